This design comes from an exercise in tuning for small area, a short achievable clock period and few clock cycles per item on the open sky130 flow, not from production work.
RTL that was checked went through simulation tests only; none was proved equivalent to the original.
Runs are listed by start time; runs that overlapped did not see each other's results, and the first one shown may already differ from the original design.
Some runs may be left out. An edit can pass the tests and still lose a function that they never use.
For runs 3 and 4, only the layout was checked, not whether the RTL still works.
No driver is modelled on the clock port, so clocking that relies on it looks cheaper here than on a real chip.
No activity file was given, so power comes from the tool's default toggle rates.

--- design/flow/run.sh ---
#!/bin/bash
# synth_recipe.tcl (not shown) runs the flow's synth.tcl, then flattens the netlist and writes it again
# the make line also repeats each setting of config.mk as NAME=value (left out here)
make -C /OpenROAD-flow-scripts/flow DESIGN_CONFIG=/design/flow/config.mk WORK_HOME=/design/flow/orfs CLKGATE_MAP_FILE= SYNTH_SCRIPT=/design/flow/synth_recipe.tcl finish
--- design/flow/config.mk ---
export PLATFORM = sky130hd
export DESIGN_NAME = per_key_chatter_filter_top
export DESIGN_NICKNAME = per_key_chatter_filter_top
export VERILOG_FILES = /design/flow/design.v
export SDC_FILE = /design/flow/constraint.sdc
export NUM_CORES = 4
export LEC_CHECK = 0
export CAP_MARGIN = 20
export CORE_MARGIN = 2
export CORE_UTILIZATION = 40
export SLEW_MARGIN = 20
--- design/flow/constraint.sdc ---
create_clock -name core_clock -period 5.0 [get_ports {clk}]
set_input_delay 1.0000 -clock core_clock [delete_from_list [all_inputs] [get_ports {clk}]]
set_output_delay 1.0000 -clock core_clock [all_outputs]
set_load 0.01 [all_outputs]
--- design/flow/design.v ---
package pcf_pkg;
  localparam int TABLE_ENTRIES_DEF = 32;
  localparam int CMD_W  = 1;
  localparam int IDX_IN_W = 5;
  localparam int KEY_W  = 8;
  localparam int HOLD_W = 16;
  localparam int TIME_W = 48;
  localparam int CFG_W  = 6;
  localparam int IDX_EXT_W = 9;
  localparam int NEED_W = 26;
  localparam logic [NEED_W-1:0] US_PER_MS = NEED_W'(1000);
  localparam logic [CMD_W-1:0] CMD_LOAD  = 1'b0;
  localparam logic [CMD_W-1:0] CMD_PRESS = 1'b1;
  typedef struct packed {
    logic [HOLD_W-1:0] hold;
    logic [TIME_W-1:0] stamp;
  } pcf_record_t;
  localparam int REC_W = HOLD_W + TIME_W;
  typedef struct packed {
    logic done;
    logic pass;
  } pcf_verdict_t;
endpackage
module pcf_ram #(
  parameter int WIDTH = 8,
  parameter int DEPTH = 32
) (
  input  logic                                      clk,
  input  logic                                      we,
  input  logic [((DEPTH > 1) ? $clog2(DEPTH) : 1)-1:0] waddr,
  input  logic [WIDTH-1:0]                          wdata,
  input  logic [((DEPTH > 1) ? $clog2(DEPTH) : 1)-1:0] raddr,
  output logic [WIDTH-1:0]                          rdata
);
  logic [WIDTH-1:0] mem [DEPTH];
  always_ff @(posedge clk) begin
    if (we) begin
      mem[waddr] <= wdata;
    end
    rdata <= mem[raddr];
  end
endmodule
import pcf_pkg::*;
module pcf_hold_check (
  input  logic              clk,
  input  logic              rst,
  input  logic              start,
  input  logic [TIME_W-1:0] now,
  input  pcf_pkg::pcf_record_t rec,
  output pcf_pkg::pcf_verdict_t verdict
);
  logic              s1_valid;
  logic [TIME_W-1:0] elapsed;
  logic [NEED_W-1:0] need;
  always_ff @(posedge clk) begin
    elapsed <= now - rec.stamp;
    need    <= {{(NEED_W-HOLD_W){1'b0}}, rec.hold} * US_PER_MS;
    if (rst) begin
      s1_valid <= 1'b0;
    end else begin
      s1_valid <= start;
    end
  end
  always_ff @(posedge clk) begin
    verdict.pass <= (elapsed >= TIME_W'(need));
    if (rst) begin
      verdict.done <= 1'b0;
    end else begin
      verdict.done <= s1_valid;
    end
  end
endmodule
import pcf_pkg::*;
module per_key_chatter_filter_top #(
  parameter int TABLE_ENTRIES = TABLE_ENTRIES_DEF
) (
  input  logic                clk,
  input  logic                rst,
  input  logic                cfg_wr_en,
  input  logic [CFG_W-1:0]    cfg_wr_data,
  input  logic                in_valid,
  output logic                in_ready,
  input  logic [CMD_W-1:0]    command,
  input  logic [IDX_IN_W-1:0] entry_index,
  input  logic [KEY_W-1:0]    key_code,
  input  logic [HOLD_W-1:0]   hold_off_ms,
  input  logic [TIME_W-1:0]   time_us,
  output logic                out_valid,
  input  logic                out_ready,
  output logic                pass_event,
  output logic                key_matched
);
  localparam int IDX_W = (TABLE_ENTRIES > 1) ? $clog2(TABLE_ENTRIES) : 1;
  localparam int CNT_W = $clog2(TABLE_ENTRIES + 1);
  typedef enum logic [2:0] {
    S_IDLE,
    S_SCAN,
    S_REC_RD,
    S_CHECK,
    S_EMIT
  } state_t;
  state_t            state;
  logic [CFG_W-1:0]  entries_in_use;
  logic [KEY_W-1:0]  item_key;
  logic [TIME_W-1:0] item_time;
  logic [CNT_W-1:0]  limit;
  logic [CNT_W-1:0]  scan_cnt;
  logic              chk_valid;
  logic [IDX_W-1:0]  chk_idx;
  logic              res_pass;
  logic              res_match;
  logic                 accept;
  logic                 load_ok;
  logic [IDX_EXT_W-1:0] idx_ext;
  logic [IDX_W-1:0]     load_addr;
  logic                 hit;
  logic                 scan_end;
  logic                 out_free;
  logic              codes_we;
  logic [KEY_W-1:0]  codes_rdata;
  logic              rec_we;
  logic [IDX_W-1:0]  rec_waddr;
  pcf_pkg::pcf_record_t rec_wdata;
  pcf_pkg::pcf_record_t rec_rdata;
  pcf_pkg::pcf_verdict_t verdict;
  assign in_ready = (state == S_IDLE);
  assign accept   = in_valid && in_ready;
  assign out_free = !out_valid || out_ready;
  assign idx_ext   = {{(IDX_EXT_W-IDX_IN_W){1'b0}}, entry_index};
  assign load_addr = idx_ext[IDX_W-1:0];
  assign load_ok   = accept && (command == CMD_LOAD)
                     && (32'(entry_index) < 32'(TABLE_ENTRIES));
  assign hit      = chk_valid && (codes_rdata == item_key);
  assign scan_end = (scan_cnt == limit);
  assign codes_we = load_ok;
  always_comb begin
    rec_we    = load_ok || (state == S_REC_RD);
    rec_waddr = load_addr;
    rec_wdata = {hold_off_ms, time_us};
    if (state == S_REC_RD) begin
      rec_waddr = chk_idx;
      rec_wdata = {rec_rdata.hold, item_time};
    end
  end
  pcf_ram #(
    .WIDTH (KEY_W),
    .DEPTH (TABLE_ENTRIES)
  ) u_codes_ram (
    .clk   (clk),
    .we    (codes_we),
    .waddr (load_addr),
    .wdata (key_code),
    .raddr (scan_cnt[IDX_W-1:0]),
    .rdata (codes_rdata)
  );
  pcf_ram #(
    .WIDTH (REC_W),
    .DEPTH (TABLE_ENTRIES)
  ) u_rec_ram (
    .clk   (clk),
    .we    (rec_we),
    .waddr (rec_waddr),
    .wdata (rec_wdata),
    .raddr (chk_idx),
    .rdata (rec_rdata)
  );
  pcf_hold_check u_hold_check (
    .clk     (clk),
    .rst     (rst),
    .start   (state == S_REC_RD),
    .now     (item_time),
    .rec     (rec_rdata),
    .verdict (verdict)
  );
  always_ff @(posedge clk) begin
    if (rst) begin
      state          <= S_IDLE;
      entries_in_use <= '0;
      limit          <= '0;
      scan_cnt       <= '0;
      chk_valid      <= 1'b0;
      out_valid      <= 1'b0;
    end else begin
      if (cfg_wr_en) begin
        entries_in_use <= cfg_wr_data;
      end
      if ((state == S_EMIT) && out_free) begin
        out_valid <= 1'b1;
      end else if (out_ready) begin
        out_valid <= 1'b0;
      end
      unique case (state)
        S_IDLE: begin
          if (accept) begin
            item_key  <= key_code;
            item_time <= time_us;
            limit     <= (32'(entries_in_use) > 32'(TABLE_ENTRIES))
                         ? CNT_W'(TABLE_ENTRIES) : CNT_W'(entries_in_use);
            scan_cnt  <= '0;
            chk_valid <= 1'b0;
            if (command == CMD_LOAD) begin
              res_pass  <= 1'b0;
              res_match <= 1'b0;
              state     <= S_EMIT;
            end else begin
              state <= S_SCAN;
            end
          end
        end
        S_SCAN: begin
          if (hit) begin
            state <= S_REC_RD;
          end else if (scan_end) begin
            res_pass  <= 1'b1;
            res_match <= 1'b0;
            chk_valid <= 1'b0;
            state     <= S_EMIT;
          end else begin
            chk_valid <= 1'b1;
            chk_idx   <= scan_cnt[IDX_W-1:0];
            scan_cnt  <= scan_cnt + CNT_W'(1);
          end
        end
        S_REC_RD: begin
          state <= S_CHECK;
        end
        S_CHECK: begin
          if (verdict.done) begin
            res_pass  <= verdict.pass;
            res_match <= 1'b1;
            state     <= S_EMIT;
          end
        end
        S_EMIT: begin
          if (out_free) begin
            pass_event  <= res_pass;
            key_matched <= res_match;
            state       <= S_IDLE;
          end
        end
        default: begin
          state <= S_IDLE;
        end
      endcase
    end
  end
endmodule
==> run_results.csv, run 1 <==
group,metric,value,unit
floorplanning,fp.dieW,505.2,um
detailed_routing,firstDrtPassIters,5,
logic_synthesis,yosysTopAreaCell,"edfxtp_1",
min_path,hold_end,"u_hold_check.verdict[1]",
logic_synthesis,synth_warnings,4,
detailed_routing,postRouteAntennaNets,0,
setup_path,critical_path_class,"flip-flop to flip-flop",
floorplanning,dieArea,255200,um^2
setup_path,critPathMaxFanout,6,
detailed_routing,vias,48423,
sta,min_period_over_period,90.99,%
logic_synthesis,async_reset_ff_share,0,%
final_layout,post-route-util,46.56,%
cts,holdBufCountCts,0,
detailed_routing,vias_per_cell,5.619,
sta,clock_skew,0.06206,ns
grt,grt_overflow,0,
pwr,peakVddDrop,0.0003658,V
sta,setup_viol,0,
cts,clock_path_buffers,4,
cts,h-tree-depth,5,
setup_path,arrival,5.39,ns
setup_path,r2r-end,"u_hold_check.need[24]",
logic_synthesis,ys_seq_area_share,74.17,%
logic_synthesis,syn_nets,5029,
sta,fmaxAchievable,219.8,MHz
logic_synthesis,synth_edf_count,2369,
logic_synthesis,ys_types,63,
logic_synthesis,ys_top_cells_by_area,"edfxtp_1 (71%), mux4_2 (16%), dfxtp_1 (3.4%)",
floorplanning,core_region_area,249100,um^2
min_path,hold_depth,1,
placed_design,dpl.cell_count,8133,
logic_synthesis,yosys_register_bits,2538,
floorplanning,start_util,40.33,%
pwr,p_leak,37.53,nW
placed_design,routabilityCongestion,0.8175,
cts,numCtsBuffers,278,
grt,grt_pass1_wl,364300,um
setup_path,required,5.84,ns
grt,grt_most_used_layer,"met2",
detailed_routing,drt_iter0_drc,5309,
sta,rsz0062_at_grt,"no",
setup_path,rr_startpoint,"u_rec_ram.rdata[48]",
setup_path,worstRegToRegCells,14,
sta,slew_headroom,26.68,%
sta,setup_tns,0,ns
cts,cts_root_buf,"clkbuf_16",
final_layout,area_growth,15.43,%
detailed_routing,wirelength,253200,um
floorplanning,io_pins,93,
setup_path,critPathCaptureType,"flip-flop",
logic_synthesis,yosysTopAreaCellShare,70.80,%
sta,drv_slew,0,
pwr,p_per_area,399.8,nW/um^2
logic_synthesis,syn-cell-area,100500,um^2
floorplanning,fp.dieH,505.2,um
run,maxCapViolCount,0,
min_path,hold_path.class,"flip-flop to flip-flop",
cts,clkSinkCount,2538,
final_layout,fin_cells,8617,
logic_synthesis,synth_area_per_cell,21.10,um^2
floorplanning,row_count,183,
grt,grt_usage,19.72,%
logic_synthesis,syn_inst,4761,
setup_path,startpoint_type,"flip-flop",
final_layout,nets,5355,
detailed_routing,wl_per_cell,29.39,um
grt,grt_pass1_vias,49825,
placed_design,portBuffers,92,
final_layout,antenna_cells,0,
grt,grtUsageMet1,27.74,%
pwr,finalPower,46.37,mW
cts,cts_setup_buffers,0,
final_layout,layout-drive-gt1-share,26.86,%
grt,antenna_found_initial,3,
cts,clk_latency,0.93,ns
sta,fin_crit,4.549,ns
cts,cts-resized-gates,0,
setup_path,regToRegSetupSlack,0.45,ns
grt,grt_max_degree,104,
cts,path_clk_slew,0.07,ns
cts,tritoncts,"done",
grt,grtUsageMet3,3.422,%
grt,grt_use_met2,31.67,%
logic_synthesis,synth-main-ff-cell,"edfxtp_1",
placed_design,dp_hpwl,142300,um
sta,tightest_slew,1.072,ns
status,status,"timing/DRC/antenna clean",
sta,hold_viol_final,0,
setup_path,crit_start,"u_rec_ram.rdata[48]",
detailed_routing,drc,0,
min_path,min_from,"u_hold_check.s1_valid",
worst max path at each step:
stage                            endpoint  slack (ns)  cells past startpoint
floorplan             u_rec_ram.mem[4][0]       0.008                      6
global placement    u_hold_check.need[24]        0.50                     14
detailed placement  u_hold_check.need[24]        0.47                     14
CTS                 u_hold_check.need[24]        0.43                     14
global route        u_hold_check.need[24]        0.17                     14
finish              u_hold_check.need[24]        0.45                     14
critical path: stages (launching register included):
cell and delay (ns):
dfxtp_1 0.39, fa_1 0.61, inv_1 0.07, fa_1 0.57, fa_1 0.44, fa_1 0.50, inv_1 0.04, ha_1 0.31
a21oi_1 0.26, o211ai_1 0.15, a21o_1 0.20, a211oi_2 0.32, o21ai_1 0.16, a221oi_1 0.33, xnor2_1 0.15
per-layer routing:
layer,wire [um],vias up
li1,-,20146
met1,106600,26073
met2,122100,1846
met3,17480,356
met4,7044,2
met5,13,-
registers in the layout, indices dropped and copies added (netlist names), 8 cells and up:
| signal | count |
|---|---|
| u_rec_ram.rdata | 64 |
| u_codes_ram.rdata | 8 |
| u_rec_ram.mem | 2048 |
| u_hold_check.need | 23 |
| u_hold_check.elapsed | 48 |
| u_codes_ram.mem | 256 |
| item_time | 48 |
| item_key | 8 |
cell type report:
type / instances / area [um^2]
Tap cell: 3330 / 4167
Multi-Input combinational cell: 1841 / 24780
Inverter: 171 / 641.9
Clock buffer: 372 / 7762
Clock inverter: 108 / 1013
Sequential cell: 2538 / 74530
Timing Repair Buffer: 257 / 3088
Fill cell: 20748 / 133100
cells by family (layout without fill, tap and decap cells):
logic type	after synthesis	count (layout)	synth area share, %
xor+xnor	76	76	0.6625
mux	800	800	17.03
buf+inv	382	908	1.528
compound gates	295	295	1.861
simple gates	491	491	2.113
flops	2538	2538	74.17
fa+ha+maj	179	179	2.640
cells in the final DEF, fill, tap and decap left out, drive strengths merged, types with 6 or more instances in the layout:
cell type,n
o211ai,8
nand3,23
nor3b,9
o21bai,13
a21o,44
a31oi,8
a21oi,103
nor4,6
dfxtp,169
inv,176
clkinvlp,9
ha,124
bufinv,17
xnor2,52
buf,168
nand2,247
mux4,720
nand4,12
and3,9
fa,55
mux2i,8
nor2b,9
a211oi,10
clkbuf,372
xor2,24
o21a,9
edfxtp,2369
nand2b,12
o21ai,67
nand3b,6
nor2,128
mux2,72
nor3,14
clkinv,77
clkdlybuf4s50,89
cell usage after synthesis (14+ instances only):
master       n
edfxtp_1  2369
mux4_2     720
nand2_1    247
inv_1      171
dfxtp_1    169
nor2_1     128
ha_1       124
clkbuf_1   122
a21oi_1    102
mux2_2      72
o21ai_0     62
fa_1        55
xnor2_1     52
buf_2       45
a21o_1      44
buf_1       36
xor2_1      24
nand3_1     23
nor3_1      14
metrics by stage:
| stage | cell area [um^2] | hold WS [ns] | setup slack, ns |
|---|---|---|---|
| CTS | 115900 | 0.4272 | 0.4311 |
| floorplan | 100500 | 0.4003 | 0.008027 |
| global placement | 107100 | 0.4172 | 0.5011 |
| global route | 116000 | 0.4373 | 0.1714 |
| finish | 116000 | 0.4269 | 0.4506 |
| detailed placement | 107100 | 0.4156 | 0.4684 |
where the power goes:
part	internal, mW	leakage, nW	switching, mW	total, mW
logic	1.11	10.5	1.68	2.79
clock network	11.8	4.30	8.08	19.8
registers	23.5	22.7	0.211	23.7
Testbench counts, summed over its fixed seeds: cycles 342,698, items 16,000.
==> run 2, diff against run 1 <==
==> design/flow/design.v (replaced) <==
package pcf_pkg;
  localparam int TABLE_ENTRIES_DEF = 32;
  localparam int CMD_W  = 1;
  localparam int IDX_IN_W = 5;
  localparam int KEY_W  = 8;
  localparam int HOLD_W = 16;
  localparam int TIME_W = 48;
  localparam int CFG_W  = 6;
  localparam int IDX_EXT_W = 9;
  localparam int NEED_W = 26;
  localparam logic [NEED_W-1:0] US_PER_MS = NEED_W'(1000);
  localparam logic [CMD_W-1:0] CMD_LOAD  = 1'b0;
  localparam logic [CMD_W-1:0] CMD_PRESS = 1'b1;
  typedef struct packed {
    logic [HOLD_W-1:0] hold;
    logic [TIME_W-1:0] stamp;
  } pcf_record_t;
  localparam int REC_W = HOLD_W + TIME_W;
  typedef struct packed {
    logic done;
    logic pass;
  } pcf_verdict_t;
endpackage
import pcf_pkg::*;
module pcf_code_cam #(
  parameter int DEPTH = 32
) (
  input  logic             clk,
  input  logic [DEPTH-1:0] in_range,
  input  logic             search,
  input  logic [KEY_W-1:0] key,
  input  logic             load,
  input  logic [DEPTH-1:0] load_oh,
  output logic [DEPTH-1:0] match
);
  logic [KEY_W-1:0] codes [DEPTH];
  always_ff @(posedge clk) begin
    for (int j = 0; j < DEPTH; j++) begin
      if (load && load_oh[j]) begin
        codes[j] <= key;
      end
    end
  end
  always_comb begin
    for (int j = 0; j < DEPTH; j++) begin
      match[j] = search && in_range[j] && (codes[j] == key);
    end
  end
endmodule
module pcf_ram #(
  parameter int DEPTH = 32
) (
  input  logic              clk,
  input  logic [DEPTH-1:0]  sel,
  input  logic              load,
  input  logic [HOLD_W-1:0] hold_in,
  input  logic [TIME_W-1:0] time_in,
  output logic [HOLD_W-1:0] hold_out,
  output logic [TIME_W-1:0] stamp_out
);
  logic [HOLD_W-1:0] holds  [DEPTH];
  logic [TIME_W-1:0] stamps [DEPTH];
  always_ff @(posedge clk) begin
    for (int j = 0; j < DEPTH; j++) begin
      if (sel[j]) begin
        stamps[j] <= time_in;
        if (load) begin
          holds[j] <= hold_in;
        end
      end
    end
  end
  always_comb begin
    hold_out  = '0;
    stamp_out = '0;
    for (int j = 0; j < DEPTH; j++) begin
      hold_out  = hold_out  | (holds[j]  & {HOLD_W{sel[j]}});
      stamp_out = stamp_out | (stamps[j] & {TIME_W{sel[j]}});
    end
  end
endmodule
import pcf_pkg::*;
module pcf_hold_check (
  input  logic              clk,
  input  logic [TIME_W-1:0] now,
  input  logic [TIME_W-1:0] stamp,
  input  logic [HOLD_W-1:0] hold,
  output logic              pass
);
  logic [NEED_W-1:0] elapsed_lo;
  logic              elapsed_hi;
  logic [NEED_W-1:0] need;
  logic [TIME_W-1:0] elapsed;
  assign elapsed = now - stamp;
  always_ff @(posedge clk) begin
    elapsed_lo <= elapsed[NEED_W-1:0];
    elapsed_hi <= |elapsed[TIME_W-1:NEED_W];
    need       <= {{(NEED_W-HOLD_W){1'b0}}, hold} * US_PER_MS;
  end
  assign pass = elapsed_hi || (elapsed_lo >= need);
endmodule
import pcf_pkg::*;
module per_key_chatter_filter_top (
  input  logic                clk,
  input  logic                rst,
  input  logic                cfg_wr_en,
  input  logic [CFG_W-1:0]    cfg_wr_data,
  input  logic                in_valid,
  output logic                in_ready,
  input  logic [CMD_W-1:0]    command,
  input  logic [IDX_IN_W-1:0] entry_index,
  input  logic [KEY_W-1:0]    key_code,
  input  logic [HOLD_W-1:0]   hold_off_ms,
  input  logic [TIME_W-1:0]   time_us,
  output logic                out_valid,
  input  logic                out_ready,
  output logic                pass_event,
  output logic                key_matched
);
  localparam int N     = TABLE_ENTRIES_DEF;
  localparam int FIFO_D = 8;
  localparam int CAP   = FIFO_D + 1;
  logic accept;
  assign accept = in_valid && in_ready && !rst;
  logic [CFG_W-1:0] entries_in_use;
  logic [N-1:0]     in_range;
  always_ff @(posedge clk) begin
    if (rst) begin
      entries_in_use <= '0;
    end else if (cfg_wr_en) begin
      entries_in_use <= cfg_wr_data;
    end
  end
  always_comb begin
    for (int j = 0; j < N; j++) begin
      in_range[j] = entries_in_use[CFG_W-1] || (CFG_W'(j) < entries_in_use);
    end
  end
  logic                c_v;
  logic [CMD_W-1:0]    c_cmd;
  logic [IDX_IN_W-1:0] c_idx;
  logic [KEY_W-1:0]    c_key;
  logic [HOLD_W-1:0]   c_hold;
  logic [TIME_W-1:0]   c_time;
  logic [N-1:0]        c_idx_oh;
  logic [N-1:0]        c_match;
  logic                c_load;
  always_ff @(posedge clk) begin
    c_v    <= rst ? 1'b0 : accept;
    c_cmd  <= command;
    c_idx  <= entry_index;
    c_key  <= key_code;
    c_hold <= hold_off_ms;
    c_time <= time_us;
  end
  assign c_load = c_v && (c_cmd == CMD_LOAD);
  always_comb begin
    for (int j = 0; j < N; j++) begin
      c_idx_oh[j] = (c_idx == IDX_IN_W'(j));
    end
  end
  pcf_code_cam #(
    .DEPTH (N)
  ) u_cam (
    .clk      (clk),
    .in_range (in_range),
    .search   (c_v && (c_cmd == CMD_PRESS)),
    .key      (c_key),
    .load     (c_load),
    .load_oh  (c_idx_oh),
    .match    (c_match)
  );
  logic              p_v;
  logic              p_load;
  logic [N-1:0]      p_match;
  logic [N-1:0]      p_load_oh;
  logic [HOLD_W-1:0] p_hold;
  logic [TIME_W-1:0] p_time;
  logic [N-1:0]      p_first;
  always_ff @(posedge clk) begin
    p_v       <= rst ? 1'b0 : c_v;
    p_load    <= c_load;
    p_match   <= c_match;
    p_load_oh <= c_load ? c_idx_oh : '0;
    p_hold    <= c_hold;
    p_time    <= c_time;
  end
  always_comb begin
    logic seen;
    seen = 1'b0;
    for (int j = 0; j < N; j++) begin
      p_first[j] = p_match[j] && !seen;
      seen       = seen || p_match[j];
    end
  end
  logic              r_v;
  logic              r_load;
  logic              r_any;
  logic [N-1:0]      r_sel;
  logic [HOLD_W-1:0] r_hold;
  logic [TIME_W-1:0] r_time;
  logic [HOLD_W-1:0] r_hold_rd;
  logic [TIME_W-1:0] r_stamp_rd;
  always_ff @(posedge clk) begin
    r_v    <= rst ? 1'b0 : p_v;
    r_load <= p_load;
    r_any  <= |p_match;
    r_sel  <= p_load_oh | p_first;
    r_hold <= p_hold;
    r_time <= p_time;
  end
  pcf_ram #(
    .DEPTH (N)
  ) u_rec (
    .clk       (clk),
    .sel       (r_sel),
    .load      (r_load),
    .hold_in   (r_hold),
    .time_in   (r_time),
    .hold_out  (r_hold_rd),
    .stamp_out (r_stamp_rd)
  );
  logic              v1_v, v1_load, v1_any;
  logic [HOLD_W-1:0] v1_hold;
  logic [TIME_W-1:0] v1_stamp;
  logic [TIME_W-1:0] v1_time;
  logic              v2_v, v2_load, v2_any;
  logic              v2_pass;
  always_ff @(posedge clk) begin
    v1_v     <= rst ? 1'b0 : r_v;
    v1_load  <= r_load;
    v1_any   <= r_any;
    v1_hold  <= r_hold_rd;
    v1_stamp <= r_stamp_rd;
    v1_time  <= r_time;
    v2_v     <= rst ? 1'b0 : v1_v;
    v2_load  <= v1_load;
    v2_any   <= v1_any;
  end
  pcf_hold_check u_hold_check (
    .clk   (clk),
    .now   (v1_time),
    .stamp (v1_stamp),
    .hold  (v1_hold),
    .pass  (v2_pass)
  );
  logic res_pass, res_match;
  assign res_pass  = !v2_load && (!v2_any || v2_pass);
  assign res_match = !v2_load && v2_any;
  logic [1:0]                fifo [FIFO_D];
  logic [$clog2(FIFO_D)-1:0] f_rd, f_wr;
  logic [$clog2(FIFO_D):0]   f_cnt;
  logic                      out_free, f_empty, f_push, f_pop;
  logic [$clog2(CAP):0]      owed, owed_next;
  logic                      take;
  assign out_free = !out_valid || out_ready;
  assign f_empty  = (f_cnt == '0);
  assign f_pop    = out_free && !f_empty;
  assign f_push   = v2_v && !(out_free && f_empty);
  assign take     = out_valid && out_ready;
  always_ff @(posedge clk) begin
    if (f_push) begin
      fifo[f_wr] <= {res_pass, res_match};
    end
    if (out_free) begin
      if (!f_empty) begin
        {pass_event, key_matched} <= fifo[f_rd];
      end else begin
        {pass_event, key_matched} <= {res_pass, res_match};
      end
    end
    if (rst) begin
      out_valid <= 1'b0;
      f_rd      <= '0;
      f_wr      <= '0;
      f_cnt     <= '0;
    end else begin
      if (out_free) begin
        out_valid <= !f_empty || v2_v;
      end
      if (f_push) begin
        f_wr <= f_wr + 1'b1;
      end
      if (f_pop) begin
        f_rd <= f_rd + 1'b1;
      end
      f_cnt <= f_cnt + f_push - f_pop;
    end
  end
  assign owed_next = owed + accept - take;
  always_ff @(posedge clk) begin
    if (rst) begin
      owed     <= '0;
      in_ready <= 1'b1;
    end else begin
      owed     <= owed_next;
      in_ready <= (owed_next < CAP);
    end
  end
endmodule
==> run_results.csv, run 2 <==
group,metric,value,unit
cts,cts_root_buf,"clkbuf_16",
setup_path,startpoint_type,"flip-flop",
detailed_routing,drt_iter0_drc,6314,
pwr,peakVddDrop,0.0004329,V
logic_synthesis,synth_edf_count,2322,
sta,fin_crit,4.729,ns
min_path,hold_path.class,"flip-flop to flip-flop",
placed_design,dp_hpwl,144800,um
logic_synthesis,syn_nets,6206,
detailed_routing,wirelength,264100,um
cts,h-tree-depth,5,
cts,tritoncts,"done",
pwr,p_leak,38.88,nW
logic_synthesis,syn_inst,5925,
floorplanning,core_region_area,253500,um^2
sta,fmaxAchievable,211.5,MHz
floorplanning,io_pins,93,
grt,grt_usage,20.11,%
setup_path,critical_path_class,"flip-flop to flip-flop",
final_layout,top_register,"u_rec.stamps",
logic_synthesis,yosysTopAreaCellShare,68.60,%
grt,grt_overflow,0,
final_layout,post-route-util,46.29,%
sta,min_period_over_period,94.57,%
grt,antenna_found_initial,17,
cts,numCtsBuffers,310,
detailed_routing,firstDrtPassIters,6,
final_layout,nets,6449,
cts,clk_latency,0.95,ns
logic_synthesis,syn-cell-area,101600,um^2
sta,rsz0062_at_grt,"no",
final_layout,area_growth,15.43,%
logic_synthesis,synth-main-ff-cell,"edfxtp_1",
run,maxCapViolCount,0,
sta,setup_tns,0,ns
floorplanning,row_count,185,
detailed_routing,drc,0,
sta,drv_slew,0,
setup_path,critPathCaptureType,"flip-flop",
cts,clock_path_buffers,4,
logic_synthesis,async_reset_ff_share,0,%
status,status,"timing/DRC/antenna clean",
setup_path,critPathMaxFanout,5,
detailed_routing,vias,55003,
floorplanning,fp.dieW,508.1,um
logic_synthesis,ys_top_cells_by_count,"edfxtp_1 (2322), a22oi_1 (768), dfxtp_1 (502)",
sta,setup_viol,0,
floorplanning,fp.dieH,508.1,um
cts,path_clk_slew,0.06,ns
setup_path,required,5.89,ns
floorplanning,dieArea,258200,um^2
setup_path,arrival,5.62,ns
logic_synthesis,synth_warnings,7,
floorplanning,start_util,40.10,%
grt,grt_pass1_wl,380700,um
logic_synthesis,ys_types,69,
sta,hold_viol_final,0,
cts,clkSinkCount,2824,
placed_design,routabilityCongestion,0.8292,
logic_synthesis,synth_area_per_cell,17.15,um^2
final_layout,largest_register_ffs,1536,
cts,cts_setup_buffers,0,
logic_synthesis,yosysTopAreaCell,"edfxtp_1",
sta,slew_headroom,26.49,%
detailed_routing,wl_per_cell,27.02,um
final_layout,final_cell_mix,"edfxtp_1 (2322), a22oi_1 (768), dfxtp_1 (439), clkbuf_16 (319), inv_1 (189)",
final_layout,mostFrequentLayoutCell,"edfxtp_1",
pwr,p_per_area,430.7,nW/um^2
logic_synthesis,ys_seq_area_share,78.49,%
sta,clock_skew,0.07311,ns
final_layout,layout-drive-gt1-share,10.51,%
grt,grt_max_degree,93,
logic_synthesis,ys_top_cells_by_area,"edfxtp_1 (69%), dfxtp_1 (9.9%), a22oi_1 (5.7%)",
final_layout,biggestRegsByFlops,"u_rec.stamps: 1536 flops, u_rec.holds: 512 flops, u_cam.codes: 256 flops",
sta,tightest_slew,1.101,ns
grt,grt_pass1_vias,54952,
detailed_routing,postRouteAntennaNets,0,
logic_synthesis,yosys_register_bits,2824,
logic_synthesis,synth.most_common_cell,"edfxtp_1",
detailed_routing,vias_per_cell,5.628,
placed_design,portBuffers,92,
-- run 2: logic make-up after synthesis --
family / after synthesis / synth area share (%)
AOI/OAI and AO/OA: 1288 / 9.608
xor gates and xnor gates: 317 / 2.732
adders and majority gates: 192 / 2.785
buffers and inverters: 479 / 1.769
DFF: 2824 / 78.49
muxes: 18 / 0.2290
and+or+nand+nor: 807 / 4.389
-- run 2: final timing paths --
kind	slack, ns	endpoint	start	depth (start not counted)
hold reg to reg	0.28	p_hold[13]	c_hold[13]	0
setup reg to reg	0.27	u_hold_check.need[25]	v1_hold[1]	18
hold / removal	0.28	p_hold[13]	c_hold[13]	0
setup / recovery	0.27	u_hold_check.need[25]	v1_hold[1]	18
-- run 2: timing repair --
item / in CTS / in global routing
gates resized for setup: 0 / 3
endpoints found under the setup margin: 0 / 3
hold buffers: 0 / 0
-- run 2: cell type report --
cell class              count  area (um^2)
fillers                 21456       136100
flip-flops and latches   2824        79960
multi-input cells        2622        20080
clock buffers             441         8811
well taps                3366         4212
repair buffers            221         2392
clock inverters           104         1144
inverters                 189        709.4
diodes                      6        15.01
-- run 2: power by group --
part,switching (mW),leakage [nW],internal [mW],total [mW]
combinational,1.06,8.98,0.852,1.91
clock,8.94,4.84,13.3,22.3
sequential,0.541,25.1,25.8,26.3
total,10.5,38.9,40.0,50.5
-- run 2: routing by layer --
metal / global-route usage [%] / up-vias / part of all wire (%)
li1: - / 24010 / -
met1: 28.24 / 28269 / 43
met2: 31.56 / 2331 / 46
met3: 4.305 / 393 / 8.5
met4: 5.721 / 0 / 2.4
met5: 0 / - / 0
-- run 2: worst max-delay path, stage by stage, from the launching register on --
cell and delay (ns):
dfxtp_2 0.40, fa_1 0.48, fa_1 0.54, inv_1 0.05, fa_1 0.49, inv_1 0.05
fa_1 0.43, ha_1 0.33, nor2b_1 0.14, o21a_1 0.18, o41ai_1 0.27, buf_4 0.19
o2111ai_1 0.18, a31oi_1 0.24, a211oi_1 0.13, and2_1 0.18, o21a_1 0.17, nor2_1 0.11
xnor2_1 0.12
-- run 2: metrics by stage --
step | cell area [um^2] | hold WS [ns] | instances | power (mW) | setup slack (ns)
6_report | 117300 | 0.2843 | 9773 | 50.53 | 0.2713
5_1_grt | 117300 | 0.2987 | 9768 | 52.18 | 0.009623
4_1_cts | 117200 | 0.2991 | 9765 | 50.98 | 0.1228
3_5_place_dp | 107300 | 0.3121 | 9220 | 28.75 | 0.1621
3_3_place_gp | 107300 | 0.3096 | 9220 | 28.70 | 0.1757
2_1_floorplan | 101600 | 0.3096 | 5925 | 27.91 | 0.3601
Testbench counts for the RTL of run 2, summed over its fixed seeds: cycles 16,048, items 16,000.
==> run 3, diff against run 2 <==
--- a/design/flow/design.v
+++ b/design/flow/design.v
@@ -28,8 +28,6 @@
   input  logic             clk,
   input  logic [DEPTH-1:0] in_range,
-  input  logic             search,
   input  logic [KEY_W-1:0] key,
-  input  logic             load,
-  input  logic [DEPTH-1:0] load_oh,
+  input  logic [DEPTH-1:0] write,
   output logic [DEPTH-1:0] match
 );
@@ -37,5 +35,5 @@
   always_ff @(posedge clk) begin
     for (int j = 0; j < DEPTH; j++) begin
-      if (load && load_oh[j]) begin
+      if (write[j]) begin
         codes[j] <= key;
       end
@@ -44,5 +42,5 @@
   always_comb begin
     for (int j = 0; j < DEPTH; j++) begin
-      match[j] = search && in_range[j] && (codes[j] == key);
+      match[j] = in_range[j] && (codes[j] == key);
     end
   end
@@ -88,15 +86,25 @@
   output logic              pass
 );
-  logic [NEED_W-1:0] elapsed_lo;
-  logic              elapsed_hi;
-  logic [NEED_W-1:0] need;
-  logic [TIME_W-1:0] elapsed;
+  localparam int CMP_W = NEED_W + 2;
+  logic [TIME_W-1:0]   elapsed;
+  logic [NEED_W-1:0]   elapsed_lo;
+  logic                elapsed_hi;
+  logic [HOLD_W-1:0]   hold_q;
+  logic [HOLD_W+1:0]   hold3;
   assign elapsed = now - stamp;
   always_ff @(posedge clk) begin
     elapsed_lo <= elapsed[NEED_W-1:0];
     elapsed_hi <= |elapsed[TIME_W-1:NEED_W];
-    need       <= {{(NEED_W-HOLD_W){1'b0}}, hold} * US_PER_MS;
-  end
-  assign pass = elapsed_hi || (elapsed_lo >= need);
+    hold_q     <= hold;
+    hold3      <= {2'b00, hold} + {1'b0, hold, 1'b0};
+  end
+  logic [CMP_W-1:0] op_a, op_b, op_c, csa_s, csa_c, diff;
+  assign op_a  = {2'b00, elapsed_lo};
+  assign op_b  = {{(CMP_W-HOLD_W-5){1'b0}}, hold3, 3'b000};
+  assign op_c  = ~{{(CMP_W-HOLD_W-10){1'b0}}, hold_q, 10'b0};
+  assign csa_s = op_a ^ op_b ^ op_c;
+  assign csa_c = ((op_a & op_b) | (op_a & op_c) | (op_b & op_c)) << 1;
+  assign diff  = csa_s + csa_c + {{(CMP_W-1){1'b0}}, 1'b1};
+  assign pass = elapsed_hi || !diff[CMP_W-1];
 endmodule
 import pcf_pkg::*;
@@ -119,5 +127,5 @@
 );
   localparam int N     = TABLE_ENTRIES_DEF;
-  localparam int FIFO_D = 8;
+  localparam int FIFO_D = 4;
   localparam int CAP   = FIFO_D + 1;
   logic accept;
@@ -137,25 +145,18 @@
     end
   end
-  logic                c_v;
-  logic [CMD_W-1:0]    c_cmd;
-  logic [IDX_IN_W-1:0] c_idx;
-  logic [KEY_W-1:0]    c_key;
-  logic [HOLD_W-1:0]   c_hold;
-  logic [TIME_W-1:0]   c_time;
-  logic [N-1:0]        c_idx_oh;
-  logic [N-1:0]        c_match;
-  logic                c_load;
-  always_ff @(posedge clk) begin
-    c_v    <= rst ? 1'b0 : accept;
-    c_cmd  <= command;
-    c_idx  <= entry_index;
-    c_key  <= key_code;
-    c_hold <= hold_off_ms;
-    c_time <= time_us;
-  end
-  assign c_load = c_v && (c_cmd == CMD_LOAD);
-  always_comb begin
+  logic              is_load;
+  logic [N-1:0]      idx_oh;
+  logic [N-1:0]      match;
+  logic [N-1:0]      first;
+  logic [N-1:0]      code_we;
+  assign is_load = (command == CMD_LOAD);
+  always_comb begin
+    logic seen;
+    seen = 1'b0;
     for (int j = 0; j < N; j++) begin
-      c_idx_oh[j] = (c_idx == IDX_IN_W'(j));
+      idx_oh[j]  = (entry_index == IDX_IN_W'(j));
+      code_we[j] = accept && is_load && idx_oh[j];
+      first[j]   = match[j] && !seen;
+      seen       = seen || match[j];
     end
   end
@@ -165,33 +166,8 @@
     .clk      (clk),
     .in_range (in_range),
-    .search   (c_v && (c_cmd == CMD_PRESS)),
-    .key      (c_key),
-    .load     (c_load),
-    .load_oh  (c_idx_oh),
-    .match    (c_match)
+    .key      (key_code),
+    .write    (code_we),
+    .match    (match)
   );
-  logic              p_v;
-  logic              p_load;
-  logic [N-1:0]      p_match;
-  logic [N-1:0]      p_load_oh;
-  logic [HOLD_W-1:0] p_hold;
-  logic [TIME_W-1:0] p_time;
-  logic [N-1:0]      p_first;
-  always_ff @(posedge clk) begin
-    p_v       <= rst ? 1'b0 : c_v;
-    p_load    <= c_load;
-    p_match   <= c_match;
-    p_load_oh <= c_load ? c_idx_oh : '0;
-    p_hold    <= c_hold;
-    p_time    <= c_time;
-  end
-  always_comb begin
-    logic seen;
-    seen = 1'b0;
-    for (int j = 0; j < N; j++) begin
-      p_first[j] = p_match[j] && !seen;
-      seen       = seen || p_match[j];
-    end
-  end
   logic              r_v;
   logic              r_load;
@@ -203,10 +179,10 @@
   logic [TIME_W-1:0] r_stamp_rd;
   always_ff @(posedge clk) begin
-    r_v    <= rst ? 1'b0 : p_v;
-    r_load <= p_load;
-    r_any  <= |p_match;
-    r_sel  <= p_load_oh | p_first;
-    r_hold <= p_hold;
-    r_time <= p_time;
+    r_v    <= accept;
+    r_load <= is_load;
+    r_any  <= |match;
+    r_sel  <= !accept ? '0 : is_load ? idx_oh : first;
+    r_hold <= hold_off_ms;
+    r_time <= time_us;
   end
   pcf_ram #(
--- a/design/flow/config.mk
+++ b/design/flow/config.mk
@@ -9,3 +9,4 @@
 export CORE_MARGIN = 2
 export CORE_UTILIZATION = 40
+export SETUP_SLACK_MARGIN = 2.3
 export SLEW_MARGIN = 20
==> run_results.csv, run 3 <==
group,metric,value,unit
sta,layout_setup_ws,1.497,ns
logic_synthesis,synth_area_per_cell,17.11,um^2
final_layout,top_register,"u_rec.stamps",
floorplanning,core_region_area,238300,um^2
grt,grt_usage,20.84,%
setup_path,rr_startpoint,"v1_stamp[15]",
floorplanning,row_count,179,
setup_path,startpoint_type,"flip-flop",
logic_synthesis,synth-main-ff-cell,"edfxtp_1",
logic_synthesis,async_reset_ff_share,0,%
logic_synthesis,yosysTopAreaCell,"edfxtp_1",
cts,clkSinkCount,2612,
placed_design,routabilityCongestion,0.8645,
sta,min_period_over_period,70.07,%
sta,setup_viol,0,
detailed_routing,firstDrtPassIters,5,
pwr,switchingPower,9.808,mW
setup_path,critPathMaxFanout,10,
sta,fmaxAchievable,285.4,MHz
final_layout,post-route-util,46.90,%
setup_path,slowest_delay,0.42,ns
min_path,hold_path.class,"flip-flop to flip-flop",
logic_synthesis,syn_nets,5822,
setup_path,crit_chain,"inv_1, ha_1, nand3_1, o2111ai_1, a2111o_1, a2111o_1, nand3_2, a21oi_2, a211o_1, a211oi_2, o21bai_1, mux2_1, or4_1",
sta,tightest_slew,1.247,ns
setup_path,critPathCaptureType,"flip-flop",
pwr,clkPwrFrac,43.4,%
setup_path,critical_path_class,"flip-flop to flip-flop",
detailed_routing,vias,53858,
pwr,internal-power,36.81,mW
sta,setup_tns,0,ns
setup_path,arrival,4.29,ns
pwr,p_per_area,417.1,nW/um^2
cts,path_clk_slew,0.06,ns
logic_synthesis,synth.most_common_cell,"edfxtp_1",
pwr,seqPwrFrac,52.3,%
logic_synthesis,syn-cell-area,95960,um^2
floorplanning,dieArea,243800,um^2
final_layout,mostFrequentLayoutCell,"edfxtp_1",
final_layout,largest_register_ffs,1536,
grt,grt_max_degree,66,
setup_path,regToRegSetupSlack,1.50,ns
final_layout,fin_cells,9277,
final_layout,nets,6111,
floorplanning,start_util,40.27,%
final_layout,final_area,111800,um^2
setup_path,crit_start,"v1_stamp[15]",
placed_design,dp_slack,1.108,ns
sta,hold_viol_final,0,
status,status,"timing/DRC/antenna clean",
detailed_routing,vias_per_cell,5.806,
logic_synthesis,yosys_register_bits,2612,
sta,drv_slew,0,
logic_synthesis,ys_top_cells_by_area,"edfxtp_1 (72%), dfxtp_1 (6.2%), a22oi_1 (6.0%)",
pwr,p_leak,36.33,nW
logic_synthesis,syn_inst,5607,
detailed_routing,wirelength,260300,um
setup_path,crit_top_cell,"a2111o_1",
detailed_routing,postRouteAntennaNets,0,
placed_design,dpl.cell_count,8724,
setup_path,worstRegToRegCells,13,
detailed_routing,drc,0,
sta,rsz0062_at_grt,"yes",
placed_design,dp_hpwl,142200,um
final_layout,final_cell_mix,"edfxtp_1 (2314), a22oi_1 (770), clkbuf_16 (296), dfxtp_1 (231), nand4_1 (177)",
detailed_routing,drt_iter0_drc,6382,
final_layout,area_growth,16.46,%
logic_synthesis,ys_top_cells_by_count,"edfxtp_1 (2314), a22oi_1 (770), dfxtp_1 (298)",
grt,grt_overflow,0,
final_layout,fillCellCount,20093,
pwr,swShare,21.04,%
setup_path,cpMaxStageDelayCell,"ha_1",
cts,clock_path_buffers,4,
pwr,peakVddDrop,0.0002729,V
floorplanning,io_pins,93,
setup_path,r2r-end,"u_hold_check.elapsed_hi",
final_layout,layout-drive-gt1-share,13.68,%
logic_synthesis,ys_seq_area_share,78.63,%
cts,h-tree-depth,5,
min_path,hold_depth,0,
cts,holdBufCountCts,0,
setup_path,required,5.79,ns
placed_design,dpl-instance-area,101600,um^2
cts,numCtsBuffers,289,
sta,hold_slack,0.3249,ns
grt,antenna_found_initial,11,
sta,slew_headroom,16.86,%
cts,cts_root_buf,"clkbuf_16",
cts,tritoncts,"done",
cts,clk_latency,0.95,ns
final_layout,multi_input_area,19520,um^2
min_path,min_from,"v1_any",
logic_synthesis,ys_types,78,
grt,grt_pass1_wl,373500,um
pwr,finalPower,46.62,mW
logic_synthesis,yosysTopAreaCellShare,72.41,%
min_path,hold_end,"v2_any",
detailed_routing,wl_per_cell,28.06,um
pwr,combPwrFrac,4.4,%
final_layout,biggestRegsByFlops,"u_rec.stamps: 1536 flops, u_rec.holds: 512 flops, u_cam.codes: 256 flops",
run,maxCapViolCount,0,
floorplanning,fp.dieW,493.8,um
sta,clock_skew,0.04845,ns
grt,grt_pass1_vias,52983,
placed_design,portBuffers,92,
sta,fin_crit,3.503,ns
final_layout,seqCellArea,75640,um^2
floorplanning,fp.dieH,493.8,um
logic_synthesis,synth_edf_count,2314,
logic_synthesis,synth_warnings,7,
run 3: cell count changes after synthesis, moves of 20 or more:
cell	delta
buf_1	-33
nor3_1	+22
dfxtp_1	-204
ha_1	-25
fa_1	-41
buf_2	+27
a21o_1	-20
nor2_1	-54
run 3: cell type report:
type | count | area share [%]
Tap cell | 3167 | 3.546
Timing Repair Buffer | 294 | 2.689
Inverter | 172 | 0.5811
Multi-Input combinational cell | 2527 | 17.47
Sequential cell | 2612 | 67.68
Clock inverter | 104 | 0.7736
Clock buffer | 396 | 7.250
Antenna cell | 5 | 0.01120
run 3: cell families (layout without fill, tap and decap cells):
group | after synthesis | in the layout | share of synthesized area, %
AND/OR/NAND/NOR | 783 | 783 | 4.488
multiplexers | 16 | 16 | 0.1982
flip-flops | 2612 | 2612 | 78.63
adder cells (fa/ha/maj) | 126 | 126 | 1.768
buffers and inverters | 468 | 966 | 1.878
other | 0 | 5 | 0
AO/OA/AOI/OAI | 1296 | 1296 | 10.25
XOR/XNOR | 306 | 306 | 2.793
run 3: what timing repair did:
action | CTS | global route
resized for setup | 111 | 86
pin swaps | 44 | 46
endpoints found under the setup margin | 132 | 131
setup buffers | 24 | 22
run 3: worst max-delay path by stage:
stage,depth (start not counted),endpoint
after global placement,12,r_sel[30]
after global routing,14,u_hold_check.elapsed_hi
after detailed placement,12,r_sel[30]
after CTS,13,u_hold_check.elapsed_hi
after floorplan,13,u_hold_check.elapsed_hi
final,13,u_hold_check.elapsed_hi
run 3: worst max-delay path: cells and delay by family (launching register included):
family / cells / cell delay [ns]
buffers and inverters: 1 / 0.04
AND/OR/NAND/NOR: 3 / 0.70
flip-flops: 1 / 0.31
adder cells (fa/ha/maj): 1 / 0.42
AO/OA/AOI/OAI: 7 / 1.59
multiplexers: 1 / 0.31
run 3: power groups by stage:
stage / Clock (mW) / Sequential [mW] / Combinational (mW)
6_report: 20.2 / 24.4 / 2.03
5_1_grt: 21.4 / 24.4 / 2.24
4_1_cts: 20.6 / 24.4 / 1.96
3_5_place_dp: 0 / 24.8 / 1.85
3_3_place_gp: 0 / 24.8 / 1.83
2_1_floorplan: 0 / 24.7 / 1.23
run 3: per-layer routing:
metal  vias up  wire length (um)  global-route usage, %
met1     28048            113100                  30.04
met3       371             19650                  3.337
met5         -                18                      0
met4         2              6422                  5.933
met2      2260            121100                  32.76
li1      23177                 -                      -
==> run 4, diff against run 3 <==
--- a/design/flow/config.mk
+++ b/design/flow/config.mk
@@ -9,4 +9,6 @@
 export CORE_MARGIN = 2
 export CORE_UTILIZATION = 40
+export CTS_BUF_LIST = sky130_fd_sc_hd__clkbuf_8
+export CTS_CLUSTER_SIZE = 30
 export SETUP_SLACK_MARGIN = 2.3
 export SLEW_MARGIN = 20
==> run_results.csv, run 4 <==
group,metric,value,unit
status,status,"timing/DRC/antenna clean",
sta,hold_viol_final,0,
cts,path_clk_slew,0.07,ns
logic_synthesis,ys_seq_area_share,78.63,%
detailed_routing,drt_iter0_drc,6006,
grt,grt_most_used_layer,"met2",
final_layout,post-route-util,46.48,%
grt,grt_use_met2,33.00,%
detailed_routing,firstDrtPassIters,6,
sta,hold_slack,0.2566,ns
sta,slew_headroom,25.83,%
pwr,p_per_area,396.2,nW/um^2
sta,clock_skew,0.07798,ns
final_layout,nets,6247,
logic_synthesis,syn_nets,5822,
setup_path,crit_top_cell,"buf_4",
placed_design,dp_hpwl,142200,um
pwr,p_leak,36.65,nW
logic_synthesis,ys_types,78,
sta,setup_tns,0,ns
final_layout,biggestRegsByFlops,"u_rec.stamps: 1536 flops, u_rec.holds: 512 flops, u_cam.codes: 256 flops",
final_layout,top_register,"u_rec.stamps",
run,maxCapViolCount,0,
grt,grt_pass1_wl,375000,um
logic_synthesis,synth_edf_count,2314,
final_layout,largest_register_ffs,1536,
logic_synthesis,synth_warnings,7,
sta,drv_slew,0,
logic_synthesis,synth_comb_area_leader,"compound AO/OA/AOI/OAI gates",
logic_synthesis,ys_top_cells_by_area,"edfxtp_1 (72%), dfxtp_1 (6.2%), a22oi_1 (6.0%)",
setup_path,path_buf_inv,3,
floorplanning,fp.dieW,493.8,um
detailed_routing,wl_per_cell,27.39,um
setup_path,rr_startpoint,"v1_time[0]",
logic_synthesis,synth-simple-area-share,4.488,%
floorplanning,fp.dieH,493.8,um
floorplanning,row_count,179,
cts,numCtsBuffers,424,
logic_synthesis,synth_area_per_cell,17.11,um^2
final_layout,mostFrequentLayoutCell,"edfxtp_1",
final_layout,area_growth,15.42,%
grt,grt_max_degree,66,
placed_design,routabilityCongestion,0.8645,
setup_path,startpoint_type,"flip-flop",
sta,setup_viol,0,
detailed_routing,vias_per_cell,5.709,
logic_synthesis,syn_inst,5607,
pwr,peakVddDrop,0.0003037,V
setup_path,slowest_delay,0.53,ns
placed_design,dp_slack,1.108,ns
detailed_routing,postRouteAntennaNets,0,
logic_synthesis,synthAdderAreaFrac,1.768,%
setup_path,cpMaxStageDelayCell,"or4_1",
logic_synthesis,synth_compound_area_share,10.25,%
grt,grt_pass1_vias,54145,
logic_synthesis,yosysTopAreaCell,"edfxtp_1",
setup_path,required,5.96,ns
placed_design,portBuffers,92,
logic_synthesis,syn-cell-area,95960,um^2
detailed_routing,wirelength,261500,um
grt,antenna_found_initial,13,
setup_path,arrival,4.47,ns
grt,grt_overflow,0,
setup_path,crit_family,"simple AND/OR/NAND/NOR gates",
detailed_routing,vias,54499,
min_path,min_from,"key_code[2]",
cts,clkSinkCount,2612,
placed_design,dpl-instance-area,101600,um^2
grt,grtUsageMet3,3.687,%
grt,grtUsageMet1,29.68,%
sta,fmaxAchievable,284.4,MHz
setup_path,critPathMaxFanout,3,
cts,clk_latency,1.11,ns
final_layout,layout-drive-gt1-share,15.24,%
logic_synthesis,async_reset_ff_share,0,%
cts,cts_root_buf,"clkbuf_8",
logic_synthesis,synth.most_common_cell,"edfxtp_1",
logic_synthesis,ys_top_cells_by_count,"edfxtp_1 (2314), a22oi_1 (770), dfxtp_1 (298)",
logic_synthesis,yosys_register_bits,2612,
logic_synthesis,muxShareOfSynthArea,0.1982,%
floorplanning,core_region_area,238300,um^2
sta,tightest_slew,1.111,ns
floorplanning,start_util,40.27,%
setup_path,crit_chain,"inv_2, ha_4, fa_2, nor2b_2, o31a_1, buf_4, o31ai_4, nand3_2, buf_4, nand4b_1, a31oi_2, xnor2_1, o221ai_1, nor3_2, nand4_1, or4_1",
logic_synthesis,synth-xor-area-share,2.793,%
logic_synthesis,synth-main-ff-cell,"edfxtp_1",
grt,grt_usage,20.89,%
sta,rsz0062_at_grt,"yes",
cts,holdBufCountCts,0,
detailed_routing,drc,0,
sta,min_period_over_period,70.33,%
logic_synthesis,yosysTopAreaCellShare,72.41,%
min_path,hold_path.class,"primary input to flip-flop",
setup_path,critPathCaptureType,"flip-flop",
final_layout,final_area,110800,um^2
cts,clock_path_buffers,4,
cts,h-tree-depth,5,
sta,layout_setup_ws,1.483,ns
floorplanning,io_pins,93,
cts,tritoncts,"done",
floorplanning,dieArea,243800,um^2
final_layout,final_cell_mix,"edfxtp_1 (2314), a22oi_1 (770), clkbuf_8 (481), inv_1 (329), dfxtp_1 (231)",
sta,fin_crit,3.517,ns
setup_path,critical_path_class,"flip-flop to flip-flop",
setup_path,crit_start,"v1_time[0]",
[run 4: changes by cell type in the layout (fill, tap and decap cells not counted), sizes merged]
cell         delta
inv           +163
clkbuf         +86
clkinv         +20
buf             +4
bufinv          -4
dlygate4sd2     -4
clkinvlp        +3
diode           +1
[run 4: final timing paths]
| check | endpoint | slack (ns) | cells after the start |
|---|---|---|---|
| worst max register to register | u_hold_check.elapsed_hi | 1.48 | 16 |
| worst min register to register | v2_any | 0.32 | 0 |
| worst max-delay path | u_hold_check.elapsed_hi | 1.48 | 16 |
| worst min-delay path | u_cam.codes[10][2] | 0.26 | 1 |
[run 4: timing repair]
| item | in CTS | in global routing |
|---|---|---|
| endpoints found under the setup margin | 56 | 45 |
| resized for setup | 106 | 73 |
| hold endpoints to repair | 0 | 0 |
| setup buffers | 24 | 24 |
| pin swaps | 41 | 48 |
[run 4: area by class of cell]
cell class                 instances  area [um^2]
clock inverter                   286         1433
inverter                         172        645.6
antenna                            6        15.01
clock buffer                     481         6620
multi-input combinational       2527        19510
tap                             3167         3963
timing repair buffer             295         2947
sequential                      2612        75630
fill                           20401       127500
[run 4: through the flow]
stage	cells	power, mW
after floorplan	5607	25.91
after global placement	8724	26.64
after detailed placement	8724	26.68
after CTS	9515	44.13
after global routing	9543	45.41
final	9546	43.88
[run 4: where the power goes]
part           internal [mW]  total (mW)  switching [mW]
Clock                   9.22        17.5            8.25
Sequential              24.0        24.4           0.386
Combinational          0.851        2.03            1.18
Total                   34.1        43.9            9.81
[run 4: logic make-up after synthesis]
logic type | after synthesis
XOR/XNOR | 306
adder cells (fa/ha/maj) | 126
flip-flops | 2612
AND/OR/NAND/NOR | 783
multiplexers | 16
AO/OA/AOI/OAI | 1296
buffers and inverters | 468
[run 4: worst register-to-register path: cells and delay by family, from the launching register on]
kind / cells / cell delay (ns)
simple gates: 6 / 1.16
flops: 1 / 0.32
compound gates: 4 / 0.90
fa+ha+maj: 2 / 0.37
buf+inv: 3 / 0.40
xor+xnor: 1 / 0.21
[run 4: routing by layer]
metal / vias to the layer above / wire [um]
li1: 23514 / -
met1: 28191 / 113300
met2: 2376 / 122000
met3: 414 / 19720
met4: 4 / 6419
met5: - / 31
==> run 5, diff against run 4 <==
--- a/design/flow/design.v
+++ b/design/flow/design.v
@@ -86,25 +86,42 @@
   output logic              pass
 );
-  localparam int CMP_W = NEED_W + 2;
-  logic [TIME_W-1:0]   elapsed;
-  logic [NEED_W-1:0]   elapsed_lo;
-  logic                elapsed_hi;
-  logic [HOLD_W-1:0]   hold_q;
-  logic [HOLD_W+1:0]   hold3;
-  assign elapsed = now - stamp;
-  always_ff @(posedge clk) begin
-    elapsed_lo <= elapsed[NEED_W-1:0];
-    elapsed_hi <= |elapsed[TIME_W-1:NEED_W];
-    hold_q     <= hold;
-    hold3      <= {2'b00, hold} + {1'b0, hold, 1'b0};
-  end
-  logic [CMP_W-1:0] op_a, op_b, op_c, csa_s, csa_c, diff;
-  assign op_a  = {2'b00, elapsed_lo};
-  assign op_b  = {{(CMP_W-HOLD_W-5){1'b0}}, hold3, 3'b000};
-  assign op_c  = ~{{(CMP_W-HOLD_W-10){1'b0}}, hold_q, 10'b0};
-  assign csa_s = op_a ^ op_b ^ op_c;
-  assign csa_c = ((op_a & op_b) | (op_a & op_c) | (op_b & op_c)) << 1;
-  assign diff  = csa_s + csa_c + {{(CMP_W-1){1'b0}}, 1'b1};
-  assign pass = elapsed_hi || !diff[CMP_W-1];
+  localparam int HI_W = TIME_W - NEED_W;
+  localparam int V_W  = NEED_W + 1;
+  localparam int Y_W  = HOLD_W + 5;
+  logic [NEED_W-1:0] now_lo, stamp_lo;
+  logic [HI_W-1:0]   now_hi, stamp_hi;
+  assign {now_hi, now_lo}     = now;
+  assign {stamp_hi, stamp_lo} = stamp;
+  logic [HI_W-1:0] x, y;
+  logic            eq0, eq1;
+  assign x = now_hi;
+  assign y = ~stamp_hi;
+  always_comb begin
+    eq0 = (now_hi == stamp_hi);
+    eq1 = !(x[0] ^ y[0]);
+    for (int i = 1; i < HI_W; i++) begin
+      eq1 = eq1 && ((x[i] ^ y[i]) == (x[i-1] | y[i-1]));
+    end
+  end
+  logic borrow;
+  assign borrow = (now_lo < stamp_lo);
+  logic [V_W-1:0] a0, a1, a2, cs_s, cs_c, w;
+  assign a0   = {1'b0, now_lo};
+  assign a1   = {1'b1, ~stamp_lo};
+  assign a2   = ~{{(V_W-HOLD_W-10){1'b0}}, hold, 10'b0};
+  assign cs_s = a0 ^ a1 ^ a2;
+  assign cs_c = ((a0 & a1) | (a0 & a2) | (a1 & a2)) << 1;
+  assign w    = cs_s + cs_c + {{(V_W-2){1'b0}}, 2'b10};
+  logic           hi_differs;
+  logic [V_W-1:0] v;
+  logic [Y_W-1:0] y24;
+  always_ff @(posedge clk) begin
+    hi_differs <= borrow ? !eq1 : !eq0;
+    v          <= w ^ {borrow, {(V_W-1){1'b0}}};
+    y24        <= {1'b0, hold, 4'b0} + {2'b0, hold, 3'b0};
+  end
+  logic [V_W:0] total;
+  assign total = {v[V_W-1], v} + {{(V_W+1-Y_W){1'b0}}, y24};
+  assign pass = hi_differs || !total[V_W];
 endmodule
 import pcf_pkg::*;
--- a/design/flow/config.mk
+++ b/design/flow/config.mk
@@ -8,7 +8,6 @@
 export CAP_MARGIN = 20
 export CORE_MARGIN = 2
-export CORE_UTILIZATION = 40
+export CORE_UTILIZATION = 65
 export CTS_BUF_LIST = sky130_fd_sc_hd__clkbuf_8
-export CTS_CLUSTER_SIZE = 30
 export SETUP_SLACK_MARGIN = 2.3
 export SLEW_MARGIN = 20
==> run_results.csv, run 5 <==
group,metric,value,unit
status,status,"timing/DRC/antenna clean",
sta,drv_slew,0,
logic_synthesis,yosysTopAreaCellShare,72.69,%
grt,grt_pass1_wl,355200,um
logic_synthesis,synth.most_common_cell,"edfxtp_1",
final_layout,mostFrequentLayoutCell,"edfxtp_1",
logic_synthesis,synth_warnings,7,
setup_path,regToRegSetupSlack,1.87,ns
final_layout,biggestRegsByFlops,"u_rec.stamps: 1536 flops, u_rec.holds: 512 flops, u_cam.codes: 256 flops",
logic_synthesis,synth_area_per_cell,17.60,um^2
floorplanning,io_pins,93,
grt,grt_use_met2,49.98,%
cts,holdBufCountCts,0,
grt,antenna_found_initial,11,
cts,cts_root_buf,"clkbuf_8",
final_layout,nets,6072,
min_path,hold_path.class,"flip-flop to flip-flop",
logic_synthesis,syn_inst,5430,
final_layout,top_register,"u_rec.stamps",
logic_synthesis,ys_top_cells_by_count,"edfxtp_1 (2314), a22oi_1 (768), dfxtp_1 (281)",
floorplanning,dieArea,150100,um^2
cts,path_clk_slew,0.06,ns
setup_path,critPathCaptureType,"flip-flop",
run,maxCapViolCount,0,
grt,grt_usage,32.47,%
sta,fmaxAchievable,319.8,MHz
logic_synthesis,synth_edf_count,2314,
grt,grt_overflow,0,
logic_synthesis,ys_types,84,
cts,tritoncts,"done",
sta,fin_crit,3.127,ns
pwr,peakVddDrop,0.0003089,V
logic_synthesis,yosysTopAreaCell,"edfxtp_1",
floorplanning,core_region_area,145900,um^2
detailed_routing,wl_per_cell,30.34,um
sta,tightest_slew,1.091,ns
sta,hold_viol_final,0,
floorplanning,row_count,140,
final_layout,multi_input_area,19230,um^2
detailed_routing,postRouteAntennaNets,0,
placed_design,portBuffers,92,
logic_synthesis,syn-cell-area,95590,um^2
setup_path,arrival,4.03,ns
logic_synthesis,ys_top_cells_by_area,"edfxtp_1 (73%), a22oi_1 (6.0%), dfxtp_1 (5.9%)",
logic_synthesis,async_reset_ff_share,0,%
pwr,p_per_area,400.4,nW/um^2
detailed_routing,drt_iter0_drc,6490,
detailed_routing,vias_per_cell,6.635,
final_layout,final_area,107700,um^2
pwr,p_leak,36.14,nW
cts,clock_path_buffers,4,
sta,setup_tns,0,ns
sta,setup_viol,0,
grt,grtUsageMet3,5.163,%
detailed_routing,wirelength,244900,um
final_layout,area_growth,12.66,%
cts,clkSinkCount,2595,
grt,grt_max_degree,83,
final_layout,final_cell_mix,"edfxtp_1 (2314), a22oi_1 (768), clkbuf_8 (459), inv_1 (266), xor2_1 (226)",
floorplanning,start_util,65.51,%
detailed_routing,drc,0,
logic_synthesis,ys_seq_area_share,78.57,%
detailed_routing,vias,53551,
floorplanning,fp.dieW,387.5,um
setup_path,critPathMaxFanout,3,
cts,clk_latency,1.03,ns
grt,grt_pass1_vias,52563,
sta,min_period_over_period,62.53,%
placed_design,dp_hpwl,132600,um
placed_design,routabilityCongestion,0.8593,
sta,slew_headroom,27.18,%
detailed_routing,firstDrtPassIters,7,
sta,clock_skew,0.05536,ns
logic_synthesis,syn_nets,5685,
cts,h-tree-depth,5,
sta,rsz0062_at_grt,"yes",
logic_synthesis,synth-main-ff-cell,"edfxtp_1",
cts,numCtsBuffers,408,
final_layout,fillCellCount,8946,
final_layout,layout-drive-gt1-share,14.59,%
placed_design,dpl-instance-area,99280,um^2
final_layout,largest_register_ffs,1536,
grt,grtUsageMet1,48.61,%
logic_synthesis,yosys_register_bits,2595,
setup_path,required,5.90,ns
setup_path,critical_path_class,"flip-flop to flip-flop",
floorplanning,fp.dieH,387.5,um
grt,grt_most_used_layer,"met2",
final_layout,seqCellArea,75280,um^2
setup_path,startpoint_type,"flip-flop",
==> run 5: cell types whose count changed after synthesis, moves of 26 or more <==
cell,change
clkbuf_1,-36
ha_1,+36
inv_1,-41
nand2_1,-26
nor2_1,-26
xnor2_1,-68
xor2_1,+82
==> run 5: cell families after synthesis <==
logic type	count (synthesis)	share of synthesized area, %
AOI/OAI and AO/OA	1208	9.749
DFF	2595	78.57
buffers and inverters	413	1.946
xor gates and xnor gates	320	2.932
and+or+nand+nor	717	4.325
muxes	11	0.1440
adders and majority gates	166	2.330
==> run 5: critical path, cell delays in order (launching register included) <==
cell      delay (ns)
dfxtp_1         0.34
inv_1           0.05
ha_1            0.26
inv_1           0.05
ha_1            0.32
fa_2            0.35
a21o_1          0.22
a221oi_4        0.27
a21bo_2         0.22
a21oi_4         0.08
a211oi_4        0.30
buf_6           0.17
o31ai_4         0.05
a21oi_2         0.20
xnor2_1         0.16
==> run 5: power by group <==
group	switching [mW]	internal [mW]
Combinational	1.16	0.971
Clock	7.93	8.74
Sequential	0.410	23.9
==> run 5: path summary, 6_finish.rpt <==
| check | from | endpoint | depth (start not counted) |
|---|---|---|---|
| setup reg to reg | v1_time[3] | u_hold_check.v[20] | 14 |
| setup / recovery | v1_time[3] | u_hold_check.v[20] | 14 |
| hold reg to reg | v1_load | v2_load | 0 |
| hold / removal | v1_load | v2_load | 0 |
==> run 5: layout make-up <==
class                   instances  area share, %
flip-flops and latches       2595          69.90
repair buffers                260          2.430
multi-input cells            2422          17.85
inverters                     130         0.4554
well taps                    1917          2.227
diodes                          6        0.01394
clock buffers                 459          5.866
clock inverters               282          1.251
==> run 5: layer usage <==
layer	routed length [um]	part of all wire, %
met1	100900	41
met5	20	0.0082
met3	23270	9.5
met2	113700	46
met4	6974	2.8
==> run 5: through the flow <==
| stage | power (mW) | setup WS (ns) | hold slack, ns | std cells | util (%) |
|---|---|---|---|---|---|
| floorplan | 25.93 | 1.980 | 0.3096 | 5430 | - |
| global placement | 26.57 | 1.305 | 0.3116 | 7290 | 68.02 |
| detailed placement | 26.63 | 1.231 | 0.3178 | 7291 | 68.04 |
| CTS | 43.15 | 1.919 | 0.3320 | 8052 | 73.51 |
| global route | 44.49 | 1.737 | 0.3388 | 8068 | 73.80 |
| finish | 43.12 | 1.874 | 0.3307 | 8071 | 73.81 |
==> run 5: what timing repair did <==
item,in CTS,in global routing
resized for setup,47,69
endpoints found under the setup margin,51,98
pin swaps,22,27
setup buffers,20,13
Testbench counts for the RTL of run 5, summed over its fixed seeds: cycles 16,032, items 16,000.
==> run 6, diff against run 5 <==
--- a/design/flow/design.v
+++ b/design/flow/design.v
@@ -27,5 +27,4 @@
 ) (
   input  logic             clk,
-  input  logic [DEPTH-1:0] in_range,
   input  logic [KEY_W-1:0] key,
   input  logic [DEPTH-1:0] write,
@@ -42,5 +41,5 @@
   always_comb begin
     for (int j = 0; j < DEPTH; j++) begin
-      match[j] = in_range[j] && (codes[j] == key);
+      match[j] = (codes[j] == key);
     end
   end
@@ -87,6 +86,5 @@
 );
   localparam int HI_W = TIME_W - NEED_W;
-  localparam int V_W  = NEED_W + 1;
-  localparam int Y_W  = HOLD_W + 5;
+  localparam int Q_W  = NEED_W - 3;
   logic [NEED_W-1:0] now_lo, stamp_lo;
   logic [HI_W-1:0]   now_hi, stamp_hi;
@@ -104,24 +102,25 @@
     end
   end
-  logic borrow;
-  assign borrow = (now_lo < stamp_lo);
-  logic [V_W-1:0] a0, a1, a2, cs_s, cs_c, w;
-  assign a0   = {1'b0, now_lo};
-  assign a1   = {1'b1, ~stamp_lo};
-  assign a2   = ~{{(V_W-HOLD_W-10){1'b0}}, hold, 10'b0};
-  assign cs_s = a0 ^ a1 ^ a2;
-  assign cs_c = ((a0 & a1) | (a0 & a2) | (a1 & a2)) << 1;
-  assign w    = cs_s + cs_c + {{(V_W-2){1'b0}}, 2'b10};
-  logic           hi_differs;
-  logic [V_W-1:0] v;
-  logic [Y_W-1:0] y24;
-  always_ff @(posedge clk) begin
-    hi_differs <= borrow ? !eq1 : !eq0;
-    v          <= w ^ {borrow, {(V_W-1){1'b0}}};
-    y24        <= {1'b0, hold, 4'b0} + {2'b0, hold, 3'b0};
-  end
-  logic [V_W:0] total;
-  assign total = {v[V_W-1], v} + {{(V_W+1-Y_W){1'b0}}, y24};
-  assign pass = hi_differs || !total[V_W];
+  logic [NEED_W:0] diff_lo;
+  assign diff_lo = {1'b0, now_lo} - {1'b0, stamp_lo};
+  logic              hi_differs_1;
+  logic [Q_W-1:0]    e8_1;
+  logic [HOLD_W+1:0] hold3_1;
+  logic [HOLD_W-1:0] hold_1;
+  always_ff @(posedge clk) begin
+    hi_differs_1 <= diff_lo[NEED_W] ? !eq1 : !eq0;
+    e8_1         <= diff_lo[NEED_W-1:3];
+    hold3_1      <= {2'b00, hold} + {1'b0, hold, 1'b0};
+    hold_1       <= hold;
+  end
+  logic           hi_differs_2;
+  logic [Q_W-1:0] e8_2;
+  logic [Q_W-1:0] need8_2;
+  always_ff @(posedge clk) begin
+    hi_differs_2 <= hi_differs_1;
+    e8_2         <= e8_1;
+    need8_2      <= {hold_1, 7'b0} - {{(Q_W-HOLD_W-2){1'b0}}, hold3_1};
+  end
+  assign pass = hi_differs_2 || (e8_2 >= need8_2);
 endmodule
 import pcf_pkg::*;
@@ -144,5 +143,5 @@
 );
   localparam int N     = TABLE_ENTRIES_DEF;
-  localparam int FIFO_D = 4;
+  localparam int FIFO_D = 5;
   localparam int CAP   = FIFO_D + 1;
   logic accept;
@@ -174,5 +173,5 @@
       idx_oh[j]  = (entry_index == IDX_IN_W'(j));
       code_we[j] = accept && is_load && idx_oh[j];
-      first[j]   = match[j] && !seen;
+      first[j]   = match[j] && !seen && in_range[j];
       seen       = seen || match[j];
     end
@@ -182,5 +181,4 @@
   ) u_cam (
     .clk      (clk),
-    .in_range (in_range),
     .key      (key_code),
     .write    (code_we),
@@ -198,5 +196,5 @@
     r_v    <= accept;
     r_load <= is_load;
-    r_any  <= |match;
+    r_any  <= |first;
     r_sel  <= !accept ? '0 : is_load ? idx_oh : first;
     r_hold <= hold_off_ms;
@@ -219,5 +217,6 @@
   logic [TIME_W-1:0] v1_time;
   logic              v2_v, v2_load, v2_any;
-  logic              v2_pass;
+  logic              v3_v, v3_load, v3_any;
+  logic              v3_pass;
   always_ff @(posedge clk) begin
     v1_v     <= rst ? 1'b0 : r_v;
@@ -230,4 +229,7 @@
     v2_load  <= v1_load;
     v2_any   <= v1_any;
+    v3_v     <= rst ? 1'b0 : v2_v;
+    v3_load  <= v2_load;
+    v3_any   <= v2_any;
   end
   pcf_hold_check u_hold_check (
@@ -236,9 +238,9 @@
     .stamp (v1_stamp),
     .hold  (v1_hold),
-    .pass  (v2_pass)
+    .pass  (v3_pass)
   );
   logic res_pass, res_match;
-  assign res_pass  = !v2_load && (!v2_any || v2_pass);
-  assign res_match = !v2_load && v2_any;
+  assign res_pass  = !v3_load && (!v3_any || v3_pass);
+  assign res_match = !v3_load && v3_any;
   logic [1:0]                fifo [FIFO_D];
   logic [$clog2(FIFO_D)-1:0] f_rd, f_wr;
@@ -250,5 +252,5 @@
   assign f_empty  = (f_cnt == '0);
   assign f_pop    = out_free && !f_empty;
-  assign f_push   = v2_v && !(out_free && f_empty);
+  assign f_push   = v3_v && !(out_free && f_empty);
   assign take     = out_valid && out_ready;
   always_ff @(posedge clk) begin
@@ -270,11 +272,11 @@
     end else begin
       if (out_free) begin
-        out_valid <= !f_empty || v2_v;
+        out_valid <= !f_empty || v3_v;
       end
       if (f_push) begin
-        f_wr <= f_wr + 1'b1;
+        f_wr <= (f_wr == FIFO_D - 1) ? '0 : f_wr + 1'b1;
       end
       if (f_pop) begin
-        f_rd <= f_rd + 1'b1;
+        f_rd <= (f_rd == FIFO_D - 1) ? '0 : f_rd + 1'b1;
       end
       f_cnt <= f_cnt + f_push - f_pop;
--- a/design/flow/config.mk
+++ b/design/flow/config.mk
@@ -8,6 +8,7 @@
 export CAP_MARGIN = 20
 export CORE_MARGIN = 2
-export CORE_UTILIZATION = 65
-export CTS_BUF_LIST = sky130_fd_sc_hd__clkbuf_8
+export CORE_UTILIZATION = 60
+export CTS_CLUSTER_DIAMETER = 100
+export CTS_CLUSTER_SIZE = 30
 export SETUP_SLACK_MARGIN = 2.3
 export SLEW_MARGIN = 20
==> run_results.csv, run 6 <==
group,metric,value,unit
logic_synthesis,syn_inst,5489,
cts,numCtsBuffers,98,
cts,clkSinkCount,2665,
detailed_routing,wl_per_cell,31.64,um
sta,fin_crit,2.781,ns
logic_synthesis,synth.most_common_cell,"edfxtp_1",
final_layout,area_growth,7.882,%
final_layout,top_register,"u_rec.stamps",
setup_path,cpMaxStageDelayCell,"or4_1",
logic_synthesis,ys_top_cells_by_area,"edfxtp_1 (72%), dfxtp_1 (7.2%), a22oi_1 (6.0%)",
setup_path,arrival,3.46,ns
logic_synthesis,ys_types,78,
setup_path,critical_path_class,"primary input to flip-flop",
final_layout,mostFrequentLayoutCell,"edfxtp_1",
logic_synthesis,synth-simple-area-share,4.384,%
pwr,p_per_area,356.5,nW/um^2
logic_synthesis,ys_seq_area_share,79.37,%
grt,grt_usage,29.18,%
setup_path,regToRegSetupSlack,2.32,ns
sta,drv_slew,0,
setup_path,crit_start,"key_code[1]",
sta,layout_setup_ws,2.219,ns
grt,grt_max_degree,90,
setup_path,crit_family,"simple AND/OR/NAND/NOR gates",
setup_path,required,5.68,ns
floorplanning,fp.dieH,404.9,um
logic_synthesis,synth_compound_area_share,9.652,%
sta,setup_viol,0,
detailed_routing,wirelength,244200,um
setup_path,crit_end,"r_sel[30]",
cts,tritoncts,"done",
placed_design,dp_slack,1.072,ns
setup_path,r2r-end,"u_rec.holds[24][3]",
grt,grt_overflow,0,
setup_path,critPathMaxFanout,11,
pwr,finalPower,37.09,mW
setup_path,crit_chain,"buf_2, buf_12, xor2_1, nor4_1, nand2_1, nand4_4, nor2_4, nand3_2, or4_1, or2_1, o32ai_2",
sta,tightest_slew,1.153,ns
setup_path,slowest_delay,0.60,ns
logic_synthesis,synthAdderAreaFrac,1.503,%
detailed_routing,drc,0,
setup_path,worstRegToRegCells,2,
grt,antenna_found_initial,5,
final_layout,largest_register_ffs,1536,
sta,setup_tns,0,ns
detailed_routing,vias,51222,
grt,grt_pass1_vias,48622,
grt,grt_pass1_wl,343200,um
sta,hold_slack,0.3339,ns
logic_synthesis,ys_top_cells_by_count,"edfxtp_1 (2316), a22oi_1 (768), dfxtp_1 (349)",
detailed_routing,drt_iter0_drc,6922,
sta,min_period_over_period,55.62,%
pwr,p_leak,33.22,nW
logic_synthesis,synth_area_per_cell,17.57,um^2
floorplanning,core_region_area,160000,um^2
sta,hold_viol_final,0,
sta,slew_headroom,23.02,%
placed_design,dp_hpwl,129800,um
pwr,peakVddDrop,0.0002989,V
detailed_routing,firstDrtPassIters,5,
logic_synthesis,synth_edf_count,2316,
final_layout,nets,5751,
logic_synthesis,async_reset_ff_share,0,%
logic_synthesis,synth-xor-area-share,3.043,%
placed_design,routabilityCongestion,0.8387,
logic_synthesis,yosysTopAreaCellShare,72.12,%
sta,rsz0062_at_grt,"yes",
setup_path,startpoint_type,"primary input",
floorplanning,start_util,60.26,%
setup_path,path_buf_inv,2,
cts,h-tree-depth,3,
setup_path,critPathCaptureType,"flip-flop",
detailed_routing,vias_per_cell,6.637,
logic_synthesis,syn_nets,5692,
logic_synthesis,synth_comb_area_leader,"compound AO/OA/AOI/OAI gates",
floorplanning,io_pins,93,
final_layout,final_cell_mix,"edfxtp_1 (2316), a22oi_1 (768), dfxtp_1 (292), xor2_1 (230), nand4_1 (160)",
cts,clk_latency,0.77,ns
min_path,hold_path.class,"flip-flop to flip-flop",
cts,path_clk_slew,0.12,ns
logic_synthesis,syn-cell-area,96430,um^2
sta,clock_skew,0.02595,ns
status,status,"timing/DRC/antenna clean",
cts,cts_root_buf,"clkbuf_16",
logic_synthesis,muxShareOfSynthArea,0.1622,%
run,maxCapViolCount,0,
cts,clock_path_buffers,3,
detailed_routing,postRouteAntennaNets,0,
logic_synthesis,yosysTopAreaCell,"edfxtp_1",
setup_path,rr_startpoint,"r_sel[24]",
final_layout,layout-drive-gt1-share,7.867,%
logic_synthesis,synth-main-ff-cell,"edfxtp_1",
logic_synthesis,synth_warnings,7,
sta,fmaxAchievable,359.6,MHz
floorplanning,row_count,147,
logic_synthesis,yosys_register_bits,2665,
floorplanning,fp.dieW,404.9,um
final_layout,biggestRegsByFlops,"u_rec.stamps: 1536 flops, u_rec.holds: 512 flops, u_cam.codes: 256 flops",
floorplanning,dieArea,163900,um^2
placed_design,portBuffers,92,
setup_path,worstSetupPathDepth,11,
## run 6: cell types whose count changed after synthesis, moves of 10 or more
cell     change
dfxtp_1     +68
ha_1        -35
nor2_1      +22
fa_1        -17
nor4_1      +15
nand3_1     -14
nand2_1     +13
nor3_1      -12
nand2_2     +11
xnor2_1     +11
inv_1       -10
## run 6: stage by stage
stage / cell area (um^2) / util [%] / instances
finish: 104000 / 65.01 / 7718
global route: 104000 / 65.01 / 7717
CTS: 103400 / 64.63 / 7698
detailed placement: 100100 / 62.57 / 7504
global placement: 100100 / 62.57 / 7504
floorplan: 96610 / - / 5489
## run 6: final cells by class
class / instances / area (um^2)
Tap cell: 2086 / 2610
Clock inverter: 7 / 75.07
Clock buffer: 176 / 2766
Inverter: 120 / 450.4
Sequential cell: 2665 / 76690
Fill cell: 11067 / 55990
Antenna cell: 1 / 2.502
Multi-Input combinational cell: 2427 / 18650
Timing Repair Buffer: 236 / 2789
## run 6: cell families (layout without fill, tap and decap cells)
group                      after synthesis  in the layout
other                                    0              1
muxes                                   13             13
DFF                                   2665           2665
buffers and inverters                  397            539
xor gates and xnor gates               335            335
and+or+nand+nor                        747            747
adders and majority gates              114            114
AOI/OAI and AO/OA                     1218           1218
## run 6: where the power goes
group	switching (mW)	internal, mW	leakage [nW]	total (mW)
combinational	1.06	0.879	8.14	1.94
sequential	0.442	24.5	23.7	25.0
clock	6.35	3.84	1.34	10.2
total	7.85	29.2	33.2	37.1
## run 6: how the worst min path moves through the flow
stage	from	to	slack, ns	cells after the start
2_1_floorplan	u_hold_check.e8_1[0]	u_hold_check.e8_2[0]	0.31	0
5_1_grt	u_hold_check.e8_1[3]	u_hold_check.e8_2[3]	0.34	0
6_report	u_hold_check.e8_1[13]	u_hold_check.e8_2[13]	0.33	0
3_3_place_gp	u_hold_check.e8_1[3]	u_hold_check.e8_2[3]	0.31	0
3_5_place_dp	u_hold_check.e8_1[13]	u_hold_check.e8_2[13]	0.31	0
4_1_cts	u_hold_check.e8_1[3]	u_hold_check.e8_2[3]	0.34	0
## run 6: routing by layer
| metal | vias to the layer above | GRT usage [%] | share of wire, % |
|---|---|---|---|
| li1 | 22092 | - | - |
| met2 | 2099 | 45.23 | 46 |
| met3 | 292 | 5.041 | 7.9 |
| met5 | - | 0 | 0.0053 |
| met4 | 2 | 6.998 | 2.6 |
| met1 | 26737 | 43.68 | 43 |
## run 6: repair_timing
action                     CTS  global route
gates resized for setup     73            74
setup buffers               11            11
pin swaps                   17            18
setup endpoints to repair  242           294
hold buffers                 0             0
cloned                       0             8
## run 6: worst register-to-register path, delay by kind of cell, from the launching register on
kind                   cells  cell delay (ns)
buffers and inverters      1             0.66
and+or+nand+nor            1             0.86
DFF                        1             0.78
Testbench counts for the RTL of run 6, summed over its fixed seeds: cycles 16,040, items 16,000.
==> run 7, diff against run 6 <==
==> design/flow/flow/run.sh (new file) <==
#!/bin/bash
# The standard layout (standard.sh, standard synthesis unchanged), with extra
# setup-timing repair passes after clock tree synthesis (flow/post_cts.tcl, run through
# ORFS's POST_CTS_TCL hook). The full output goes to standard.log in the work folder;
# ORFS keeps each step's own log under orfs/logs/.
set -euo pipefail
here="$(pwd)"
export POST_CTS_TCL="$here/flow/post_cts.tcl"
bash standard.sh > "$here/standard.log" 2>&1
==> design/flow/flow/post_cts.tcl (new file) <==
# Extra setup repair after CTS: the single repair_timing call that cts.tcl makes stops
# early, and further calls keep improving the worst slack. Placement is legalized again
# afterwards, as cts.tcl does after its own repair.
puts "post-CTS: extra setup repair"
estimate_parasitics -placement
report_worst_slack -max
for {set i 0} {$i < 6} {incr i} {
  repair_timing -setup -setup_margin 2.6 -repair_tns 100
  report_worst_slack -max
}
detailed_placement
check_placement -verbose
estimate_parasitics -placement
report_worst_slack -max
==> design/flow/standard.sh (new file) <==
#!/bin/bash
# synth_recipe.tcl (not shown) runs the flow's synth.tcl, then flattens the netlist and writes it again
# the make line also repeats each setting of config.mk as NAME=value (left out here)
make -C /OpenROAD-flow-scripts/flow DESIGN_CONFIG=/design/flow/config.mk WORK_HOME=/design/flow/orfs CLKGATE_MAP_FILE= SYNTH_SCRIPT=/design/flow/synth_recipe.tcl "${@:-finish}"
removed: design/flow/run.sh
==> run_results.csv, run 7 <==
group,metric,value,unit
status,status,"timing/DRC/antenna clean",
min_path,hold_depth,0,
pwr,p_per_area,353.7,nW/um^2
final_layout,mostFrequentLayoutCell,"edfxtp_1",
floorplanning,fp.dieH,404.9,um
min_path,min_from,"u_hold_check.e8_1[13]",
setup_path,critPathMaxFanout,15,
placed_design,portBuffers,92,
setup_path,critical_path_class,"primary input to flip-flop",
final_layout,top_register,"u_rec.stamps",
sta,rsz0062_at_grt,"yes",
logic_synthesis,synth_warnings,7,
setup_path,crit_family,"simple AND/OR/NAND/NOR gates",
detailed_routing,wl_per_cell,32.77,um
setup_path,regToRegSetupSlack,2.43,ns
floorplanning,dieArea,163900,um^2
sta,fin_crit,2.601,ns
detailed_routing,met1_length,106800,um
detailed_routing,wl_met2,116900,um
grt,grt_pass1_wl,359200,um
floorplanning,start_util,60.26,%
floorplanning,row_count,147,
logic_synthesis,syn_inst,5489,
grt,grt_max_degree,90,
final_layout,seqCellArea,76700,um^2
pwr,clkPwrFrac,27.4,%
sta,setup_tns,0,ns
logic_synthesis,synth.most_common_cell,"edfxtp_1",
logic_synthesis,synth-main-ff-cell,"edfxtp_1",
min_path,hold_path.class,"flip-flop to flip-flop",
sta,fmaxAchievable,384.4,MHz
sta,setup_viol,0,
logic_synthesis,ys_top_cells_by_area,"edfxtp_1 (72%), dfxtp_1 (7.2%), a22oi_1 (6.0%)",
logic_synthesis,async_reset_ff_share,0,%
detailed_routing,drc,0,
sta,layout_setup_ws,2.399,ns
pwr,swShare,21.29,%
pwr,combPwrFrac,5.6,%
logic_synthesis,synth_edf_count,2316,
setup_path,startpoint_type,"primary input",
detailed_routing,highest_layer,"met5",
logic_synthesis,synth_area_per_cell,17.57,um^2
final_layout,fin_cells,7789,
final_layout,fillCellCount,10938,
setup_path,critPathCaptureType,"flip-flop",
pwr,finalPower,37.26,mW
final_layout,largest_register_ffs,1536,
setup_path,crit_top_cell,"buf_16",
grt,grt_usage,30.94,%
logic_synthesis,ys_types,78,
setup_path,rr_startpoint,"v1_stamp[9]",
run,maxCapViolCount,0,
detailed_routing,wl_met3,23980,um
setup_path,slowest_delay,0.55,ns
placed_design,routabilityCongestion,0.8387,
min_path,hold_end,"u_hold_check.e8_2[13]",
sta,clock_skew,0.02823,ns
detailed_routing,drt_iter0_drc,7169,
sta,min_period_over_period,52.02,%
setup_path,cpMaxStageDelayCell,"or4_4",
grt,grt_pass1_vias,49916,
setup_path,path_buf_inv,3,
floorplanning,io_pins,93,
final_layout,area_growth,9.230,%
cts,clk_latency,0.77,ns
pwr,peakVddDrop,0.0002956,V
detailed_routing,wirelength,255300,um
pwr,switchingPower,7.933,mW
logic_synthesis,syn-cell-area,96430,um^2
placed_design,dpl.cell_count,7504,
detailed_routing,vias_per_cell,6.690,
cts,clkSinkCount,2665,
setup_path,crit_chain,"buf_16, buf_16, buf_12, xor2_1, nor4_1, nand2_1, nand3_1, nor2_4, nand3_2, or4_4, or2_1, o32ai_2",
logic_synthesis,ys_seq_area_share,79.37,%
grt,grt_overflow,0,
final_layout,final_area,105300,um^2
sta,hold_viol_final,0,
detailed_routing,vias,52107,
detailed_routing,postRouteAntennaNets,0,
setup_path,required,5.68,ns
final_layout,final_cell_mix,"edfxtp_1 (2316), a22oi_1 (768), dfxtp_1 (290), xor2_1 (224), nand4_1 (160)",
sta,tightest_slew,1.130,ns
final_layout,nets,5821,
logic_synthesis,yosysTopAreaCellShare,72.12,%
sta,drv_slew,0,
detailed_routing,firstDrtPassIters,5,
placed_design,dp_hpwl,129800,um
final_layout,multi_input_area,18980,um^2
floorplanning,core_region_area,160000,um^2
pwr,p_leak,33.83,nW
sta,slew_headroom,24.56,%
grt,antenna_found_initial,8,
cts,path_clk_slew,0.12,ns
placed_design,dpl-instance-area,100100,um^2
placed_design,dp_slack,1.072,ns
pwr,seqPwrFrac,67.0,%
cts,tritoncts,"done",
logic_synthesis,syn_nets,5692,
floorplanning,fp.dieW,404.9,um
logic_synthesis,yosysTopAreaCell,"edfxtp_1",
final_layout,biggestRegsByFlops,"u_rec.stamps: 1536 flops, u_rec.holds: 512 flops, u_cam.codes: 256 flops",
pwr,internal-power,29.33,mW
setup_path,worstRegToRegCells,11,
logic_synthesis,yosys_register_bits,2665,
setup_path,r2r-end,"u_hold_check.hi_differs_1",
final_layout,layout-drive-gt1-share,9.858,%
setup_path,arrival,3.28,ns
logic_synthesis,ys_top_cells_by_count,"edfxtp_1 (2316), a22oi_1 (768), dfxtp_1 (349)",
## run 7: power groups by stage
stage | Clock [mW] | Combinational, mW | Sequential (mW)
finish | 10.2 | 2.09 | 25.0
global route | 11.0 | 2.30 | 25.0
detailed placement | 0 | 1.77 | 25.5
global placement | 0 | 1.75 | 25.4
floorplan | 0 | 1.24 | 25.3
## run 7: worst max-delay path by stage
stage | startpoint | to | slack, ns | cells after the start
2_1_floorplan | key_code[1] | r_sel[28] | 2.04 | 11
3_3_place_gp | key_code[4] | r_sel[28] | 1.10 | 11
3_5_place_dp | key_code[4] | r_sel[28] | 1.07 | 11
5_1_grt | v1_stamp[9] | u_hold_check.hi_differs_1 | 2.29 | 11
6_report | key_code[0] | r_sel[30] | 2.40 | 12
## run 7: per-stage QoR
step	hold slack (ns)	util (%)
2_1_floorplan	0.3096	-
3_3_place_gp	0.3123	62.57
3_5_place_dp	0.3121	62.57
5_1_grt	0.3427	65.82
6_report	0.3321	65.82
## run 7: kinds of logic after synthesis
| kind of cell | after synthesis | synth area share [%] |
|---|---|---|
| adders and majority gates | 114 | 1.503 |
| xor gates and xnor gates | 335 | 3.043 |
| DFF | 2665 | 79.37 |
| buffers and inverters | 397 | 1.888 |
| AOI/OAI and AO/OA | 1218 | 9.652 |
| and+or+nand+nor | 747 | 4.384 |
| muxes | 13 | 0.1622 |
## run 7: final cells by class
| class | count | area share (%) |
|---|---|---|
| Clock inverter | 7 | 0.07127 |
| Tap cell | 2086 | 2.478 |
| Timing Repair Buffer | 306 | 3.547 |
| Inverter | 120 | 0.4276 |
| Sequential cell | 2665 | 72.82 |
| Clock buffer | 176 | 2.626 |
| Multi-Input combinational cell | 2427 | 18.02 |
| Antenna cell | 2 | 0.004752 |
## run 7: layer usage
metal  vias to the layer above  track usage, %
met5                         -               0
met4                         4           8.274
met3                       363           6.170
met2                      2458           47.57
met1                     27053           45.71
li1                      22229               -
## run 7: worst register-to-register path: stages (launching register included)
cell and delay (ns):
dfxtp_1 0.32, inv_1 0.21, ha_1 0.36, a21o_1 0.21
a21oi_1 0.14, nand2_1 0.12, o2111ai_2 0.25, a21oi_2 0.11
a2111oi_4 0.18, buf_4 0.21, a21oi_2 0.07, mux2_4 0.29
==> run 8, diff against run 7 <==
--- a/design/flow/design.v
+++ b/design/flow/design.v
@@ -49,6 +49,7 @@
 ) (
   input  logic              clk,
-  input  logic [DEPTH-1:0]  sel,
-  input  logic              load,
+  input  logic [DEPTH-1:0]  rd_sel,
+  input  logic [DEPTH-1:0]  stamp_we,
+  input  logic [DEPTH-1:0]  hold_we,
   input  logic [HOLD_W-1:0] hold_in,
   input  logic [TIME_W-1:0] time_in,
@@ -60,9 +61,9 @@
   always_ff @(posedge clk) begin
     for (int j = 0; j < DEPTH; j++) begin
-      if (sel[j]) begin
+      if (stamp_we[j]) begin
         stamps[j] <= time_in;
-        if (load) begin
-          holds[j] <= hold_in;
-        end
+      end
+      if (hold_we[j]) begin
+        holds[j] <= hold_in;
       end
     end
@@ -72,6 +73,6 @@
     stamp_out = '0;
     for (int j = 0; j < DEPTH; j++) begin
-      hold_out  = hold_out  | (holds[j]  & {HOLD_W{sel[j]}});
-      stamp_out = stamp_out | (stamps[j] & {TIME_W{sel[j]}});
+      hold_out  = hold_out  | (holds[j]  & {HOLD_W{rd_sel[j]}});
+      stamp_out = stamp_out | (stamps[j] & {TIME_W{rd_sel[j]}});
     end
   end
@@ -104,10 +105,12 @@
   logic [NEED_W:0] diff_lo;
   assign diff_lo = {1'b0, now_lo} - {1'b0, stamp_lo};
-  logic              hi_differs_1;
+  logic              borrow_1, eq0_1, eq1_1;
   logic [Q_W-1:0]    e8_1;
   logic [HOLD_W+1:0] hold3_1;
   logic [HOLD_W-1:0] hold_1;
   always_ff @(posedge clk) begin
-    hi_differs_1 <= diff_lo[NEED_W] ? !eq1 : !eq0;
+    borrow_1     <= diff_lo[NEED_W];
+    eq0_1        <= eq0;
+    eq1_1        <= eq1;
     e8_1         <= diff_lo[NEED_W-1:3];
     hold3_1      <= {2'b00, hold} + {1'b0, hold, 1'b0};
@@ -118,5 +121,5 @@
   logic [Q_W-1:0] need8_2;
   always_ff @(posedge clk) begin
-    hi_differs_2 <= hi_differs_1;
+    hi_differs_2 <= borrow_1 ? !eq1_1 : !eq0_1;
     e8_2         <= e8_1;
     need8_2      <= {hold_1, 7'b0} - {{(Q_W-HOLD_W-2){1'b0}}, hold3_1};
@@ -189,5 +192,4 @@
   logic              r_any;
   logic [N-1:0]      r_sel;
-  logic [HOLD_W-1:0] r_hold;
   logic [TIME_W-1:0] r_time;
   logic [HOLD_W-1:0] r_hold_rd;
@@ -196,7 +198,6 @@
     r_v    <= accept;
     r_load <= is_load;
-    r_any  <= |first;
+    r_any  <= |(match & in_range);
     r_sel  <= !accept ? '0 : is_load ? idx_oh : first;
-    r_hold <= hold_off_ms;
     r_time <= time_us;
   end
@@ -205,7 +206,8 @@
   ) u_rec (
     .clk       (clk),
-    .sel       (r_sel),
-    .load      (r_load),
-    .hold_in   (r_hold),
+    .rd_sel    (r_sel),
+    .stamp_we  (r_sel),
+    .hold_we   (code_we),
+    .hold_in   (hold_off_ms),
     .time_in   (r_time),
     .hold_out  (r_hold_rd),
==> design/flow/flow/run.sh (replaced) <==
#!/bin/bash
# The standard layout (standard.sh, standard synthesis unchanged), with extra
# setup-timing repair passes after clock tree synthesis and after global routing
# (flow/post_cts.tcl and flow/post_grt.tcl, run through ORFS's POST_CTS_TCL and
# POST_GLOBAL_ROUTE_TCL hooks), and buf_2 as the port buffer cell. The full output goes
# to standard.log in the work folder; ORFS keeps each step's own log under orfs/logs/.
set -euo pipefail
here="$(pwd)"
export POST_CTS_TCL="$here/flow/post_cts.tcl"
export POST_GLOBAL_ROUTE_TCL="$here/flow/post_grt.tcl"
export BUFFER_PORTS_ARGS="-buffer_cell sky130_fd_sc_hd__buf_2"
bash standard.sh > "$here/standard.log" 2>&1
==> design/flow/flow/post_grt.tcl (new file) <==
# Extra setup repair after global routing, on global-route parasitics, as
# global_route.tcl does for its own single repair_timing call: legalize, route the
# changed nets incrementally, and write the route guides again for detailed routing.
puts "post-GRT: extra setup repair"
estimate_parasitics -global_routing
report_worst_slack -max
for {set i 0} {$i < 4} {incr i} {
  repair_timing -setup -setup_margin 2.6 -repair_tns 100
  report_worst_slack -max
}
repair_timing -hold -hold_margin 0
global_route -start_incremental
detailed_placement
global_route -end_incremental -congestion_report_file $::env(REPORTS_DIR)/congestion_post_extra_repair.rpt
check_placement -verbose
estimate_parasitics -global_routing
report_worst_slack -max
report_worst_slack -min
write_guides $::env(RESULTS_DIR)/route.guide
--- a/design/flow/config.mk
+++ b/design/flow/config.mk
@@ -9,6 +9,6 @@
 export CORE_MARGIN = 2
 export CORE_UTILIZATION = 60
-export CTS_CLUSTER_DIAMETER = 100
-export CTS_CLUSTER_SIZE = 30
-export SETUP_SLACK_MARGIN = 2.3
+export CTS_CLUSTER_DIAMETER = 80
+export CTS_CLUSTER_SIZE = 24
+export SETUP_SLACK_MARGIN = 2.6
 export SLEW_MARGIN = 20
==> run_results.csv, run 8 <==
group,metric,value,unit
final_layout,layout-drive-gt1-share,14.55,%
detailed_routing,drc,0,
placed_design,dpl.cell_count,7481,
detailed_routing,vias,53712,
sta,min_period_over_period,53.37,%
pwr,switchingPower,8.581,mW
grt,grt_pass1_vias,50967,
grt,grt_max_degree,87,
setup_path,startpoint_type,"primary input",
floorplanning,row_count,146,
setup_path,critPathCaptureType,"flip-flop",
sta,setup_tns,0,ns
pwr,p_leak,34.88,nW
status,status,"timing/DRC/antenna clean",
floorplanning,io_pins,93,
sta,fin_crit,2.669,ns
detailed_routing,wirelength,269200,um
logic_synthesis,synth_warnings,7,
logic_synthesis,syn_nets,5664,
grt,grt_usage,31.84,%
final_layout,largest_register_ffs,1536,
detailed_routing,firstDrtPassIters,6,
placed_design,dp_hpwl,135800,um
logic_synthesis,yosys_register_bits,2651,
final_layout,final_cell_mix,"edfxtp_1 (2316), a22oi_1 (768), dfxtp_1 (280), buf_4 (180), nand4_1 (169)",
logic_synthesis,ys_top_cells_by_area,"edfxtp_1 (73%), dfxtp_1 (7.0%), a22oi_1 (6.0%)",
logic_synthesis,synthAdderAreaFrac,1.512,%
floorplanning,fp.dieW,403.7,um
setup_path,rr_startpoint,"u_cam.codes[0][4]",
pwr,p_per_area,369.2,nW/um^2
sta,hold_viol_final,0,
setup_path,crit_start,"rst",
pwr,clkPwrFrac,31.5,%
final_layout,top_register,"u_rec.stamps",
detailed_routing,vias_per_cell,6.782,
sta,fmaxAchievable,374.7,MHz
sta,tightest_slew,1.151,ns
logic_synthesis,ys_types,72,
cts,tritoncts,"done",
setup_path,critPathMaxFanout,25,
pwr,seqPwrFrac,62.6,%
grt,grt_pass1_wl,370700,um
logic_synthesis,async_reset_ff_share,0,%
detailed_routing,postRouteAntennaNets,0,
logic_synthesis,ys_top_cells_by_count,"edfxtp_1 (2316), a22oi_1 (768), dfxtp_1 (335)",
pwr,finalPower,39.59,mW
floorplanning,core_region_area,158600,um^2
floorplanning,dieArea,162900,um^2
grt,antenna_found_initial,18,
logic_synthesis,yosysTopAreaCell,"edfxtp_1",
logic_synthesis,synth_edf_count,2316,
min_path,hold_path.class,"primary input to flip-flop",
setup_path,arrival,3.34,ns
cts,clkSinkCount,2651,
logic_synthesis,ys_seq_area_share,79.57,%
logic_synthesis,synth.most_common_cell,"edfxtp_1",
final_layout,fin_cells,7920,
placed_design,routabilityCongestion,0.8653,
setup_path,regToRegSetupSlack,2.35,ns
logic_synthesis,synth_area_per_cell,17.55,um^2
pwr,internal-power,31.00,mW
logic_synthesis,synth-xor-area-share,3.025,%
logic_synthesis,synth-simple-area-share,4.277,%
setup_path,r2r-end,"r_sel[25]",
cts,path_clk_slew,0.09,ns
sta,clock_skew,0.03967,ns
setup_path,critical_path_class,"primary input to flip-flop",
cts,clk_latency,0.81,ns
logic_synthesis,syn_inst,5461,
logic_synthesis,syn-cell-area,95840,um^2
setup_path,crit_end,"r_sel[25]",
detailed_routing,wl_per_cell,33.98,um
final_layout,nets,5932,
floorplanning,fp.dieH,403.7,um
sta,layout_setup_ws,2.331,ns
final_layout,mostFrequentLayoutCell,"edfxtp_1",
detailed_routing,drt_iter0_drc,7724,
sta,drv_slew,0,
logic_synthesis,synth-main-ff-cell,"edfxtp_1",
logic_synthesis,muxShareOfSynthArea,0.1749,%
setup_path,required,5.68,ns
run,maxCapViolCount,0,
grt,grt_overflow,0,
placed_design,dp_slack,0.8827,ns
logic_synthesis,synth_compound_area_share,9.625,%
pwr,peakVddDrop,0.0003597,V
sta,setup_viol,0,
setup_path,worstRegToRegCells,10,
logic_synthesis,yosysTopAreaCellShare,72.57,%
final_layout,biggestRegsByFlops,"u_rec.stamps: 1536 flops, u_rec.holds: 512 flops, u_cam.codes: 256 flops",
placed_design,portBuffers,92,
final_layout,area_growth,11.89,%
sta,slew_headroom,23.16,%
pwr,combPwrFrac,5.9,%
floorplanning,start_util,60.44,%
pwr,swShare,21.68,%
logic_synthesis,synth_comb_area_leader,"compound AO/OA/AOI/OAI gates",
run 8: cell types whose count changed after synthesis, moves of 8 or more:
cell,change
and2_1,-35
buf_1,-8
dfxtp_1,-14
nand2_1,+16
nand2_2,-11
nand4_1,+9
nor2_1,+22
nor4_1,-12
o21ai_0,+8
o22ai_1,-9
xnor2_1,+53
xor2_1,-57
run 8: worst min path at each step:
| stage | start | end | slack, ns | cells after the start |
|---|---|---|---|---|
| 3_5_place_dp | u_hold_check.e8_1[21] | u_hold_check.e8_2[21] | 0.31 | 0 |
| 6_report | time_us[29] | r_time[29] | 0.30 | 1 |
| 3_3_place_gp | v1_load | v2_load | 0.31 | 0 |
| 2_1_floorplan | u_hold_check.e8_1[0] | u_hold_check.e8_2[0] | 0.31 | 0 |
run 8: stage by stage:
step                      hold WS (ns)  instance area [um^2]  util, %
final                           0.3001                107200    67.63
after detailed placement        0.3121                 99560    62.79
after global placement          0.3113                 99530    62.77
after floorplan                 0.3096                 96400        -
run 8: worst max-delay path: stages:
cell	delay, ns
clkbuf_4	0.25
or2_4	0.36
a211o_1	0.27
and4bb_1	0.30
and4b_2	0.33
buf_6	0.14
nand3_4	0.09
nor3_4	0.17
nand2_2	0.13
o32ai_2	0.28
run 8: layout make-up:
cell class | instances | area [um^2]
Fill cell | 10547 | 51330
Inverter | 121 | 456.7
Timing Repair Buffer | 399 | 4325
Clock inverter | 36 | 359.1
Multi-Input combinational cell | 2421 | 19230
Clock buffer | 213 | 3840
Antenna cell | 7 | 17.52
Tap cell | 2072 | 2592
Sequential cell | 2651 | 76410
run 8: cells by family after synthesis:
family	Yosys count
flops	2651
compound gates	1210
simple gates	744
buf+inv	397
xor+xnor	331
fa+ha+maj	114
mux	14
run 8: metal layers:
metal | global-route usage, % | up-vias | wire [um]
met5 | 0 | - | 26
met4 | 8.975 | 4 | 9280
met3 | 4.906 | 494 | 25700
met2 | 48.80 | 2832 | 121700
met1 | 48.11 | 27890 | 112500
li1 | - | 22492 | -
run 8: power by group through the flow:
| stage | Sequential (mW) | Clock (mW) | Combinational, mW |
|---|---|---|---|
| after detailed placement | 25.3 | 0 | 1.88 |
| final | 24.8 | 12.5 | 2.32 |
| after global placement | 25.3 | 0 | 1.84 |
| after floorplan | 25.1 | 0 | 1.32 |
Testbench counts for the RTL of run 8, summed over its fixed seeds: cycles 16,040, items 16,000.
==> run 9, diff against run 8 <==
--- a/design/flow/config.mk
+++ b/design/flow/config.mk
@@ -8,5 +8,5 @@
 export CAP_MARGIN = 20
 export CORE_MARGIN = 2
-export CORE_UTILIZATION = 60
+export CORE_UTILIZATION = 70
 export CTS_CLUSTER_DIAMETER = 80
 export CTS_CLUSTER_SIZE = 24
==> run_results.csv, run 9 <==
group,metric,value,unit
pwr,peakVddDrop,0.0004143,V
min_path,min_from,"time_us[24]",
floorplanning,start_util,70.66,%
logic_synthesis,yosysTopAreaCell,"edfxtp_1",
setup_path,rr_startpoint,"u_cam.codes[0][1]",
logic_synthesis,syn-cell-area,95840,um^2
logic_synthesis,synth-main-ff-cell,"edfxtp_1",
sta,clock_skew,0.02499,ns
floorplanning,fp.dieH,374.0,um
detailed_routing,vias_per_cell,7.113,
logic_synthesis,synth_compound_area_share,9.625,%
logic_synthesis,async_reset_ff_share,0,%
sta,setup_viol,0,
final_layout,area_growth,10.76,%
logic_synthesis,synth_warnings,7,
cts,clk_latency,0.80,ns
cts,path_clk_slew,0.09,ns
setup_path,crit_family,"simple AND/OR/NAND/NOR gates",
detailed_routing,vias,54060,
setup_path,cpMaxStageDelayCell,"or4_4",
setup_path,arrival,3.40,ns
grt,grt_pass1_wl,358700,um
placed_design,routabilityCongestion,0.8993,
sta,fmaxAchievable,371.8,MHz
setup_path,critPathCaptureType,"flip-flop",
final_layout,fillCellCount,7343,
setup_path,required,5.71,ns
sta,hold_viol_final,0,
placed_design,dp_hpwl,132000,um
grt,grt_max_degree,90,
floorplanning,dieArea,139900,um^2
sta,setup_tns,0,ns
logic_synthesis,yosysTopAreaCellShare,72.57,%
final_layout,biggestRegsByFlops,"u_rec.stamps: 1536 flops, u_rec.holds: 512 flops, u_cam.codes: 256 flops",
sta,tightest_slew,1.120,ns
logic_synthesis,synth-simple-area-share,4.277,%
setup_path,critPathMaxFanout,33,
final_layout,layout-drive-gt1-share,13.82,%
final_layout,top_register,"u_rec.stamps",
final_layout,mostFrequentLayoutCell,"edfxtp_1",
detailed_routing,wirelength,255400,um
floorplanning,row_count,135,
cts,clkSinkCount,2651,
min_path,hold_path.class,"primary input to flip-flop",
logic_synthesis,ys_top_cells_by_count,"edfxtp_1 (2316), a22oi_1 (768), dfxtp_1 (335)",
setup_path,crit_chain,"buf_2, buf_6, xor2_1, nor4_1, nand2_1, nand2_1, nor4_4, nand3_4, or4_4, nand2b_4, o22ai_1",
setup_path,critical_path_class,"primary input to flip-flop",
logic_synthesis,synth_comb_area_leader,"compound AO/OA/AOI/OAI gates",
logic_synthesis,synth_area_per_cell,17.55,um^2
pwr,p_leak,34.45,nW
detailed_routing,wl_per_cell,33.60,um
logic_synthesis,yosys_register_bits,2651,
final_layout,largest_register_ffs,1536,
logic_synthesis,synth_edf_count,2316,
status,status,"timing/DRC/antenna clean",
logic_synthesis,synth-xor-area-share,3.025,%
sta,fin_crit,2.689,ns
sta,min_period_over_period,53.79,%
setup_path,startpoint_type,"primary input",
grt,grt_usage,35.72,%
setup_path,crit_top_cell,"nand2_1",
floorplanning,core_region_area,135600,um^2
logic_synthesis,ys_types,72,
placed_design,portBuffers,92,
logic_synthesis,syn_nets,5664,
logic_synthesis,synth.most_common_cell,"edfxtp_1",
grt,antenna_found_initial,16,
grt,grt_overflow,0,
sta,slew_headroom,25.25,%
setup_path,slowest_delay,0.45,ns
logic_synthesis,muxShareOfSynthArea,0.1749,%
floorplanning,io_pins,93,
detailed_routing,postRouteAntennaNets,0,
logic_synthesis,synthAdderAreaFrac,1.512,%
cts,tritoncts,"done",
pwr,p_per_area,368.4,nW/um^2
logic_synthesis,syn_inst,5461,
logic_synthesis,ys_seq_area_share,79.57,%
pwr,finalPower,39.10,mW
sta,drv_slew,0,
floorplanning,fp.dieW,374.0,um
detailed_routing,firstDrtPassIters,6,
setup_path,path_buf_inv,2,
final_layout,final_cell_mix,"edfxtp_1 (2316), a22oi_1 (768), dfxtp_1 (276), xor2_1 (173), nand4_1 (169)",
logic_synthesis,ys_top_cells_by_area,"edfxtp_1 (73%), dfxtp_1 (7.0%), a22oi_1 (6.0%)",
setup_path,crit_start,"key_code[1]",
detailed_routing,drc,0,
detailed_routing,drt_iter0_drc,7663,
grt,grt_pass1_vias,51606,
run,maxCapViolCount,0,
final_layout,nets,5903,
[run 9: layout make-up]
type | count | area (um^2) | share of cell area [%]
tap | 1781 | 2228 | 2.099
timing repair buffer | 366 | 3771 | 3.553
inverter | 121 | 459.2 | 0.4326
sequential | 2651 | 76420 | 71.99
clock buffer | 217 | 3737 | 3.521
antenna | 9 | 22.52 | 0.02122
multi-input combinational | 2429 | 19210 | 18.10
clock inverter | 26 | 302.8 | 0.2853
[run 9: report_power, final]
group	leakage [nW]	switching, mW	internal, mW	total [mW]
Clock	1.92	6.65	5.39	12.0
Sequential	23.6	0.395	24.4	24.8
Combinational	8.90	1.25	1.01	2.26
Total	34.4	8.30	30.8	39.1
[run 9: logic make-up (layout without fill, tap and decap cells)]
group	count (synthesis)	after routing
AND/OR/NAND/NOR	744	760
AO/OA/AOI/OAI	1210	1210
other	0	9
multiplexers	14	14
adder cells (fa/ha/maj)	114	114
flip-flops	2651	2651
XOR/XNOR	331	331
buffers and inverters	397	730
[run 9: path summary, 6_finish.rpt]
check | endpoint | slack, ns | cells after the start
min | r_time[24] | 0.29 | 1
max | r_sel[31] | 2.31 | 11
min reg2reg | u_hold_check.e8_2[7] | 0.33 | 0
max reg2reg | r_sel[31] | 2.36 | 10
[run 9: per-stage QoR]
step	cells	hold slack, ns	util (%)	setup slack [ns]	instance area, um^2
after floorplan	5461	0.3096	-	1.943	96400
after global placement	7176	0.3105	73.03	1.069	99050
after detailed placement	7176	0.3121	73.03	1.052	99050
final	7600	0.2926	78.26	2.311	106100
[run 9: layer usage]
| metal | vias up | GRT usage (%) | part of all wire (%) |
|---|---|---|---|
| li1 | 22420 | - | - |
| met2 | 3544 | 55.25 | 46 |
| met1 | 27519 | 52.29 | 38 |
| met5 | - | 0 | 0.013 |
| met3 | 573 | 6.638 | 11 |
| met4 | 4 | 12.08 | 4.0 |
==> run 10, diff against run 9 <==
--- a/design/flow/design.v
+++ b/design/flow/design.v
@@ -103,24 +103,35 @@
     end
   end
-  logic [NEED_W:0] diff_lo;
-  assign diff_lo = {1'b0, now_lo} - {1'b0, stamp_lo};
-  logic              borrow_1, eq0_1, eq1_1;
-  logic [Q_W-1:0]    e8_1;
+  localparam int H_W = NEED_W / 2;
+  localparam int U_W = NEED_W - H_W;
+  logic [H_W:0] diff_a;
+  logic [U_W:0] diff_b;
+  assign diff_a = {1'b0, now_lo[H_W-1:0]} - {1'b0, stamp_lo[H_W-1:0]};
+  assign diff_b = {1'b0, now_lo[NEED_W-1:H_W]} - {1'b0, stamp_lo[NEED_W-1:H_W]};
+  logic              eq0_1, eq1_1;
+  logic [H_W-4:0]    diff_a_1;
+  logic              borrow_a_1;
+  logic [U_W:0]      diff_b_1;
   logic [HOLD_W+1:0] hold3_1;
   logic [HOLD_W-1:0] hold_1;
   always_ff @(posedge clk) begin
-    borrow_1     <= diff_lo[NEED_W];
-    eq0_1        <= eq0;
-    eq1_1        <= eq1;
-    e8_1         <= diff_lo[NEED_W-1:3];
-    hold3_1      <= {2'b00, hold} + {1'b0, hold, 1'b0};
-    hold_1       <= hold;
-  end
+    eq0_1      <= eq0;
+    eq1_1      <= eq1;
+    diff_a_1   <= diff_a[H_W-1:3];
+    borrow_a_1 <= diff_a[H_W];
+    diff_b_1   <= diff_b;
+    hold3_1    <= {2'b00, hold} + {1'b0, hold, 1'b0};
+    hold_1     <= hold;
+  end
+  logic [U_W-1:0] upper;
+  logic           borrow;
+  assign upper  = diff_b_1[U_W-1:0] - {{(U_W-1){1'b0}}, borrow_a_1};
+  assign borrow = diff_b_1[U_W] || (borrow_a_1 && (diff_b_1[U_W-1:0] == '0));
   logic           hi_differs_2;
   logic [Q_W-1:0] e8_2;
   logic [Q_W-1:0] need8_2;
   always_ff @(posedge clk) begin
-    hi_differs_2 <= borrow_1 ? !eq1_1 : !eq0_1;
-    e8_2         <= e8_1;
+    hi_differs_2 <= borrow ? !eq1_1 : !eq0_1;
+    e8_2         <= {upper, diff_a_1};
     need8_2      <= {hold_1, 7'b0} - {{(Q_W-HOLD_W-2){1'b0}}, hold3_1};
   end
@@ -146,5 +157,5 @@
 );
   localparam int N     = TABLE_ENTRIES_DEF;
-  localparam int FIFO_D = 5;
+  localparam int FIFO_D = 6;
   localparam int CAP   = FIFO_D + 1;
   logic accept;
@@ -165,17 +176,10 @@
   end
   logic              is_load;
-  logic [N-1:0]      idx_oh;
   logic [N-1:0]      match;
-  logic [N-1:0]      first;
   logic [N-1:0]      code_we;
   assign is_load = (command == CMD_LOAD);
   always_comb begin
-    logic seen;
-    seen = 1'b0;
     for (int j = 0; j < N; j++) begin
-      idx_oh[j]  = (entry_index == IDX_IN_W'(j));
-      code_we[j] = accept && is_load && idx_oh[j];
-      first[j]   = match[j] && !seen && in_range[j];
-      seen       = seen || match[j];
+      code_we[j] = accept && is_load && (entry_index == IDX_IN_W'(j));
     end
   end
@@ -188,4 +192,31 @@
     .match    (match)
   );
+  logic                p_v;
+  logic                p_load;
+  logic [N-1:0]        p_match;
+  logic [IDX_IN_W-1:0] p_idx;
+  logic [HOLD_W-1:0]   p_hold;
+  logic [TIME_W-1:0]   p_time;
+  logic [N-1:0]        p_idx_oh;
+  logic [N-1:0]        p_first;
+  logic [N-1:0]        hold_we;
+  always_ff @(posedge clk) begin
+    p_v     <= accept;
+    p_load  <= is_load;
+    p_match <= match & in_range;
+    p_idx   <= entry_index;
+    p_hold  <= hold_off_ms;
+    p_time  <= time_us;
+  end
+  always_comb begin
+    logic seen;
+    seen = 1'b0;
+    for (int j = 0; j < N; j++) begin
+      p_idx_oh[j] = (p_idx == IDX_IN_W'(j));
+      hold_we[j]  = p_v && p_load && p_idx_oh[j];
+      p_first[j]  = p_match[j] && !seen;
+      seen        = seen || p_match[j];
+    end
+  end
   logic              r_v;
   logic              r_load;
@@ -196,9 +227,9 @@
   logic [TIME_W-1:0] r_stamp_rd;
   always_ff @(posedge clk) begin
-    r_v    <= accept;
-    r_load <= is_load;
-    r_any  <= |(match & in_range);
-    r_sel  <= !accept ? '0 : is_load ? idx_oh : first;
-    r_time <= time_us;
+    r_v    <= rst ? 1'b0 : p_v;
+    r_load <= p_load;
+    r_any  <= |p_match;
+    r_sel  <= !p_v ? '0 : p_load ? p_idx_oh : p_first;
+    r_time <= p_time;
   end
   pcf_ram #(
@@ -208,6 +239,6 @@
     .rd_sel    (r_sel),
     .stamp_we  (r_sel),
-    .hold_we   (code_we),
-    .hold_in   (hold_off_ms),
+    .hold_we   (hold_we),
+    .hold_in   (p_hold),
     .time_in   (r_time),
     .hold_out  (r_hold_rd),
==> design/flow/flow/run.sh (replaced) <==
#!/bin/bash
# The standard layout (standard.sh, standard synthesis unchanged), with extra
# setup-timing repair passes after clock tree synthesis (flow/post_cts.tcl, run through
# ORFS's POST_CTS_TCL hook), and buf_2 as the port buffer cell. The full output goes to standard.log in the work folder;
# ORFS keeps each step's own log under orfs/logs/.
set -euo pipefail
here="$(pwd)"
export POST_CTS_TCL="$here/flow/post_cts.tcl"
export BUFFER_PORTS_ARGS="-buffer_cell sky130_fd_sc_hd__buf_2"
bash standard.sh > "$here/standard.log" 2>&1
--- a/design/flow/config.mk
+++ b/design/flow/config.mk
@@ -8,7 +8,7 @@
 export CAP_MARGIN = 20
 export CORE_MARGIN = 2
-export CORE_UTILIZATION = 70
-export CTS_CLUSTER_DIAMETER = 80
-export CTS_CLUSTER_SIZE = 24
-export SETUP_SLACK_MARGIN = 2.6
+export CORE_UTILIZATION = 60
+export CTS_CLUSTER_DIAMETER = 90
+export CTS_CLUSTER_SIZE = 27
+export SETUP_SLACK_MARGIN = 2.3
 export SLEW_MARGIN = 20
removed: design/flow/flow/post_grt.tcl
==> run_results.csv, run 10 <==
group,metric,value,unit
status,status,"timing/DRC/antenna clean",
logic_synthesis,yosysTopAreaCellShare,71.01,%
logic_synthesis,yosys_register_bits,2757,
sta,hold_slack,0.2942,ns
sta,rsz0062_at_grt,"no",
setup_path,crit_start,"entries_in_use[3]",
logic_synthesis,synth_edf_count,2318,
floorplanning,core_region_area,162600,um^2
setup_path,worstRegToRegCells,3,
sta,setup_viol,0,
placed_design,routabilityCongestion,0.8245,
detailed_routing,postRouteAntennaNets,0,
pwr,p_leak,33.85,nW
setup_path,critPathCaptureType,"flip-flop",
cts,clk_latency,0.80,ns
detailed_routing,wl_per_cell,31.49,um
final_layout,mostFrequentLayoutCell,"edfxtp_1",
logic_synthesis,async_reset_ff_share,0,%
final_layout,final_cell_mix,"edfxtp_1 (2318), a22oi_1 (764), dfxtp_1 (394), xnor2_1 (245), nand4_1 (182)",
detailed_routing,firstDrtPassIters,8,
pwr,finalPower,38.84,mW
pwr,p_per_area,367.9,nW/um^2
final_layout,biggestRegsByFlops,"u_rec.stamps: 1536 flops, u_rec.holds: 512 flops, u_cam.codes: 256 flops",
sta,tightest_slew,1.176,ns
floorplanning,io_pins,93,
detailed_routing,vias,52150,
logic_synthesis,ys_types,67,
sta,min_period_over_period,48.52,%
placed_design,portBuffers,92,
setup_path,critical_path_class,"flip-flop to flip-flop",
grt,grt_usage,29.78,%
setup_path,r2r-end,"p_match[28]",
sta,setup_tns,0,ns
setup_path,critPathMaxFanout,15,
floorplanning,dieArea,166600,um^2
cts,path_clk_slew,0.10,ns
final_layout,area_growth,7.684,%
logic_synthesis,ys_seq_area_share,79.97,%
logic_synthesis,synth_area_per_cell,17.46,um^2
grt,grt_pass1_wl,359500,um
detailed_routing,wirelength,250900,um
placed_design,dpl-instance-area,101900,um^2
setup_path,startpoint_type,"flip-flop",
min_path,hold_end,"p_time[45]",
final_layout,layout-drive-gt1-share,8.444,%
grt,antenna_found_initial,12,
cts,tritoncts,"done",
logic_synthesis,synth-main-ff-cell,"edfxtp_1",
logic_synthesis,ys_top_cells_by_area,"edfxtp_1 (71%), dfxtp_1 (9.0%), a22oi_1 (5.9%)",
sta,slew_headroom,21.38,%
placed_design,dp_hpwl,137400,um
floorplanning,row_count,148,
logic_synthesis,syn-cell-area,98030,um^2
min_path,hold_path.class,"primary input to flip-flop",
sta,clock_skew,0.03241,ns
sta,fin_crit,2.426,ns
sta,layout_setup_ws,2.574,ns
sta,drv_slew,0,
setup_path,required,5.70,ns
placed_design,dpl.cell_count,7743,
run,maxCapViolCount,0,
sta,hold_viol_final,0,
setup_path,rr_startpoint,"entries_in_use[3]",
final_layout,nets,5896,
final_layout,final_area,105600,um^2
final_layout,largest_register_ffs,1536,
detailed_routing,drt_iter0_drc,6989,
setup_path,arrival,3.13,ns
logic_synthesis,ys_top_cells_by_count,"edfxtp_1 (2318), a22oi_1 (764), dfxtp_1 (439)",
floorplanning,start_util,60.29,%
placed_design,dp_slack,1.902,ns
grt,grt_max_degree,79,
setup_path,regToRegSetupSlack,2.57,ns
logic_synthesis,syn_inst,5615,
detailed_routing,vias_per_cell,6.546,
pwr,peakVddDrop,0.0003719,V
detailed_routing,drc,0,
grt,grt_pass1_vias,50294,
final_layout,fin_cells,7967,
min_path,min_from,"time_us[45]",
final_layout,top_register,"u_rec.stamps",
floorplanning,fp.dieH,408.2,um
sta,fmaxAchievable,412.2,MHz
logic_synthesis,synth_warnings,7,
grt,grt_overflow,0,
min_path,hold_depth,1,
logic_synthesis,syn_nets,5817,
logic_synthesis,synth.most_common_cell,"edfxtp_1",
logic_synthesis,yosysTopAreaCell,"edfxtp_1",
final_layout,post-route-util,64.93,%
floorplanning,fp.dieW,408.2,um
cts,clkSinkCount,2757,
run 10: cell count changes after synthesis, sizes merged, moves of 13 or more:
cell	before	now
dfxtp	335	439
inv	121	134
nand2	77	53
nand4	169	182
nor2	122	142
nor3	28	51
nor4	48	35
xnor2	158	245
xor2	173	96
run 10: worst max path at each step:
stage	slack, ns	end
after floorplan	2.37	v1_stamp[37]
after global placement	1.94	u_cam.codes[31][4]
after detailed placement	1.90	u_cam.codes[29][3]
after global routing	2.39	u_hold_check.diff_b_1[13]
final	2.57	p_match[28]
run 10: cell families after synthesis:
group | synth area share (%)
xor+xnor | 3.047
compound gates | 9.469
flops | 79.97
fa+ha+maj | 1.473
mux | 0.1481
buf+inv | 1.589
simple gates | 4.303
run 10: per-layer routing:
layer / up-vias / GRT usage (%) / routed length (um)
met3: 324 / 3.348 / 18130
li1: 22544 / - / -
met1: 27193 / 44.96 / 108300
met2: 2089 / 46.89 / 117200
met4: 0 / 7.800 / 7230
met5: - / 0 / 0
run 10: final cells by class:
type | instances | area (um^2)
Multi-Input combinational cell | 2448 | 18320
Timing Repair Buffer | 240 | 2100
Inverter | 134 | 503.0
Fill cell | 11456 | 57020
Tap cell | 2175 | 2721
Clock inverter | 15 | 201.4
Sequential cell | 2757 | 78530
Antenna cell | 1 | 2.502
Clock buffer | 197 | 3186
run 10: worst max-delay path: stages, from the launching register on:
cell	delay, ns
dfxtp_1	0.88
a31oi_1	0.54
or4_1	0.64
nor4_1	0.27
run 10: power breakdown:
group,switching (mW),internal [mW]
Sequential,0.481,25.3
Clock,6.75,4.48
Combinational,1.07,0.777
Testbench counts for the RTL of run 10, summed over its fixed seeds: cycles 16,048, items 16,000.
==> run 11, diff against run 10 <==
==> design/flow/design.v: back to that of run 8 <==
==> run_results.csv, run 11 <==
group,metric,value,unit
status,status,"timing/DRC/antenna clean",
setup_path,critical_path_class,"primary input to flip-flop",
final_layout,final_cell_mix,"edfxtp_1 (2316), a22oi_1 (767), dfxtp_1 (278), xor2_1 (170), nand4_1 (169)",
setup_path,arrival,3.29,ns
setup_path,crit_family,"simple AND/OR/NAND/NOR gates",
sta,slew_headroom,21.55,%
detailed_routing,wl_met2,119800,um
detailed_routing,drt_iter0_drc,6969,
detailed_routing,wirelength,261200,um
setup_path,required,5.69,ns
setup_path,path_buf_inv,2,
cts,clk_latency,0.79,ns
sta,fin_crit,2.602,ns
sta,setup_viol,0,
pwr,p_leak,34.03,nW
logic_synthesis,async_reset_ff_share,0,%
logic_synthesis,yosysTopAreaCell,"edfxtp_1",
grt,grt_pass1_vias,50686,
setup_path,crit_chain,"buf_12, xor2_1, nor4_4, a211o_1, and4bb_2, and4b_2, buf_4, nand2_2, or3_4, o32ai_1",
floorplanning,io_pins,93,
floorplanning,fp.dieH,403.7,um
placed_design,dp_slack,1.163,ns
floorplanning,fp.dieW,403.7,um
logic_synthesis,ys_top_cells_by_count,"edfxtp_1 (2316), a22oi_1 (768), dfxtp_1 (335)",
min_path,hold_path.class,"primary input to flip-flop",
logic_synthesis,yosys_register_bits,2651,
placed_design,portBuffers,92,
placed_design,dp_hpwl,141100,um
cts,clkSinkCount,2651,
sta,min_period_over_period,52.04,%
sta,hold_viol_final,0,
grt,grt_usage,31.95,%
grt,grt_overflow,0,
detailed_routing,wl_per_cell,33.35,um
final_layout,post-route-util,66.41,%
sta,tightest_slew,1.175,ns
final_layout,largest_register_ffs,1536,
logic_synthesis,yosysTopAreaCellShare,72.57,%
grt,grt_pass1_wl,371800,um
logic_synthesis,syn_inst,5461,
sta,drv_slew,0,
final_layout,layout-drive-gt1-share,12.06,%
placed_design,routabilityCongestion,0.8683,
final_layout,mostFrequentLayoutCell,"edfxtp_1",
detailed_routing,vias_per_cell,6.726,
logic_synthesis,syn-cell-area,95840,um^2
detailed_routing,postRouteAntennaNets,0,
final_layout,nets,5857,
floorplanning,core_region_area,158600,um^2
logic_synthesis,ys_seq_area_share,79.57,%
setup_path,cpMaxStageDelayCell,"and4b_2",
logic_synthesis,synth.most_common_cell,"edfxtp_1",
sta,rsz0062_at_grt,"no",
pwr,peakVddDrop,0.0003501,V
setup_path,critPathCaptureType,"flip-flop",
logic_synthesis,synth_edf_count,2316,
cts,tritoncts,"done",
logic_synthesis,synth_warnings,7,
logic_synthesis,ys_top_cells_by_area,"edfxtp_1 (73%), dfxtp_1 (7.0%), a22oi_1 (6.0%)",
final_layout,top_register,"u_rec.stamps",
detailed_routing,met1_length,109600,um
grt,grt_max_degree,84,
sta,layout_setup_ws,2.398,ns
final_layout,area_growth,9.884,%
floorplanning,start_util,60.44,%
detailed_routing,firstDrtPassIters,5,
detailed_routing,wl_met3,23030,um
logic_synthesis,synth-main-ff-cell,"edfxtp_1",
floorplanning,row_count,146,
sta,setup_tns,0,ns
logic_synthesis,ys_types,72,
detailed_routing,vias,52684,
floorplanning,dieArea,162900,um^2
grt,antenna_found_initial,14,
detailed_routing,highest_layer,"met5",
setup_path,critPathMaxFanout,24,
pwr,p_per_area,360.0,nW/um^2
setup_path,startpoint_type,"primary input",
setup_path,slowest_delay,0.35,ns
sta,clock_skew,0.03520,ns
detailed_routing,drc,0,
cts,path_clk_slew,0.10,ns
logic_synthesis,syn_nets,5664,
sta,fmaxAchievable,384.3,MHz
run,maxCapViolCount,0,
logic_synthesis,synth_area_per_cell,17.55,um^2
final_layout,biggestRegsByFlops,"u_rec.stamps: 1536 flops, u_rec.holds: 512 flops, u_cam.codes: 256 flops",
run 11: changes by cell type after synthesis, sizes merged, moves of 20 or more:
cell,before,now
xnor2,245,158
nand2,53,77
nor3,51,28
dfxtp,439,335
nor2,142,122
xor2,96,173
run 11: final cells by class:
type                            count  area, um^2
Antenna cell                        8       20.02
Clock buffer                      195        3198
Clock inverter                     17       142.6
Fill cell                       10777       53250
Inverter                          121       454.2
Multi-Input combinational cell   2419       18700
Sequential cell                  2651       76410
Tap cell                         2072        2592
Timing Repair Buffer              350        3792
run 11: metrics by stage:
| step | area, um^2 | total power, mW | hold WS, ns | cells |
|---|---|---|---|---|
| global route | 105300 | 38.99 | 0.2724 | 7827 |
| global placement | 99520 | 27.10 | 0.3112 | 7488 |
| floorplan | 96120 | 26.41 | 0.3096 | 5461 |
| detailed placement | 99520 | 27.14 | 0.3121 | 7488 |
| finish | 105300 | 37.91 | 0.3168 | 7833 |
run 11: worst register-to-register path: stages, from the launching register on:
cell	delay, ns
edfxtp_1	0.40
xor2_1	0.26
nor4_4	0.09
a211o_1	0.29
and4bb_2	0.32
and4b_2	0.35
buf_4	0.15
nand2_2	0.07
or3_4	0.35
o32ai_1	0.20
run 11: power breakdown:
part	leakage [nW]	switching, mW	internal [mW]	total (mW)
clock	1.60	6.56	4.44	11.0
combinational	8.80	1.20	0.912	2.12
sequential	23.6	0.387	24.4	24.8
total	34.0	8.15	29.8	37.9
run 11: kinds of logic after synthesis:
logic type / Yosys count / share of synthesized area (%)
buffers and inverters: 397 / 1.820
and+or+nand+nor: 744 / 4.277
adders and majority gates: 114 / 1.512
DFF: 2651 / 79.57
AOI/OAI and AO/OA: 1210 / 9.625
xor gates and xnor gates: 331 / 3.025
muxes: 14 / 0.1749
run 11: path summary, 6_finish.rpt:
check                             from                    to  slack, ns  cells after the start
setup reg to reg     u_cam.codes[0][1]             r_sel[12]       2.42                      9
hold reg to reg   u_hold_check.e8_1[2]  u_hold_check.e8_2[2]       0.34                      0
hold / removal             time_us[28]            r_time[28]       0.32                      1
setup / recovery           key_code[1]             r_sel[12]       2.40                     10
run 11: routing by layer:
metal | GRT usage [%] | vias up
met3 | 5.009 | 382
li1 | - | 22310
met1 | 47.69 | 27473
met2 | 49.34 | 2507
met5 | 0 | -
met4 | 9.433 | 12
Testbench counts for the RTL of run 11, summed over its fixed seeds: cycles 16,040, items 16,000.
==> run 12, diff against run 11 <==
==> design/flow/design.v: back to that of run 10 <==
==> design/flow/flow/run.sh (replaced) <==
#!/bin/bash
# The standard layout (standard.sh, standard synthesis unchanged), with extra
# setup-timing repair passes after clock tree synthesis (flow/post_cts.tcl, run through
# ORFS's POST_CTS_TCL hook). The full output goes to standard.log in the work folder;
# ORFS keeps each step's own log under orfs/logs/.
set -euo pipefail
here="$(pwd)"
export POST_CTS_TCL="$here/flow/post_cts.tcl"
bash standard.sh > "$here/standard.log" 2>&1
--- a/design/flow/flow/post_cts.tcl
+++ b/design/flow/flow/post_cts.tcl
@@ -6,5 +6,5 @@
 report_worst_slack -max
 for {set i 0} {$i < 6} {incr i} {
-  repair_timing -setup -setup_margin 2.6 -repair_tns 100
+  repair_timing -setup -setup_margin 2.8 -repair_tns 100
   report_worst_slack -max
 }
==> run_results.csv, run 12 <==
group,metric,value,unit
status,status,"timing/DRC/antenna clean",
setup_path,startpoint_type,"flip-flop",
sta,slew_headroom,21.87,%
grt,grt_overflow,0,
pwr,peakVddDrop,0.0003507,V
logic_synthesis,yosysTopAreaCell,"edfxtp_1",
detailed_routing,drt_iter0_drc,8110,
setup_path,cpMaxStageDelayCell,"edfxtp_1",
detailed_routing,vias,54075,
setup_path,rr_startpoint,"p_idx[0]",
placed_design,portBuffers,92,
logic_synthesis,synth_area_per_cell,17.46,um^2
logic_synthesis,yosysTopAreaCellShare,71.01,%
logic_synthesis,syn-cell-area,98030,um^2
grt,grt_pass1_vias,51451,
sta,fin_crit,2.315,ns
logic_synthesis,synth_edf_count,2318,
floorplanning,dieArea,166600,um^2
setup_path,critPathMaxFanout,1,
floorplanning,fp.dieW,408.2,um
logic_synthesis,async_reset_ff_share,0,%
logic_synthesis,synthAdderAreaFrac,1.473,%
grt,grt_usage,32.80,%
grt,antenna_found_initial,10,
sta,setup_viol,0,
grt,grt_pass1_wl,388800,um
setup_path,crit_family,"flip-flops",
cts,path_clk_slew,0.10,ns
grt,grt_max_degree,72,
logic_synthesis,synth_warnings,7,
logic_synthesis,syn_inst,5615,
cts,clkSinkCount,2757,
logic_synthesis,muxShareOfSynthArea,0.1481,%
logic_synthesis,synth_comb_area_leader,"compound AO/OA/AOI/OAI gates",
sta,fmaxAchievable,432.0,MHz
setup_path,critical_path_class,"flip-flop to primary output",
detailed_routing,wl_per_cell,34.11,um
placed_design,dp_slack,1.374,ns
min_path,hold_depth,0,
detailed_routing,vias_per_cell,6.698,
sta,drv_slew,0,
final_layout,nets,5996,
logic_synthesis,synth-xor-area-share,3.047,%
logic_synthesis,ys_seq_area_share,79.97,%
final_layout,layout-drive-gt1-share,10.42,%
min_path,min_from,"p_time[18]",
final_layout,top_register,"u_rec.stamps",
floorplanning,fp.dieH,408.2,um
detailed_routing,wirelength,275400,um
logic_synthesis,ys_types,67,
placed_design,dp_hpwl,137700,um
setup_path,path_buf_inv,1,
final_layout,largest_register_ffs,1536,
floorplanning,row_count,148,
final_layout,biggestRegsByFlops,"u_rec.stamps: 1536 flops, u_rec.holds: 512 flops, u_cam.codes: 256 flops",
logic_synthesis,ys_top_cells_by_area,"edfxtp_1 (71%), dfxtp_1 (9.0%), a22oi_1 (5.9%)",
pwr,p_leak,34.68,nW
final_layout,area_growth,10.46,%
detailed_routing,drc,0,
setup_path,r2r-end,"u_rec.holds[17][11]",
logic_synthesis,synth-simple-area-share,4.303,%
pwr,p_per_area,363.4,nW/um^2
final_layout,fillCellCount,11271,
logic_synthesis,yosys_register_bits,2757,
setup_path,critPathCaptureType,"primary output",
logic_synthesis,syn_nets,5817,
setup_path,required,4.00,ns
logic_synthesis,synth_compound_area_share,9.469,%
min_path,hold_end,"r_time[18]",
sta,layout_setup_ws,2.685,ns
logic_synthesis,synth-main-ff-cell,"edfxtp_1",
setup_path,arrival,1.32,ns
final_layout,post-route-util,66.60,%
min_path,hold_path.class,"flip-flop to flip-flop",
floorplanning,io_pins,93,
sta,hold_viol_final,0,
floorplanning,start_util,60.29,%
placed_design,routabilityCongestion,0.8224,
logic_synthesis,synth.most_common_cell,"edfxtp_1",
sta,rsz0062_at_grt,"no",
setup_path,slowest_delay,0.39,ns
logic_synthesis,ys_top_cells_by_count,"edfxtp_1 (2318), a22oi_1 (764), dfxtp_1 (439)",
detailed_routing,firstDrtPassIters,6,
sta,tightest_slew,1.170,ns
sta,clock_skew,0.02680,ns
detailed_routing,postRouteAntennaNets,0,
run,maxCapViolCount,0,
setup_path,regToRegSetupSlack,2.74,ns
setup_path,worstRegToRegCells,4,
setup_path,crit_start,"key_matched",
setup_path,crit_chain,"clkbuf_2",
cts,tritoncts,"done",
final_layout,mostFrequentLayoutCell,"edfxtp_1",
final_layout,final_cell_mix,"edfxtp_1 (2318), a22oi_1 (764), dfxtp_1 (385), xnor2_1 (245), nand4_1 (182)",
final_layout,seqCellArea,78550,um^2
final_layout,multi_input_area,18860,um^2
floorplanning,core_region_area,162600,um^2
cts,clk_latency,0.78,ns
sta,setup_tns,0,ns
sta,min_period_over_period,46.30,%
==> run 12: kinds of logic after synthesis <==
kind of cell / after synthesis
adders and majority gates: 113
AOI/OAI and AO/OA: 1212
and+or+nand+nor: 770
DFF: 2757
buffers and inverters: 410
muxes: 12
xor gates and xnor gates: 341
==> run 12: how the worst max path moves through the flow <==
stage | end | depth (start not counted)
floorplan | v1_stamp[37] | 6
global placement | u_cam.codes[27][6] | 6
detailed placement | u_cam.codes[25][7] | 6
global route | r_sel[30] | 6
finish | key_matched | 1
==> run 12: per-stage QoR <==
stage	cells	total power [mW]	hold WS (ns)	instance area, um^2
2_1_floorplan	5615	27.33	0.3096	98040
3_3_place_gp	7743	28.14	0.3098	102300
3_5_place_dp	7743	28.18	0.3121	102300
5_1_grt	8069	40.45	0.3404	108300
6_report	8073	39.35	0.3346	108300
==> run 12: layer usage <==
layer	routed length, um	GRT usage (%)	vias up
li1	-	-	22767
met3	24240	4.342	439
met1	114200	48.89	28147
met5	34	0	-
met4	9564	9.397	6
met2	127400	51.45	2716
==> run 12: where the power goes <==
part	total (mW)	internal [mW]	switching, mW
Combinational	2.06	0.902	1.16
Clock	11.5	4.68	6.81
Sequential	25.8	25.3	0.513
Total	39.4	30.9	8.49
==> run 12: final cells by class <==
class | count | share of cell area, %
inverter | 134 | 0.4645
clock buffer | 200 | 3.087
sequential | 2757 | 72.54
antenna | 6 | 0.01387
timing repair buffer | 338 | 3.817
tap | 2175 | 2.513
clock inverter | 15 | 0.1502
multi-input combinational | 2448 | 17.42
Testbench counts for the RTL of run 12, summed over its fixed seeds: cycles 16,048, items 16,000.
==> run 13, diff against run 12 <==
--- a/design/flow/flow/post_cts.tcl
+++ b/design/flow/flow/post_cts.tcl
@@ -6,5 +6,5 @@
 report_worst_slack -max
 for {set i 0} {$i < 6} {incr i} {
-  repair_timing -setup -setup_margin 2.8 -repair_tns 100
+  repair_timing -setup -setup_margin 2.7 -repair_tns 100
   report_worst_slack -max
 }
==> run_results.csv, run 13 <==
group,metric,value,unit
pwr,p_per_area,366.0,nW/um^2
final_layout,final_cell_mix,"edfxtp_1 (2318), a22oi_1 (764), dfxtp_1 (392), xnor2_1 (245), nand4_1 (182)",
logic_synthesis,synth_comb_area_leader,"compound AO/OA/AOI/OAI gates",
sta,fin_crit,2.348,ns
setup_path,critPathMaxFanout,3,
final_layout,biggestRegsByFlops,"u_rec.stamps: 1536 flops, u_rec.holds: 512 flops, u_cam.codes: 256 flops",
logic_synthesis,ys_seq_area_share,79.97,%
pwr,peakVddDrop,0.0003511,V
sta,rsz0062_at_grt,"no",
final_layout,mostFrequentLayoutCell,"edfxtp_1",
detailed_routing,vias_per_cell,6.608,
sta,slew_headroom,21.15,%
cts,tritoncts,"done",
setup_path,arrival,3.02,ns
logic_synthesis,yosysTopAreaCellShare,71.01,%
final_layout,area_growth,9.273,%
sta,setup_tns,0,ns
logic_synthesis,synth_compound_area_share,9.469,%
sta,setup_viol,0,
final_layout,fin_cells,8008,
detailed_routing,vias,52918,
placed_design,routabilityCongestion,0.8224,
placed_design,dpl.cell_count,7743,
logic_synthesis,syn_inst,5615,
grt,grt_max_degree,72,
logic_synthesis,ys_types,67,
floorplanning,fp.dieW,408.2,um
detailed_routing,firstDrtPassIters,6,
logic_synthesis,synth_area_per_cell,17.46,um^2
detailed_routing,wl_per_cell,32.49,um
setup_path,required,5.67,ns
grt,grt_usage,30.98,%
final_layout,top_register,"u_rec.stamps",
setup_path,slowest_delay,0.43,ns
setup_path,critical_path_class,"primary input to flip-flop",
logic_synthesis,yosys_register_bits,2757,
grt,grt_pass1_wl,371100,um
sta,layout_setup_ws,2.652,ns
floorplanning,row_count,148,
sta,fmaxAchievable,425.9,MHz
setup_path,crit_chain,"clkdlybuf4s50_1, inv_1, nand2_1, nand2_1, nand2_1, ha_1, inv_1, ha_1, inv_1, fa_1, xor2_1, nor2_1",
final_layout,nets,5934,
logic_synthesis,muxShareOfSynthArea,0.1481,%
logic_synthesis,async_reset_ff_share,0,%
sta,clock_skew,0.02409,ns
final_layout,largest_register_ffs,1536,
detailed_routing,drc,0,
detailed_routing,wirelength,260200,um
status,status,"timing/DRC/antenna clean",
logic_synthesis,synth.most_common_cell,"edfxtp_1",
sta,tightest_slew,1.183,ns
placed_design,dp_slack,1.374,ns
cts,path_clk_slew,0.10,ns
logic_synthesis,ys_top_cells_by_count,"edfxtp_1 (2318), a22oi_1 (764), dfxtp_1 (439)",
logic_synthesis,synth_warnings,7,
floorplanning,start_util,60.29,%
sta,hold_slack,0.3324,ns
detailed_routing,postRouteAntennaNets,0,
floorplanning,core_region_area,162600,um^2
logic_synthesis,synthAdderAreaFrac,1.473,%
grt,antenna_found_initial,16,
pwr,finalPower,39.20,mW
logic_synthesis,ys_top_cells_by_area,"edfxtp_1 (71%), dfxtp_1 (9.0%), a22oi_1 (5.9%)",
cts,clkSinkCount,2757,
logic_synthesis,synth-simple-area-share,4.303,%
setup_path,startpoint_type,"primary input",
final_layout,layout-drive-gt1-share,8.714,%
sta,drv_slew,0,
logic_synthesis,synth-main-ff-cell,"edfxtp_1",
min_path,hold_path.class,"flip-flop to flip-flop",
sta,min_period_over_period,46.96,%
floorplanning,fp.dieH,408.2,um
cts,clk_latency,0.77,ns
logic_synthesis,syn_nets,5817,
sta,hold_viol_final,0,
run,maxCapViolCount,0,
setup_path,cpMaxStageDelayCell,"clkdlybuf4s50_1",
grt,grt_pass1_vias,50772,
logic_synthesis,yosysTopAreaCell,"edfxtp_1",
setup_path,critPathCaptureType,"flip-flop",
grt,grt_overflow,0,
pwr,p_leak,34.21,nW
floorplanning,io_pins,93,
placed_design,dp_hpwl,137700,um
floorplanning,dieArea,166600,um^2
detailed_routing,drt_iter0_drc,7026,
logic_synthesis,syn-cell-area,98030,um^2
logic_synthesis,synth_edf_count,2318,
placed_design,portBuffers,92,
logic_synthesis,synth-xor-area-share,3.047,%
run 13: cell counts after synthesis:
Identical to the previous run, type by type.
run 13: worst paths after layout:
kind,startpoint,end,slack (ns),cells past startpoint
max reg2reg,r_sel[6],v1_stamp[39],2.66,4
min,p_time[3],r_time[3],0.33,0
min reg2reg,p_time[3],r_time[3],0.33,0
max,out_ready,f_cnt[2],2.65,12
run 13: kinds of logic after synthesis:
kind of cell / after synthesis
AOI/OAI and AO/OA: 1212
and+or+nand+nor: 770
buffers and inverters: 410
DFF: 2757
muxes: 12
adders and majority gates: 113
xor gates and xnor gates: 341
run 13: per-stage QoR:
step | area, um^2 | utilization [%]
after floorplan | 98040 | -
after global routing | 107100 | 65.88
final | 107100 | 65.88
after global placement | 102300 | 62.93
after detailed placement | 102300 | 62.93
run 13: final cells by class:
| class | count | area [um^2] |
|---|---|---|
| diodes | 3 | 7.507 |
| clock buffers | 200 | 3343 |
| clock inverters | 15 | 162.7 |
| fillers | 11380 | 55470 |
| inverters | 134 | 503.0 |
| multi-input cells | 2448 | 18650 |
| flip-flops and latches | 2757 | 78530 |
| well taps | 2175 | 2721 |
| repair buffers | 276 | 3201 |
run 13: where the power goes:
part | internal [mW] | switching (mW) | total, mW
sequential | 25.3 | 0.510 | 25.8
combinational | 0.843 | 1.12 | 1.96
clock | 4.68 | 6.77 | 11.5
run 13: critical path, delay by kind of cell:
kind / cells / cell delay [ns]
buf+inv: 4 / 0.64
xor+xnor: 1 / 0.15
simple gates: 4 / 0.35
fa+ha+maj: 3 / 0.86
run 13: metal layers:
layer	vias up	wire length (um)	GRT usage [%]	part of all wire, %
met3	368	20860	4.254	8.0
met2	2325	121200	48.77	47
met5	-	23	0	0.0088
li1	22626	-	-	-
met1	27595	110000	46.09	42
met4	4	8071	8.398	3.1
==> run 14, diff against run 13 <==
--- a/design/flow/flow/post_cts.tcl
+++ b/design/flow/flow/post_cts.tcl
@@ -6,5 +6,5 @@
 report_worst_slack -max
 for {set i 0} {$i < 6} {incr i} {
-  repair_timing -setup -setup_margin 2.7 -repair_tns 100
+  repair_timing -setup -setup_margin 2.8 -repair_tns 100
   report_worst_slack -max
 }
--- a/design/flow/config.mk
+++ b/design/flow/config.mk
@@ -8,5 +8,5 @@
 export CAP_MARGIN = 20
 export CORE_MARGIN = 2
-export CORE_UTILIZATION = 60
+export CORE_UTILIZATION = 65
 export CTS_CLUSTER_DIAMETER = 90
 export CTS_CLUSTER_SIZE = 27
==> run_results.csv, run 14 <==
group,metric,value,unit
status,status,"timing/DRC/antenna clean",
final_layout,largest_register_ffs,1536,
final_layout,final_area,108000,um^2
pwr,peakVddDrop,0.0004545,V
detailed_routing,vias_per_cell,6.921,
logic_synthesis,yosys_register_bits,2757,
logic_synthesis,synth.most_common_cell,"edfxtp_1",
cts,clkSinkCount,2757,
final_layout,nets,6003,
cts,path_clk_slew,0.10,ns
logic_synthesis,ys_types,67,
logic_synthesis,ys_top_cells_by_count,"edfxtp_1 (2318), a22oi_1 (764), dfxtp_1 (439)",
setup_path,crit_family,"flip-flops",
setup_path,rr_startpoint,"r_sel[1]",
sta,setup_tns,0,ns
final_layout,biggestRegsByFlops,"u_rec.stamps: 1536 flops, u_rec.holds: 512 flops, u_cam.codes: 256 flops",
logic_synthesis,synth_warnings,7,
pwr,p_per_area,360.2,nW/um^2
pwr,internal-power,30.60,mW
detailed_routing,postRouteAntennaNets,0,
logic_synthesis,async_reset_ff_share,0,%
logic_synthesis,synth_compound_area_share,9.469,%
min_path,hold_path.class,"flip-flop to flip-flop",
run,maxCapViolCount,0,
detailed_routing,firstDrtPassIters,6,
placed_design,dpl-instance-area,102100,um^2
detailed_routing,wl_met2,125400,um
pwr,switchingPower,8.304,mW
detailed_routing,wirelength,274700,um
detailed_routing,highest_layer,"met5",
setup_path,crit_start,"pass_event",
sta,drv_slew,0,
sta,rsz0062_at_grt,"no",
grt,antenna_found_initial,15,
logic_synthesis,synthAdderAreaFrac,1.473,%
sta,hold_viol_final,0,
final_layout,top_register,"u_rec.stamps",
floorplanning,core_region_area,149800,um^2
placed_design,routabilityCongestion,0.8391,
logic_synthesis,ys_seq_area_share,79.97,%
detailed_routing,drc,0,
grt,grt_overflow,0,
logic_synthesis,syn_nets,5817,
floorplanning,start_util,65.45,%
floorplanning,row_count,142,
setup_path,path_buf_inv,1,
sta,slew_headroom,22.72,%
detailed_routing,drt_iter0_drc,8093,
grt,grt_max_degree,58,
floorplanning,fp.dieH,392.3,um
sta,fin_crit,2.281,ns
logic_synthesis,muxShareOfSynthArea,0.1481,%
cts,clk_latency,0.79,ns
sta,fmaxAchievable,438.4,MHz
floorplanning,io_pins,93,
setup_path,startpoint_type,"flip-flop",
floorplanning,dieArea,153900,um^2
setup_path,required,4.00,ns
logic_synthesis,synth_comb_area_leader,"compound AO/OA/AOI/OAI gates",
setup_path,slowest_delay,0.38,ns
logic_synthesis,ys_top_cells_by_area,"edfxtp_1 (71%), dfxtp_1 (9.0%), a22oi_1 (5.9%)",
sta,setup_viol,0,
final_layout,final_cell_mix,"edfxtp_1 (2318), a22oi_1 (764), dfxtp_1 (390), xnor2_1 (245), nand4_1 (182)",
detailed_routing,wl_per_cell,34.69,um
setup_path,cpMaxStageDelayCell,"edfxtp_1",
logic_synthesis,synth-simple-area-share,4.303,%
logic_synthesis,synth_edf_count,2318,
placed_design,dp_hpwl,134100,um
logic_synthesis,synth-xor-area-share,3.047,%
logic_synthesis,synth_area_per_cell,17.46,um^2
logic_synthesis,syn-cell-area,98030,um^2
final_layout,layout-drive-gt1-share,10.07,%
setup_path,arrival,1.28,ns
setup_path,critPathMaxFanout,1,
sta,tightest_slew,1.158,ns
logic_synthesis,yosysTopAreaCell,"edfxtp_1",
logic_synthesis,yosysTopAreaCellShare,71.01,%
pwr,p_leak,34.66,nW
pwr,seqPwrFrac,66.3,%
setup_path,critical_path_class,"flip-flop to primary output",
sta,min_period_over_period,45.62,%
placed_design,portBuffers,92,
detailed_routing,vias,54800,
logic_synthesis,syn_inst,5615,
logic_synthesis,synth-main-ff-cell,"edfxtp_1",
cts,tritoncts,"done",
setup_path,crit_chain,"clkbuf_2",
setup_path,critPathCaptureType,"primary output",
final_layout,mostFrequentLayoutCell,"edfxtp_1",
final_layout,area_growth,10.19,%
pwr,swShare,21.35,%
pwr,combPwrFrac,5.2,%
detailed_routing,met1_length,107600,um
grt,grt_usage,35.63,%
grt,grt_pass1_wl,384100,um
min_path,min_from,"p_time[30]",
detailed_routing,wl_met3,30030,um
pwr,clkPwrFrac,28.5,%
grt,grt_pass1_vias,51388,
floorplanning,fp.dieW,392.3,um
sta,clock_skew,0.02638,ns
run 14: cells by family (layout without fill, tap and decap cells):
logic type               after synthesis  count (layout)
multiplexers                          12              12
AND/OR/NAND/NOR                      770             770
XOR/XNOR                             341             341
buffers and inverters                410             695
flip-flops                          2757            2757
AO/OA/AOI/OAI                       1212            1212
adder cells (fa/ha/maj)              113             113
other                                  0               2
run 14: stage by stage:
stage	hold slack (ns)	power [mW]	util [%]	setup slack (ns)	cells
5_1_grt	0.3386	39.99	72.12	2.614	7917
6_report	0.3344	38.90	72.12	2.719	7918
2_1_floorplan	0.3096	27.33	-	2.369	5615
3_3_place_gp	0.3095	28.08	68.14	1.297	7577
3_5_place_dp	0.3121	28.13	68.14	1.297	7577
run 14: layout make-up:
cell class	count	area (um^2)
clock inverters	10	132.6
well taps	2016	2522
multi-input cells	2448	18810
repair buffers	348	4329
clock buffers	203	3176
flip-flops and latches	2757	78540
fillers	9316	41760
diodes	2	5.005
inverters	134	503.0
run 14: routing by layer:
layer	track usage [%]	vias up
li1	-	22758
met1	52.37	28218
met2	54.52	3316
met3	6.026	498
met4	13.12	10
met5	0	-
run 14: power groups by stage:
| stage | Combinational, mW | Sequential [mW] | Clock, mW |
|---|---|---|---|
| floorplan | 1.26 | 26.1 | 0 |
| global placement | 1.81 | 26.3 | 0 |
| detailed placement | 1.84 | 26.3 | 0 |
| global route | 2.24 | 25.8 | 11.9 |
| finish | 2.02 | 25.8 | 11.1 |
run 14: worst register-to-register path, delay by kind of cell (launching register included):
kind / cells / cell delay (ns)
simple gates: 2 / 0.73
compound gates: 2 / 0.57
flops: 1 / 0.51
buf+inv: 1 / 0.30
run 14: path summary, 6_finish.rpt:
| kind | endpoint | slack (ns) | cells after the start |
|---|---|---|---|
| setup / recovery | pass_event | 2.72 | 1 |
| hold / removal | r_time[30] | 0.33 | 0 |
| setup reg to reg | v1_stamp[14] | 2.72 | 5 |
| hold reg to reg | r_time[30] | 0.33 | 0 |
==> run 15, diff against run 14 <==
--- a/design/flow/config.mk
+++ b/design/flow/config.mk
@@ -8,7 +8,7 @@
 export CAP_MARGIN = 20
 export CORE_MARGIN = 2
-export CORE_UTILIZATION = 65
-export CTS_CLUSTER_DIAMETER = 90
-export CTS_CLUSTER_SIZE = 27
+export CORE_UTILIZATION = 60
+export CTS_CLUSTER_DIAMETER = 100
+export CTS_CLUSTER_SIZE = 30
 export SETUP_SLACK_MARGIN = 2.3
 export SLEW_MARGIN = 20
==> run_results.csv, run 15 <==
group,metric,value,unit
setup_path,path_buf_inv,1,
grt,grt_pass1_vias,51439,
cts,clk_latency,0.78,ns
final_layout,area_growth,10.09,%
grt,grtUsageMet1,49.07,%
pwr,peakVddDrop,0.0003077,V
sta,setup_viol,0,
logic_synthesis,synth_warnings,7,
logic_synthesis,synth_comb_area_leader,"compound AO/OA/AOI/OAI gates",
logic_synthesis,syn_nets,5817,
run,maxCapViolCount,0,
detailed_routing,wirelength,277300,um
placed_design,dp_hpwl,137700,um
logic_synthesis,ys_seq_area_share,79.97,%
logic_synthesis,syn_inst,5615,
logic_synthesis,synth_area_per_cell,17.46,um^2
logic_synthesis,yosysTopAreaCellShare,71.01,%
grt,grt_most_used_layer,"met2",
cts,tritoncts,"done",
placed_design,dpl.cell_count,7743,
logic_synthesis,muxShareOfSynthArea,0.1481,%
setup_path,cpMaxStageDelayCell,"dfxtp_1",
detailed_routing,vias,54238,
floorplanning,start_util,60.29,%
logic_synthesis,synth-simple-area-share,4.303,%
setup_path,slowest_delay,0.62,ns
min_path,min_from,"p_time[18]",
setup_path,worstSetupPathDepth,4,
logic_synthesis,synth-xor-area-share,3.047,%
final_layout,fillCellCount,11313,
logic_synthesis,synth_compound_area_share,9.469,%
sta,rsz0062_at_grt,"no",
floorplanning,fp.dieH,408.2,um
logic_synthesis,yosys_register_bits,2757,
grt,grt_max_degree,72,
setup_path,startpoint_type,"flip-flop",
sta,min_period_over_period,46.43,%
final_layout,seqCellArea,78550,um^2
setup_path,critPathCaptureType,"flip-flop",
placed_design,portBuffers,92,
sta,clock_skew,0.02064,ns
logic_synthesis,ys_top_cells_by_area,"edfxtp_1 (71%), dfxtp_1 (9.0%), a22oi_1 (5.9%)",
final_layout,multi_input_area,18860,um^2
setup_path,required,5.47,ns
placed_design,routabilityCongestion,0.8224,
setup_path,arrival,2.79,ns
final_layout,mostFrequentLayoutCell,"edfxtp_1",
sta,drv_slew,0,
min_path,hold_end,"r_time[18]",
sta,fmaxAchievable,430.8,MHz
grt,grtUsageMet3,4.670,%
logic_synthesis,syn-cell-area,98030,um^2
setup_path,rr_startpoint,"p_load",
pwr,p_per_area,356.7,nW/um^2
cts,path_clk_slew,0.11,ns
logic_synthesis,async_reset_ff_share,0,%
final_layout,final_cell_mix,"edfxtp_1 (2318), a22oi_1 (764), dfxtp_1 (382), xnor2_1 (245), nand4_1 (182)",
logic_synthesis,synth-main-ff-cell,"edfxtp_1",
grt,grt_usage,32.94,%
floorplanning,dieArea,166600,um^2
setup_path,critPathMaxFanout,13,
logic_synthesis,synthAdderAreaFrac,1.473,%
setup_path,crit_family,"simple AND/OR/NAND/NOR gates",
min_path,hold_depth,0,
setup_path,regToRegSetupSlack,2.68,ns
final_layout,fin_cells,8071,
detailed_routing,wl_per_cell,34.36,um
status,status,"timing/DRC/antenna clean",
sta,hold_viol_final,0,
cts,clkSinkCount,2757,
setup_path,critical_path_class,"flip-flop to flip-flop",
floorplanning,core_region_area,162600,um^2
detailed_routing,firstDrtPassIters,6,
detailed_routing,drt_iter0_drc,8104,
grt,antenna_found_initial,13,
setup_path,worstRegToRegCells,4,
grt,grt_pass1_wl,389900,um
floorplanning,row_count,148,
final_layout,nets,6000,
floorplanning,fp.dieW,408.2,um
sta,fin_crit,2.321,ns
detailed_routing,drc,0,
logic_synthesis,ys_types,67,
sta,setup_tns,0,ns
grt,grt_use_met2,51.42,%
final_layout,biggestRegsByFlops,"u_rec.stamps: 1536 flops, u_rec.holds: 512 flops, u_cam.codes: 256 flops",
final_layout,top_register,"u_rec.stamps",
logic_synthesis,yosysTopAreaCell,"edfxtp_1",
logic_synthesis,synth_edf_count,2318,
final_layout,largest_register_ffs,1536,
detailed_routing,postRouteAntennaNets,0,
setup_path,r2r-end,"u_rec.holds[6][8]",
logic_synthesis,ys_top_cells_by_count,"edfxtp_1 (2318), a22oi_1 (764), dfxtp_1 (439)",
sta,slew_headroom,22.57,%
logic_synthesis,synth.most_common_cell,"edfxtp_1",
detailed_routing,vias_per_cell,6.720,
grt,grt_overflow,0,
pwr,p_leak,34.53,nW
sta,tightest_slew,1.160,ns
min_path,hold_path.class,"flip-flop to flip-flop",
setup_path,crit_chain,"nand2_1, or3_1, nor2_4, buf_6",
floorplanning,io_pins,93,
final_layout,layout-drive-gt1-share,10.26,%
run 15: cell counts after synthesis:
Identical to the previous run, type by type.
run 15: routing by layer:
layer | wire length, um | share of wire [%] | vias up
met3 | 24160 | 8.7 | 424
met1 | 115300 | 42 | 28360
li1 | - | - | 22747
met5 | 35 | 0.013 | -
met4 | 9280 | 3.3 | 6
met2 | 128600 | 46 | 2701
run 15: worst max path at each step:
stage                 from                  to  slack [ns]
2_1_floorplan    r_sel[18]        v1_stamp[37]        2.37
3_3_place_gp           rst  u_cam.codes[27][6]        1.37
3_5_place_dp           rst  u_cam.codes[25][7]        1.37
5_1_grt        p_match[18]           r_sel[30]        2.48
6_report            p_load   u_rec.holds[6][8]        2.68
run 15: kinds of logic after synthesis:
logic type	after synthesis
muxes	12
xor gates and xnor gates	341
buffers and inverters	410
and+or+nand+nor	770
adders and majority gates	113
AOI/OAI and AO/OA	1212
DFF	2757
run 15: power breakdown:
| part | leakage (nW) | internal, mW | switching [mW] |
|---|---|---|---|
| registers | 24.5 | 25.3 | 0.513 |
| clock network | 1.39 | 3.99 | 6.64 |
| logic | 8.64 | 0.906 | 1.17 |
| total | 34.5 | 30.2 | 8.32 |
run 15: per-stage QoR:
stage / power, mW / area [um^2] / util, % / setup slack (ns) / hold slack, ns
detailed placement: 28.18 / 102300 / 62.93 / 1.374 / 0.3121
global route: 39.55 / 107900 / 66.37 / 2.476 / 0.3430
floorplan: 27.33 / 98040 / - / 2.369 / 0.3096
finish: 38.50 / 107900 / 66.38 / 2.679 / 0.3367
global placement: 28.14 / 102300 / 62.93 / 1.368 / 0.3098
run 15: cell type report:
class | count | area share [%]
Antenna cell | 9 | 0.02087
Clock buffer | 186 | 2.677
Clock inverter | 6 | 0.04521
Inverter | 134 | 0.4661
Multi-Input combinational cell | 2448 | 17.48
Sequential cell | 2757 | 72.79
Tap cell | 2175 | 2.522
Timing Repair Buffer | 356 | 4.008
==> run 16, diff against run 15 <==
--- a/design/flow/design.v
+++ b/design/flow/design.v
@@ -282,5 +282,8 @@
   logic [$clog2(CAP):0]      owed, owed_next;
   logic                      take;
+  logic [1:0]                out_next;
+  logic                      out_pass_n, out_match_n;
   assign out_free = !out_valid || out_ready;
+  assign out_next = f_empty ? {res_pass, res_match} : fifo[f_rd];
   assign f_empty  = (f_cnt == '0);
   assign f_pop    = out_free && !f_empty;
@@ -292,9 +295,8 @@
     end
     if (out_free) begin
-      if (!f_empty) begin
-        {pass_event, key_matched} <= fifo[f_rd];
-      end else begin
-        {pass_event, key_matched} <= {res_pass, res_match};
-      end
+      {pass_event, key_matched}     <= out_next;
+      {out_pass_n, out_match_n}     <= ~out_next;
+    end else begin
+      {pass_event, key_matched}     <= ~{out_pass_n, out_match_n};
     end
     if (rst) begin
--- a/design/flow/flow/post_cts.tcl
+++ b/design/flow/flow/post_cts.tcl
@@ -6,5 +6,5 @@
 report_worst_slack -max
 for {set i 0} {$i < 6} {incr i} {
-  repair_timing -setup -setup_margin 2.8 -repair_tns 100
+  repair_timing -setup -setup_margin 3.0 -repair_tns 100
   report_worst_slack -max
 }
--- a/design/flow/config.mk
+++ b/design/flow/config.mk
@@ -9,6 +9,6 @@
 export CORE_MARGIN = 2
 export CORE_UTILIZATION = 60
-export CTS_CLUSTER_DIAMETER = 100
-export CTS_CLUSTER_SIZE = 30
+export CTS_CLUSTER_DIAMETER = 90
+export CTS_CLUSTER_SIZE = 27
 export SETUP_SLACK_MARGIN = 2.3
 export SLEW_MARGIN = 20
==> run_results.csv, run 16 <==
group,metric,value,unit
status,status,"timing/DRC/antenna clean",
grt,grt_pass1_vias,52757,
final_layout,layout-drive-gt1-share,15.39,%
detailed_routing,wirelength,305500,um
final_layout,area_growth,14.12,%
floorplanning,dieArea,166700,um^2
final_layout,mostFrequentLayoutCell,"edfxtp_1",
logic_synthesis,synth_area_per_cell,17.47,um^2
grt,antenna_found_initial,8,
detailed_routing,vias,56651,
final_layout,seqCellArea,78600,um^2
detailed_routing,firstDrtPassIters,6,
setup_path,crit_start,"v1_hold[2]",
final_layout,largest_register_ffs,1536,
setup_path,startpoint_type,"flip-flop",
logic_synthesis,ys_seq_area_share,80.00,%
sta,slew_headroom,19.79,%
cts,clkSinkCount,2759,
logic_synthesis,yosysTopAreaCell,"edfxtp_1",
min_path,min_from,"p_time[2]",
sta,setup_viol,0,
setup_path,required,5.71,ns
logic_synthesis,yosysTopAreaCellShare,71.00,%
setup_path,rr_startpoint,"v1_hold[2]",
setup_path,critical_path_class,"flip-flop to flip-flop",
detailed_routing,vias_per_cell,6.848,
floorplanning,io_pins,93,
placed_design,portBuffers,92,
final_layout,biggestRegsByFlops,"u_rec.stamps: 1536 flops, u_rec.holds: 512 flops, u_cam.codes: 256 flops",
min_path,hold_path.class,"flip-flop to flip-flop",
logic_synthesis,ys_types,67,
detailed_routing,wl_per_cell,36.93,um
logic_synthesis,syn_nets,5814,
placed_design,dp_hpwl,137000,um
sta,fmaxAchievable,432.8,MHz
detailed_routing,drc,0,
cts,path_clk_slew,0.11,ns
final_layout,fin_cells,8273,
logic_synthesis,synth_warnings,7,
placed_design,routabilityCongestion,0.8153,
sta,tightest_slew,1.202,ns
logic_synthesis,syn_inst,5612,
logic_synthesis,synth-main-ff-cell,"edfxtp_1",
pwr,p_leak,36.46,nW
logic_synthesis,synth_edf_count,2318,
final_layout,fillCellCount,10740,
grt,grt_overflow,0,
setup_path,arrival,3.02,ns
final_layout,nets,6194,
logic_synthesis,ys_top_cells_by_area,"edfxtp_1 (71%), dfxtp_1 (9.0%), a22oi_1 (5.9%)",
floorplanning,row_count,148,
setup_path,critPathCaptureType,"flip-flop",
final_layout,multi_input_area,19580,um^2
floorplanning,start_util,60.30,%
logic_synthesis,yosys_register_bits,2759,
sta,fin_crit,2.310,ns
floorplanning,fp.dieH,408.2,um
logic_synthesis,ys_top_cells_by_count,"edfxtp_1 (2318), a22oi_1 (769), dfxtp_1 (441)",
final_layout,top_register,"u_rec.stamps",
cts,clk_latency,0.80,ns
sta,setup_tns,0,ns
pwr,peakVddDrop,0.0004269,V
grt,grt_max_degree,65,
sta,hold_viol_final,0,
detailed_routing,drt_iter0_drc,9582,
logic_synthesis,syn-cell-area,98040,um^2
sta,clock_skew,0.03130,ns
floorplanning,core_region_area,162600,um^2
floorplanning,fp.dieW,408.2,um
logic_synthesis,synth.most_common_cell,"edfxtp_1",
final_layout,final_cell_mix,"edfxtp_1 (2318), a22oi_1 (767), dfxtp_1 (374), buf_4 (219), xnor2_1 (216)",
logic_synthesis,async_reset_ff_share,0,%
placed_design,dpl.cell_count,7741,
cts,tritoncts,"done",
sta,min_period_over_period,46.21,%
pwr,p_per_area,353.9,nW/um^2
grt,grt_pass1_wl,421000,um
grt,grt_usage,36.34,%
setup_path,critPathMaxFanout,4,
detailed_routing,postRouteAntennaNets,0,
sta,rsz0062_at_grt,"no",
run,maxCapViolCount,0,
sta,drv_slew,0,
## run 16: cell types whose count changed in the layout (fill, tap and decap cells not counted), moves of 29 or more
| cell | before | now |
|---|---|---|
| xor2_1 | 96 | 126 |
| clkbuf_16 | 113 | 156 |
| buf_4 | 139 | 219 |
| a221oi_2 | 0 | 41 |
| xnor2_1 | 245 | 216 |
| a221oi_1 | 133 | 87 |
## run 16: per-layer routing
layer	vias to the layer above	wire length, um	track usage, %
met5	-	0	0
met4	0	13510	13.23
met3	602	35700	7.039
met2	3715	137900	54.97
met1	29174	118500	53.25
li1	23160	-	-
## run 16: cell type report
cell class              count  area share, %
clock inverters            15         0.1689
inverters                 133         0.4462
well taps                2175          2.432
diodes                      4       0.008946
clock buffers             203          2.932
flip-flops and latches   2759          70.25
repair buffers            539          6.260
multi-input cells        2445          17.50
## run 16: cells by family (layout without fill, tap and decap cells)
logic type	count (synthesis)	in the layout	share of synthesized area, %
fa+ha+maj	113	113	1.473
compound gates	1209	1209	9.449
buf+inv	408	890	1.581
mux	12	12	0.1480
flops	2759	2759	80.00
simple gates	767	767	4.275
xor+xnor	344	344	3.073
other cells	0	4	0
## run 16: where the power goes
part,total (mW),internal [mW],switching [mW]
logic,2.34,1.07,1.27
registers,25.8,25.3,0.471
clock network,11.5,4.62,6.87
total,39.6,31.0,8.61
## run 16: worst paths after layout
check	end	depth (start not counted)	slack (ns)
setup / recovery	u_hold_check.hold3_1[13]	9	2.69
setup reg to reg	u_hold_check.hold3_1[13]	9	2.69
hold reg to reg	r_time[2]	0	0.33
hold / removal	r_time[2]	0	0.33
## run 16: per-stage QoR
stage	hold slack (ns)	util, %	setup WS, ns	area, um^2	power (mW)
floorplan	0.3096	-	2.302	98050	27.36
global placement	0.3095	62.96	0.8058	102400	28.11
detailed placement	0.3121	62.96	0.8063	102400	28.15
global route	0.3345	68.81	2.585	111900	40.64
finish	0.3317	68.82	2.690	111900	39.60
## run 16: worst max-delay path: stages, from the launching register on
cell and delay [ns]:
dfxtp_2 0.42, inv_1 0.09, fa_2 0.38, nor2b_1 0.16
o31a_1 0.20, o21ai_2 0.07, a221o_1 0.33, a21oi_2 0.27
buf_4 0.17, xor2_1 0.16
Testbench counts for the RTL of run 16, summed over its fixed seeds: cycles 16,048, items 16,000.
==> run 17, diff against run 16 <==
--- a/design/flow/flow/post_cts.tcl
+++ b/design/flow/flow/post_cts.tcl
@@ -6,5 +6,5 @@
 report_worst_slack -max
 for {set i 0} {$i < 6} {incr i} {
-  repair_timing -setup -setup_margin 3.0 -repair_tns 100
+  repair_timing -setup -setup_margin 2.8 -repair_tns 100
   report_worst_slack -max
 }
==> run_results.csv, run 17 <==
group,metric,value,unit
detailed_routing,firstDrtPassIters,5,
logic_synthesis,ys_top_cells_by_area,"edfxtp_1 (71%), dfxtp_1 (9.0%), a22oi_1 (5.9%)",
detailed_routing,wl_per_cell,33.93,um
sta,hold_viol_final,0,
logic_synthesis,yosysTopAreaCell,"edfxtp_1",
sta,clock_skew,0.02849,ns
floorplanning,fp.dieW,408.2,um
floorplanning,fp.dieH,408.2,um
detailed_routing,vias,54223,
logic_synthesis,synth_area_per_cell,17.47,um^2
sta,drv_slew,0,
logic_synthesis,synth_warnings,7,
cts,tritoncts,"done",
floorplanning,start_util,60.30,%
final_layout,top_register,"u_rec.stamps",
grt,grt_usage,32.61,%
logic_synthesis,synth.most_common_cell,"edfxtp_1",
final_layout,mostFrequentLayoutCell,"edfxtp_1",
final_layout,fin_cells,8084,
sta,hold_slack,0.3319,ns
final_layout,fillCellCount,11141,
logic_synthesis,syn_nets,5814,
grt,grt_max_degree,80,
setup_path,required,5.43,ns
floorplanning,core_region_area,162600,um^2
detailed_routing,wirelength,274300,um
final_layout,final_cell_mix,"edfxtp_1 (2318), a22oi_1 (769), dfxtp_1 (390), xnor2_1 (217), nand4_1 (176)",
setup_path,regToRegSetupSlack,2.69,ns
floorplanning,io_pins,93,
final_layout,largest_register_ffs,1536,
sta,setup_tns,0,ns
final_layout,area_growth,10.46,%
placed_design,dp_hpwl,137000,um
detailed_routing,postRouteAntennaNets,0,
logic_synthesis,syn_inst,5612,
sta,fin_crit,2.311,ns
run,maxCapViolCount,0,
floorplanning,dieArea,166700,um^2
setup_path,worstRegToRegCells,4,
logic_synthesis,ys_top_cells_by_count,"edfxtp_1 (2318), a22oi_1 (769), dfxtp_1 (441)",
logic_synthesis,async_reset_ff_share,0,%
final_layout,nets,6009,
setup_path,critPathCaptureType,"flip-flop",
detailed_routing,drt_iter0_drc,7798,
sta,setup_viol,0,
final_layout,seqCellArea,78580,um^2
pwr,p_leak,34.97,nW
grt,grt_pass1_vias,51267,
floorplanning,row_count,148,
grt,grt_overflow,0,
logic_synthesis,synth_edf_count,2318,
placed_design,dpl.cell_count,7741,
setup_path,startpoint_type,"flip-flop",
final_layout,multi_input_area,18820,um^2
logic_synthesis,ys_seq_area_share,80.00,%
final_layout,post-route-util,66.61,%
setup_path,critPathMaxFanout,16,
detailed_routing,vias_per_cell,6.707,
logic_synthesis,syn-cell-area,98040,um^2
cts,clkSinkCount,2759,
final_layout,layout-drive-gt1-share,10.39,%
logic_synthesis,ys_types,67,
setup_path,arrival,2.74,ns
logic_synthesis,yosys_register_bits,2759,
min_path,hold_depth,0,
cts,clk_latency,0.79,ns
sta,tightest_slew,1.159,ns
placed_design,portBuffers,92,
cts,path_clk_slew,0.10,ns
final_layout,antenna_cells,0,
setup_path,rr_startpoint,"p_v",
final_layout,biggestRegsByFlops,"u_rec.stamps: 1536 flops, u_rec.holds: 512 flops, u_cam.codes: 256 flops",
min_path,min_from,"u_hold_check.diff_a_1[1]",
detailed_routing,drc,0,
min_path,hold_path.class,"flip-flop to flip-flop",
grt,antenna_found_initial,7,
min_path,hold_end,"u_hold_check.e8_2[1]",
pwr,peakVddDrop,0.0004256,V
placed_design,routabilityCongestion,0.8153,
sta,fmaxAchievable,432.7,MHz
setup_path,r2r-end,"u_rec.holds[29][1]",
logic_synthesis,yosysTopAreaCellShare,71.00,%
logic_synthesis,synth-main-ff-cell,"edfxtp_1",
sta,min_period_over_period,46.22,%
setup_path,critical_path_class,"flip-flop to flip-flop",
sta,slew_headroom,22.60,%
grt,grt_pass1_wl,385600,um
sta,rsz0062_at_grt,"no",
status,status,"timing/DRC/antenna clean",
pwr,p_per_area,362.4,nW/um^2
## run 17: cell counts after synthesis
Identical to the previous run, type by type.
## run 17: stage by stage
step                setup slack [ns]  instance area [um^2]  power [mW]
floorplan                      2.302                 98050       27.36
global placement              0.8058                102400       28.11
detailed placement            0.8063                102400       28.15
global route                   2.562                108300       40.39
finish                         2.689                108300       39.25
## run 17: cell families after synthesis
| kind of cell | count (synthesis) | synth area share, % |
|---|---|---|
| adders and majority gates | 113 | 1.473 |
| AOI/OAI and AO/OA | 1209 | 9.449 |
| and+or+nand+nor | 767 | 4.275 |
| buffers and inverters | 408 | 1.581 |
| xor gates and xnor gates | 344 | 3.073 |
| DFF | 2759 | 80.00 |
| muxes | 12 | 0.1480 |
## run 17: worst max-delay path by stage
stage,endpoint,start,cells past startpoint
after global placement,u_cam.codes[3][1],rst,6
final,u_rec.holds[29][1],p_v,4
after floorplan,f_cnt[2],out_ready,11
after global routing,u_hold_check.diff_b_1[12],v1_time[13],10
after detailed placement,u_cam.codes[15][1],rst,6
## run 17: critical path: stages (launching register included)
cell and delay [ns]:
dfxtp_1 0.56, and3_1 0.33, nand3_1 0.35, nor2_2 0.22, buf_4 0.48
## run 17: power breakdown
part / switching [mW] / internal (mW) / leakage (nW)
sequential: 0.458 / 25.3 / 24.5
combinational: 1.17 / 0.922 / 8.79
clock: 6.78 / 4.62 / 1.66
## run 17: final cells by class
type	instances	share of cell area, %
well taps	2175	2.513
repair buffers	354	3.885
clock buffers	203	3.029
flip-flops and latches	2759	72.56
multi-input cells	2445	17.38
clock inverters	15	0.1745
inverters	133	0.4610
## run 17: layer usage
layer,part of all wire [%],vias up,global-route usage [%]
li1,-,22756,-
met1,41,28133,48.87
met2,46,2900,50.23
met3,9.7,430,4.982
met4,3.4,4,9.645
met5,0.0095,-,0

-- what the ideal ports hide --
The flow's constraints put no driver on any port. The routed layouts listed below were extracted and timed again, unchanged, in two steps. Step 1: set_driving_cell puts a clkbuf_16 on clk and a buf_2 on each other input, an assumption about the parent block. Step 2 moves the port delays by t, midway between the first and last clock arrival at a register: inputs arrive t later, outputs are due t later. That takes back most of the time a late clock gives input paths. a / b / c = ideal ports / drivers / drivers and shift; a / b = the first two.
| run | t, ns | slack for setup (ns) | worst setup path at the end | cell pins on the clock port's net |
|---|---|---|---|---|
| run 1 | 0.990 | 0.451 / 0.451 / 0.451 | register to register | 1 |
| run 2 | 1.007 | 0.271 / 0.271 / 0.271 | register to register | 1 |
| run 3 | 0.998 | 1.497 / 1.497 / 1.344 | input to register | 1 |
| run 4 | 1.147 | 1.483 / 1.483 / 1.248 | input to register | 1 |
| run 5 | 1.079 | 1.873 / 1.873 / 1.306 | input to register | 1 |
| run 6 | 0.837 | 2.219 / 2.266 / 1.429 | input to register | 1 |
| run 7 | 0.841 | 2.399 / 2.381 / 1.541 | input to register | 1 |
| run 8 | 0.879 | 2.331 / 2.354 / 1.515 | input to register | 1 |
| run 9 | 0.871 | 2.311 / 2.358 / 1.493 | input to register | 1 |
| run 10 | 0.863 | 2.574 / 2.573 / 1.883 | input to register | 1 |
| run 11 | 0.861 | 2.398 / 2.318 / 1.457 | input to register | 1 |
| run 12 | 0.861 | 2.685 / 2.591 / 2.006 | input to register | 1 |
| run 13 | 0.844 | 2.652 / 2.609 / 1.862 | input to register | 1 |
| run 14 | 0.857 | 2.719 / 2.636 / 1.976 | input to register | 1 |
| run 15 | 0.847 | 2.679 / 2.613 / 2.034 | input to register | 1 |
| run 16 | 0.878 | 2.690 / 2.675 / 2.128 | input to register | 1 |
| run 17 | 0.871 | 2.689 / 2.678 / 1.920 | input to register | 1 |
After both steps setup and hold are still met in every run listed. For run 11, which loses most, drivers alone change the setup slack by -0.080 ns; drivers and shift together by -0.941 ns.
